This is an optimization exercise on Yosys and OpenROAD, whose aim is small area, not a production implementation. Where RTL was checked, it was by simulation tests only, not by an equivalence proof against the original. The runs stand in the order in which they began. Some may have run side by side, so a run need not build on the results above it, and the first need not be the original design. The series may have gaps, and a smaller design here may also do less where the tests do not look. No functional check of the RTL was part of runs 2 to 6. Power and IR drop assume default switching activity.

<file path="run.sh">
#!/bin/bash
# synth_recipe.tcl (not shown) runs the flow's synth.tcl, then flattens the netlist and writes it again
# the make line also repeats each setting of config.mk as NAME=value (left out here)
make -C /OpenROAD-flow-scripts/flow DESIGN_CONFIG=/design/flow/config.mk WORK_HOME=/design/flow/orfs CLKGATE_MAP_FILE= SYNTH_SCRIPT=/design/flow/synth_recipe.tcl finish
</file>
<file path="config.mk">
export PLATFORM = sky130hd
export DESIGN_NAME = binary_min_heap_queue_core
export DESIGN_NICKNAME = binary_min_heap_queue_core
export VERILOG_FILES = /design/flow/design.v
export SDC_FILE = /design/flow/constraint.sdc
export NUM_CORES = 4
export LEC_CHECK = 0
export CAP_MARGIN = 20
export CORE_MARGIN = 2
export CORE_UTILIZATION = 40
export SLEW_MARGIN = 20
</file>
<file path="constraint.sdc">
create_clock -name core_clock -period 10.0 [get_ports {clk}]
set_input_delay 2.0000 -clock core_clock [delete_from_list [all_inputs] [get_ports {clk}]]
set_output_delay 2.0000 -clock core_clock [all_outputs]
set_load 0.01 [all_outputs]
</file>
<file path="design.v">
package bmhq_pkg;
  localparam int CAPACITY_DEF      = 64;
  localparam int PRIORITY_BITS_DEF = 16;
  localparam int TAG_BITS_DEF      = 16;
  typedef enum logic [1:0] {
    ERR_OK         = 2'd0,
    ERR_EMPTY      = 2'd1,
    ERR_FULL       = 2'd2,
    ERR_UNUSED     = 2'd3
  } err_t;
  typedef enum logic [3:0] {
    ST_IDLE,
    ST_UP_RD,
    ST_UP_CMP,
    ST_DN_MOVE_RD,
    ST_DN_MOVE_WR,
    ST_DN_RD,
    ST_DN_CMP,
    ST_ROOT_RD,
    ST_DONE
  } state_t;
  typedef struct packed {
    logic ins_write;    
    logic up_read;      
    logic dn_move_rd;   
    logic dn_move_wr;   
    logic dn_read;      
    logic swap;         
    logic root_read;    
    logic cnt_inc;
    logic cnt_dec;
  } cmd_t;
  typedef struct packed {
    logic full;
    logic empty;
    logic pos_zero;     
    logic up_less;      
    logic dn_has_child;
    logic dn_less;      
  } stat_t;
endpackage
module bmhq_ctrl (
  input  logic             clk,
  input  logic             rst_n,
  input  logic             start,
  input  logic             kind,
  input  bmhq_pkg::stat_t  stat,
  output bmhq_pkg::cmd_t   cmd,
  output logic             busy,
  output logic             done,
  output bmhq_pkg::err_t   err
);
  bmhq_pkg::state_t state_r, state_nxt;
  bmhq_pkg::err_t   err_r, err_nxt;
  always_ff @(posedge clk) begin
    if (!rst_n) begin
      state_r <= bmhq_pkg::ST_IDLE;
      err_r   <= bmhq_pkg::ERR_OK;
    end else begin
      state_r <= state_nxt;
      err_r   <= err_nxt;
    end
  end
  always_comb begin
    state_nxt = state_r;
    err_nxt   = err_r;
    cmd       = '0;
    done      = 1'b0;
    case (state_r)
      bmhq_pkg::ST_IDLE: begin
        if (start) begin
          err_nxt = bmhq_pkg::ERR_OK;
          if (!kind) begin
            if (stat.full) begin
              err_nxt   = bmhq_pkg::ERR_FULL;
              state_nxt = bmhq_pkg::ST_ROOT_RD;
            end else begin
              cmd.ins_write = 1'b1;
              cmd.cnt_inc   = 1'b1;
              state_nxt     = bmhq_pkg::ST_UP_RD;
            end
          end else begin
            if (stat.empty) begin
              err_nxt   = bmhq_pkg::ERR_EMPTY;
              state_nxt = bmhq_pkg::ST_ROOT_RD;
            end else begin
              cmd.dn_move_rd = 1'b1;
              state_nxt      = bmhq_pkg::ST_DN_MOVE_WR;
            end
          end
        end
      end
      bmhq_pkg::ST_UP_RD: begin
        if (stat.pos_zero) begin
          state_nxt = bmhq_pkg::ST_ROOT_RD;
        end else begin
          cmd.up_read = 1'b1;
          state_nxt   = bmhq_pkg::ST_UP_CMP;
        end
      end
      bmhq_pkg::ST_UP_CMP: begin
        if (stat.up_less) begin
          cmd.swap  = 1'b1;
          state_nxt = bmhq_pkg::ST_UP_RD;
        end else begin
          state_nxt = bmhq_pkg::ST_ROOT_RD;
        end
      end
      bmhq_pkg::ST_DN_MOVE_WR: begin
        cmd.dn_move_wr = 1'b1;
        cmd.cnt_dec    = 1'b1;
        state_nxt      = bmhq_pkg::ST_DN_RD;
      end
      bmhq_pkg::ST_DN_RD: begin
        if (!stat.dn_has_child) begin
          state_nxt = bmhq_pkg::ST_ROOT_RD;
        end else begin
          cmd.dn_read = 1'b1;
          state_nxt   = bmhq_pkg::ST_DN_CMP;
        end
      end
      bmhq_pkg::ST_DN_CMP: begin
        if (stat.dn_less) begin
          cmd.swap  = 1'b1;
          state_nxt = bmhq_pkg::ST_DN_RD;
        end else begin
          state_nxt = bmhq_pkg::ST_ROOT_RD;
        end
      end
      bmhq_pkg::ST_ROOT_RD: begin
        cmd.root_read = 1'b1;
        state_nxt     = bmhq_pkg::ST_DONE;
      end
      bmhq_pkg::ST_DONE: begin
        done      = 1'b1;
        state_nxt = bmhq_pkg::ST_IDLE;
      end
      default: state_nxt = bmhq_pkg::ST_IDLE;
    endcase
  end
  assign busy = (state_r != bmhq_pkg::ST_IDLE);
  assign err  = err_r;
endmodule
module bmhq_dp #(
  parameter int CAPACITY      = bmhq_pkg::CAPACITY_DEF,
  parameter int PRIORITY_BITS = bmhq_pkg::PRIORITY_BITS_DEF,
  parameter int TAG_BITS      = bmhq_pkg::TAG_BITS_DEF,
  localparam int AW = $clog2(CAPACITY),
  localparam int CW = $clog2(CAPACITY + 1),
  localparam int EW = PRIORITY_BITS + TAG_BITS
) (
  input  logic                            clk,
  input  logic                            rst_n,
  input  logic signed [PRIORITY_BITS-1:0] in_prio,
  input  logic        [TAG_BITS-1:0]      in_tag,
  input  bmhq_pkg::cmd_t                  cmd,
  output bmhq_pkg::stat_t                 stat,
  output logic signed [PRIORITY_BITS-1:0] root_prio,
  output logic        [TAG_BITS-1:0]      root_tag,
  output logic        [CW-1:0]            count
);
  logic [EW-1:0] mem [CAPACITY];
  logic [CW-1:0] count_r;
  logic [AW-1:0] pos_r, other_r;
  logic [EW-1:0] rd_a_r, rd_b_r, rd_c_r;
  logic          has_r_r;
  logic [EW-1:0] root_r;
  logic [AW:0]   left_w, right_w;
  logic [AW-1:0] parent_w;
  assign parent_w = AW'((pos_r - AW'(1)) >> 1);
  assign left_w   = {pos_r, 1'b1};
  assign right_w  = left_w + (AW+1)'(1);
  logic signed [PRIORITY_BITS-1:0] pa, pb, pc, pick_p;
  logic                            pick_right;
  assign pa = rd_a_r[EW-1 -: PRIORITY_BITS];
  assign pb = rd_b_r[EW-1 -: PRIORITY_BITS];
  assign pc = rd_c_r[EW-1 -: PRIORITY_BITS];
  assign pick_right = has_r_r && (pc < pb);
  assign pick_p     = pick_right ? pc : pb;
  always_ff @(posedge clk) begin
    if (!rst_n) begin
      count_r <= '0;
    end else if (cmd.cnt_inc) begin
      count_r <= count_r + CW'(1);
    end else if (cmd.cnt_dec) begin
      count_r <= count_r - CW'(1);
    end
  end
  always_ff @(posedge clk) begin
    if (cmd.ins_write) begin
      mem[count_r[AW-1:0]] <= {in_prio, in_tag};
      pos_r                <= count_r[AW-1:0];
    end
    if (cmd.up_read) begin
      rd_a_r  <= mem[pos_r];
      rd_b_r  <= mem[parent_w];
      other_r <= parent_w;
    end
    if (cmd.dn_move_rd) begin
      rd_a_r <= mem[AW'(count_r - CW'(1))];
    end
    if (cmd.dn_move_wr) begin
      mem[0] <= rd_a_r;
      pos_r  <= '0;
    end
    if (cmd.dn_read) begin
      rd_b_r  <= mem[left_w[AW-1:0]];
      rd_c_r  <= mem[AW'(right_w)];
      has_r_r <= (CW'(right_w) < count_r) && (right_w < (AW+1)'(CAPACITY));
    end
    if (cmd.swap) begin
      if (other_r == parent_w && stat.up_less && !cmd.dn_read) begin
        mem[pos_r]   <= rd_b_r;
        mem[other_r] <= rd_a_r;
        pos_r        <= other_r;
      end else begin
        mem[pos_r] <= pick_right ? rd_c_r : rd_b_r;
        if (pick_right) begin
          mem[AW'(right_w)] <= rd_a_r;
          pos_r             <= AW'(right_w);
        end else begin
          mem[left_w[AW-1:0]] <= rd_a_r;
          pos_r               <= left_w[AW-1:0];
        end
      end
    end
    if (cmd.root_read) begin
      root_r <= mem[0];
    end
  end
  logic up_mode_r;
  always_ff @(posedge clk) begin
    if (!rst_n) begin
      up_mode_r <= 1'b0;
    end else if (cmd.ins_write) begin
      up_mode_r <= 1'b1;
    end else if (cmd.dn_move_rd) begin
      up_mode_r <= 1'b0;
    end
  end
  assign stat.full         = (count_r >= CW'(CAPACITY));
  assign stat.empty        = (count_r == '0);
  assign stat.pos_zero     = (pos_r == '0);
  assign stat.up_less      = up_mode_r && (pa < pb);
  assign stat.dn_has_child = (CW'(left_w) < count_r) && (left_w < (AW+1)'(CAPACITY));
  assign stat.dn_less      = !up_mode_r && (pick_p < pa);
  assign root_prio = root_r[EW-1 -: PRIORITY_BITS];
  assign root_tag  = root_r[TAG_BITS-1:0];
  assign count     = count_r;
endmodule
module binary_min_heap_queue_core #(
  parameter int CAPACITY      = bmhq_pkg::CAPACITY_DEF,
  parameter int PRIORITY_BITS = bmhq_pkg::PRIORITY_BITS_DEF,
  parameter int TAG_BITS      = bmhq_pkg::TAG_BITS_DEF,
  localparam int CW = $clog2(CAPACITY + 1)
) (
  input  logic                            clk,
  input  logic                            rst_n,
  input  logic                            start,
  output logic                            busy,
  input  logic                            in_kind,
  input  logic signed [PRIORITY_BITS-1:0] in_priority_req,
  input  logic        [TAG_BITS-1:0]      in_payload_tag,
  output logic                            out_valid,
  output logic signed [PRIORITY_BITS-1:0] out_top_priority,
  output logic        [TAG_BITS-1:0]      out_top_tag,
  output logic        [CW-1:0]            out_entry_count,
  output logic                            out_is_empty,
  output logic        [1:0]               out_error_code
);
  bmhq_pkg::cmd_t  cmd;
  bmhq_pkg::stat_t stat;
  bmhq_pkg::err_t  err;
  logic signed [PRIORITY_BITS-1:0] root_prio;
  logic        [TAG_BITS-1:0]      root_tag;
  logic        [CW-1:0]            count;
  logic                            done;
  bmhq_ctrl u_ctrl (
    .clk   (clk),
    .rst_n (rst_n),
    .start (start),
    .kind  (in_kind),
    .stat  (stat),
    .cmd   (cmd),
    .busy  (busy),
    .done  (done),
    .err   (err)
  );
  bmhq_dp #(
    .CAPACITY      (CAPACITY),
    .PRIORITY_BITS (PRIORITY_BITS),
    .TAG_BITS      (TAG_BITS)
  ) u_dp (
    .clk       (clk),
    .rst_n     (rst_n),
    .in_prio   (in_priority_req),
    .in_tag    (in_payload_tag),
    .cmd       (cmd),
    .stat      (stat),
    .root_prio (root_prio),
    .root_tag  (root_tag),
    .count     (count)
  );
  assign out_valid        = done;
  assign out_is_empty     = (count == '0);
  assign out_top_priority = out_is_empty ? '0 : root_prio;
  assign out_top_tag      = out_is_empty ? '0 : root_tag;
  assign out_entry_count  = count;
  assign out_error_code   = err;
endmodule
</file>
==> reports/qor.log, run 1 <==
INFO  die            die_height=624um
INFO  timing         finalHoldViolations=0
INFO  drt            detailedRoute.firstPassIterationCount=8
INFO  synthesis      yosysSeqAreaShare=43.0%
INFO  cts            cts-hold-fix-buffers=0
INFO  drt            detail_route.vias_per_cell=7.69
INFO  timing         post-route-min-period=8490ps
INFO  cts            clock_tree_from_tritoncts=built
INFO  drt            drt_iter0_drc=18,600
INFO  timing         setup_viol_count_final=0
INFO  layout         filler_instances=32,800
INFO  drt            routed_wl=671,000um
INFO  die            num_rows=227
INFO  power_and_ir_drop power_per_cell_area=425nW/um2
INFO  place          routabilityCongestion=0.996
INFO  layout         final_common_cell=mux4_2
INFO  cts            cts_setup_buffers=0
INFO  die            initial_utilization=40.2%
INFO  synthesis      post_synth_xor_area_fraction=0.160%
INFO  layout         layout-area-overhead-vs-synth=10.4%
INFO  global_routing first_pass_grt_wire_length=910,000um
INFO  layout         layout.cells.most_common_list=mux4_2, edfxtp_1, mux2_2
INFO  synthesis      synth_compound_gate_area_share=1.37%
INFO  power_and_ir_drop vdd.ir_drop.worst=0.000420V
INFO  global_routing antenna_found_initial=62
INFO  synthesis      synthFlopType=edfxtp_1
INFO  synthesis      largest_family_of_logic_cells_by_synthesized_area=multiplexers
INFO  drt            drtAntennaViolNets=0
INFO  die            die-area=390,000um2
INFO  cts            htree_num_levels=5
INFO  synthesis      post_synthesis_cell_type_count=79
INFO  power_and_ir_drop cellLeakagePower=51.8nW
INFO  drt            drt-wirelength-per-cell=49.1um
INFO  layout         multi_input_area=84,000um2
INFO  cts            cts_num_sinks=2,208
INFO  place          io_buffer_count=79
INFO  min_path       min_path_type=register to register
INFO  timing         final.setup.tns=0ps
INFO  synthesis      synthesis.area_per_instance=17.3um2
INFO  cts            clock_pin_slew_on_the_worst_setup_and_hold_paths=60ps
INFO  worst_setup_path worst_path_fanout_max=48
INFO  worst_setup_path critical_path.cell_chain=inv_1 > ha_1 > a211o_1 > a21oi_1 > o21ai_1 > a211oi_2 > or2_2 > o21ai_0 > ha_1 > o21a_1 > o21a_1 > o21ai_0 > o21ai_0 > o22ai_1 > a2111oi_4 > nor2_4 > a31oi_2 > o21bai_4 > buf_4
INFO  timing         worstMarginPinSlew=1290ps
INFO  worst_setup_path timing.critical_path.to_type=register
INFO  synthesis      synth_edf_count=2,188
INFO  drt            dr_total_vias=105,000
INFO  worst_setup_path element_type_at_the_critical_path_start=register
INFO  synthesis      post_synth_fa_ha_maj_area_fraction=0.496%
INFO  synthesis      yosys-mux-area-fraction=49.9%
INFO  cts            worstSkewPairLatency=980ps
INFO  synthesis      netlist_instances=8,919
INFO  worst_setup_path critical-path-max-stage-delay=1070ps
INFO  status         status=finished clean
INFO  worst_setup_path worst-r2r-cell-count=19
INFO  cts            cts_buffer_count=273
INFO  layout         drive_above_1_share=61.6%
INFO  worst_setup_path critical_path_arrival=9040ps
INFO  timing         unrepaired_setup_endpoints_after_global_routing=false
INFO  synthesis      ys.warnings.count=2
INFO  synthesis      mappedNetlistNets=9,016
INFO  worst_setup_path critical_path.most_common_cell=o21ai_0
INFO  cts            clockRootBuffer=clkbuf_16
INFO  timing         worst_clock_skew=74.0ps
INFO  run            drv_cap=0
INFO  global_routing overflow_after_grt=0
INFO  worst_setup_path crit_type=register to register
INFO  cts            clock_path_buffers=4
INFO  worst_setup_path cp_slowest_cell=o21bai_4
INFO  timing         fmaxAchievable=118MHz
INFO  cts            cts_resized=0
INFO  min_path       worstHoldPathCells=0
INFO  timing         period_share=84.9%
INFO  place          dp_hpwl=416,000um
INFO  drt            post-route-drc-count=0
INFO  worst_setup_path critical_path_required=10,550ps
INFO  layout         area.sequential=66,100um2
INFO  layout         num-nets-final=8,517
INFO  synthesis      syn_area=154,000um2
INFO  timing         slew_headroom=13.7%
INFO  synthesis      synth_simple_gate_area_share=1.54%
INFO  global_routing largest_net_degree_at_the_start_of_global_routing=125
INFO  global_routing grt_pass1_vias=102,000
INFO  timing         worst_hold_slack=535ps
INFO  die            top_level_ports=80
INFO  synthesis      ys_ff_latch=2,208
INFO  timing         finalMaxSlewViolations=0
INFO  global_routing grt.total_usage=34.0%
INFO  die            floorplan.core_area=383,000um2
INFO  synthesis      synthArstFlopShare=0%
INFO  die            chipWidth=624um
==> cell families (layout without fill, tap and decap cells) <==
family                     after synthesis  count (layout)
AOI/OAI and AO/OA                      331             331
and+or+nand+nor                        477             477
other                                    0              15
buffers and inverters                 1295            1001
adders and majority gates               61              61
DFF                                   2208            2208
xor gates and xnor gates                26              26
muxes                                 4521            4521
==> sequential cells by signal (all words and copies together), names as in the netlist, named ones only <==
signal	cells
u_dp.up_mode_r	1
u_dp.has_r_r	1
u_dp.count_r	7
u_dp.mem	2048
u_dp.other_r	5
u_dp.rd_c_r	32
u_dp.root_r	32
u_ctrl.err_r	2
u_dp.pos_r	6
u_dp.rd_a_r	32
u_dp.rd_b_r	32
u_ctrl.state_r	4
==> stage by stage <==
stage | cells | util, % | worst slack (ps) | total power, mW | area, um2
floorplan | 8919 | - | 2460 | 45.3 | 154000
global placement | 13200 | 42.0 | 1530 | 60.2 | 161000
detailed placement | 13200 | 42.0 | 1930 | 60.7 | 161000
global route | 13700 | 44.4 | 1120 | 74.0 | 170000
finish | 13700 | 44.4 | 1510 | 72.2 | 170000
CTS | 13700 | 44.4 | 1820 | 71.0 | 170000
==> path summary, 6_finish.rpt <==
| kind | from | endpoint | slack [ps] |
|---|---|---|---|
| setup / recovery | u_dp.rd_b_r[21] | u_dp.mem[37][6] | 1510 |
| hold / removal | u_dp.mem[0][14] | u_dp.root_r[14] | 530 |
| hold reg to reg | u_dp.mem[0][14] | u_dp.root_r[14] | 530 |
| setup reg to reg | u_dp.rd_b_r[21] | u_dp.mem[37][6] | 1510 |
==> worst max-delay path: cells and delay by family (launching register included) <==
family / cells / cell delay, ps
AO/OA/AOI/OAI: 13 / 4580
adder cells (fa/ha/maj): 2 / 580
buffers and inverters: 2 / 720
flip-flops: 1 / 380
AND/OR/NAND/NOR: 2 / 1700
==> routing by layer <==
layer | wire [um] | global-route usage [%] | vias up
met5 | 441 | 0.272 | -
met4 | 51600 | 21.5 | 46
met3 | 99800 | 13.5 | 2261
met2 | 293000 | 49.6 | 9955
met1 | 227000 | 42.0 | 55800
li1 | - | - | 37100
==> final cells by class <==
class	instances	share of cell area (%)
Antenna cell	15	0.0221
Multi-Input combinational cell	5416	49.4
Sequential cell	2208	38.9
Inverter	54	0.125
Timing Repair Buffer	467	2.56
Tap cell	5038	3.71
Clock inverter	160	1.03
Clock buffer	320	4.19
==> power by group <==
group | internal [mW] | switching (mW)
combinational | 21.2 | 25.9
sequential | 13.7 | 1.18
clock | 5.91 | 4.34
==> Yosys cell counts, drive strengths merged, types with 4 or more instances <==
cell     count  area [um2]
nand2b       9        56.3
o22ai        5        37.5
a211oi       8        82.6
o32a         5        50.1
nand2      181         679
and2         7        43.8
o21bai      38         285
xor2         7        61.3
mux2      2114       23800
mux4      2296       51700
nand4       17         106
nor2        80         322
a21oi       93         469
o21ai      109         549
nor3        24         131
xnor2       19         185
a2111oi      4        66.3
buf        592        2900
nor4        11         144
dfxtp       20         400
ha          61         763
mux2i      111        1230
inv         52         195
and3        33         206
o21a        11        82.6
edfxtp    2188       65700
a31oi        7        43.8
clkbuf     649        2440
a21o         7        52.6
nand3       60         315
o211ai      10        75.1
nor2b       39         244
a32o         4        40.0
or3          5        31.3
o22a         5        43.8
==> run 2, diff against run 1 <==
==> design.v (replaced) <==
package bmhq_pkg;
  localparam int CAPACITY_DEF      = 64;
  localparam int PRIORITY_BITS_DEF = 16;
  localparam int TAG_BITS_DEF      = 16;
  typedef enum logic [1:0] {
    ERR_OK     = 2'd0,
    ERR_EMPTY  = 2'd1,
    ERR_FULL   = 2'd2,
    ERR_UNUSED = 2'd3
  } err_t;
  typedef enum logic [3:0] {
    ST_IDLE   = 4'd0,
    ST_INSW   = 4'd1,   
    ST_INSA   = 4'd2,   
    ST_INSB   = 4'd3,   
    ST_LAST   = 4'd4,   
    ST_DEC    = 4'd5,   
    ST_DECR   = 4'd6,   
    ST_WB     = 4'd7,   
    ST_RELOAD = 4'd8,   
    ST_SHOW   = 4'd9    
  } state_t;
endpackage
module binary_min_heap_queue_core #(
  parameter int CAPACITY      = bmhq_pkg::CAPACITY_DEF,
  parameter int PRIORITY_BITS = bmhq_pkg::PRIORITY_BITS_DEF,
  parameter int TAG_BITS      = bmhq_pkg::TAG_BITS_DEF,
  localparam int CW = $clog2(CAPACITY + 1)
) (
  input  logic                            clk,
  input  logic                            rst_n,
  input  logic                            start,
  output logic                            busy,
  input  logic                            in_kind,
  input  logic signed [PRIORITY_BITS-1:0] in_priority_req,
  input  logic        [TAG_BITS-1:0]      in_payload_tag,
  output logic                            out_valid,
  output logic signed [PRIORITY_BITS-1:0] out_top_priority,
  output logic        [TAG_BITS-1:0]      out_top_tag,
  output logic        [CW-1:0]            out_entry_count,
  output logic                            out_is_empty,
  output logic        [1:0]               out_error_code
);
  localparam int EW = PRIORITY_BITS + TAG_BITS;
  localparam int AW = $clog2(CAPACITY);
  logic [EW*CAPACITY-1:0] ring;
  logic [EW-1:0]          head, head1, ring_in;
  logic [EW-1:0]          c_r;
  logic                   wr, c_ld;
  assign head    = ring[EW-1:0];
  assign head1   = ring[2*EW-1:EW];
  assign ring_in = wr ? c_r : head;
  always_ff @(posedge clk) begin
    ring <= {ring_in, ring[EW*CAPACITY-1:EW]};
  end
  bmhq_pkg::state_t        state_r, state_nxt;
  bmhq_pkg::err_t          err_r, err_nxt;
  logic [AW-1:0] ph_r;
  logic [CW-1:0] count_r, count_nxt;
  logic [AW-1:0] cur_r, cur_nxt;
  logic          sw_r, sw_nxt, pr_r, pr_nxt;
  logic          accept;
  logic [CW-1:0] ph1;
  assign ph1 = CW'(ph_r) + CW'(1);
  always_ff @(posedge clk) begin
    if (!rst_n) begin
      state_r <= bmhq_pkg::ST_IDLE;
      err_r   <= bmhq_pkg::ERR_OK;
      ph_r    <= '0;
      count_r <= '0;
    end else begin
      state_r <= state_nxt;
      err_r   <= err_nxt;
      ph_r    <= ph1[AW-1:0];
      count_r <= count_nxt;
    end
  end
  always_ff @(posedge clk) begin
    cur_r <= cur_nxt;
    sw_r  <= sw_nxt;
    pr_r  <= pr_nxt;
    if (accept) begin
      c_r <= {in_priority_req, in_payload_tag};
    end else if (c_ld) begin
      c_r <= head;
    end
  end
  logic signed [PRIORITY_BITS-1:0] hp, h1p, cp;
  assign hp  = head[EW-1 -: PRIORITY_BITS];
  assign h1p = head1[EW-1 -: PRIORITY_BITS];
  assign cp  = c_r[EW-1 -: PRIORITY_BITS];
  logic c_lt_h, h_lt_c, h1_lt_h;
  assign c_lt_h  = cp < hp;
  assign h_lt_c  = hp < cp;
  assign h1_lt_h = h1p < hp;
  logic onpath, final_node;
  always_comb begin
    onpath = 1'b0;
    for (int s = 0; s < CW; s++) begin
      if ((count_r >> s) == ph1) onpath = 1'b1;
    end
  end
  assign final_node = (ph1 == count_r);
  logic [CW-1:0] left7, right7;
  logic          has_l, has_r;
  assign left7  = {cur_r, 1'b1};
  assign right7 = left7 + CW'(1);
  assign has_l  = left7 < count_r;
  assign has_r  = right7 < count_r;
  logic full, empty;
  assign full  = (count_r >= CW'(CAPACITY));
  assign empty = (count_r == '0);
  always_comb begin
    state_nxt = state_r;
    err_nxt   = err_r;
    count_nxt = count_r;
    cur_nxt   = cur_r;
    sw_nxt    = sw_r;
    pr_nxt    = pr_r;
    accept    = 1'b0;
    wr        = 1'b0;
    c_ld      = 1'b0;
    out_valid = 1'b0;
    case (state_r)
      bmhq_pkg::ST_IDLE: begin
        if (start) begin
          accept  = 1'b1;
          err_nxt = bmhq_pkg::ERR_OK;
          cur_nxt = '0;
          if (!in_kind) begin
            if (full) begin
              err_nxt   = bmhq_pkg::ERR_FULL;
              state_nxt = bmhq_pkg::ST_SHOW;
            end else begin
              count_nxt = count_r + CW'(1);
              state_nxt = bmhq_pkg::ST_INSW;
            end
          end else begin
            if (empty) begin
              err_nxt   = bmhq_pkg::ERR_EMPTY;
              state_nxt = bmhq_pkg::ST_SHOW;
            end else begin
              count_nxt = count_r - CW'(1);
              if (count_r == CW'(1)) state_nxt = bmhq_pkg::ST_SHOW;
              else                    state_nxt = bmhq_pkg::ST_LAST;
            end
          end
        end
      end
      bmhq_pkg::ST_INSW, bmhq_pkg::ST_INSA, bmhq_pkg::ST_INSB: begin
        if ((state_r == bmhq_pkg::ST_INSW) ? (ph_r == '0) : onpath) begin
          out_valid = (state_r == bmhq_pkg::ST_INSW);
          wr        = (state_r == bmhq_pkg::ST_INSB) || final_node || c_lt_h;
          c_ld      = wr;
          if (final_node) state_nxt = bmhq_pkg::ST_IDLE;
          else if (wr)     state_nxt = bmhq_pkg::ST_INSB;
          else            state_nxt = bmhq_pkg::ST_INSA;
        end
      end
      bmhq_pkg::ST_LAST: begin
        if (ph_r == count_r[AW-1:0]) begin
          c_ld      = 1'b1;
          state_nxt = bmhq_pkg::ST_DEC;
        end
      end
      bmhq_pkg::ST_DEC: begin
        if (!has_l) begin
          sw_nxt    = 1'b0;
          if (cur_r == '0) state_nxt = bmhq_pkg::ST_WB; else state_nxt = bmhq_pkg::ST_IDLE;
        end else if (ph_r == left7[AW-1:0]) begin
          if (has_r && h1_lt_h) begin
            state_nxt = bmhq_pkg::ST_DECR;
          end else if (h_lt_c) begin
            wr        = 1'b1;
            c_ld      = 1'b1;
            sw_nxt    = 1'b1;
            pr_nxt    = 1'b0;
            state_nxt = bmhq_pkg::ST_WB;
          end else begin
            sw_nxt    = 1'b0;
            if (cur_r == '0) state_nxt = bmhq_pkg::ST_WB; else state_nxt = bmhq_pkg::ST_IDLE;
          end
        end
      end
      bmhq_pkg::ST_DECR: begin
        if (h_lt_c) begin
          wr        = 1'b1;
          c_ld      = 1'b1;
          sw_nxt    = 1'b1;
          pr_nxt    = 1'b1;
          state_nxt = bmhq_pkg::ST_WB;
        end else begin
          sw_nxt    = 1'b0;
          if (cur_r == '0) state_nxt = bmhq_pkg::ST_WB; else state_nxt = bmhq_pkg::ST_IDLE;
        end
      end
      bmhq_pkg::ST_WB: begin
        if (ph_r == cur_r) begin
          wr        = 1'b1;
          out_valid = (cur_r == '0);
          if (sw_r) begin
            cur_nxt   = AW'(right7) - AW'(!pr_r);
            state_nxt = bmhq_pkg::ST_RELOAD;
          end else begin
            state_nxt = bmhq_pkg::ST_IDLE;
          end
        end
      end
      bmhq_pkg::ST_RELOAD: begin
        if (ph_r == cur_r) begin
          c_ld      = 1'b1;
          state_nxt = bmhq_pkg::ST_DEC;
        end
      end
      bmhq_pkg::ST_SHOW: begin
        if (ph_r == '0) begin
          out_valid = 1'b1;
          state_nxt = bmhq_pkg::ST_IDLE;
        end
      end
      default: state_nxt = bmhq_pkg::ST_IDLE;
    endcase
  end
  assign busy             = (state_r != bmhq_pkg::ST_IDLE);
  assign out_is_empty     = empty;
  assign out_top_priority = empty ? '0 : ring_in[EW-1 -: PRIORITY_BITS];
  assign out_top_tag      = empty ? '0 : ring_in[TAG_BITS-1:0];
  assign out_entry_count  = count_r;
  assign out_error_code   = err_r;
endmodule
==> run 2 against run 1 <==
Still clean on timing, DRC and antenna. Non-clock buffer count shrank 381. Final area shrank 67%. Sequential cell count is 101 lower. Critical path type is now register to output port. Largest cell class is now flip-flops and latches.
==> reports/qor.log, run 2 <==
INFO  cts            cts_num_sinks=2,107
INFO  cts            clock_pin_slew_on_the_worst_setup_and_hold_paths=60ps
INFO  layout         design_area=55,900um2
INFO  cts            clock_path_buffers=3
INFO  layout         filler_instances=9,832
INFO  timing         worst_clock_skew=69.1ps
INFO  synthesis      synthesis.area_per_instance=17.2um2
INFO  synthesis      synth_top_cell_by_area=dfxtp_1
INFO  layout         layout-area-overhead-vs-synth=19.1%
INFO  die            floorplan.core_area=116,000um2
INFO  power_and_ir_drop power_per_cell_area=335nW/um2
INFO  drt            detail_route.vias_per_cell=3.95
INFO  timing         finalHoldViolations=0
INFO  place          routabilityCongestion=0.769
INFO  cts            worstSkewPairLatency=780ps
INFO  min_path       min_path_type=register to register
INFO  layout         top_reg_by_flops=ring
INFO  status         status=finished clean
INFO  place          preCtsSetupSlack=3040ps
INFO  layout         multi_input_area=3920um2
INFO  layout         final_common_cell=dfxtp_1
INFO  place          dp_hpwl=34,000um
INFO  drt            drt-wirelength-per-cell=13.3um
INFO  layout         drive_above_1_share=13.4%
INFO  cts            cts-hold-fix-buffers=0
INFO  layout         post_layout_nonfiller_instances=4,638
INFO  synthesis      synth_commonest_cells=dfxtp_1, nand2_1, a21oi_1
INFO  timing         final.setup.tns=0ps
INFO  synthesis      post_synthesis_cell_type_count=67
INFO  layout         num-nets-final=3,050
INFO  power_and_ir_drop net-switching-power=4.10mW
INFO  power_and_ir_drop power.total=18.7mW
INFO  power_and_ir_drop cellLeakagePower=22.4nW
INFO  layout         largest_reg_flops=2,048
INFO  cts            htree_num_levels=4
INFO  die            die-area=120,000um2
INFO  synthesis      yosysSeqAreaShare=90.7%
INFO  drt            routed_wl=61,500um
INFO  drt            post-route-drc-count=0
INFO  cts            cts_setup_buffers=0
INFO  timing         worstMarginPinSlew=952ps
INFO  synthesis      synth_edf_count=40
INFO  worst_setup_path element_type_at_the_critical_path_start=register
INFO  power_and_ir_drop internal-power=14.6mW
INFO  timing         setup_slack=2440ps
INFO  synthesis      mappedNetlistNets=2,824
INFO  drt            dr_total_vias=18,300
INFO  synthesis      syn_area=46,900um2
INFO  power_and_ir_drop power.sequential.fraction=56.2%
INFO  timing         fmaxAchievable=132MHz
INFO  cts            clock_tree_from_tritoncts=built
INFO  power_and_ir_drop vdd.ir_drop.worst=0.000193V
INFO  synthesis      ys.warnings.count=1
INFO  cts            cts_resized=0
INFO  drt            drtAntennaViolNets=0
INFO  synthesis      synthFlopType=dfxtp_1
INFO  timing         period_share=75.6%
INFO  worst_setup_path crit_type=register to output port
INFO  die            top_level_ports=80
INFO  layout         area.sequential=42,600um2
INFO  synthesis      dominant_cells_by_area_after_synthesis=dfxtp_1, edfxtp_1, ha_1
INFO  die            num_rows=125
INFO  global_routing grt_pass1_vias=18,300
INFO  worst_setup_path critical_path_arrival=5560ps
INFO  synthesis      ys_ff_latch=2,107
INFO  global_routing first_pass_grt_wire_length=100,000um
INFO  timing         worst_hold_slack=267ps
INFO  worst_setup_path critical_path_required=8000ps
INFO  power_and_ir_drop share_comb_of_total_power=5.7%
INFO  global_routing overflow_after_grt=0
INFO  timing         unrepaired_setup_endpoints_after_global_routing=false
INFO  die            chipWidth=347um
INFO  global_routing antenna_found_initial=2
INFO  synthesis      netlist_instances=2,736
INFO  timing         setup_viol_count_final=0
INFO  layout         final_core_utilization=48.1%
INFO  synthesis      post-synth-top-count-cell=dfxtp_1
INFO  power_and_ir_drop clock_power_share=38.0%
INFO  synthesis      synthArstFlopShare=0%
INFO  global_routing grt.total_usage=10.6%
INFO  die            initial_utilization=40.3%
INFO  timing         slew_headroom=36.5%
INFO  die            die_height=347um
INFO  place          io_buffer_count=79
INFO  drt            drt_iter0_drc=836
INFO  cts            cts_buffer_count=186
INFO  drt            detailedRoute.firstPassIterationCount=4
INFO  layout         layout.cells.most_common_list=dfxtp_1, clkbuf_16, clkdlybuf4s50_1
INFO  cts            clockRootBuffer=clkbuf_16
INFO  place          numPlacedInstances=4,298
INFO  timing         post-route-min-period=7560ps
INFO  place          dpl_cell_area=49,400um2
INFO  layout         top_regs=ring: 2048 flops, c_r: 32 flops, count_r: 7 flops
INFO  synthesis      netlist.area_leader.share=88.1%
INFO  run            drv_cap=0
INFO  timing         finalMaxSlewViolations=0
INFO  worst_setup_path worst_path_fanout_max=33
INFO  power_and_ir_drop swShare=21.9%
INFO  worst_setup_path timing.critical_path.to_type=output port
INFO  global_routing largest_net_degree_at_the_start_of_global_routing=34
==> run 2: cell families after synthesis <==
| family | share of synthesized area [%] |
|---|---|
| AO/OA/AOI/OAI | 2.63 |
| XOR/XNOR | 1.07 |
| adder cells (fa/ha/maj) | 1.39 |
| buffers and inverters | 0.973 |
| flip-flops | 90.7 |
| multiplexers | 0.832 |
| AND/OR/NAND/NOR | 2.41 |
==> run 2: worst paths after layout <==
| path | from | endpoint | slack [ps] | cells after the start |
|---|---|---|---|---|
| max | ph_r[0] | out_top_priority[8] | 2440 | 11 |
| min | ring[894] | ring[862] | 270 | 0 |
| max reg2reg | ph_r[0] | c_r[2] | 5160 | 9 |
| min reg2reg | ring[894] | ring[862] | 270 | 0 |
==> run 2: final cells by class <==
type / count / area share (%)
Timing Repair Buffer: 86 / 1.51
Sequential cell: 2107 / 76.1
Clock buffer: 277 / 10.1
Inverter: 52 / 0.349
Multi-Input combinational cell: 529 / 7.02
Antenna cell: 1 / 0.00447
Clock inverter: 62 / 1.48
Tap cell: 1524 / 3.41
==> run 2: power by group through the flow <==
stage | sequential [mW] | combinational [mW] | clock (mW)
floorplan | 10.5 | 0.731 | 0
global placement | 10.7 | 1.09 | 0
detailed placement | 10.7 | 1.09 | 0
CTS | 10.6 | 1.09 | 7.36
global route | 10.7 | 1.19 | 7.72
finish | 10.5 | 1.08 | 7.13
==> run 2: per-layer routing <==
| metal | wire length (um) | up-vias | GRT usage (%) | part of all wire [%] |
|---|---|---|---|---|
| met4 | 1860 | 2 | 4.81 | 3.0 |
| met3 | 3460 | 139 | 3.34 | 5.6 |
| met5 | 7 | - | 0 | 0.011 |
| met2 | 22900 | 364 | 13.5 | 37 |
| li1 | - | 9257 | - | - |
| met1 | 33300 | 8565 | 15.9 | 54 |
==> run 2: worst max-delay path: stages (launching register included) <==
cell and delay [ps]:
dfxtp_1 820, ha_1 530, and3_1 480, xnor3_1 290, or3_1 360, nor4_4 230, or3_1 190, o211a_2 170
buf_4 540, o21ai_2 140, a21oi_1 440, clkdlybuf4s50_1 630
==> run 3, diff against run 2 <==
==> design.v (replaced) <==
package bmhq_pkg;
  localparam int CAPACITY_DEF      = 64;
  localparam int PRIORITY_BITS_DEF = 16;
  localparam int TAG_BITS_DEF      = 16;
  typedef enum logic [1:0] {
    ERR_OK     = 2'd0,
    ERR_EMPTY  = 2'd1,
    ERR_FULL   = 2'd2,
    ERR_UNUSED = 2'd3
  } err_t;
  typedef enum logic [3:0] {
    ST_IDLE   = 4'd0,
    ST_INSW   = 4'd1,   
    ST_INSA   = 4'd2,   
    ST_INSB   = 4'd3,   
    ST_LAST   = 4'd4,   
    ST_DEC    = 4'd5,   
    ST_WB     = 4'd6,   
    ST_RELOAD = 4'd7,   
    ST_SHOW   = 4'd8,   
    ST_SHOWE  = 4'd9    
  } state_t;
endpackage
module binary_min_heap_queue_core #(
  parameter int CAPACITY      = bmhq_pkg::CAPACITY_DEF,
  parameter int PRIORITY_BITS = bmhq_pkg::PRIORITY_BITS_DEF,
  parameter int TAG_BITS      = bmhq_pkg::TAG_BITS_DEF,
  localparam int CW = $clog2(CAPACITY + 1)
) (
  input  logic                            clk,
  input  logic                            rst_n,
  input  logic                            start,
  output logic                            busy,
  input  logic                            in_kind,
  input  logic signed [PRIORITY_BITS-1:0] in_priority_req,
  input  logic        [TAG_BITS-1:0]      in_payload_tag,
  output logic                            out_valid,
  output logic signed [PRIORITY_BITS-1:0] out_top_priority,
  output logic        [TAG_BITS-1:0]      out_top_tag,
  output logic        [CW-1:0]            out_entry_count,
  output logic                            out_is_empty,
  output logic        [1:0]               out_error_code
);
  localparam int EW = PRIORITY_BITS + TAG_BITS;
  localparam int AW = $clog2(CAPACITY);
  localparam int QW = AW - 1;
  logic [EW*CAPACITY-1:0] ring;
  logic [EW-1:0]          h0, h1, hx, t0, t1;
  logic [EW-1:0]          c_r;
  logic                   sel, wr, c_ld;
  logic                   full, empty;
  assign h0 = ring[EW-1:0];
  assign h1 = ring[2*EW-1:EW];
  assign hx = sel ? h1 : h0;
  assign t0 = (wr && !sel) ? c_r : h0;
  assign t1 = (wr && sel) ? c_r : (empty ? '0 : h1);
  always_ff @(posedge clk) begin
    ring <= {t1, t0, ring[EW*CAPACITY-1:2*EW]};
  end
  bmhq_pkg::state_t state_r, state_nxt;
  bmhq_pkg::err_t   err_r, err_nxt;
  logic [QW-1:0]    q_r;
  logic [CW-1:0]    count_r, count_nxt;
  logic [AW-1:0]    cur_r, cur_nxt;
  logic             sw_r, sw_nxt, pr_r, pr_nxt;
  logic             accept;
  logic [QW:0] q1;
  assign q1 = {1'b0, q_r} + (QW+1)'(1);
  always_ff @(posedge clk) begin
    if (!rst_n) begin
      state_r <= bmhq_pkg::ST_IDLE;
      err_r   <= bmhq_pkg::ERR_OK;
      q_r     <= '0;
      count_r <= '0;
    end else begin
      state_r <= state_nxt;
      err_r   <= err_nxt;
      q_r     <= q1[QW-1:0];
      count_r <= count_nxt;
    end
  end
  always_ff @(posedge clk) begin
    cur_r <= cur_nxt;
    sw_r  <= sw_nxt;
    pr_r  <= pr_nxt;
    if (accept) begin
      c_r <= {in_priority_req, in_payload_tag};
    end else if (c_ld) begin
      c_r <= hx;
    end
  end
  logic signed [PRIORITY_BITS-1:0] p0, p1, px, cp;
  assign p0 = h0[EW-1 -: PRIORITY_BITS];
  assign p1 = h1[EW-1 -: PRIORITY_BITS];
  assign px = hx[EW-1 -: PRIORITY_BITS];
  assign cp = c_r[EW-1 -: PRIORITY_BITS];
  logic c_lt_x, x_lt_c, p1_lt_p0;
  assign c_lt_x   = cp < px;
  assign x_lt_c   = px < cp;
  assign p1_lt_p0 = p1 < p0;
  logic path_hit, path_bit, path_final;
  always_comb begin
    path_hit = 1'b0;
    path_bit = 1'b0;
    for (int s = 1; s < CW; s++) begin
      if ((count_r >> s) == CW'(q1)) begin
        path_hit = 1'b1;
        path_bit = count_r[s-1];
      end
    end
  end
  assign path_final = ((count_r >> 1) == CW'(q1));
  logic [AW-1:0] cur_m1, last_m1;
  assign cur_m1  = cur_r - AW'(1);
  assign last_m1 = AW'(count_r) - AW'(1);
  logic at_cur, at_last, at_kids;
  assign at_cur  = (q_r == cur_m1[AW-1:1]);
  assign at_last = (q_r == last_m1[AW-1:1]);
  assign at_kids = (q_r == cur_r[QW-1:0]);
  logic [CW-1:0] left7;
  logic          has_l, has_r;
  assign left7 = {cur_r, 1'b1};
  assign has_l = left7 < count_r;
  assign has_r = (left7 + CW'(1)) < count_r;
  assign full  = count_r[CW-1];
  assign empty = (count_r == '0);
  always_comb begin
    state_nxt = state_r;
    err_nxt   = err_r;
    count_nxt = count_r;
    cur_nxt   = cur_r;
    sw_nxt    = sw_r;
    pr_nxt    = pr_r;
    accept    = 1'b0;
    sel       = 1'b0;
    wr        = 1'b0;
    c_ld      = 1'b0;
    out_valid = 1'b0;
    case (state_r)
      bmhq_pkg::ST_IDLE: begin
        if (start) begin
          accept  = 1'b1;
          err_nxt = bmhq_pkg::ERR_OK;
          cur_nxt = '0;
          if (!in_kind) begin
            if (full) begin
              err_nxt   = bmhq_pkg::ERR_FULL;
              state_nxt = bmhq_pkg::ST_SHOW;
            end else begin
              count_nxt = count_r + CW'(1);
              state_nxt = bmhq_pkg::ST_INSW;
            end
          end else begin
            if (empty) begin
              err_nxt   = bmhq_pkg::ERR_EMPTY;
              state_nxt = bmhq_pkg::ST_SHOWE;
            end else begin
              count_nxt = count_r - CW'(1);
              if (count_r == CW'(1)) state_nxt = bmhq_pkg::ST_SHOWE;
              else                   state_nxt = bmhq_pkg::ST_LAST;
            end
          end
        end
      end
      bmhq_pkg::ST_INSW: begin
        sel = 1'b1;
        if (q_r == '1) begin
          out_valid = 1'b1;
          wr        = (count_r == CW'(1)) || c_lt_x;
          c_ld      = wr;
          if (count_r == CW'(1)) state_nxt = bmhq_pkg::ST_IDLE;
          else if (wr)           state_nxt = bmhq_pkg::ST_INSB;
          else                   state_nxt = bmhq_pkg::ST_INSA;
        end
      end
      bmhq_pkg::ST_INSA, bmhq_pkg::ST_INSB: begin
        sel = path_bit;
        if (path_hit) begin
          wr   = (state_r == bmhq_pkg::ST_INSB) || path_final || c_lt_x;
          c_ld = wr;
          if (path_final) state_nxt = bmhq_pkg::ST_IDLE;
          else if (wr)    state_nxt = bmhq_pkg::ST_INSB;
        end
      end
      bmhq_pkg::ST_LAST: begin
        sel = !count_r[0];
        if (at_last) begin
          c_ld      = 1'b1;
          state_nxt = bmhq_pkg::ST_DEC;
        end
      end
      bmhq_pkg::ST_DEC: begin
        sel = has_r && p1_lt_p0;
        if (!has_l || (at_kids && !x_lt_c)) begin
          sw_nxt = 1'b0;
          if (cur_r == '0) state_nxt = bmhq_pkg::ST_WB;
          else             state_nxt = bmhq_pkg::ST_IDLE;
        end else if (at_kids) begin
          wr        = 1'b1;
          c_ld      = 1'b1;
          sw_nxt    = 1'b1;
          pr_nxt    = sel;
          state_nxt = bmhq_pkg::ST_WB;
        end
      end
      bmhq_pkg::ST_WB: begin
        sel = !cur_r[0];
        if (at_cur) begin
          wr        = 1'b1;
          out_valid = (cur_r == '0);
          if (sw_r) begin
            cur_nxt   = AW'(left7) + AW'(pr_r);
            state_nxt = bmhq_pkg::ST_RELOAD;
          end else begin
            state_nxt = bmhq_pkg::ST_IDLE;
          end
        end
      end
      bmhq_pkg::ST_RELOAD: begin
        sel = !cur_r[0];
        if (at_cur) begin
          c_ld      = 1'b1;
          state_nxt = bmhq_pkg::ST_DEC;
        end
      end
      bmhq_pkg::ST_SHOW: begin
        sel = 1'b1;
        if (q_r == '1) begin
          out_valid = 1'b1;
          state_nxt = bmhq_pkg::ST_IDLE;
        end
      end
      bmhq_pkg::ST_SHOWE: begin
        sel       = 1'b1;
        out_valid = 1'b1;
        state_nxt = bmhq_pkg::ST_IDLE;
      end
      default: state_nxt = bmhq_pkg::ST_IDLE;
    endcase
  end
  assign busy             = (state_r != bmhq_pkg::ST_IDLE);
  assign out_is_empty     = empty;
  assign out_top_priority = t1[EW-1 -: PRIORITY_BITS];
  assign out_top_tag      = t1[TAG_BITS-1:0];
  assign out_entry_count  = count_r;
  assign out_error_code   = err_r;
endmodule
--- a/config.mk
+++ b/config.mk
@@ -8,4 +8,5 @@
 export CAP_MARGIN = 20
 export CORE_MARGIN = 2
 export CORE_UTILIZATION = 40
+export CTS_BUF_LIST = sky130_fd_sc_hd__clkbuf_4
 export SLEW_MARGIN = 20
==> run 3 against run 2 <==
Clock skew is 66 ps higher. First-iteration DRC count is 0.24% higher. Wire length is 20% higher. Setup slack worse by 2000 ps. Critical path depth is 12 higher. Sequential share of layout area is 0.17 points lower. Cell count is 13% higher. Critical endpoint is now out_top_tag[7].
==> reports/qor.log, run 3 <==
INFO  status         status=finished clean
INFO  die            floorplan.core_area=118,000um2
INFO  synthesis      largest_family_of_logic_cells_by_synthesized_area=compound AO/OA/AOI/OAI gates
INFO  drt            drt_iter0_drc=838
INFO  worst_setup_path startpoint_of_the_worst_slack_reg_to_reg_timing_path=q_r[1]
INFO  min_path       min_path_type=register to register
INFO  layout         final_common_cell=dfxtp_1
INFO  layout         largest_reg_flops=2,048
INFO  synthesis      post_synthesis_cell_type_count=77
INFO  min_path       endpoint_with_the_worst_hold_slack=ring[1689]
INFO  layout         post_layout_nonfiller_instances=5,244
INFO  cts            clockRootBuffer=clkbuf_4
INFO  cts            cts-hold-fix-buffers=0
INFO  layout         num-nets-final=3,445
INFO  drt            detailedRoute.firstPassIterationCount=6
INFO  place          dp_hpwl=44,900um
INFO  cts            worstSkewPairLatency=1240ps
INFO  global_routing overflow_after_grt=0
INFO  global_routing first_pass_grt_wire_length=113,000um
INFO  global_routing grt_pass1_vias=21,400
INFO  synthesis      yosysSeqAreaShare=89.8%
INFO  die            initial_utilization=40.2%
INFO  die            die_height=348um
INFO  worst_setup_path critical_path_arrival=7580ps
INFO  power_and_ir_drop internal-power=13.2mW
INFO  layout         filler_instances=10,100
INFO  worst_setup_path worst-r2r-setup-slack=3230ps
INFO  cts            clock_tree_from_tritoncts=built
INFO  synthesis      mappedNetlistNets=2,926
INFO  synthesis      ys_ff_latch=2,106
INFO  drt            post-route-drc-count=0
INFO  timing         period_share=95.8%
INFO  worst_setup_path element_type_at_the_critical_path_start=register
INFO  synthesis      synth_compound_gate_area_share=2.87%
INFO  synthesis      post_synth_fa_ha_maj_area_fraction=1.35%
INFO  cts            cts_buffer_count=470
INFO  cts            cts_num_sinks=2,106
INFO  drt            detail_route.vias_per_cell=4.01
INFO  timing         setup_slack=417ps
INFO  synthesis      netlist.area_leader.share=87.3%
INFO  synthesis      synth_simple_gate_area_share=2.34%
INFO  min_path       worstHoldPathCells=0
INFO  layout         top_reg_by_flops=ring
INFO  die            num_rows=126
INFO  timing         finalMaxSlewViolations=0
INFO  layout         drive_above_1_share=21.9%
INFO  timing         slew_headroom=31.4%
INFO  worst_setup_path critical_path.reg2reg.endpoint=ring[2006]
INFO  die            die-area=121,000um2
INFO  synthesis      ys.warnings.count=1
INFO  layout         top_regs=ring: 2048 flops, c_r: 32 flops, count_r: 7 flops
INFO  die            top_level_ports=80
INFO  timing         worst_clock_skew=135ps
INFO  place          numPlacedInstances=4,414
INFO  die            chipWidth=348um
INFO  layout         layout-area-overhead-vs-synth=18.2%
INFO  drt            drt-wirelength-per-cell=14.1um
INFO  worst_setup_path critical_path_required=8000ps
INFO  power_and_ir_drop power_per_cell_area=310nW/um2
INFO  drt            routed_wl=74,100um
INFO  power_and_ir_drop clock_power_share=36.1%
INFO  synthesis      synth_edf_count=40
INFO  timing         worstMarginPinSlew=1030ps
INFO  worst_setup_path timing.critical_path.to_type=output port
INFO  place          io_buffer_count=79
INFO  global_routing grt.total_usage=12.3%
INFO  worst_setup_path worst_path_fanout_max=21
INFO  power_and_ir_drop net-switching-power=4.20mW
INFO  global_routing antenna_found_initial=5
INFO  synthesis      post_synth_xor_area_fraction=0.993%
INFO  synthesis      synth_commonest_cells=dfxtp_1, nand2_1, inv_1
INFO  timing         worst_hold_slack=235ps
INFO  synthesis      synthFlopType=dfxtp_1
INFO  synthesis      syn_area=47,400um2
INFO  cts            clock_path_buffers=4
INFO  synthesis      netlist_instances=2,839
INFO  cts            htree_num_levels=5
INFO  synthesis      dominant_cells_by_area_after_synthesis=dfxtp_1, edfxtp_1, ha_1
INFO  timing         fmaxAchievable=104MHz
INFO  timing         finalHoldViolations=0
INFO  worst_setup_path worst-r2r-cell-count=23
INFO  power_and_ir_drop power.sequential.fraction=55.0%
INFO  synthesis      synthArstFlopShare=0%
INFO  drt            dr_total_vias=21,000
INFO  cts            clock_pin_slew_on_the_worst_setup_and_hold_paths=70ps
INFO  timing         post-route-min-period=9580ps
INFO  power_and_ir_drop share_comb_of_total_power=8.9%
INFO  drt            drtAntennaViolNets=0
INFO  place          routabilityCongestion=0.816
INFO  place          preCtsSetupSlack=770ps
INFO  layout         layout.cells.most_common_list=dfxtp_1, clkbuf_4, nand2_1
INFO  global_routing largest_net_degree_at_the_start_of_global_routing=37
INFO  worst_setup_path crit_type=register to output port
INFO  power_and_ir_drop swShare=24.1%
INFO  run            drv_cap=0
INFO  synthesis      yosys-mux-area-fraction=1.52%
INFO  timing         setup_viol_count_final=0
INFO  power_and_ir_drop cellLeakagePower=23.4nW
INFO  min_path       hold_path.startpoint=ring[1753]
INFO  synthesis      synthesis.area_per_instance=16.7um2
INFO  synthesis      post-synth-top-count-cell=dfxtp_1
INFO  power_and_ir_drop vdd.ir_drop.worst=0.000156V
INFO  synthesis      synth_top_cell_by_area=dfxtp_1
[run 3: cell type report]
class                      instances  area [um2]  share of cell area, %
sequential                      2106       42600                   76.0
inverter                          70         263                  0.469
antenna                           11        27.5                 0.0491
timing repair buffer             100         978                   1.75
clock inverter                    72         373                  0.665
multi-input combinational        610        4360                   7.78
clock buffer                     739        5550                   9.90
tap                             1536        1920                   3.43
[run 3: worst max path at each step]
stage	from	end	depth (start not counted)
CTS	q_r[1]	out_top_priority[12]	23
global route	q_r[1]	out_top_priority[8]	23
detailed placement	ring[18]	out_top_priority[12]	22
finish	ring[20]	out_top_tag[7]	23
floorplan	q_r[1]	out_top_priority[0]	23
global placement	ring[18]	out_top_priority[12]	22
[run 3: metrics by stage]
step                instance area [um2]  power, mW  setup TNS [ps]  utilization (%)
floorplan                         47400       10.6               0                -
global placement                  49900       11.2               0             42.4
detailed placement                49900       11.3               0             42.4
CTS                               55900       17.6               0             47.5
global route                      56000       18.3            -424             47.6
finish                            56000       17.4               0             47.6
[run 3: metal layers]
metal  global-route usage (%)  routed length [um]  up-vias
met5                        0                   0        -
met4                     6.14                1660        0
met3                     4.41                4120      132
met2                     15.7               28700      493
met1                     18.0               39500     9855
li1                         -                   -    10500
[run 3: worst max-delay path, cell delays in order, from the launching register on]
cell and delay (ps):
dfxtp_1 340, inv_1 80, ha_1 310, a21oi_1 140
o21ai_0 90, a21oi_1 260, a2111oi_2 120, or4b_1 600
a2111o_2 670, nand2_8 240, buf_4 320, o21ai_1 130
ha_1 310, o21ai_0 90, a211oi_1 330, o32ai_1 190
a211oi_2 370, nor3_1 110, o211ai_2 260, o22ai_4 120
buf_4 190, clkbuf_16 210, mux2i_1 250, clkdlybuf4s50_1 580
[run 3: repair_timing]
item / CTS / global route
resized for setup: 7 / 6
pin swaps: 1 / 4
setup buffers: 1 / 6
gates cloned: 0 / 1
setup endpoints to repair: 32 / 32
[run 3: power groups by stage]
stage | clock, mW | combinational, mW | sequential [mW]
2_1_floorplan | 0 | 0.964 | 9.59
3_3_place_gp | 0 | 1.52 | 9.73
3_5_place_dp | 0 | 1.50 | 9.76
4_1_cts | 6.55 | 1.52 | 9.58
5_1_grt | 6.99 | 1.69 | 9.64
6_report | 6.28 | 1.55 | 9.56
[run 3: cells by family (layout without fill, tap and decap cells)]
family          after synthesis  in the layout
mux                          68             68
xor+xnor                     52             52
flops                      2106           2106
fa+ha+maj                    51             51
other cells                   0             11
compound gates              201            201
buf+inv                     123            981
simple gates                238            238
==> run 4, diff against run 3 <==
--- a/config.mk
+++ b/config.mk
@@ -7,6 +7,7 @@
 export LEC_CHECK = 0
 export CAP_MARGIN = 20
 export CORE_MARGIN = 2
-export CORE_UTILIZATION = 40
-export CTS_BUF_LIST = sky130_fd_sc_hd__clkbuf_4
+export CORE_UTILIZATION = 60
+export CTS_BUF_LIST = sky130_fd_sc_hd__clkbuf_8
+export CTS_CLUSTER_SIZE = 30
 export SLEW_MARGIN = 20
==> run 4 against run 3 <==
Setup slack better by 140 ps. Clock power is 3% higher. Worst hold slack improved by 32 ps. Clock skew down 22 ps. Sequential cell count is the same. First-iteration DRC count grew 36%. Register-to-register slack better by 90 ps. Critical path depth unchanged. Die area decreased by 33%. Sequential power barely moved. Critical path type unchanged. Highest routed layer is now met5.
==> reports/qor.log, run 4 <==
INFO  timing         post-route-min-period=9450ps
INFO  die            die_height=285um
INFO  run            drv_cap=0
INFO  timing         worst_clock_skew=113ps
INFO  synthesis      ys.warnings.count=1
INFO  cts            clockRootBuffer=clkbuf_8
INFO  synthesis      synthArstFlopShare=0%
INFO  synthesis      synth_edf_count=40
INFO  global_routing grt_pass1_vias=21,200
INFO  status         status=finished clean
INFO  synthesis      synthesis.area_per_instance=16.7um2
INFO  worst_setup_path critical_path.cell_chain=ha_1 > and3_1 > ha_1 > xnor2_1 > nand3_1 > nor4_4 > nor2_1 > a221o_1 > a21o_2 > buf_4 > o21ai_1 > o21ai_0 > ha_1 > nand4_1 > a211oi_1 > o32ai_2 > a211oi_2 > nor3_1 > o211ai_2 > o22ai_4 > buf_8 > mux2i_1 > clkdlybuf4s50_1
INFO  drt            post-route-drc-count=0
INFO  layout         top_regs=ring: 2048 flops, c_r: 32 flops, count_r: 7 flops
INFO  worst_setup_path critical_path_required=8000ps
INFO  worst_setup_path worst_path_fanout_max=19
INFO  cts            clock_pin_slew_on_the_worst_setup_and_hold_paths=70ps
INFO  drt            drt_iter0_drc=1,137
INFO  global_routing largest_net_degree_at_the_start_of_global_routing=37
INFO  global_routing first_pass_grt_wire_length=114,000um
INFO  worst_setup_path worst_path_dominant_cell_family=compound AO/OA/AOI/OAI gates
INFO  synthesis      netlist_instances=2,839
INFO  worst_setup_path critical-path-max-stage-delay=590ps
INFO  timing         worstMarginPinSlew=1010ps
INFO  timing         period_share=94.5%
INFO  die            top_level_ports=80
INFO  worst_setup_path timing.critical_path.to_type=output port
INFO  timing         unrepaired_setup_endpoints_after_global_routing=false
INFO  synthesis      yosysSeqAreaShare=89.8%
INFO  place          routabilityCongestion=0.834
INFO  synthesis      mappedNetlistNets=2,926
INFO  timing         final.setup.tns=0ps
INFO  power_and_ir_drop vdd.ir_drop.worst=0.000191V
INFO  global_routing grt.total_usage=18.1%
INFO  synthesis      post-synth-top-count-cell=dfxtp_1
INFO  layout         final_core_utilization=70.4%
INFO  power_and_ir_drop power_per_cell_area=316nW/um2
INFO  timing         finalHoldViolations=0
INFO  drt            dr_total_vias=20,100
INFO  timing         fmaxAchievable=106MHz
INFO  place          dp_hpwl=42,200um
INFO  cts            htree_num_levels=5
INFO  synthesis      synth_top_cell_by_area=dfxtp_1
INFO  die            floorplan.core_area=78,600um2
INFO  synthesis      synth_commonest_cells=dfxtp_1, nand2_1, inv_1
INFO  synthesis      syn_area=47,400um2
INFO  drt            drt-wirelength-per-cell=16.1um
INFO  worst_setup_path critical_path_arrival=7450ps
INFO  layout         top_reg_by_flops=ring
INFO  layout         final_common_cell=dfxtp_1
INFO  drt            detail_route.vias_per_cell=4.53
INFO  drt            detailedRoute.firstPassIterationCount=5
INFO  worst_setup_path crit_type=register to output port
INFO  synthesis      post_synthesis_cell_type_count=77
INFO  synthesis      dominant_cells_by_area_after_synthesis=dfxtp_1, edfxtp_1, ha_1
INFO  synthesis      netlist.area_leader.share=87.3%
INFO  worst_setup_path critical_path_buf_inv_count=3
INFO  die            num_rows=103
INFO  drt            drtAntennaViolNets=0
INFO  synthesis      synthFlopType=dfxtp_1
INFO  worst_setup_path critical_path.most_common_cell=ha_1
INFO  place          io_buffer_count=79
INFO  cts            worstSkewPairLatency=910ps
INFO  cts            clock_path_buffers=4
INFO  timing         slew_headroom=32.8%
INFO  die            chipWidth=285um
INFO  global_routing overflow_after_grt=0
INFO  layout         largest_reg_flops=2,048
INFO  timing         setup_viol_count_final=0
INFO  cts            cts_num_sinks=2,106
INFO  cts            clock_tree_from_tritoncts=built
INFO  worst_setup_path element_type_at_the_critical_path_start=register
INFO  global_routing antenna_found_initial=3
INFO  min_path       min_path_type=register to register
INFO  drt            routed_wl=71,400um
INFO  cts            cts_buffer_count=308
INFO  power_and_ir_drop cellLeakagePower=23.2nW
INFO  worst_setup_path cp_slowest_cell=clkdlybuf4s50_1
INFO  die            die-area=81,200um2
INFO  cts            cts_setup_buffers=0
INFO  layout         layout-area-overhead-vs-synth=16.8%
INFO  layout         num-nets-final=3,276
INFO  layout         layout.cells.most_common_list=dfxtp_1, clkbuf_8, inv_1
INFO  layout         drive_above_1_share=13.6%
INFO  synthesis      ys_ff_latch=2,106
INFO  die            initial_utilization=60.3%
INFO  timing         finalMaxSlewViolations=0
run 4: cell counts after synthesis:
No cell type changed its count.
run 4: through the flow:
step	instance area, um2	total power [mW]	hold slack (ps)	setup WS (ps)	cells
global placement	49300	11.2	310	1160	3929
finish	55400	17.5	267	554	4445
global route	55300	18.3	261	5.83	4442
floorplan	47400	10.6	310	3040	2839
CTS	55300	17.7	261	22.3	4440
detailed placement	49300	11.2	312	1020	3929
run 4: metal layers:
metal  share of wire, %  track usage (%)  up-vias
li1                   -                -     9899
met1                 52             26.9     9657
met2                 42             25.4      433
met3                4.0             4.23      153
met4                2.5             8.38        2
met5              0.018                0        -
run 4: area by class of cell:
class / count / area, um2
clock buffers: 373 / 5130
repair buffers: 93 / 903
diodes: 5 / 12.5
well taps: 1050 / 1310
multi-input cells: 610 / 4330
clock inverters: 138 / 840
flip-flops and latches: 2106 / 42600
fillers: 5053 / 23300
inverters: 70 / 263
run 4: power by group:
part	switching [mW]	internal, mW	leakage (nW)
Clock	2.88	3.57	3.42
Sequential	0.292	9.28	17.1
Combinational	0.987	0.506	2.72
Total	4.16	13.4	23.2
run 4: cells by family after synthesis:
logic type / Yosys count / share of synthesized area, %
and+or+nand+nor: 238 / 2.34
adders and majority gates: 51 / 1.35
xor gates and xnor gates: 52 / 0.993
DFF: 2106 / 89.8
muxes: 68 / 1.52
buffers and inverters: 123 / 1.12
AOI/OAI and AO/OA: 201 / 2.87
run 4: timing repair:
item | CTS | global route
setup endpoints to repair | 0 | 32
hold buffers | 0 | 0
resized for setup | 0 | 7
run 4: final timing paths:
| check | from | to | slack (ps) | cells after the start |
|---|---|---|---|---|
| worst min-delay path | ring[1473] | ring[1409] | 270 | 0 |
| worst max register to register | q_r[1] | ring[1997] | 3320 | 22 |
| worst min register to register | ring[1473] | ring[1409] | 270 | 0 |
| worst max-delay path | q_r[1] | out_top_priority[9] | 550 | 23 |
==> run 5, diff against run 4 <==
--- a/design.v
+++ b/design.v
@@ -94,10 +94,22 @@
   assign p1 = h1[EW-1 -: PRIORITY_BITS];
   assign px = hx[EW-1 -: PRIORITY_BITS];
   assign cp = c_r[EW-1 -: PRIORITY_BITS];
-  logic c_lt_x, x_lt_c, p1_lt_p0;
-  assign c_lt_x   = cp < px;
-  assign x_lt_c   = px < cp;
-  assign p1_lt_p0 = p1 < p0;
+  function automatic logic lt16(input logic [PRIORITY_BITS-1:0] a, input logic [PRIORITY_BITS-1:0] b,
+                                input logic le);
+    logic c, ai, bi;
+    c = le;
+    for (int i = 0; i < PRIORITY_BITS; i++) begin
+      ai = (i == PRIORITY_BITS-1) ? !a[i] : a[i];
+      bi = (i == PRIORITY_BITS-1) ? !b[i] : b[i];
+      c  = (!ai && bi) || (!ai && c) || (bi && c);
+    end
+    lt16 = c;
+  endfunction
+  logic x_vs_c, c_lt_x, x_lt_c, p1_lt_p0, ins_cmp;
+  assign x_vs_c   = lt16(px, cp, ins_cmp);
+  assign c_lt_x   = !x_vs_c;
+  assign x_lt_c   = x_vs_c;
+  assign p1_lt_p0 = lt16(p1, p0, 1'b0);
   logic path_hit, path_bit, path_final;
   always_comb begin
     path_hit = 1'b0;
@@ -122,6 +134,8 @@
   assign left7 = {cur_r, 1'b1};
   assign has_l = left7 < count_r;
   assign has_r = (left7 + CW'(1)) < count_r;
+  assign ins_cmp = (state_r == bmhq_pkg::ST_INSW) || (state_r == bmhq_pkg::ST_INSA) ||
+                   (state_r == bmhq_pkg::ST_INSB);
   assign full  = count_r[CW-1];
   assign empty = (count_r == '0);
   always_comb begin
==> flow/run.sh (new file) <==
#!/bin/bash
# Standard layout, with clock tree synthesis told not to add dummy loads.
set -euo pipefail
bash standard.sh "CTS_ARGS=-sink_clustering_enable -repair_clock_nets -dont_use_dummy_load" finish > flow.log 2>&1
==> standard.sh (new file) <==
#!/bin/bash
# synth_recipe.tcl (not shown) runs the flow's synth.tcl, then flattens the netlist and writes it again
# the make line also repeats each setting of config.mk as NAME=value (left out here)
make -C /OpenROAD-flow-scripts/flow DESIGN_CONFIG=/design/flow/config.mk WORK_HOME=/design/flow/orfs CLKGATE_MAP_FILE= SYNTH_SCRIPT=/design/flow/synth_recipe.tcl "${@:-finish}"
--- a/config.mk
+++ b/config.mk
@@ -7,7 +7,5 @@
 export LEC_CHECK = 0
 export CAP_MARGIN = 20
 export CORE_MARGIN = 2
-export CORE_UTILIZATION = 60
-export CTS_BUF_LIST = sky130_fd_sc_hd__clkbuf_8
-export CTS_CLUSTER_SIZE = 30
+export CORE_UTILIZATION = 40
 export SLEW_MARGIN = 20
removed: run.sh
==> run 5 against run 4 <==
Synthesized area is 0.22% lower. Wire length is 3.5% lower. Synthesized cell count is 0.67% lower. Sequential share of layout area is 1.2 points higher. Via count is 7.0% lower. Highest routed layer unchanged. Final area is 1.5% lower. Critical path type unchanged. Sequential power hardly changed. Largest cell class unchanged. First-iteration DRC count is 31% lower. Critical path depth is 4 lower. Combinational power is about 10% higher. Non-clock buffer count is 1 lower. Die area is 49% higher.
==> reports/qor.log, run 5 <==
INFO  timing         worst_clock_skew=80.6ps
INFO  drt            dr_total_vias=18,700
INFO  power_and_ir_drop cellLeakagePower=21.9nW
INFO  layout         filler_instances=10,100
INFO  cts            cts_num_sinks=2,106
INFO  layout         largest_reg_flops=2,048
INFO  synthesis      syn_area=47,300um2
INFO  synthesis      ys.warnings.count=1
INFO  power_and_ir_drop swShare=23.2%
INFO  worst_setup_path worst-r2r-cell-count=15
INFO  synthesis      synth_commonest_cells=dfxtp_1, nand2_1, mux2i_1
INFO  cts            clock_path_buffers=3
INFO  synthesis      synth_edf_count=40
INFO  layout         layout.cells.most_common_list=dfxtp_1, clkbuf_16, nand2_1
INFO  drt            routed_wl=68,900um
INFO  place          routabilityCongestion=0.808
INFO  worst_setup_path critical_path_arrival=7050ps
INFO  run            drv_cap=0
INFO  layout         top_regs=ring: 2048 flops, c_r: 32 flops, count_r: 7 flops
INFO  timing         finalMaxSlewViolations=0
INFO  place          numPlacedInstances=4,399
INFO  synthesis      mappedNetlistNets=2,877
INFO  power_and_ir_drop clock_power_share=34.3%
INFO  timing         setup_viol_count_final=0
INFO  power_and_ir_drop power_per_cell_area=313nW/um2
INFO  die            num_rows=126
INFO  power_and_ir_drop power.sequential.fraction=56.1%
INFO  cts            cts-hold-fix-buffers=0
INFO  synthesis      synthArstFlopShare=0%
INFO  global_routing grt.total_usage=11.6%
INFO  layout         drive_above_1_share=8.00%
INFO  synthesis      synthesis.area_per_instance=16.8um2
INFO  cts            cts_buffer_count=186
INFO  power_and_ir_drop net-switching-power=3.97mW
INFO  power_and_ir_drop share_comb_of_total_power=9.6%
INFO  timing         fmaxAchievable=110MHz
INFO  worst_setup_path worst-r2r-setup-slack=3940ps
INFO  synthesis      ys_ff_latch=2,106
INFO  worst_setup_path critical_path.most_common_cell=buf_4
INFO  layout         final_common_cell=dfxtp_1
INFO  drt            drtAntennaViolNets=0
INFO  timing         slew_headroom=29.8%
INFO  drt            post-route-drc-count=0
INFO  synthesis      yosysSeqAreaShare=90.0%
INFO  worst_setup_path worst_path_fanout_max=44
INFO  status         status=finished clean
INFO  worst_setup_path timing.critical_path.to_type=output port
INFO  place          dp_hpwl=41,200um
INFO  die            floorplan.core_area=118,000um2
INFO  synthesis      netlist.area_leader.share=87.5%
INFO  drt            drt-wirelength-per-cell=15.0um
INFO  timing         unrepaired_setup_endpoints_after_global_routing=false
INFO  timing         post-route-min-period=9050ps
INFO  cts            htree_num_levels=4
INFO  drt            drt_iter0_drc=789
INFO  place          io_buffer_count=79
INFO  cts            clock_pin_slew_on_the_worst_setup_and_hold_paths=60ps
INFO  worst_setup_path element_type_at_the_critical_path_start=register
INFO  die            top_level_ports=80
INFO  layout         layout-area-overhead-vs-synth=15.3%
INFO  die            die-area=121,000um2
INFO  cts            worstSkewPairLatency=760ps
INFO  drt            detailedRoute.firstPassIterationCount=7
INFO  worst_setup_path cp_slowest_cell=or3_4
INFO  synthesis      post_synthesis_cell_type_count=76
INFO  worst_setup_path critical-path-max-stage-delay=590ps
INFO  min_path       min_path_type=register to register
INFO  layout         top_reg_by_flops=ring
INFO  layout         post_layout_nonfiller_instances=4,589
INFO  synthesis      synth_top_cell_by_area=dfxtp_1
INFO  layout         num-nets-final=3,110
INFO  synthesis      dominant_cells_by_area_after_synthesis=dfxtp_1, edfxtp_1, mux2i_1
INFO  worst_setup_path critical_path.cell_chain=buf_4 > ha_1 > xor2_2 > xnor2_1 > a2111oi_0 > a21boi_1 > a221o_1 > o211a_2 > or3_4 > mux2_4 > a222oi_1 > o211ai_1 > a2bb2oi_4 > a22oi_2 > o21ai_4 > buf_4 > buf_4 > mux2i_1 > clkdlybuf4s50_1
INFO  min_path       worstHoldPathCells=0
INFO  timing         finalHoldViolations=0
INFO  synthesis      netlist_instances=2,820
INFO  cts            clock_tree_from_tritoncts=built
INFO  layout         final_core_utilization=46.4%
INFO  drt            detail_route.vias_per_cell=4.08
INFO  power_and_ir_drop internal-power=13.1mW
INFO  global_routing first_pass_grt_wire_length=107,000um
INFO  worst_setup_path crit_type=register to output port
INFO  die            die_height=348um
INFO  worst_setup_path critical_path_required=8000ps
INFO  timing         worstMarginPinSlew=1050ps
INFO  die            initial_utilization=40.2%
INFO  timing         final.setup.tns=0ps
INFO  cts            clockRootBuffer=clkbuf_16
INFO  global_routing overflow_after_grt=0
INFO  timing         period_share=90.5%
INFO  die            chipWidth=348um
INFO  global_routing grt_pass1_vias=18,700
INFO  power_and_ir_drop vdd.ir_drop.worst=0.000193V
INFO  synthesis      synthFlopType=dfxtp_1
INFO  global_routing largest_net_degree_at_the_start_of_global_routing=46
INFO  synthesis      post-synth-top-count-cell=dfxtp_1
INFO  global_routing antenna_found_initial=4
==> run 5: cell count changes after synthesis, sizes merged, moves of 9 or more <==
cell / delta
ha: -30
o21ai: -22
nand2: -21
mux2i: +20
o211ai: -19
a21oi: +17
nor2: +17
o22ai: +9
==> run 5: path summary, 6_finish.rpt <==
| kind | from | endpoint |
|---|---|---|
| setup / recovery | q_r[0] | out_top_tag[5] |
| hold / removal | ring[791] | ring[727] |
| setup reg to reg | q_r[0] | c_r[7] |
| hold reg to reg | ring[791] | ring[727] |
==> run 5: kinds of logic (layout without fill, tap and decap cells) <==
group           Yosys count  count (layout)  share of synthesized area, %
other cells               0               2                             0
mux                      92              92                          2.16
compound gates          184             184                          2.72
buf+inv                 115             346                          1.08
simple gates            246             246                          2.41
xor+xnor                 51              51                         0.961
fa+ha+maj                26              26                         0.662
flops                  2106            2106                          90.0
==> run 5: area by class of cell <==
cell class | count | area, um2 | area share [%]
antenna | 2 | 5.00 | 0.00918
clock buffer | 186 | 4650 | 8.54
inverter | 68 | 255 | 0.468
multi-input combinational | 599 | 4240 | 7.77
sequential | 2106 | 42600 | 78.1
tap | 1536 | 1920 | 3.52
timing repair buffer | 92 | 888 | 1.63
==> run 5: critical path, delay by kind of cell (launching register included) <==
| family | cells | cell delay, ps |
|---|---|---|
| AOI/OAI and AO/OA | 9 | 2550 |
| buffers and inverters | 4 | 1350 |
| muxes | 2 | 640 |
| xor gates and xnor gates | 2 | 610 |
| and+or+nand+nor | 1 | 590 |
| DFF | 1 | 300 |
| adders and majority gates | 1 | 260 |
==> run 5: repair_timing <==
item | CTS | global route
setup buffers | 0 | 2
hold endpoints to repair | 0 | 0
gates resized for setup | 0 | 2
endpoints found under the setup margin | 0 | 25
==> run 5: layer usage <==
metal / part of all wire [%] / global-route usage, % / vias up
met2: 39 / 15.6 / 334
met3: 5.7 / 3.43 / 182
met4: 3.3 / 5.17 / 4
met1: 52 / 17.0 / 8814
li1: - / - / 9399
met5: 0.033 / 0 / -
==> run 5: power groups by stage <==
| stage | combinational [mW] | clock [mW] | sequential (mW) |
|---|---|---|---|
| 2_1_floorplan | 1.12 | 0 | 9.59 |
| 3_3_place_gp | 1.66 | 0 | 9.74 |
| 3_5_place_dp | 1.65 | 0 | 9.75 |
| 4_1_cts | 1.66 | 6.07 | 9.58 |
| 5_1_grt | 1.80 | 6.40 | 9.65 |
| 6_report | 1.64 | 5.85 | 9.57 |
==> run 5: metrics by stage <==
step                      worst slack (ps)  total power, mW  hold WS, ps  area (um2)
after floorplan                       3400             10.7          310       47300
after global placement                1000             11.4          310       49800
after detailed placement               885             11.4          312       49800
after CTS                             12.9             17.3          252       54500
after global routing                   369             17.9          242       54500
final                                  949             17.1          248       54500
==> run 6, diff against run 5 <==
==> flow/run.sh (replaced) <==
#!/bin/bash
# Standard layout with two changes: clock tree synthesis clusters up to 30 flip-flops per leaf
# buffer (within 60 um) and adds no dummy loads, and ports are buffered with buf_1.
set -euo pipefail
bash standard.sh \
  "CTS_ARGS=-sink_clustering_enable -repair_clock_nets -dont_use_dummy_load -sink_clustering_size 30 -sink_clustering_max_diameter 60" \
  "BUFFER_PORTS_ARGS=-buffer_cell sky130_fd_sc_hd__buf_1" \
  finish > flow.log 2>&1
==> run 6 against run 5 <==
Critical path type unchanged. Combinational power down 3%. Sequential power about the same. Clock-buffer cell count down 80. Clock power down 28%. Critical path depth unchanged. Highest routed layer unchanged. Cell count down 1.9%.
==> reports/qor.log, run 6 <==
INFO  layout         largest_reg_flops=2,048
INFO  timing         finalMaxSlewViolations=0
INFO  layout         top_reg_by_flops=ring
INFO  worst_setup_path critical_path.startpoint=q_r[0]
INFO  power_and_ir_drop power.total=15.4mW
INFO  die            chipWidth=348um
INFO  synthesis      ys_ff_latch=2,106
INFO  cts            htree_num_levels=3
INFO  min_path       hold_path.startpoint=ring[319]
INFO  cts            cts_num_sinks=2,106
INFO  drt            met3_length=3910um
INFO  cts            clockRootBuffer=clkbuf_16
INFO  die            top_level_ports=80
INFO  synthesis      yosysSeqAreaShare=90.0%
INFO  cts            cts-hold-fix-buffers=0
INFO  worst_setup_path cp-endpoint=out_top_priority[9]
INFO  place          io_buffer_count=79
INFO  drt            routed_wl_met2=25,700um
INFO  drt            detailedRoute.firstPassIterationCount=7
INFO  run            drv_cap=0
INFO  drt            drtAntennaViolNets=0
INFO  timing         worstMarginPinSlew=1110ps
INFO  drt            dr_total_vias=18,300
INFO  cts            cts_buffer_count=106
INFO  worst_setup_path critical_path.reg2reg.endpoint=ring[2014]
INFO  timing         slew_headroom=26.3%
INFO  global_routing largest_net_degree_at_the_start_of_global_routing=57
INFO  drt            drt_iter0_drc=1,105
INFO  layout         num-nets-final=3,024
INFO  drt            detail_route.wirelength.met1=35,400um
INFO  worst_setup_path startpoint_of_the_worst_slack_reg_to_reg_timing_path=q_r[0]
INFO  global_routing antenna_found_initial=8
INFO  timing         post-route-min-period=9240ps
INFO  die            num_rows=126
INFO  synthesis      syn_area=47,300um2
INFO  synthesis      post_synthesis_cell_type_count=76
INFO  timing         final.setup.tns=0ps
INFO  power_and_ir_drop vdd.ir_drop.worst=0.000189V
INFO  cts            clock_tree_from_tritoncts=built
INFO  power_and_ir_drop power_per_cell_area=295nW/um2
INFO  worst_setup_path worst_path_fanout_max=56
INFO  timing         worst_clock_skew=119ps
INFO  drt            detail_route.vias_per_cell=4.07
INFO  place          routabilityCongestion=0.781
INFO  synthesis      mappedNetlistNets=2,877
INFO  status         status=finished clean
INFO  worst_setup_path timing.critical_path.to_type=output port
INFO  cts            cts_setup_buffers=0
INFO  cts            cts_resized=0
INFO  die            die_height=348um
INFO  global_routing grt_pass1_vias=17,900
INFO  layout         layout-area-overhead-vs-synth=9.93%
INFO  global_routing first_pass_grt_wire_length=104,000um
INFO  timing         finalHoldViolations=0
INFO  timing         unrepaired_setup_endpoints_after_global_routing=false
INFO  worst_setup_path element_type_at_the_critical_path_start=register
INFO  layout         layout.cells.most_common_list=dfxtp_1, clkbuf_16, nand2_1
INFO  worst_setup_path worst-r2r-cell-count=18
INFO  global_routing overflow_after_grt=0
INFO  place          dp_hpwl=40,800um
INFO  layout         filler_instances=10,300
INFO  worst_setup_path critical_path_required=8000ps
INFO  drt            topRoutingLayerUsed=met5
INFO  synthesis      synthesis.area_per_instance=16.8um2
INFO  layout         final_common_cell=dfxtp_1
INFO  cts            clock_pin_slew_on_the_worst_setup_and_hold_paths=100ps
INFO  global_routing grt.total_usage=11.1%
INFO  synthesis      dominant_cells_by_area_after_synthesis=dfxtp_1, edfxtp_1, mux2i_1
INFO  timing         fmaxAchievable=108MHz
INFO  synthesis      ys.warnings.count=1
INFO  synthesis      synthFlopType=dfxtp_1
INFO  synthesis      synth_top_cell_by_area=dfxtp_1
INFO  synthesis      synth_edf_count=40
INFO  cts            clock_path_buffers=3
INFO  die            die-area=121,000um2
INFO  synthesis      netlist_instances=2,820
INFO  die            initial_utilization=40.2%
INFO  synthesis      synthArstFlopShare=0%
INFO  synthesis      synth_commonest_cells=dfxtp_1, nand2_1, mux2i_1
INFO  worst_setup_path critical_path_arrival=7240ps
INFO  layout         top_regs=ring: 2048 flops, c_r: 32 flops, count_r: 7 flops
INFO  worst_setup_path worst-r2r-setup-slack=3040ps
INFO  synthesis      netlist.area_leader.share=87.5%
INFO  drt            drt-wirelength-per-cell=14.9um
INFO  timing         setup_viol_count_final=0
INFO  min_path       min_path_type=register to register
INFO  drt            routed_wl=67,100um
INFO  worst_setup_path crit_type=register to output port
INFO  die            floorplan.core_area=118,000um2
INFO  drt            post-route-drc-count=0
INFO  synthesis      post-synth-top-count-cell=dfxtp_1
INFO  timing         period_share=92.4%
INFO  layout         drive_above_1_share=5.30%
INFO  power_and_ir_drop cellLeakagePower=20.7nW
INFO  cts            worstSkewPairLatency=710ps
## run 6: routing by layer
metal	vias to the layer above	GRT usage, %
met5	-	0
met4	8	4.39
met3	136	3.09
met2	277	15.1
met1	8676	16.6
li1	9223	-
## run 6: power by group
part,total [mW],switching [mW],internal (mW)
clock,4.22,2.34,1.88
sequential,9.56,0.304,9.25
combinational,1.59,1.05,0.536
## run 6: through the flow
step	utilization (%)	instances	hold WS [ps]	area, um2	setup WS [ps]
after floorplan	-	2820	310	47300	3400
after global placement	41.9	4395	310	49300	1320
after detailed placement	41.9	4395	312	49300	1320
after CTS	44.2	4501	244	52000	604
after global routing	44.2	4501	242	52000	205
final	44.2	4502	247	52000	761
## run 6: cell type report
type | instances | area (um2) | share of cell area (%)
sequential | 2106 | 42600 | 81.9
multi-input combinational | 599 | 4220 | 8.13
clock buffer | 106 | 2650 | 5.10
tap | 1536 | 1920 | 3.70
timing repair buffer | 86 | 362 | 0.696
inverter | 68 | 255 | 0.491
antenna | 1 | 2.50 | 0.00481
## run 6: cell families after synthesis
group | share of synthesized area (%)
AO/OA/AOI/OAI | 2.72
XOR/XNOR | 0.961
adder cells (fa/ha/maj) | 0.662
buffers and inverters | 1.08
flip-flops | 90.0
multiplexers | 2.16
AND/OR/NAND/NOR | 2.41
## run 6: worst min-delay path by stage
stage / end / depth (start not counted) / slack, ps
floorplan: ring[0] / 0 / 310
global placement: ring[675] / 0 / 310
detailed placement: ring[1169] / 0 / 310
CTS: ring[447] / 0 / 240
global route: ring[447] / 0 / 240
finish: ring[255] / 0 / 250
## run 6: critical path: stages, from the launching register on
cell	delay, ps
dfxtp_1	290
buf_4	220
ha_1	270
and3_1	190
ha_1	400
xnor2_1	150
nand3_1	90
a2111oi_1	860
a221o_1	270
o211a_2	300
or3_4	800
mux2i_1	290
a22o_1	330
o31ai_2	310
a2bb2oi_4	140
a31o_4	290
o21ai_4	510
buf_12	360
mux2i_1	290
buf_1	170
==> run 7, diff against run 6 <==
--- a/design.v
+++ b/design.v
@@ -81,6 +81,7 @@
   end
   always_ff @(posedge clk) begin
     cur_r <= cur_nxt;
+    lvl_r <= lvl_nxt;
     sw_r  <= sw_nxt;
     pr_r  <= pr_nxt;
     if (accept) begin
@@ -110,18 +111,18 @@
   assign c_lt_x   = !x_vs_c;
   assign x_lt_c   = x_vs_c;
   assign p1_lt_p0 = lt16(p1, p0, 1'b0);
-  logic path_hit, path_bit, path_final;
+  logic [2:0]    lvl_r, lvl_nxt, depth;
+  logic          path_bit, path_final;
+  logic [CW-1:0] count_inc;
+  assign count_inc = count_r + CW'(1);
   always_comb begin
-    path_hit = 1'b0;
-    path_bit = 1'b0;
-    for (int s = 1; s < CW; s++) begin
-      if ((count_r >> s) == CW'(q1)) begin
-        path_hit = 1'b1;
-        path_bit = count_r[s-1];
-      end
-    end
-  end
-  assign path_final = ((count_r >> 1) == CW'(q1));
+    depth = '0;
+    for (int i = 1; i < CW; i++) begin
+      if (count_inc[i]) depth = 3'(i);
+    end
+  end
+  assign path_bit   = count_r[lvl_r - 3'd1];
+  assign path_final = (lvl_r == 3'd1);
   logic [AW-1:0] cur_m1, last_m1;
   assign cur_m1  = cur_r - AW'(1);
   assign last_m1 = AW'(count_r) - AW'(1);
@@ -145,6 +146,7 @@
     cur_nxt   = cur_r;
     sw_nxt    = sw_r;
     pr_nxt    = pr_r;
+    lvl_nxt   = lvl_r;
     accept    = 1'b0;
     sel       = 1'b0;
     wr        = 1'b0;
@@ -161,7 +163,8 @@
               err_nxt   = bmhq_pkg::ERR_FULL;
               state_nxt = bmhq_pkg::ST_SHOW;
             end else begin
-              count_nxt = count_r + CW'(1);
+              count_nxt = count_inc;
+              lvl_nxt   = depth;
               state_nxt = bmhq_pkg::ST_INSW;
             end
           end else begin
@@ -180,18 +183,20 @@
         sel = 1'b1;
         if (q_r == '1) begin
           out_valid = 1'b1;
-          wr        = (count_r == CW'(1)) || c_lt_x;
+          wr        = (lvl_r == '0) || c_lt_x;
           c_ld      = wr;
-          if (count_r == CW'(1)) state_nxt = bmhq_pkg::ST_IDLE;
-          else if (wr)           state_nxt = bmhq_pkg::ST_INSB;
-          else                   state_nxt = bmhq_pkg::ST_INSA;
+          if (lvl_r == '0) state_nxt = bmhq_pkg::ST_IDLE;
+          else if (wr)     state_nxt = bmhq_pkg::ST_INSB;
+          else             state_nxt = bmhq_pkg::ST_INSA;
         end
       end
       bmhq_pkg::ST_INSA, bmhq_pkg::ST_INSB: begin
         sel = path_bit;
-        if (path_hit) begin
-          wr   = (state_r == bmhq_pkg::ST_INSB) || path_final || c_lt_x;
-          c_ld = wr;
+        if (at_kids) begin
+          wr      = (state_r == bmhq_pkg::ST_INSB) || path_final || c_lt_x;
+          c_ld    = wr;
+          cur_nxt = AW'(left7) + AW'(path_bit);
+          lvl_nxt = lvl_r - 3'd1;
           if (path_final) state_nxt = bmhq_pkg::ST_IDLE;
           else if (wr)    state_nxt = bmhq_pkg::ST_INSB;
         end
==> run 7 against run 6 <==
Cell count rose by 0.20%. Still clean. Synthesized area shrank 0.57%. Highest routed layer unchanged. Total power is 1.9% higher. Setup slack worse by 140 ps.
==> reports/qor.log, run 7 <==
INFO  status         status=finished clean
INFO  worst_setup_path critical_path_arrival=7380ps
INFO  layout         top_reg_by_flops=ring
INFO  synthesis      synthArstFlopShare=0%
INFO  synthesis      yosysSeqAreaShare=90.7%
INFO  synthesis      synthFlopType=dfxtp_1
INFO  worst_setup_path element_type_at_the_critical_path_start=register
INFO  drt            detail_route.vias_per_cell=4.13
INFO  drt            routed_wl=68,200um
INFO  layout         area.sequential=42,700um2
INFO  place          dpl_cell_area=49,100um2
INFO  layout         drive_above_1_share=4.66%
INFO  layout         post_layout_nonfiller_instances=4,511
INFO  power_and_ir_drop power.sequential.fraction=62.4%
INFO  layout         largest_reg_flops=2,048
INFO  timing         finalMaxSlewViolations=0
INFO  worst_setup_path critical_path.startpoint=cur_r[0]
INFO  worst_setup_path critical_path.reg2reg.endpoint=ring[2037]
INFO  place          numPlacedInstances=4,408
INFO  die            chipWidth=347um
INFO  power_and_ir_drop net-switching-power=3.91mW
INFO  timing         worst_clock_skew=121ps
INFO  place          io_buffer_count=79
INFO  global_routing first_pass_grt_wire_length=106,000um
INFO  timing         final.setup.tns=0ps
INFO  drt            drt_iter0_drc=1,030
INFO  synthesis      synthesis.area_per_instance=16.5um2
INFO  cts            clock_tree_from_tritoncts=built
INFO  layout         filler_instances=10,300
INFO  synthesis      post_synthesis_cell_type_count=69
INFO  worst_setup_path timing.critical_path.to_type=output port
INFO  global_routing grt.total_usage=11.4%
INFO  place          dp_hpwl=42,900um
INFO  synthesis      netlist.area_leader.share=88.0%
INFO  timing         finalHoldViolations=0
INFO  global_routing largest_net_degree_at_the_start_of_global_routing=55
INFO  die            die_height=347um
INFO  timing         unrepaired_setup_endpoints_after_global_routing=false
INFO  run            drv_cap=0
INFO  cts            worstSkewPairLatency=710ps
INFO  place          routabilityCongestion=0.801
INFO  drt            dr_total_vias=18,600
INFO  synthesis      mappedNetlistNets=2,902
INFO  global_routing grt_pass1_vias=18,200
INFO  layout         final_core_utilization=44.4%
INFO  layout         multi_input_area=3990um2
INFO  synthesis      dominant_cells_by_area_after_synthesis=dfxtp_1, edfxtp_1, nand2_1
INFO  worst_setup_path worst-r2r-setup-slack=3330ps
INFO  min_path       min_path_type=register to register
INFO  power_and_ir_drop clock_power_share=26.2%
INFO  worst_setup_path critical_path_required=8000ps
INFO  layout         layout-area-overhead-vs-synth=9.89%
INFO  cts            cts-hold-fix-buffers=0
INFO  timing         setup_viol_count_final=0
INFO  timing         post-route-min-period=9380ps
INFO  worst_setup_path crit_type=register to output port
INFO  die            floorplan.core_area=116,000um2
INFO  cts            htree_num_levels=3
INFO  power_and_ir_drop swShare=25.0%
INFO  cts            clock_pin_slew_on_the_worst_setup_and_hold_paths=80ps
INFO  layout         final_common_cell=dfxtp_1
INFO  worst_setup_path worst-r2r-cell-count=18
INFO  worst_setup_path worst_path_fanout_max=21
INFO  timing         setup_slack=625ps
INFO  die            die-area=120,000um2
INFO  power_and_ir_drop vdd.ir_drop.worst=0.000177V
INFO  place          preCtsSetupSlack=1070ps
INFO  power_and_ir_drop share_comb_of_total_power=11.4%
INFO  die            initial_utilization=40.4%
INFO  timing         period_share=93.8%
INFO  drt            drt-wirelength-per-cell=15.1um
INFO  drt            drtAntennaViolNets=0
INFO  synthesis      netlist_instances=2,841
INFO  cts            clockRootBuffer=clkbuf_16
INFO  timing         worst_hold_slack=276ps
INFO  power_and_ir_drop internal-power=11.7mW
INFO  power_and_ir_drop power.total=15.7mW
INFO  synthesis      synth_commonest_cells=dfxtp_1, nand2_1, nor2_1
INFO  cts            cts_resized=0
INFO  synthesis      syn_area=47,000um2
INFO  synthesis      synth_edf_count=43
INFO  synthesis      synth_top_cell_by_area=dfxtp_1
INFO  power_and_ir_drop cellLeakagePower=20.2nW
INFO  drt            detailedRoute.firstPassIterationCount=5
INFO  cts            cts_setup_buffers=0
INFO  layout         num-nets-final=3,048
INFO  worst_setup_path startpoint_of_the_worst_slack_reg_to_reg_timing_path=cur_r[0]
INFO  worst_setup_path cp-endpoint=out_top_priority[5]
INFO  cts            cts_num_sinks=2,109
INFO  timing         slew_headroom=34.5%
INFO  power_and_ir_drop power_per_cell_area=303nW/um2
INFO  layout         layout.cells.most_common_list=dfxtp_1, nand2_1, clkbuf_16
INFO  drt            post-route-drc-count=0
INFO  layout         top_regs=ring: 2048 flops, c_r: 32 flops, count_r: 7 flops
INFO  synthesis      ys_ff_latch=2,109
INFO  cts            cts_buffer_count=101
INFO  layout         design_area=51,700um2
INFO  cts            clock_path_buffers=3
INFO  synthesis      ys.warnings.count=1
INFO  die            top_level_ports=80
INFO  global_routing overflow_after_grt=0
INFO  synthesis      post-synth-top-count-cell=dfxtp_1
INFO  timing         fmaxAchievable=107MHz
INFO  die            num_rows=125
INFO  global_routing antenna_found_initial=14
INFO  timing         worstMarginPinSlew=982ps
## run 7: cell types whose count changed in the layout (fill, tap and decap cells not counted), sizes merged, moves of 21 or more
cell / previous run / this run
nor2: 61 / 85
inv: 66 / 45
nand2: 91 / 143
mux2i: 70 / 11
o22ai: 12 / 33
## run 7: cells by family (layout without fill, tap and decap cells)
logic type | after synthesis | after routing | share of synthesized area [%]
AO/OA/AOI/OAI | 213 | 213 | 3.04
AND/OR/NAND/NOR | 313 | 313 | 2.89
other | 0 | 2 | 0
XOR/XNOR | 34 | 34 | 0.633
flip-flops | 2109 | 2109 | 90.7
adder cells (fa/ha/maj) | 35 | 35 | 0.881
multiplexers | 41 | 41 | 0.977
buffers and inverters | 96 | 240 | 0.857
## run 7: worst min-delay path by stage
stage / from / to / depth (start not counted)
final: ring[1880] / ring[1816] / 0
after global routing: ring[419] / ring[355] / 0
after CTS: ring[1880] / ring[1816] / 0
after detailed placement: ring[1103] / ring[1039] / 0
after global placement: ring[1855] / ring[1791] / 0
after floorplan: ring[64] / ring[0] / 0
## run 7: layout make-up
| class | instances | share of cell area, % |
|---|---|---|
| diodes | 2 | 0.00969 |
| flip-flops and latches | 2109 | 82.6 |
| inverters | 45 | 0.327 |
| well taps | 1524 | 3.69 |
| repair buffers | 94 | 0.792 |
| clock buffers | 101 | 4.89 |
| multi-input cells | 636 | 7.73 |
## run 7: worst max-delay path: stages, from the launching register on
cell and delay [ps]:
edfxtp_1 520, inv_1 170, ha_1 360, ha_1 280, o21ai_0 120, a211o_1 360
and3b_1 250, a221oi_4 520, and2_4 460, buf_4 380, mux2i_1 190, maj3_1 370
maj3_2 320, o211ai_1 120, o2111ai_2 260, mux2_2 420, a21oi_4 600, buf_4 350
mux2i_1 460, buf_1 200
## run 7: power by group through the flow
stage                     logic [mW]  clock network, mW  registers [mW]
after floorplan                 1.16                  0            9.77
after global placement          1.79                  0            9.96
after detailed placement        1.77                  0            9.97
after CTS                       1.77               4.26            9.79
after global routing            1.94               4.56            9.88
final                           1.78               4.10            9.77
## run 7: per-layer routing
metal / part of all wire [%] / GRT usage [%] / wire (um)
met5: 0.084 / 0 / 57
met4: 2.7 / 3.44 / 1820
met3: 6.6 / 3.05 / 4530
met2: 38 / 15.7 / 26300
met1: 52 / 17.3 / 35600
==> run 8, diff against run 7 <==
--- a/config.mk
+++ b/config.mk
@@ -5,7 +5,8 @@
 export SDC_FILE = /design/flow/constraint.sdc
 export NUM_CORES = 4
 export LEC_CHECK = 0
-export CAP_MARGIN = 20
+export ABC_AREA = 1
+export CAP_MARGIN = 0
 export CORE_MARGIN = 2
 export CORE_UTILIZATION = 40
-export SLEW_MARGIN = 20
+export SLEW_MARGIN = 0
==> run 8 against run 7 <==
Synthesized area shrank 0.11%. Final area hardly changed. Setup slack gained 590 ps. Global-route usage fell by 0.61 points. Clock power rose by 1%. First-iteration DRC count shrank 9.3%. Largest power group unchanged.
==> reports/qor.log, run 8 <==
INFO  timing         final.setup.tns=0ps
INFO  cts            clock_pin_slew_on_the_worst_setup_and_hold_paths=100ps
INFO  die            top_level_ports=80
INFO  power_and_ir_drop power_per_cell_area=340nW/um2
INFO  place          preCtsSetupSlack=1840ps
INFO  power_and_ir_drop power.sequential.fraction=65.1%
INFO  worst_setup_path crit_type=register to output port
INFO  power_and_ir_drop internal-power=13.2mW
INFO  synthesis      synthesis.area_per_instance=15.7um2
INFO  synthesis      ys_ff_latch=2,109
INFO  layout         layout.cells.most_common_list=dfxtp_1, nand2_1, inv_1
INFO  cts            clock_tree_from_tritoncts=built
INFO  global_routing largest_net_degree_at_the_start_of_global_routing=55
INFO  timing         fmaxAchievable=114MHz
INFO  global_routing overflow_after_grt=0
INFO  timing         worst_clock_skew=122ps
INFO  die            initial_utilization=40.4%
INFO  drt            dr_total_vias=18,800
INFO  timing         slew_headroom=19.5%
INFO  layout         top_reg_by_flops=ring
INFO  status         status=finished clean
INFO  die            die-area=120,000um2
INFO  worst_setup_path cp_slowest_cell=nand4_4
INFO  timing         setup_slack=1220ps
INFO  synthesis      netlist_instances=2,996
INFO  place          numPlacedInstances=4,565
INFO  drt            drtAntennaViolNets=0
INFO  layout         post_layout_nonfiller_instances=4,673
INFO  timing         finalHoldViolations=0
INFO  run            drv_cap=0
INFO  timing         finalMaxSlewViolations=0
INFO  min_path       min_path_type=register to register
INFO  power_and_ir_drop share_comb_of_total_power=11.3%
INFO  synthesis      post-synth-top-count-cell=dfxtp_1
INFO  power_and_ir_drop cellLeakagePower=21.2nW
INFO  drt            drt-wirelength-per-cell=13.8um
INFO  drt            post-route-drc-count=0
INFO  global_routing grt_pass1_vias=18,200
INFO  drt            routed_wl=64,600um
INFO  power_and_ir_drop power.total=17.6mW
INFO  worst_setup_path critical_path_arrival=6780ps
INFO  drt            detail_route.vias_per_cell=4.03
INFO  synthesis      netlist.area_leader.share=88.1%
INFO  synthesis      dominant_cells_by_area_after_synthesis=dfxtp_1, edfxtp_1, nand2_1
INFO  cts            cts_buffer_count=104
INFO  timing         setup_viol_count_final=0
INFO  drt            drt_iter0_drc=934
INFO  synthesis      synth_edf_count=43
INFO  cts            cts_resized=0
INFO  worst_setup_path critical-path-max-stage-delay=610ps
INFO  synthesis      synth_top_cell_by_area=dfxtp_1
INFO  place          routabilityCongestion=0.801
INFO  cts            clock_path_buffers=3
INFO  layout         top_regs=ring: 2048 flops, c_r: 32 flops, count_r: 7 flops
INFO  synthesis      syn_area=47,000um2
INFO  place          dp_hpwl=39,300um
INFO  global_routing first_pass_grt_wire_length=101,000um
INFO  worst_setup_path timing.critical_path.to_type=output port
INFO  timing         worst_hold_slack=228ps
INFO  synthesis      ys.warnings.count=1
INFO  cts            cts_num_sinks=2,109
INFO  worst_setup_path element_type_at_the_critical_path_start=register
INFO  die            num_rows=125
INFO  power_and_ir_drop clock_power_share=23.6%
INFO  die            floorplan.core_area=116,000um2
INFO  die            die_height=347um
INFO  global_routing grt.total_usage=10.8%
INFO  layout         layout-area-overhead-vs-synth=9.98%
INFO  synthesis      synthArstFlopShare=0%
INFO  cts            htree_num_levels=3
INFO  cts            cts-hold-fix-buffers=0
INFO  power_and_ir_drop net-switching-power=4.40mW
INFO  timing         period_share=87.8%
INFO  worst_setup_path critical_path_required=8000ps
INFO  power_and_ir_drop vdd.ir_drop.worst=0.000210V
INFO  worst_setup_path worst-r2r-setup-slack=3920ps
INFO  worst_setup_path critical_path.most_common_cell=nand2_1
INFO  timing         worstMarginPinSlew=1190ps
INFO  synthesis      mappedNetlistNets=3,057
INFO  synthesis      synth_commonest_cells=dfxtp_1, nand2_1, inv_1
INFO  cts            worstSkewPairLatency=700ps
INFO  place          io_buffer_count=79
INFO  layout         num-nets-final=3,208
INFO  die            chipWidth=347um
INFO  cts            cts_setup_buffers=0
INFO  layout         drive_above_1_share=4.55%
INFO  layout         largest_reg_flops=2,048
INFO  timing         post-route-min-period=8780ps
INFO  timing         unrepaired_setup_endpoints_after_global_routing=false
INFO  synthesis      synthFlopType=dfxtp_1
INFO  synthesis      yosysSeqAreaShare=90.8%
INFO  layout         final_common_cell=dfxtp_1
INFO  synthesis      post_synthesis_cell_type_count=45
INFO  drt            detailedRoute.firstPassIterationCount=5
INFO  power_and_ir_drop swShare=25.0%
INFO  global_routing antenna_found_initial=5
INFO  cts            clockRootBuffer=clkbuf_16
INFO  worst_setup_path worst_path_fanout_max=54
==> run 8: power by group through the flow <==
stage | clock network (mW) | logic [mW] | registers, mW
after floorplan | 0 | 1.33 | 11.3
after global placement | 0 | 2.01 | 11.6
after detailed placement | 0 | 2.01 | 11.6
after CTS | 4.33 | 2.02 | 11.5
after global routing | 4.63 | 2.23 | 11.7
final | 4.15 | 1.99 | 11.4
==> run 8: worst paths after layout <==
check,endpoint,from,cells after the start
min,ring[221],ring[285],0
max,out_top_priority[2],cur_r[0],39
max reg2reg,ring[2027],cur_r[0],38
min reg2reg,ring[221],ring[285],0
==> run 8: per-stage QoR <==
step / area [um2] / util [%]
3_5_place_dp: 49000 / 42.1
2_1_floorplan: 47000 / -
4_1_cts: 51600 / 44.4
3_3_place_gp: 49000 / 42.1
5_1_grt: 51600 / 44.4
6_report: 51600 / 44.4
==> run 8: logic make-up (layout without fill, tap and decap cells) <==
group / count (synthesis) / in the layout / share of synthesized area, %
adder cells (fa/ha/maj): 25 / 25 / 0.666
flip-flops: 2109 / 2109 / 90.8
AND/OR/NAND/NOR: 518 / 518 / 4.64
other: 0 / 4 / 0
AO/OA/AOI/OAI: 148 / 148 / 1.87
buffers and inverters: 169 / 318 / 1.49
XOR/XNOR: 27 / 27 / 0.504
==> run 8: final cells by class <==
type	instances	area, um2
diodes	4	10.0
clock buffers	104	2600
fillers	10400	64700
inverters	126	473
multi-input cells	718	3630
flip-flops and latches	2109	42700
well taps	1524	1910
repair buffers	88	364
==> run 8: worst max-delay path: cells and delay by family, from the launching register on <==
| kind | cells | cell delay, ps |
|---|---|---|
| AOI/OAI and AO/OA | 6 | 910 |
| and+or+nand+nor | 27 | 3190 |
| buffers and inverters | 4 | 880 |
| adders and majority gates | 2 | 660 |
| DFF | 1 | 490 |
==> run 8: routing by layer <==
| metal | GRT usage, % | up-vias | routed length (um) |
|---|---|---|---|
| met5 | 0 | - | 42 |
| met4 | 4.53 | 6 | 2020 |
| met3 | 2.75 | 130 | 3500 |
| met2 | 15.1 | 308 | 25500 |
| met1 | 15.7 | 8811 | 33500 |
| li1 | - | 9559 | - |
==> run 9, diff against run 8 <==
==> flow/run.sh (replaced) <==
#!/bin/bash
# Standard layout with two changes: clock tree synthesis clusters up to 25 flip-flops per leaf
# buffer (within 60 um) and adds no dummy loads, and ports are buffered with buf_1.
set -euo pipefail
bash standard.sh \
  "CTS_ARGS=-sink_clustering_enable -repair_clock_nets -dont_use_dummy_load -sink_clustering_size 25 -sink_clustering_max_diameter 60" \
  "BUFFER_PORTS_ARGS=-buffer_cell sky130_fd_sc_hd__buf_1" \
  finish > flow.log 2>&1
--- a/config.mk
+++ b/config.mk
@@ -8,5 +8,6 @@
 export ABC_AREA = 1
 export CAP_MARGIN = 0
 export CORE_MARGIN = 2
-export CORE_UTILIZATION = 40
+export CORE_UTILIZATION = 70
+export PLACE_DENSITY = 0.88
 export SLEW_MARGIN = 0
==> run 9 against run 8 <==
Sequential cell count is the same. Synthesized area is the same. Sequential share of layout area grew 1.7 points. Core utilization grew 32 points. Cell count shrank 14%. Global-route usage grew 14 points. Worst hold slack gained 49 ps. Maximum frequency shrank 4.0%. Synthesized cell count is the same. Total power grew 1.8%. Setup slack lost 370 ps. First-iteration DRC count grew 76%. Critical endpoint unchanged. Largest cell class unchanged. Largest power group unchanged. Highest routed layer is now met4.
==> reports/qor.log, run 9 <==
INFO  drt            routed_wl_met2=41,300um
INFO  layout         num-nets-final=3,200
INFO  power_and_ir_drop power_per_cell_area=354nW/um2
INFO  timing         fmaxAchievable=109MHz
INFO  drt            drt_iter0_drc=1,647
INFO  cts            clockRootBuffer=clkbuf_16
INFO  synthesis      synth_simple_gate_area_share=4.64%
INFO  die            initial_utilization=71.0%
INFO  layout         largest_reg_flops=2,048
INFO  synthesis      synth_edf_count=43
INFO  timing         slew_headroom=13.8%
INFO  synthesis      synth_commonest_cells=dfxtp_1, nand2_1, inv_1
INFO  timing         unrepaired_setup_endpoints_after_global_routing=false
INFO  worst_setup_path cp_slowest_cell=buf_4
INFO  layout         drive_above_1_share=4.30%
INFO  worst_setup_path startpoint_of_the_worst_slack_reg_to_reg_timing_path=cur_r[0]
INFO  die            floorplan.core_area=66,100um2
INFO  synthesis      post_synth_xor_area_fraction=0.504%
INFO  cts            clock_tree_from_tritoncts=built
INFO  drt            post-route-drc-count=0
INFO  layout         post_layout_nonfiller_instances=4,003
INFO  layout         final_common_cell=dfxtp_1
INFO  worst_setup_path critical-path-max-stage-delay=690ps
INFO  worst_setup_path critical_path_buf_inv_count=5
INFO  cts            cts-hold-fix-buffers=0
INFO  layout         final_core_utilization=76.6%
INFO  cts            cts_buffer_count=96
INFO  run            drv_cap=0
INFO  power_and_ir_drop power.total=17.9mW
INFO  cts            clock_pin_slew_on_the_worst_setup_and_hold_paths=100ps
INFO  worst_setup_path critical_path.startpoint=cur_r[0]
INFO  worst_setup_path cp.depth=31
INFO  timing         finalHoldViolations=0
INFO  timing         worstMarginPinSlew=1280ps
INFO  synthesis      synthArstFlopShare=0%
INFO  worst_setup_path timing.critical_path.to_type=output port
INFO  place          dpl_cell_area=48,200um2
INFO  status         status=finished clean
INFO  timing         setup_slack=849ps
INFO  timing         setup_viol_count_final=0
INFO  min_path       min_path_type=register to register
INFO  synthesis      post_synth_fa_ha_maj_area_fraction=0.666%
INFO  timing         final.setup.tns=0ps
INFO  die            top_level_ports=80
INFO  place          io_buffer_count=79
INFO  drt            drt-wirelength-per-cell=20.9um
INFO  worst_setup_path element_type_at_the_critical_path_start=register
INFO  global_routing antenna_found_initial=1
INFO  worst_setup_path critical_path.reg2reg.endpoint=ring[2004]
INFO  cts            worstSkewPairLatency=670ps
INFO  place          preCtsSetupSlack=1730ps
INFO  worst_setup_path critical_path_arrival=7150ps
INFO  synthesis      post_synthesis_cell_type_count=45
INFO  layout         design_area=50,600um2
INFO  layout         top_reg_by_flops=ring
INFO  die            die_height=263um
INFO  global_routing overflow_after_grt=0
INFO  worst_setup_path crit_type=register to output port
INFO  drt            dr_total_vias=20,200
INFO  synthesis      yosys-mux-area-fraction=0%
INFO  synthesis      dominant_cells_by_area_after_synthesis=dfxtp_1, edfxtp_1, nand2_1
INFO  layout         layout-area-overhead-vs-synth=7.78%
INFO  layout         multi_input_area=3630um2
INFO  worst_setup_path worst-r2r-setup-slack=3510ps
INFO  die            chipWidth=263um
INFO  layout         top_regs=ring: 2048 flops, c_r: 32 flops, count_r: 7 flops
INFO  layout         layout.cells.most_common_list=dfxtp_1, nand2_1, inv_1
INFO  global_routing grt.total_usage=24.5%
INFO  global_routing grt_pass1_vias=21,900
INFO  timing         worst_clock_skew=48.5ps
INFO  place          dp_hpwl=46,900um
INFO  global_routing largest_net_degree_at_the_start_of_global_routing=57
INFO  drt            topRoutingLayerUsed=met4
INFO  synthesis      netlist.area_leader.share=88.1%
INFO  synthesis      syn_area=47,000um2
INFO  place          numPlacedInstances=3,905
INFO  synthesis      synth_compound_gate_area_share=1.87%
INFO  cts            htree_num_levels=3
INFO  layout         area.sequential=42,700um2
INFO  synthesis      post-synth-top-count-cell=dfxtp_1
INFO  synthesis      ys.warnings.count=1
INFO  worst_setup_path worst-r2r-cell-count=30
INFO  synthesis      netlist_instances=2,996
INFO  worst_setup_path worst_path_fanout_max=57
INFO  worst_setup_path critical_path.most_common_cell=nand2_1
INFO  worst_setup_path worst_path_dominant_cell_family=simple AND/OR/NAND/NOR gates
INFO  timing         post-route-min-period=9150ps
INFO  worst_setup_path critical_path_required=8000ps
INFO  timing         finalMaxSlewViolations=0
INFO  global_routing first_pass_grt_wire_length=128,000um
INFO  synthesis      mappedNetlistNets=3,057
INFO  synthesis      ys_ff_latch=2,109
INFO  drt            met3_length=4480um
INFO  drt            routed_wl=83,700um
INFO  power_and_ir_drop vdd.ir_drop.worst=0.000303V
INFO  drt            detailedRoute.firstPassIterationCount=6
INFO  synthesis      synthesis.area_per_instance=15.7um2
INFO  synthesis      synth_top_cell_by_area=dfxtp_1
INFO  cts            cts_num_sinks=2,109
INFO  drt            detail_route.vias_per_cell=5.06
INFO  worst_setup_path cp-endpoint=out_top_priority[2]
INFO  drt            drtAntennaViolNets=0
INFO  layout         filler_instances=3,433
INFO  place          routabilityCongestion=0.893
INFO  synthesis      yosysSeqAreaShare=90.8%
INFO  die            num_rows=94
INFO  power_and_ir_drop cellLeakagePower=21.1nW
INFO  cts            clock_path_buffers=3
INFO  cts            cts_resized=0
INFO  timing         worst_hold_slack=276ps
INFO  cts            cts_setup_buffers=0
INFO  synthesis      largest_family_of_logic_cells_by_synthesized_area=simple AND/OR/NAND/NOR gates
INFO  die            die-area=69,200um2
INFO  drt            detail_route.wirelength.met1=34,800um
INFO  synthesis      synthFlopType=dfxtp_1
INFO  timing         period_share=91.5%
-- run 9: cell counts after synthesis --
No cell type changed its count.
-- run 9: how the worst min path moves through the flow --
stage	endpoint	start	slack, ps	cells after the start
after floorplan	ring[0]	ring[64]	310	0
after global placement	ring[1947]	ring[2011]	310	0
after detailed placement	ring[1735]	ring[1799]	310	0
after CTS	ring[1273]	ring[1337]	280	0
after global routing	ring[1273]	ring[1337]	280	0
final	ring[1273]	ring[1337]	280	0
-- run 9: layer usage --
| metal | track usage, % | vias up |
|---|---|---|
| li1 | - | 9538 |
| met1 | 31.4 | 9753 |
| met2 | 41.8 | 717 |
| met3 | 4.69 | 236 |
| met4 | 9.42 | 0 |
| met5 | 0 | - |
-- run 9: kinds of logic after synthesis --
logic type | Yosys count
AND/OR/NAND/NOR | 518
AO/OA/AOI/OAI | 148
flip-flops | 2109
buffers and inverters | 169
XOR/XNOR | 27
adder cells (fa/ha/maj) | 25
-- run 9: area by class of cell --
class                           count  share of cell area (%)
Antenna cell                        2                 0.00989
Tap cell                          864                    2.14
Inverter                          126                   0.934
Multi-Input combinational cell    718                    7.18
Clock buffer                       96                    4.75
Sequential cell                  2109                    84.3
Timing Repair Buffer               88                   0.719
-- run 9: power breakdown --
part | switching, mW | internal, mW | total [mW] | leakage (nW)
clock | 2.37 | 1.72 | 4.09 | 1.18
combinational | 1.56 | 0.567 | 2.13 | 2.51
sequential | 0.889 | 10.8 | 11.7 | 17.4
==> run 10, diff against run 9 <==
--- a/design.v
+++ b/design.v
@@ -123,12 +123,10 @@
   end
   assign path_bit   = count_r[lvl_r - 3'd1];
   assign path_final = (lvl_r == 3'd1);
-  logic [AW-1:0] cur_m1, last_m1;
+  logic [AW-1:0] cur_m1;
   assign cur_m1  = cur_r - AW'(1);
-  assign last_m1 = AW'(count_r) - AW'(1);
-  logic at_cur, at_last, at_kids;
+  logic at_cur, at_kids;
   assign at_cur  = (q_r == cur_m1[AW-1:1]);
-  assign at_last = (q_r == last_m1[AW-1:1]);
   assign at_kids = (q_r == cur_r[QW-1:0]);
   logic [CW-1:0] left7;
   logic          has_l, has_r;
@@ -173,6 +171,7 @@
               state_nxt = bmhq_pkg::ST_SHOWE;
             end else begin
               count_nxt = count_r - CW'(1);
+              cur_nxt   = AW'(count_nxt);
               if (count_r == CW'(1)) state_nxt = bmhq_pkg::ST_SHOWE;
               else                   state_nxt = bmhq_pkg::ST_LAST;
             end
@@ -202,9 +201,10 @@
         end
       end
       bmhq_pkg::ST_LAST: begin
-        sel = !count_r[0];
-        if (at_last) begin
+        sel = !cur_r[0];
+        if (at_cur) begin
           c_ld      = 1'b1;
+          cur_nxt   = '0;
           state_nxt = bmhq_pkg::ST_DEC;
         end
       end
==> run 10 against run 9 <==
Non-clock buffer count down 1. Sequential power about the same. Maximum frequency fell by 2.0%. Combinational power about the same. Cell count fell by 0.35%. Clock-buffer cell count did not move. Die area about the same.
==> reports/qor.log, run 10 <==
INFO  cts            htree_num_levels=3
INFO  die            initial_utilization=71.0%
INFO  cts            cts-hold-fix-buffers=0
INFO  timing         fmaxAchievable=107MHz
INFO  synthesis      ys.warnings.count=1
INFO  layout         drive_above_1_share=4.42%
INFO  worst_setup_path worst-r2r-cell-count=35
INFO  layout         top_reg_by_flops=ring
INFO  synthesis      dominant_cells_by_area_after_synthesis=dfxtp_1, edfxtp_1, nand2_1
INFO  synthesis      post_synth_xor_area_fraction=0.392%
INFO  power_and_ir_drop vdd.ir_drop.worst=0.000245V
INFO  synthesis      synthesis.area_per_instance=15.7um2
INFO  power_and_ir_drop cellLeakagePower=21.1nW
INFO  timing         finalMaxSlewViolations=0
INFO  cts            cts_resized=0
INFO  layout         area.sequential=42,700um2
INFO  worst_setup_path startpoint_of_the_worst_slack_reg_to_reg_timing_path=cur_r[0]
INFO  timing         post-route-min-period=9340ps
INFO  synthesis      post-synth-top-count-cell=dfxtp_1
INFO  die            die-area=69,100um2
INFO  layout         final_common_cell=dfxtp_1
INFO  synthesis      post_synthesis_cell_type_count=47
INFO  synthesis      synthArstFlopShare=0%
INFO  die            chipWidth=263um
INFO  synthesis      synth_compound_gate_area_share=2.09%
INFO  timing         finalHoldViolations=0
INFO  worst_setup_path worst-r2r-setup-slack=3370ps
INFO  status         status=finished clean
INFO  cts            cts_buffer_count=96
INFO  cts            clock_tree_from_tritoncts=built
INFO  drt            detail_route.vias_per_cell=5.00
INFO  worst_setup_path critical_path_required=8000ps
INFO  synthesis      netlist_instances=2,986
INFO  worst_setup_path critical_path.most_common_cell=nand2_1
INFO  worst_setup_path cp_slowest_cell=nand2_2
INFO  layout         layout.cells.most_common_list=dfxtp_1, nand2_1, inv_1
INFO  timing         worstMarginPinSlew=1050ps
INFO  synthesis      netlist.area_leader.share=88.2%
INFO  min_path       hold_path.startpoint=ring[699]
INFO  cts            clockRootBuffer=clkbuf_16
INFO  worst_setup_path critical_path_arrival=7340ps
INFO  drt            drtAntennaViolNets=0
INFO  place          dp_hpwl=44,000um
INFO  min_path       min_path_type=register to register
INFO  synthesis      yosys-mux-area-fraction=0%
INFO  die            num_rows=94
INFO  layout         multi_input_area=3550um2
INFO  global_routing largest_net_degree_at_the_start_of_global_routing=61
INFO  synthesis      synth_top_cell_by_area=dfxtp_1
INFO  die            die_height=263um
INFO  worst_setup_path critical-path-max-stage-delay=860ps
INFO  worst_setup_path critical_path.reg2reg.endpoint=ring[2030]
INFO  cts            cts_setup_buffers=0
INFO  cts            clock_path_buffers=3
INFO  layout         n_antenna_cell=0
INFO  layout         top_regs=ring: 2048 flops, c_r: 32 flops, count_r: 7 flops
INFO  global_routing grt.total_usage=23.3%
INFO  timing         period_share=93.4%
INFO  worst_setup_path crit_type=register to output port
INFO  die            top_level_ports=80
INFO  global_routing grt_pass1_vias=21,200
INFO  worst_setup_path timing.critical_path.to_type=output port
INFO  min_path       worstHoldPathCells=0
INFO  timing         worst_clock_skew=72.7ps
INFO  layout         filler_instances=3,417
INFO  layout         largest_reg_flops=2,048
INFO  worst_setup_path worst_path_fanout_max=60
INFO  drt            dr_total_vias=19,900
INFO  synthesis      synth_edf_count=43
INFO  synthesis      largest_family_of_logic_cells_by_synthesized_area=simple AND/OR/NAND/NOR gates
INFO  synthesis      ys_ff_latch=2,109
INFO  synthesis      synth_simple_gate_area_share=4.34%
INFO  global_routing antenna_found_initial=1
INFO  drt            post-route-drc-count=0
INFO  layout         num-nets-final=3,188
INFO  synthesis      synth_commonest_cells=dfxtp_1, nand2_1, inv_1
INFO  run            drv_cap=0
INFO  timing         unrepaired_setup_endpoints_after_global_routing=false
INFO  timing         final.setup.tns=0ps
INFO  power_and_ir_drop power.total=17.8mW
INFO  synthesis      synthFlopType=dfxtp_1
INFO  drt            detailedRoute.firstPassIterationCount=5
INFO  synthesis      yosysSeqAreaShare=90.9%
INFO  cts            cts_num_sinks=2,109
INFO  synthesis      mappedNetlistNets=3,047
INFO  drt            routed_wl=79,200um
INFO  cts            worstSkewPairLatency=680ps
INFO  synthesis      post_synth_fa_ha_maj_area_fraction=0.667%
INFO  layout         layout-area-overhead-vs-synth=7.71%
INFO  timing         slew_headroom=28.2%
INFO  cts            clock_pin_slew_on_the_worst_setup_and_hold_paths=90ps
INFO  place          io_buffer_count=79
INFO  global_routing first_pass_grt_wire_length=123,000um
INFO  power_and_ir_drop power_per_cell_area=352nW/um2
INFO  drt            drt-wirelength-per-cell=19.9um
INFO  worst_setup_path element_type_at_the_critical_path_start=register
INFO  synthesis      syn_area=46,900um2
INFO  drt            drt_iter0_drc=1,267
INFO  min_path       endpoint_with_the_worst_hold_slack=ring[635]
INFO  die            floorplan.core_area=66,100um2
INFO  global_routing overflow_after_grt=0
INFO  timing         setup_viol_count_final=0
INFO  place          routabilityCongestion=0.797
-- run 10: cell count changes after synthesis, sizes merged, moves of 6 or more --
| cell | delta |
|---|---|
| nor2 | -6 |
| o21ai | +6 |
| inv | +6 |
| nand2 | -12 |
-- run 10: worst max-delay path, delay by kind of cell (launching register included) --
family / cells / cell delay [ps]
buf+inv: 3 / 510
compound gates: 6 / 1360
fa+ha+maj: 2 / 600
flops: 1 / 460
simple gates: 24 / 3720
-- run 10: cell type report --
type                       instances  area share (%)
multi-input combinational        702            7.02
timing repair buffer              87           0.706
tap                              864            2.14
clock buffer                      96            4.75
sequential                      2109            84.4
inverter                         131           0.973
-- run 10: metrics by stage --
stage	util, %	setup slack, ps	cells	hold slack, ps	instance area, um2
after CTS	76.4	650	3989	254	50500
final	76.4	663	3989	246	50500
after floorplan	-	4150	2986	310	46900
after global routing	76.4	185	3989	254	50500
after global placement	72.8	2000	3893	310	48100
after detailed placement	72.8	1600	3893	312	48100
-- run 10: worst max path at each step --
stage / startpoint / end / slack, ps / cells after the start
floorplan: cur_r[0] / out_top_tag[10] / 4150 / 32
global placement: cur_r[0] / out_top_priority[14] / 2000 / 39
detailed placement: cur_r[0] / out_top_priority[14] / 1600 / 39
CTS: cur_r[0] / out_top_tag[14] / 650 / 35
global route: cur_r[0] / out_top_tag[14] / 180 / 35
finish: cur_r[0] / out_top_tag[14] / 660 / 35
-- run 10: logic make-up after synthesis --
family	after synthesis
compound gates	164
xor+xnor	21
buf+inv	175
flops	2109
fa+ha+maj	25
simple gates	492
-- run 10: power breakdown --
part	switching, mW	internal [mW]	leakage (nW)
registers	0.812	10.8	17.4
clock network	2.34	1.72	1.18
logic	1.59	0.571	2.44
total	4.74	13.1	21.1
-- run 10: routing by layer --
layer,GRT usage [%],vias to the layer above,share of wire [%]
met5,0,-,0.015
met4,9.20,2,3.2
met3,4.03,187,5.0
met2,37.7,583,47
met1,31.8,9643,45
li1,-,9521,-
==> run 11, diff against run 10 <==
==> flow/run.sh (replaced) <==
#!/bin/bash
# Standard layout with two changes: clock tree synthesis clusters up to 30 flip-flops per leaf
# buffer (within 50 um) and adds no dummy loads, and ports are buffered with buf_1.
set -euo pipefail
bash standard.sh \
  "CTS_ARGS=-sink_clustering_enable -repair_clock_nets -dont_use_dummy_load -sink_clustering_size 30 -sink_clustering_max_diameter 50" \
  "BUFFER_PORTS_ARGS=-buffer_cell sky130_fd_sc_hd__buf_1" \
  finish > flow.log 2>&1
--- a/config.mk
+++ b/config.mk
@@ -8,6 +8,6 @@
 export ABC_AREA = 1
 export CAP_MARGIN = 0
 export CORE_MARGIN = 2
-export CORE_UTILIZATION = 70
-export PLACE_DENSITY = 0.88
+export CORE_UTILIZATION = 80
+export PLACE_DENSITY = 0.95
 export SLEW_MARGIN = 0
==> run 11 against run 10 <==
The run now fails in clock tree synthesis (4_1_cts). Synthesized cell count is the same. Synthesized area is the same.
==> reports/qor.log, run 11 <==
INFO  synthesis      post_synthesis_cell_type_count=47
INFO  place          dp_hpwl=54,400um
INFO  status         last-stage-reached=clock tree synthesis (4_1_cts)
INFO  synthesis      synth_commonest_cells=dfxtp_1, nand2_1, inv_1
INFO  synthesis      dominant_cells_by_area_after_synthesis=dfxtp_1, edfxtp_1, nand2_1
INFO  synthesis      synth_top_cell_by_area=dfxtp_1
INFO  synthesis      netlist_instances=2,986
INFO  place          routabilityCongestion=0.887
INFO  cts            clock_path_buffers=3
INFO  synthesis      syn_area=46,900um2
INFO  cts            htree_num_levels=3
INFO  status         flow.first_error=[ERROR DPL-0033] detailed placement checks failed during check placement.
INFO  synthesis      yosysSeqAreaShare=90.9%
INFO  synthesis      synth_edf_count=43
INFO  die            num_rows=88
INFO  synthesis      post-synth-top-count-cell=dfxtp_1
INFO  synthesis      synthFlopType=dfxtp_1
INFO  synthesis      synthesis.area_per_instance=15.7um2
INFO  die            top_level_ports=80
INFO  cts            cts_setup_buffers=0
INFO  place          io_buffer_count=79
INFO  status         status=did not finish
INFO  die            chipWidth=246um
INFO  synthesis      synthArstFlopShare=0%
INFO  cts            cts-hold-fix-buffers=0
INFO  place          numPlacedInstances=3,794
INFO  cts            cts_buffer_count=103
INFO  synthesis      netlist.area_leader.share=88.2%
INFO  synthesis      mappedNetlistNets=3,047
INFO  cts            clockRootBuffer=clkbuf_16
INFO  synthesis      ys_ff_latch=2,109
INFO  die            die_height=246um
INFO  cts            cts_resized=3
INFO  synthesis      ys.warnings.count=1
INFO  die            initial_utilization=81.2%
INFO  cts            cts_num_sinks=2,109
[run 11: cell counts after synthesis]
Identical to the previous run, type by type.
[run 11: kinds of logic after synthesis]
kind of cell    share of synthesized area, %
flops                                   90.9
simple gates                            4.34
buf+inv                                 1.59
compound gates                          2.09
fa+ha+maj                              0.667
xor+xnor                               0.392
[run 11: metrics by stage]
step | cell area [um2] | hold WS, ps | setup slack [ps] | utilization, %
after detailed placement | 48000 | 312 | 1670 | 83.0
after global placement | 48000 | 310 | 2350 | 83.0
after floorplan | 46900 | 310 | 4150 | -
[run 11: how the worst max path moves through the flow]
stage | from | end | cells past startpoint | slack, ps
after floorplan | cur_r[0] | out_top_tag[10] | 32 | 4150
after global placement | cur_r[0] | out_top_priority[14] | 31 | 2350
after detailed placement | cur_r[0] | out_top_priority[11] | 31 | 1670
[run 11: power by group through the flow]
stage               logic (mW)  clock network (mW)  registers [mW]
floorplan                 1.35                   0            11.3
global placement          1.94                   0            11.6
detailed placement        2.20                   0            11.8
==> run 12, diff against run 11 <==
==> flow/run.sh (replaced) <==
#!/bin/bash
# Standard layout with two changes: clock tree synthesis clusters up to 28 flip-flops per leaf
# buffer (within 50 um) and adds no dummy loads, and ports are buffered with buf_1.
set -euo pipefail
bash standard.sh \
  "CTS_ARGS=-sink_clustering_enable -repair_clock_nets -dont_use_dummy_load -sink_clustering_size 28 -sink_clustering_max_diameter 50" \
  "BUFFER_PORTS_ARGS=-buffer_cell sky130_fd_sc_hd__buf_1" \
  finish > flow.log 2>&1
==> run 12 against run 11 <==
The flow again stops in clock tree synthesis (4_1_cts). Synthesized cell count unchanged. Synthesized area unchanged.
==> reports/qor.log, run 12 <==
INFO  synthesis      synthArstFlopShare=0%
INFO  synthesis      synth_edf_count=43
INFO  cts            cts_setup_buffers=0
INFO  synthesis      yosysSeqAreaShare=90.9%
INFO  place          dp_hpwl=54,400um
INFO  synthesis      synth_top_cell_by_area=dfxtp_1
INFO  die            chipWidth=246um
INFO  synthesis      synthFlopType=dfxtp_1
INFO  synthesis      dominant_cells_by_area_after_synthesis=dfxtp_1, edfxtp_1, nand2_1
INFO  cts            cts-hold-fix-buffers=0
INFO  die            num_rows=88
INFO  die            top_level_ports=80
INFO  place          io_buffer_count=79
INFO  synthesis      post_synthesis_cell_type_count=47
INFO  status         status=did not finish
INFO  status         last-stage-reached=clock tree synthesis (4_1_cts)
INFO  cts            cts_buffer_count=104
INFO  synthesis      ys_ff_latch=2,109
INFO  synthesis      synth_commonest_cells=dfxtp_1, nand2_1, inv_1
INFO  status         flow.first_error=[ERROR DPL-0033] detailed placement checks failed during check placement.
INFO  synthesis      syn_area=46,900um2
INFO  cts            htree_num_levels=3
INFO  synthesis      post-synth-top-count-cell=dfxtp_1
INFO  synthesis      synthesis.area_per_instance=15.7um2
INFO  synthesis      mappedNetlistNets=3,047
INFO  place          dpl_cell_area=48,000um2
INFO  cts            cts_resized=5
INFO  cts            clockRootBuffer=clkbuf_16
INFO  die            die_height=246um
INFO  cts            cts_num_sinks=2,109
INFO  cts            clock_path_buffers=3
INFO  die            initial_utilization=81.2%
INFO  place          routabilityCongestion=0.887
INFO  synthesis      netlist.area_leader.share=88.2%
INFO  synthesis      netlist_instances=2,986
INFO  synthesis      ys.warnings.count=1
[run 12: cell counts after synthesis]
No cell type changed its count.
[run 12: worst max path at each step]
stage                      endpoint  cells past startpoint  slack, ps  startpoint
3_5_place_dp   out_top_priority[11]                     31       1670    cur_r[0]
3_3_place_gp   out_top_priority[14]                     31       2350    cur_r[0]
2_1_floorplan       out_top_tag[10]                     32       4150    cur_r[0]
[run 12: per-stage QoR]
step	power (mW)	util, %	cells	worst slack (ps)
3_3_place_gp	13.5	83.0	3794	2350
3_5_place_dp	14.0	83.0	3794	1670
2_1_floorplan	12.7	-	2986	4150
[run 12: cell families after synthesis]
| family | share of synthesized area [%] |
|---|---|
| DFF | 90.9 |
| and+or+nand+nor | 4.34 |
| buffers and inverters | 1.59 |
| AOI/OAI and AO/OA | 2.09 |
| adders and majority gates | 0.667 |
| xor gates and xnor gates | 0.392 |
[run 12: power by group through the flow]
stage	registers [mW]	clock network, mW	logic (mW)
detailed placement	11.8	0	2.20
global placement	11.6	0	1.94
floorplan	11.3	0	1.35
==> run 13, diff against run 12 <==
==> flow/run.sh (replaced) <==
#!/bin/bash
# Standard layout with two changes: clock tree synthesis clusters up to 28 flip-flops per leaf
# buffer (within 60 um) and adds no dummy loads, and ports are buffered with buf_1.
set -euo pipefail
bash standard.sh \
  "CTS_ARGS=-sink_clustering_enable -repair_clock_nets -dont_use_dummy_load -sink_clustering_size 28 -sink_clustering_max_diameter 60" \
  "BUFFER_PORTS_ARGS=-buffer_cell sky130_fd_sc_hd__buf_1" \
  finish > flow.log 2>&1
--- a/config.mk
+++ b/config.mk
@@ -8,6 +8,6 @@
 export ABC_AREA = 1
 export CAP_MARGIN = 0
 export CORE_MARGIN = 2
-export CORE_UTILIZATION = 80
-export PLACE_DENSITY = 0.95
+export CORE_UTILIZATION = 70
+export PLACE_DENSITY = 0.88
 export SLEW_MARGIN = 0
==> run 13 against run 12 <==
Now clean on timing, DRC and antenna. Synthesized cell count is the same. Synthesized area is the same.
==> reports/qor.log, run 13 <==
INFO  status         status=finished clean
INFO  cts            clock_tree_from_tritoncts=built
INFO  cts            cts_num_sinks=2,109
INFO  place          dpl_cell_area=48,100um2
INFO  power_and_ir_drop internal-power=12.9mW
INFO  cts            htree_num_levels=3
INFO  power_and_ir_drop clock_power_share=22.0%
INFO  timing         period_share=90.7%
INFO  layout         top_reg_by_flops=ring
INFO  drt            post-route-drc-count=0
INFO  die            top_level_ports=80
INFO  synthesis      dominant_cells_by_area_after_synthesis=dfxtp_1, edfxtp_1, nand2_1
INFO  layout         top_regs=ring: 2048 flops, c_r: 32 flops, count_r: 7 flops
INFO  global_routing overflow_after_grt=0
INFO  worst_setup_path critical_path.startpoint=cur_r[0]
INFO  power_and_ir_drop swShare=26.8%
INFO  die            chipWidth=263um
INFO  power_and_ir_drop power_per_cell_area=351nW/um2
INFO  layout         drive_above_1_share=4.14%
INFO  place          numPlacedInstances=3,893
INFO  worst_setup_path critical_path_required=8000ps
INFO  layout         design_area=50,300um2
INFO  synthesis      post_synth_fa_ha_maj_area_fraction=0.667%
INFO  cts            cts-hold-fix-buffers=0
INFO  worst_setup_path critical-path-max-stage-delay=840ps
INFO  layout         largest_reg_flops=2,048
INFO  worst_setup_path worst-r2r-cell-count=38
INFO  global_routing antenna_found_initial=2
INFO  layout         filler_instances=3,496
INFO  timing         setup_viol_count_final=0
INFO  power_and_ir_drop cellLeakagePower=20.9nW
INFO  layout         multi_input_area=3550um2
INFO  synthesis      synthFlopType=dfxtp_1
INFO  worst_setup_path critical_path_arrival=7070ps
INFO  worst_setup_path timing.critical_path.to_type=output port
INFO  power_and_ir_drop vdd.ir_drop.worst=0.000291V
INFO  synthesis      synth_edf_count=43
INFO  worst_setup_path cp-endpoint=out_top_priority[13]
INFO  die            initial_utilization=71.0%
INFO  timing         unrepaired_setup_endpoints_after_global_routing=false
INFO  worst_setup_path element_type_at_the_critical_path_start=register
INFO  worst_setup_path critical_path.most_common_cell=nand2_1
INFO  power_and_ir_drop share_comb_of_total_power=12.3%
INFO  worst_setup_path cp_slowest_cell=nand2_2
INFO  timing         worst_clock_skew=91.0ps
INFO  synthesis      synthArstFlopShare=0%
INFO  synthesis      ys.warnings.count=1
INFO  synthesis      yosys-mux-area-fraction=0%
INFO  synthesis      synth_simple_gate_area_share=4.34%
INFO  synthesis      syn_area=46,900um2
INFO  synthesis      synth_compound_gate_area_share=2.09%
INFO  drt            drt_iter0_drc=1,185
INFO  synthesis      post_synth_xor_area_fraction=0.392%
INFO  cts            clockRootBuffer=clkbuf_16
INFO  min_path       min_path_type=register to register
INFO  cts            cts_setup_buffers=0
INFO  global_routing grt.total_usage=23.1%
INFO  cts            clock_pin_slew_on_the_worst_setup_and_hold_paths=100ps
INFO  place          io_buffer_count=79
INFO  timing         slew_headroom=24.4%
INFO  worst_setup_path startpoint_of_the_worst_slack_reg_to_reg_timing_path=cur_r[0]
INFO  drt            drt-wirelength-per-cell=19.9um
INFO  place          routabilityCongestion=0.797
INFO  die            die_height=263um
INFO  worst_setup_path worst-r2r-setup-slack=3660ps
INFO  worst_setup_path worst_path_fanout_max=60
INFO  worst_setup_path crit_type=register to output port
INFO  layout         layout.cells.most_common_list=dfxtp_1, nand2_1, inv_1
INFO  power_and_ir_drop net-switching-power=4.73mW
INFO  drt            routed_wl=79,100um
INFO  layout         area.sequential=42,700um2
INFO  die            die-area=69,100um2
INFO  synthesis      post-synth-top-count-cell=dfxtp_1
INFO  synthesis      yosysSeqAreaShare=90.9%
INFO  cts            cts_buffer_count=87
INFO  drt            detail_route.vias_per_cell=4.97
INFO  layout         post_layout_nonfiller_instances=3,981
INFO  global_routing largest_net_degree_at_the_start_of_global_routing=61
INFO  timing         fmaxAchievable=110MHz
INFO  synthesis      largest_family_of_logic_cells_by_synthesized_area=simple AND/OR/NAND/NOR gates
INFO  cts            clock_path_buffers=3
INFO  timing         post-route-min-period=9070ps
INFO  die            floorplan.core_area=66,100um2
INFO  place          dp_hpwl=44,000um
INFO  layout         layout-area-overhead-vs-synth=7.23%
INFO  synthesis      synthesis.area_per_instance=15.7um2
INFO  synthesis      mappedNetlistNets=3,047
INFO  worst_setup_path critical_path.reg2reg.endpoint=ring[2010]
INFO  layout         num-nets-final=3,179
INFO  cts            cts_resized=0
INFO  synthesis      synth_top_cell_by_area=dfxtp_1
INFO  power_and_ir_drop power.sequential.fraction=65.7%
INFO  synthesis      ys_ff_latch=2,109
INFO  synthesis      synth_commonest_cells=dfxtp_1, nand2_1, inv_1
INFO  synthesis      netlist.area_leader.share=88.2%
INFO  timing         worstMarginPinSlew=1130ps
INFO  cts            worstSkewPairLatency=680ps
INFO  drt            dr_total_vias=19,800
INFO  drt            detailedRoute.firstPassIterationCount=5
INFO  drt            drtAntennaViolNets=0
INFO  global_routing grt_pass1_vias=21,100
INFO  synthesis      post_synthesis_cell_type_count=47
INFO  run            drv_cap=0
INFO  global_routing first_pass_grt_wire_length=122,000um
INFO  die            num_rows=94
INFO  layout         final_common_cell=dfxtp_1
INFO  timing         final.setup.tns=0ps
INFO  synthesis      netlist_instances=2,986
INFO  timing         finalMaxSlewViolations=0
INFO  timing         finalHoldViolations=0
run 13: cell counts after synthesis:
Identical to the previous run, type by type.
run 13: metal layers:
layer	track usage, %	up-vias	wire [um]
met5	0	-	13
met4	8.49	2	2530
met3	4.04	182	3910
met2	37.9	548	37500
met1	31.3	9547	35100
li1	-	9505	-
run 13: logic make-up (layout without fill, tap and decap cells):
family / count (synthesis) / after routing
buffers and inverters: 175 / 305
and+or+nand+nor: 492 / 492
DFF: 2109 / 2109
adders and majority gates: 25 / 25
other: 0 / 1
AOI/OAI and AO/OA: 164 / 164
xor gates and xnor gates: 21 / 21
run 13: worst max-delay path, delay by kind of cell, from the launching register on:
| kind | cells | cell delay (ps) |
|---|---|---|
| AO/OA/AOI/OAI | 5 | 860 |
| flip-flops | 1 | 470 |
| adder cells (fa/ha/maj) | 2 | 600 |
| AND/OR/NAND/NOR | 28 | 3910 |
| buffers and inverters | 4 | 540 |
run 13: worst min-delay path by stage:
stage | from | endpoint | slack [ps] | cells after the start
final | ring[2002] | ring[1938] | 270 | 0
after global routing | ring[2002] | ring[1938] | 270 | 0
after CTS | ring[2002] | ring[1938] | 270 | 0
after detailed placement | ring[1187] | ring[1123] | 310 | 0
after global placement | ring[1825] | ring[1761] | 310 | 0
after floorplan | ring[64] | ring[0] | 310 | 0
run 13: stage by stage:
stage / hold WS [ps] / setup WS, ps / utilization [%] / power, mW
5_1_grt: 270 / 342 / 76.1 / 18.3
3_3_place_gp: 310 / 2000 / 72.8 / 13.5
3_5_place_dp: 312 / 1600 / 72.8 / 13.8
2_1_floorplan: 310 / 4150 / - / 12.7
6_report: 266 / 931 / 76.1 / 17.6
4_1_cts: 272 / 849 / 76.1 / 17.7
run 13: area by class of cell:
class                   instances  area share (%)
repair buffers                 87           0.709
flip-flops and latches       2109            84.8
multi-input cells             702            7.05
clock buffers                  87            4.33
diodes                          1         0.00497
inverters                     131           0.977
well taps                     864            2.15
run 13: power by group through the flow:
stage                     Clock [mW]  Sequential, mW  Combinational [mW]
after floorplan                    0            11.3                1.35
after global placement             0            11.6                1.96
after detailed placement           0            11.7                2.07
after CTS                       3.94            11.6                2.15
after global routing            4.20            11.8                2.36
final                           3.88            11.6                2.17
==> run 14, diff against run 13 <==
--- a/config.mk
+++ b/config.mk
@@ -9,5 +9,6 @@
 export CAP_MARGIN = 0
 export CORE_MARGIN = 2
 export CORE_UTILIZATION = 70
+export GPL_TIMING_DRIVEN = 0
 export PLACE_DENSITY = 0.88
 export SLEW_MARGIN = 0
==> run 14 against run 13 <==
Die area is the same. Via count rose by 5.1%. Critical path depth increased by 1. Clock power increased by 1%. Critical endpoint is now out_top_priority[0]. Largest cell class unchanged. Still clean on timing, DRC and antenna. Total power is 2.0% higher. Synthesized area stayed put. Largest power group unchanged.
==> reports/qor.log, run 14 <==
INFO  synthesis      synthesis.area_per_instance=15.7um2
INFO  layout         largest_reg_flops=2,048
INFO  layout         final_core_utilization=76.5%
INFO  place          io_buffer_count=78
INFO  layout         top_reg_by_flops=ring
INFO  cts            cts-hold-fix-buffers=0
INFO  layout         filler_instances=3,372
INFO  status         status=finished clean
INFO  worst_setup_path element_type_at_the_critical_path_start=register
INFO  place          routabilityCongestion=0.911
INFO  layout         final_common_cell=dfxtp_1
INFO  worst_setup_path worst_path_fanout_max=10
INFO  layout         num-nets-final=3,216
INFO  drt            met3_length=5920um
INFO  synthesis      netlist_instances=2,986
INFO  cts            clock_path_buffers=3
INFO  die            top_level_ports=80
INFO  synthesis      ys.warnings.count=1
INFO  timing         finalMaxSlewViolations=0
INFO  layout         multi_input_area=3540um2
INFO  die            chipWidth=263um
INFO  cts            cts_num_sinks=2,109
INFO  die            num_rows=94
INFO  die            initial_utilization=71.0%
INFO  place          dp_hpwl=49,900um
INFO  timing         finalHoldViolations=0
INFO  layout         drive_above_1_share=4.44%
INFO  synthesis      post_synthesis_cell_type_count=47
INFO  place          dpl_cell_area=48,300um2
INFO  synthesis      mappedNetlistNets=3,047
INFO  power_and_ir_drop power.total=18.0mW
INFO  drt            topRoutingLayerUsed=met5
INFO  cts            clockRootBuffer=clkbuf_16
INFO  synthesis      post-synth-top-count-cell=dfxtp_1
INFO  synthesis      dominant_cells_by_area_after_synthesis=dfxtp_1, edfxtp_1, nand2_1
INFO  synthesis      netlist.area_leader.share=88.2%
INFO  drt            detailedRoute.firstPassIterationCount=10
INFO  timing         fmaxAchievable=114MHz
INFO  drt            detail_route.wirelength.met1=35,000um
INFO  synthesis      syn_area=46,900um2
INFO  timing         slew_headroom=15.0%
INFO  cts            clock_pin_slew_on_the_worst_setup_and_hold_paths=100ps
INFO  worst_setup_path critical_path.most_common_cell=nand2_1
INFO  drt            drt_iter0_drc=1,921
INFO  layout         layout.cells.most_common_list=dfxtp_1, nand2_1, inv_1
INFO  drt            detail_route.vias_per_cell=5.18
INFO  drt            routed_wl_met2=39,900um
INFO  cts            cts_resized=0
INFO  cts            clock_tree_from_tritoncts=built
INFO  synthesis      synth_top_cell_by_area=dfxtp_1
INFO  worst_setup_path cp_slowest_cell=edfxtp_1
INFO  power_and_ir_drop vdd.ir_drop.worst=0.000260V
INFO  synthesis      synthArstFlopShare=0%
INFO  drt            drtAntennaViolNets=0
INFO  global_routing first_pass_grt_wire_length=130,000um
INFO  cts            cts_buffer_count=88
INFO  synthesis      synth_edf_count=43
INFO  die            die_height=263um
INFO  worst_setup_path timing.critical_path.to_type=output port
INFO  worst_setup_path critical-path-max-stage-delay=530ps
INFO  timing         unrepaired_setup_endpoints_after_global_routing=false
INFO  global_routing largest_net_degree_at_the_start_of_global_routing=29
INFO  synthesis      yosysSeqAreaShare=90.9%
INFO  worst_setup_path crit_type=register to output port
INFO  worst_setup_path critical_path_required=8000ps
INFO  global_routing overflow_after_grt=0
INFO  power_and_ir_drop power_per_cell_area=356nW/um2
INFO  global_routing grt.total_usage=25.0%
INFO  synthesis      ys_ff_latch=2,109
INFO  cts            cts_setup_buffers=0
INFO  drt            post-route-drc-count=0
INFO  power_and_ir_drop cellLeakagePower=21.0nW
INFO  die            floorplan.core_area=66,100um2
INFO  layout         post_layout_nonfiller_instances=4,018
INFO  layout         top_regs=ring: 2048 flops, c_r: 32 flops, count_r: 7 flops
INFO  timing         setup_viol_count_final=0
INFO  timing         worst_clock_skew=120ps
INFO  timing         final.setup.tns=0ps
INFO  synthesis      synth_commonest_cells=dfxtp_1, nand2_1, inv_1
INFO  die            die-area=69,100um2
INFO  layout         design_area=50,500um2
INFO  timing         worstMarginPinSlew=1270ps
INFO  drt            dr_total_vias=20,800
INFO  drt            routed_wl=85,800um
INFO  worst_setup_path critical_path_arrival=6800ps
INFO  cts            worstSkewPairLatency=700ps
INFO  layout         layout-area-overhead-vs-synth=7.74%
INFO  synthesis      synthFlopType=dfxtp_1
INFO  global_routing grt_pass1_vias=22,200
INFO  min_path       min_path_type=register to register
INFO  cts            htree_num_levels=3
INFO  timing         period_share=88.0%
INFO  run            drv_cap=0
INFO  layout         area.sequential=42,700um2
INFO  drt            drt-wirelength-per-cell=21.3um
INFO  place          numPlacedInstances=3,929
INFO  global_routing antenna_found_initial=7
INFO  timing         post-route-min-period=8800ps
-- run 14: changes by cell type in the layout (fill, tap and decap cells not counted), moves of 3 or more --
cell / delta
buf_4: -6
buf_1: +3
buf_6: +10
buf_2: +6
clkbuf_1: +21
-- run 14: through the flow --
stage / setup WS [ps] / hold WS (ps)
after global routing: 989 / 259
after floorplan: 4150 / 310
after detailed placement: 2410 / 312
final: 1200 / 262
after CTS: 1390 / 265
after global placement: 2820 / 310
-- run 14: logic make-up (layout without fill, tap and decap cells) --
logic type / after synthesis / after routing / synth area share, %
flip-flops: 2109 / 2109 / 90.9
buffers and inverters: 175 / 342 / 1.59
adder cells (fa/ha/maj): 25 / 25 / 0.667
XOR/XNOR: 21 / 21 / 0.392
other: 0 / 1 / 0
AND/OR/NAND/NOR: 492 / 492 / 4.34
AO/OA/AOI/OAI: 164 / 164 / 2.09
-- run 14: layout make-up --
class	instances	share of cell area, %
flip-flops and latches	2109	84.4
multi-input cells	702	7.00
clock buffers	88	4.36
well taps	864	2.14
inverters	131	0.973
repair buffers	79	0.634
plain buffers	44	0.507
diodes	1	0.00495
-- run 14: power by group --
part,leakage (nW),internal (mW),total (mW),switching [mW]
combinational,2.53,0.613,2.49,1.87
clock,1.08,1.58,3.92,2.34
sequential,17.4,10.8,11.6,0.810
-- run 14: layer usage --
layer  GRT usage, %  vias up
li1               -     9573
met3           5.25      404
met4           13.1        4
met1           31.8     9798
met5          0.139        -
met2           40.9     1023
-- run 14: path summary, 6_finish.rpt --
| check | cells past startpoint | start | slack [ps] | endpoint |
|---|---|---|---|---|
| max | 40 | cur_r[0] | 1200 | out_top_priority[0] |
| min | 0 | ring[202] | 260 | ring[138] |
| max reg2reg | 39 | cur_r[0] | 3940 | ring[2032] |
| min reg2reg | 0 | ring[202] | 260 | ring[138] |
-- run 14: worst max-delay path, delay by kind of cell (launching register included) --
kind                     cells  cell delay, ps
AND/OR/NAND/NOR             29            3210
flip-flops                   1             530
buffers and inverters        5             880
AO/OA/AOI/OAI                4             800
adder cells (fa/ha/maj)      2             740
==> run 15, diff against run 14 <==
--- a/design.v
+++ b/design.v
@@ -18,7 +18,8 @@
     ST_WB     = 4'd6,   
     ST_RELOAD = 4'd7,   
     ST_SHOW   = 4'd8,   
-    ST_SHOWE  = 4'd9    
+    ST_SHOWE  = 4'd9,   
+    ST_SHOWZ  = 4'd10   
   } state_t;
 endpackage
 module binary_min_heap_queue_core #(
@@ -58,7 +59,6 @@
     ring <= {t1, t0, ring[EW*CAPACITY-1:2*EW]};
   end
   bmhq_pkg::state_t state_r, state_nxt;
-  bmhq_pkg::err_t   err_r, err_nxt;
   logic [QW-1:0]    q_r;
   logic [CW-1:0]    count_r, count_nxt;
   logic [AW-1:0]    cur_r, cur_nxt;
@@ -69,12 +69,10 @@
   always_ff @(posedge clk) begin
     if (!rst_n) begin
       state_r <= bmhq_pkg::ST_IDLE;
-      err_r   <= bmhq_pkg::ERR_OK;
       q_r     <= '0;
       count_r <= '0;
     end else begin
       state_r <= state_nxt;
-      err_r   <= err_nxt;
       q_r     <= q1[QW-1:0];
       count_r <= count_nxt;
     end
@@ -139,7 +137,6 @@
   assign empty = (count_r == '0);
   always_comb begin
     state_nxt = state_r;
-    err_nxt   = err_r;
     count_nxt = count_r;
     cur_nxt   = cur_r;
     sw_nxt    = sw_r;
@@ -154,11 +151,9 @@
       bmhq_pkg::ST_IDLE: begin
         if (start) begin
           accept  = 1'b1;
-          err_nxt = bmhq_pkg::ERR_OK;
           cur_nxt = '0;
           if (!in_kind) begin
             if (full) begin
-              err_nxt   = bmhq_pkg::ERR_FULL;
               state_nxt = bmhq_pkg::ST_SHOW;
             end else begin
               count_nxt = count_inc;
@@ -167,12 +162,11 @@
             end
           end else begin
             if (empty) begin
-              err_nxt   = bmhq_pkg::ERR_EMPTY;
               state_nxt = bmhq_pkg::ST_SHOWE;
             end else begin
               count_nxt = count_r - CW'(1);
               cur_nxt   = AW'(count_nxt);
-              if (count_r == CW'(1)) state_nxt = bmhq_pkg::ST_SHOWE;
+              if (count_r == CW'(1)) state_nxt = bmhq_pkg::ST_SHOWZ;
               else                   state_nxt = bmhq_pkg::ST_LAST;
             end
           end
@@ -249,7 +243,7 @@
           state_nxt = bmhq_pkg::ST_IDLE;
         end
       end
-      bmhq_pkg::ST_SHOWE: begin
+      bmhq_pkg::ST_SHOWE, bmhq_pkg::ST_SHOWZ: begin
         sel       = 1'b1;
         out_valid = 1'b1;
         state_nxt = bmhq_pkg::ST_IDLE;
@@ -262,5 +256,7 @@
   assign out_top_priority = t1[EW-1 -: PRIORITY_BITS];
   assign out_top_tag      = t1[TAG_BITS-1:0];
   assign out_entry_count  = count_r;
-  assign out_error_code   = err_r;
+  assign out_error_code   = (state_r == bmhq_pkg::ST_SHOW)  ? bmhq_pkg::ERR_FULL  :
+                            (state_r == bmhq_pkg::ST_SHOWE) ? bmhq_pkg::ERR_EMPTY :
+                                                              bmhq_pkg::ERR_OK;
 endmodule
==> flow/run.sh (replaced) <==
#!/bin/bash
# Standard layout with two changes: clock tree synthesis clusters up to 26 flip-flops per leaf
# buffer (within 60 um) and adds no dummy loads, and ports are buffered with buf_1.
set -euo pipefail
bash standard.sh \
  "CTS_ARGS=-sink_clustering_enable -repair_clock_nets -dont_use_dummy_load -sink_clustering_size 26 -sink_clustering_max_diameter 60" \
  "BUFFER_PORTS_ARGS=-buffer_cell sky130_fd_sc_hd__buf_1" \
  finish > flow.log 2>&1
--- a/config.mk
+++ b/config.mk
@@ -9,6 +9,5 @@
 export CAP_MARGIN = 0
 export CORE_MARGIN = 2
 export CORE_UTILIZATION = 70
-export GPL_TIMING_DRIVEN = 0
 export PLACE_DENSITY = 0.88
 export SLEW_MARGIN = 0
==> run 15 against run 14 <==
Largest power group unchanged. Via count shrank 0.60%. Core utilization decreased by 0.098 points. Wire length rose by 8.4%. Register-to-register slack worse by 470 ps. Still clean on timing, DRC and antenna.
==> reports/qor.log, run 15 <==
INFO  timing         setup_viol_count_final=0
INFO  timing         finalHoldViolations=0
INFO  synthesis      yosysSeqAreaShare=90.8%
INFO  global_routing overflow_after_grt=0
INFO  drt            drt-wirelength-per-cell=23.4um
INFO  layout         num-nets-final=3,178
INFO  worst_setup_path worst_path_fanout_max=31
INFO  cts            cts_num_sinks=2,107
INFO  timing         fmaxAchievable=109MHz
INFO  timing         finalMaxSlewViolations=0
INFO  cts            cts_resized=0
INFO  synthesis      ys_ff_latch=2,107
INFO  place          routabilityCongestion=0.856
INFO  power_and_ir_drop power.total=18.2mW
INFO  layout         layout-area-overhead-vs-synth=7.59%
INFO  synthesis      post_synthesis_cell_type_count=47
INFO  cts            worstSkewPairLatency=680ps
INFO  synthesis      syn_area=46,900um2
INFO  place          dp_hpwl=50,200um
INFO  synthesis      post_synth_fa_ha_maj_area_fraction=0.667%
INFO  global_routing grt_pass1_vias=22,600
INFO  min_path       hold_path.startpoint=ring[1371]
INFO  synthesis      netlist_instances=2,977
INFO  synthesis      synthFlopType=dfxtp_1
INFO  die            top_level_ports=80
INFO  drt            drtAntennaViolNets=0
INFO  layout         n_antenna_cell=0
INFO  layout         drive_above_1_share=5.14%
INFO  synthesis      post_synth_xor_area_fraction=0.429%
INFO  cts            clockRootBuffer=clkbuf_16
INFO  synthesis      synth_edf_count=43
INFO  synthesis      post-synth-top-count-cell=dfxtp_1
INFO  place          io_buffer_count=79
INFO  cts            cts_setup_buffers=0
INFO  power_and_ir_drop vdd.ir_drop.worst=0.000284V
INFO  synthesis      synth_commonest_cells=dfxtp_1, nand2_1, nor2_1
INFO  power_and_ir_drop power_per_cell_area=361nW/um2
INFO  cts            cts_buffer_count=94
INFO  die            chipWidth=263um
INFO  place          dpl_cell_area=48,100um2
INFO  global_routing antenna_found_initial=0
INFO  synthesis      synth_simple_gate_area_share=4.57%
INFO  worst_setup_path timing.critical_path.to_type=output port
INFO  cts            cts-hold-fix-buffers=0
INFO  synthesis      ys.warnings.count=1
INFO  global_routing largest_net_degree_at_the_start_of_global_routing=52
INFO  cts            clock_tree_from_tritoncts=built
INFO  synthesis      mappedNetlistNets=3,038
INFO  die            die_height=263um
INFO  worst_setup_path critical_path.startpoint=cur_r[0]
INFO  status         status=finished clean
INFO  worst_setup_path cp_slowest_cell=o21ai_4
INFO  synthesis      yosys-mux-area-fraction=0.0240%
INFO  drt            post-route-drc-count=0
INFO  die            num_rows=94
INFO  synthesis      dominant_cells_by_area_after_synthesis=dfxtp_1, edfxtp_1, nand2_1
INFO  timing         post-route-min-period=9180ps
INFO  timing         period_share=91.8%
INFO  die            initial_utilization=71.0%
INFO  worst_setup_path critical_path_arrival=7180ps
INFO  drt            dr_total_vias=20,700
INFO  drt            routed_wl=93,000um
INFO  drt            detail_route.vias_per_cell=5.20
INFO  layout         top_regs=ring: 2048 flops, c_r: 32 flops, count_r: 7 flops
INFO  min_path       min_path_type=register to register
INFO  run            drv_cap=0
INFO  synthesis      synth_top_cell_by_area=dfxtp_1
INFO  worst_setup_path startpoint_of_the_worst_slack_reg_to_reg_timing_path=cur_r[0]
INFO  layout         design_area=50,500um2
INFO  die            floorplan.core_area=66,100um2
INFO  layout         final_common_cell=dfxtp_1
INFO  global_routing first_pass_grt_wire_length=141,000um
INFO  worst_setup_path element_type_at_the_critical_path_start=register
INFO  layout         layout.cells.most_common_list=dfxtp_1, nand2_1, nor2_1
INFO  timing         final.setup.tns=0ps
INFO  power_and_ir_drop cellLeakagePower=21.0nW
INFO  synthesis      netlist.area_leader.share=88.1%
INFO  worst_setup_path crit_type=register to output port
INFO  worst_setup_path critical_path.most_common_cell=nand2_1
INFO  synthesis      synthArstFlopShare=0%
INFO  timing         slew_headroom=11.0%
INFO  layout         largest_reg_flops=2,048
INFO  synthesis      synth_compound_gate_area_share=1.99%
INFO  timing         worst_clock_skew=130ps
INFO  die            die-area=69,100um2
INFO  timing         worstMarginPinSlew=1330ps
INFO  layout         top_reg_by_flops=ring
INFO  global_routing grt.total_usage=27.4%
INFO  cts            clock_path_buffers=3
INFO  synthesis      largest_family_of_logic_cells_by_synthesized_area=simple AND/OR/NAND/NOR gates
INFO  drt            drt_iter0_drc=1,894
INFO  worst_setup_path critical-path-max-stage-delay=770ps
INFO  drt            detailedRoute.firstPassIterationCount=6
INFO  timing         unrepaired_setup_endpoints_after_global_routing=false
INFO  cts            htree_num_levels=3
INFO  synthesis      synthesis.area_per_instance=15.8um2
INFO  cts            clock_pin_slew_on_the_worst_setup_and_hold_paths=100ps
INFO  worst_setup_path critical_path_required=8000ps
run 15: report_power, final:
| part | internal [mW] | total [mW] | leakage [nW] | switching (mW) |
|---|---|---|---|---|
| Sequential | 10.8 | 11.8 | 17.4 | 0.986 |
| Combinational | 0.586 | 2.33 | 2.43 | 1.75 |
| Clock | 1.69 | 4.08 | 1.16 | 2.40 |
| Total | 13.1 | 18.2 | 21.0 | 5.13 |
run 15: layout make-up:
class | count | area, um2
fill | 3248 | 15600
inverter | 123 | 462
clock buffer | 94 | 2350
timing repair buffer | 86 | 349
multi-input combinational | 705 | 3620
sequential | 2107 | 42600
tap | 864 | 1080
run 15: cells by family after synthesis:
group | Yosys count
buffers and inverters | 165
adders and majority gates | 25
muxes | 1
DFF | 2107
xor gates and xnor gates | 23
AOI/OAI and AO/OA | 155
and+or+nand+nor | 501
run 15: per-stage QoR:
step	hold slack, ps	worst slack (ps)	utilization, %	instances
detailed placement	312	1860	72.8	3885
floorplan	310	3900	-	2977
finish	276	825	76.4	3979
global route	282	417	76.4	3979
global placement	310	2230	72.8	3885
CTS	274	985	76.4	3979
run 15: path summary, 6_finish.rpt:
| path | slack, ps | endpoint | cells past startpoint |
|---|---|---|---|
| max | 820 | out_top_priority[12] | 42 |
| min reg2reg | 280 | ring[1307] | 0 |
| min | 280 | ring[1307] | 0 |
| max reg2reg | 3470 | c_r[30] | 39 |
run 15: worst max-delay path: cells and delay by family (launching register included):
family	cells	cell delay, ps
buffers and inverters	4	910
AO/OA/AOI/OAI	7	1910
AND/OR/NAND/NOR	29	2600
adder cells (fa/ha/maj)	2	610
flip-flops	1	480
run 15: per-layer routing:
layer,global-route usage [%],share of wire (%),up-vias
met4,12.4,5.0,0
met3,4.62,5.4,321
met2,47.5,50,914
li1,-,-,9486
met5,0,0,-
met1,33.8,39,9956
==> run 16, diff against run 15 <==
--- a/design.v
+++ b/design.v
@@ -18,8 +18,7 @@
     ST_WB     = 4'd6,   
     ST_RELOAD = 4'd7,   
     ST_SHOW   = 4'd8,   
-    ST_SHOWE  = 4'd9,   
-    ST_SHOWZ  = 4'd10   
+    ST_SHOWE  = 4'd9    
   } state_t;
 endpackage
 module binary_min_heap_queue_core #(
@@ -53,12 +52,18 @@
   assign h0 = ring[EW-1:0];
   assign h1 = ring[2*EW-1:EW];
   assign hx = sel ? h1 : h0;
-  assign t0 = (wr && !sel) ? c_r : h0;
-  assign t1 = (wr && sel) ? c_r : (empty ? '0 : h1);
+  logic w0, w1, k0, k1;
+  assign w0 = wr && !sel;
+  assign w1 = wr && sel;
+  assign k0 = !w0;
+  assign k1 = !w1 && !empty;
+  assign t0 = (c_r & {EW{w0}}) | (h0 & {EW{k0}});
+  assign t1 = (c_r & {EW{w1}}) | (h1 & {EW{k1}});
   always_ff @(posedge clk) begin
     ring <= {t1, t0, ring[EW*CAPACITY-1:2*EW]};
   end
   bmhq_pkg::state_t state_r, state_nxt;
+  bmhq_pkg::err_t   err_r, err_nxt;
   logic [QW-1:0]    q_r;
   logic [CW-1:0]    count_r, count_nxt;
   logic [AW-1:0]    cur_r, cur_nxt;
@@ -69,10 +74,12 @@
   always_ff @(posedge clk) begin
     if (!rst_n) begin
       state_r <= bmhq_pkg::ST_IDLE;
+      err_r   <= bmhq_pkg::ERR_OK;
       q_r     <= '0;
       count_r <= '0;
     end else begin
       state_r <= state_nxt;
+      err_r   <= err_nxt;
       q_r     <= q1[QW-1:0];
       count_r <= count_nxt;
     end
@@ -137,6 +144,7 @@
   assign empty = (count_r == '0);
   always_comb begin
     state_nxt = state_r;
+    err_nxt   = err_r;
     count_nxt = count_r;
     cur_nxt   = cur_r;
     sw_nxt    = sw_r;
@@ -151,9 +159,11 @@
       bmhq_pkg::ST_IDLE: begin
         if (start) begin
           accept  = 1'b1;
+          err_nxt = bmhq_pkg::ERR_OK;
           cur_nxt = '0;
           if (!in_kind) begin
             if (full) begin
+              err_nxt   = bmhq_pkg::ERR_FULL;
               state_nxt = bmhq_pkg::ST_SHOW;
             end else begin
               count_nxt = count_inc;
@@ -162,11 +172,12 @@
             end
           end else begin
             if (empty) begin
+              err_nxt   = bmhq_pkg::ERR_EMPTY;
               state_nxt = bmhq_pkg::ST_SHOWE;
             end else begin
               count_nxt = count_r - CW'(1);
               cur_nxt   = AW'(count_nxt);
-              if (count_r == CW'(1)) state_nxt = bmhq_pkg::ST_SHOWZ;
+              if (count_r == CW'(1)) state_nxt = bmhq_pkg::ST_SHOWE;
               else                   state_nxt = bmhq_pkg::ST_LAST;
             end
           end
@@ -243,7 +254,7 @@
           state_nxt = bmhq_pkg::ST_IDLE;
         end
       end
-      bmhq_pkg::ST_SHOWE, bmhq_pkg::ST_SHOWZ: begin
+      bmhq_pkg::ST_SHOWE: begin
         sel       = 1'b1;
         out_valid = 1'b1;
         state_nxt = bmhq_pkg::ST_IDLE;
@@ -256,7 +267,5 @@
   assign out_top_priority = t1[EW-1 -: PRIORITY_BITS];
   assign out_top_tag      = t1[TAG_BITS-1:0];
   assign out_entry_count  = count_r;
-  assign out_error_code   = (state_r == bmhq_pkg::ST_SHOW)  ? bmhq_pkg::ERR_FULL  :
-                            (state_r == bmhq_pkg::ST_SHOWE) ? bmhq_pkg::ERR_EMPTY :
-                                                              bmhq_pkg::ERR_OK;
+  assign out_error_code   = err_r;
 endmodule
==> flow/run.sh (replaced) <==
#!/bin/bash
# Standard layout with two changes: clock tree synthesis clusters up to 25 flip-flops per leaf
# buffer (within 60 um) and adds no dummy loads, and ports are buffered with buf_1.
set -euo pipefail
bash standard.sh \
  "CTS_ARGS=-sink_clustering_enable -repair_clock_nets -dont_use_dummy_load -sink_clustering_size 25 -sink_clustering_max_diameter 60" \
  "BUFFER_PORTS_ARGS=-buffer_cell sky130_fd_sc_hd__buf_1" \
  finish > flow.log 2>&1
==> run 16 against run 15 <==
Synthesized cell count fell by 1.1%. Core utilization barely moved. Largest power group unchanged. Die area fell by 0.40%. Critical endpoint is now out_top_tag[15]. Sequential cell count rose by 2. Non-clock buffer count fell by 1. Register-to-register slack got worse by 530 ps. Largest cell class unchanged.
==> reports/qor.log, run 16 <==
INFO  drt            drt_iter0_drc=1,745
INFO  die            die-area=68,800um2
INFO  place          io_buffer_count=79
INFO  synthesis      syn_area=46,700um2
INFO  timing         period_share=92.8%
INFO  worst_setup_path critical_path_arrival=7280ps
INFO  layout         drive_above_1_share=4.05%
INFO  min_path       worstHoldPathCells=0
INFO  global_routing grt_pass1_vias=22,300
INFO  worst_setup_path critical_path.reg2reg.endpoint=ring[2001]
INFO  drt            detail_route.vias_per_cell=5.18
INFO  run            drv_cap=0
INFO  power_and_ir_drop cellLeakagePower=20.4nW
INFO  die            chipWidth=262um
INFO  die            floorplan.core_area=66,000um2
INFO  worst_setup_path startpoint_of_the_worst_slack_reg_to_reg_timing_path=cur_r[0]
INFO  die            initial_utilization=70.8%
INFO  drt            drtAntennaViolNets=0
INFO  synthesis      ys.warnings.count=1
INFO  layout         largest_reg_flops=2,048
INFO  timing         worst_clock_skew=127ps
INFO  worst_setup_path worst-r2r-cell-count=39
INFO  die            num_rows=94
INFO  synthesis      synthesis.area_per_instance=15.9um2
INFO  place          dpl_cell_area=47,900um2
INFO  timing         final.setup.tns=0ps
INFO  worst_setup_path cp_slowest_cell=nand2_4
INFO  synthesis      mappedNetlistNets=3,004
INFO  cts            clockRootBuffer=clkbuf_16
INFO  cts            cts_resized=0
INFO  die            top_level_ports=80
INFO  worst_setup_path worst-r2r-setup-slack=2940ps
INFO  cts            cts_buffer_count=98
INFO  global_routing first_pass_grt_wire_length=141,000um
INFO  synthesis      netlist_instances=2,943
INFO  drt            dr_total_vias=20,500
INFO  timing         finalHoldViolations=0
INFO  timing         fmaxAchievable=108MHz
INFO  worst_setup_path worst_path_fanout_max=44
INFO  layout         layout-area-overhead-vs-synth=7.86%
INFO  drt            routed_wl=93,400um
INFO  cts            htree_num_levels=3
INFO  worst_setup_path crit_type=register to output port
INFO  die            die_height=262um
INFO  drt            post-route-drc-count=0
INFO  cts            cts_setup_buffers=0
INFO  synthesis      synth_commonest_cells=dfxtp_1, nand2_1, nand3_1
INFO  synthesis      post_synthesis_cell_type_count=47
INFO  worst_setup_path critical_path.most_common_cell=nand2_1
INFO  worst_setup_path critical_path_required=8000ps
INFO  global_routing antenna_found_initial=2
INFO  layout         layout.cells.most_common_list=dfxtp_1, nand2_1, nand3_1
INFO  timing         worstMarginPinSlew=1350ps
INFO  global_routing overflow_after_grt=0
INFO  synthesis      synth_top_cell_by_area=dfxtp_1
INFO  timing         unrepaired_setup_endpoints_after_global_routing=false
INFO  worst_setup_path critical-path-max-stage-delay=680ps
INFO  cts            worstSkewPairLatency=700ps
INFO  synthesis      dominant_cells_by_area_after_synthesis=dfxtp_1, edfxtp_1, nand2_1
INFO  min_path       hold_path.startpoint=ring[400]
INFO  layout         top_regs=ring: 2048 flops, c_r: 32 flops, count_r: 7 flops
INFO  drt            detailedRoute.firstPassIterationCount=6
INFO  cts            clock_pin_slew_on_the_worst_setup_and_hold_paths=90ps
INFO  worst_setup_path timing.critical_path.to_type=output port
INFO  synthesis      synthArstFlopShare=0%
INFO  status         status=finished clean
INFO  place          dp_hpwl=48,000um
INFO  cts            cts-hold-fix-buffers=0
INFO  synthesis      netlist.area_leader.share=88.5%
INFO  timing         setup_viol_count_final=0
INFO  min_path       endpoint_with_the_worst_hold_slack=ring[336]
INFO  synthesis      ys_ff_latch=2,109
INFO  global_routing largest_net_degree_at_the_start_of_global_routing=50
INFO  layout         final_common_cell=dfxtp_1
INFO  layout         num-nets-final=3,147
INFO  drt            drt-wirelength-per-cell=23.6um
INFO  synthesis      yosysSeqAreaShare=91.3%
INFO  cts            clock_tree_from_tritoncts=built
INFO  synthesis      post-synth-top-count-cell=dfxtp_1
INFO  synthesis      synthFlopType=dfxtp_1
INFO  timing         post-route-min-period=9280ps
INFO  power_and_ir_drop power_per_cell_area=292nW/um2
INFO  layout         top_reg_by_flops=ring
INFO  place          routabilityCongestion=0.837
INFO  cts            cts_num_sinks=2,109
INFO  worst_setup_path element_type_at_the_critical_path_start=register
INFO  cts            clock_path_buffers=3
INFO  power_and_ir_drop vdd.ir_drop.worst=0.000329V
INFO  timing         finalMaxSlewViolations=0
INFO  min_path       min_path_type=register to register
INFO  global_routing grt.total_usage=27.6%
INFO  timing         slew_headroom=9.82%
INFO  layout         design_area=50,400um2
INFO  synthesis      synth_edf_count=43
==> run 16: critical path: cells and delay by family (launching register included) <==
| kind | cells | cell delay [ps] |
|---|---|---|
| AO/OA/AOI/OAI | 5 | 920 |
| adder cells (fa/ha/maj) | 2 | 610 |
| AND/OR/NAND/NOR | 31 | 4110 |
| buffers and inverters | 3 | 480 |
| flip-flops | 1 | 490 |
==> run 16: worst max path at each step <==
stage	from	endpoint	slack (ps)	cells past startpoint
floorplan	cur_r[0]	out_top_priority[0]	3970	41
global placement	cur_r[0]	out_top_priority[1]	2220	41
detailed placement	cur_r[0]	out_top_tag[15]	1910	41
CTS	cur_r[0]	out_top_tag[15]	900	41
global route	cur_r[0]	out_top_tag[4]	300	41
finish	cur_r[0]	out_top_tag[15]	720	41
==> run 16: cell type report <==
cell class	instances	area [um2]
tap	864	1080
inverter	115	432
sequential	2109	42700
fill	3172	15600
multi-input combinational	677	3430
clock buffer	98	2450
antenna	2	5.00
timing repair buffer	85	342
==> run 16: logic make-up after synthesis <==
logic type / after synthesis / synth area share, %
flops: 2109 / 91.3
simple gates: 473 / 4.34
compound gates: 159 / 1.95
buf+inv: 157 / 1.39
fa+ha+maj: 25 / 0.669
xor+xnor: 20 / 0.375
==> run 16: power by group <==
group,switching [mW],internal [mW]
logic,1.20,0.397
registers,0.210,8.70
clock network,2.47,1.75
==> run 16: metal layers <==
metal	global-route usage, %	up-vias	routed length (um)
met4	10.6	0	3740
met5	0	-	0
met1	34.6	9981	37200
met2	48.8	757	48000
li1	-	9441	-
met3	3.97	280	4440
==> run 16: per-stage QoR <==
stage / util (%) / std cells / total power [mW] / worst slack [ps] / hold slack, ps
floorplan: - / 2943 / 9.98 / 3970 / 310
global placement: 72.7 / 3850 / 10.5 / 2220 / 310
detailed placement: 72.7 / 3850 / 10.6 / 1910 / 312
CTS: 76.4 / 3948 / 14.7 / 897 / 272
global route: 76.4 / 3948 / 15.1 / 296 / 281
finish: 76.4 / 3950 / 14.7 / 719 / 273
==> run 17, diff against run 16 <==
==> flow/run.sh (replaced) <==
#!/bin/bash
# Standard layout with two changes: clock tree synthesis clusters up to 26 flip-flops per leaf
# buffer (within 60 um) and adds no dummy loads, and ports are buffered with buf_1.
set -euo pipefail
bash standard.sh \
  "CTS_ARGS=-sink_clustering_enable -repair_clock_nets -dont_use_dummy_load -sink_clustering_size 26 -sink_clustering_max_diameter 60" \
  "BUFFER_PORTS_ARGS=-buffer_cell sky130_fd_sc_hd__buf_1" \
  finish > flow.log 2>&1
==> run 17 against run 16 <==
Still clean on timing, DRC and antenna. Register-to-register slack improved by 30 ps. Combinational power barely moved. Clock-buffer cell count shrank 4. Maximum frequency is 0.69% lower. Non-clock buffer count unchanged. Wire length grew 0.46%. Critical path type unchanged. Critical endpoint is now out_top_tag[1]. Largest cell class unchanged. Largest power group unchanged. Highest routed layer is now met5.
==> reports/qor.log, run 17 <==
INFO  timing         worst_hold_slack=272ps
INFO  synthesis      dominant_cells_by_area_after_synthesis=dfxtp_1, edfxtp_1, nand2_1
INFO  power_and_ir_drop power.sequential.fraction=60.8%
INFO  die            die-area=68,800um2
INFO  cts            worstSkewPairLatency=680ps
INFO  layout         final_core_utilization=76.2%
INFO  worst_setup_path cp_slowest_cell=nand2_4
INFO  timing         period_share=93.5%
INFO  cts            clock_tree_from_tritoncts=built
INFO  worst_setup_path element_type_at_the_critical_path_start=register
INFO  timing         final.setup.tns=0ps
INFO  drt            drt_iter0_drc=1,698
INFO  die            initial_utilization=70.8%
INFO  die            chipWidth=262um
INFO  worst_setup_path critical_path_required=8000ps
INFO  timing         worstMarginPinSlew=1280ps
INFO  worst_setup_path critical_path.most_common_cell=nand2_1
INFO  synthesis      ys.warnings.count=1
INFO  timing         setup_slack=655ps
INFO  power_and_ir_drop power.total=14.7mW
INFO  place          routabilityCongestion=0.837
INFO  synthesis      synthArstFlopShare=0%
INFO  layout         design_area=50,300um2
INFO  drt            detailedRoute.firstPassIterationCount=8
INFO  timing         fmaxAchievable=107MHz
INFO  place          numPlacedInstances=3,850
INFO  worst_setup_path timing.critical_path.to_type=output port
INFO  global_routing antenna_found_initial=4
INFO  die            die_height=262um
INFO  global_routing grt_pass1_vias=22,400
INFO  layout         drive_above_1_share=3.93%
INFO  global_routing overflow_after_grt=0
INFO  layout         top_reg_by_flops=ring
INFO  worst_setup_path critical_path_arrival=7350ps
INFO  layout         num-nets-final=3,143
INFO  cts            cts_resized=0
INFO  synthesis      post_synthesis_cell_type_count=47
INFO  cts            cts_buffer_count=94
INFO  drt            dr_total_vias=20,500
INFO  synthesis      syn_area=46,700um2
INFO  worst_setup_path crit_type=register to output port
INFO  layout         largest_reg_flops=2,048
INFO  synthesis      post-synth-top-count-cell=dfxtp_1
INFO  timing         post-route-min-period=9350ps
INFO  power_and_ir_drop internal-power=10.8mW
INFO  cts            htree_num_levels=3
INFO  synthesis      netlist.area_leader.share=88.5%
INFO  global_routing largest_net_degree_at_the_start_of_global_routing=50
INFO  place          dp_hpwl=48,000um
INFO  cts            clock_pin_slew_on_the_worst_setup_and_hold_paths=90ps
INFO  power_and_ir_drop swShare=26.5%
INFO  place          io_buffer_count=79
INFO  drt            drt-wirelength-per-cell=23.8um
INFO  synthesis      mappedNetlistNets=3,004
INFO  timing         finalHoldViolations=0
INFO  place          dpl_cell_area=47,900um2
INFO  cts            cts-hold-fix-buffers=0
INFO  synthesis      yosysSeqAreaShare=91.3%
INFO  place          preCtsSetupSlack=1910ps
INFO  synthesis      netlist_instances=2,943
INFO  cts            cts_setup_buffers=0
INFO  cts            cts_num_sinks=2,109
INFO  synthesis      synth_commonest_cells=dfxtp_1, nand2_1, nand3_1
INFO  worst_setup_path worst-r2r-setup-slack=2970ps
INFO  timing         finalMaxSlewViolations=0
INFO  timing         slew_headroom=14.6%
INFO  timing         worst_clock_skew=122ps
INFO  die            num_rows=94
INFO  synthesis      synth_top_cell_by_area=dfxtp_1
INFO  layout         layout.cells.most_common_list=dfxtp_1, nand2_1, nand3_1
INFO  global_routing grt.total_usage=27.8%
INFO  global_routing first_pass_grt_wire_length=142,000um
INFO  timing         unrepaired_setup_endpoints_after_global_routing=false
INFO  drt            drtAntennaViolNets=0
INFO  die            floorplan.core_area=66,000um2
INFO  layout         final_common_cell=dfxtp_1
INFO  power_and_ir_drop vdd.ir_drop.worst=0.000261V
INFO  layout         layout-area-overhead-vs-synth=7.64%
INFO  cts            clock_path_buffers=3
INFO  status         status=finished clean
INFO  power_and_ir_drop share_comb_of_total_power=11.1%
INFO  power_and_ir_drop cellLeakagePower=20.4nW
INFO  power_and_ir_drop power_per_cell_area=292nW/um2
INFO  min_path       min_path_type=register to register
INFO  synthesis      synthesis.area_per_instance=15.9um2
INFO  layout         filler_instances=3,215
INFO  drt            detail_route.vias_per_cell=5.20
INFO  drt            routed_wl=93,800um
INFO  power_and_ir_drop net-switching-power=3.88mW
INFO  synthesis      synth_edf_count=43
INFO  die            top_level_ports=80
INFO  layout         post_layout_nonfiller_instances=3,945
INFO  layout         top_regs=ring: 2048 flops, c_r: 32 flops, count_r: 7 flops
INFO  synthesis      synthFlopType=dfxtp_1
INFO  worst_setup_path worst_path_fanout_max=44
INFO  run            drv_cap=0
INFO  power_and_ir_drop clock_power_share=28.2%
INFO  timing         setup_viol_count_final=0
INFO  synthesis      ys_ff_latch=2,109
INFO  worst_setup_path critical-path-max-stage-delay=700ps
INFO  drt            post-route-drc-count=0
INFO  cts            clockRootBuffer=clkbuf_16
==> run 17: cell counts after synthesis <==
Identical to the previous run, type by type.
==> run 17: area by class of cell <==
class	instances	area [um2]	share of cell area (%)
antenna	1	2.50	0.00498
clock buffer	94	2350	4.68
sequential	2109	42700	84.8
tap	864	1080	2.15
inverter	115	432	0.858
multi-input combinational	677	3430	6.83
timing repair buffer	85	342	0.679
==> run 17: routing by layer <==
layer / GRT usage, % / up-vias / share of wire, %
met4: 12.2 / 4 / 4.5
met2: 48.2 / 847 / 50
met3: 4.79 / 283 / 5.4
met5: 0 / - / 0.026
met1: 34.5 / 9955 / 40
li1: - / 9422 / -
==> run 17: power by group through the flow <==
stage          logic (mW)  registers [mW]  clock network [mW]
2_1_floorplan       0.995            8.98                   0
3_3_place_gp         1.43            9.06                   0
3_5_place_dp         1.50            9.07                   0
4_1_cts              1.59            8.90                4.15
5_1_grt              1.75            8.93                4.39
6_report             1.62            8.91                4.13
==> run 17: final timing paths <==
check	start	end	cells past startpoint
worst max-delay path	cur_r[0]	out_top_tag[1]	41
worst min-delay path	ring[400]	ring[336]	0
worst max register to register	cur_r[0]	ring[2001]	39
worst min register to register	ring[400]	ring[336]	0
==> run 17: cell families (layout without fill, tap and decap cells) <==
logic type      after synthesis  after routing  synth area share (%)
flops                      2109           2109                  91.3
fa+ha+maj                    25             25                 0.669
buf+inv                     157            294                  1.39
other cells                   0              1                     0
simple gates                473            473                  4.34
xor+xnor                     20             20                 0.375
compound gates              159            159                  1.95
==> run 17: worst max-delay path, delay by kind of cell, from the launching register on <==
kind	cells	cell delay (ps)
buffers and inverters	3	450
adders and majority gates	2	610
AOI/OAI and AO/OA	5	920
DFF	1	500
and+or+nand+nor	31	4190
==> run 18, diff against run 17 <==
==> flow/run.sh (replaced) <==
#!/bin/bash
# Standard layout with two changes: clock tree synthesis clusters up to 27 flip-flops per leaf
# buffer (within 50 um) and adds no dummy loads, and ports are buffered with buf_1.
set -euo pipefail
bash standard.sh \
  "CTS_ARGS=-sink_clustering_enable -repair_clock_nets -dont_use_dummy_load -sink_clustering_size 27 -sink_clustering_max_diameter 50" \
  "BUFFER_PORTS_ARGS=-buffer_cell sky130_fd_sc_hd__buf_1" \
  finish > flow.log 2>&1
==> run 18 against run 17 <==
Still clean on timing, DRC and antenna. Critical path depth unchanged. Via count up 1.1%. Worst hold slack worse by 38 ps. Clock skew down 1.5 ps. Total power up 2.4%. Sequential cell count unchanged. Setup slack worse by 200 ps. Sequential power about the same. Register-to-register slack worse by 70 ps. Final area up 0.89%. Combinational power about the same. Critical path type unchanged. Largest power group unchanged.
==> reports/qor.log, run 18 <==
INFO  timing         worst_clock_skew=121ps
INFO  timing         finalMaxSlewViolations=0
INFO  timing         period_share=95.4%
INFO  cts            cts_num_sinks=2,109
INFO  power_and_ir_drop power_per_cell_area=296nW/um2
INFO  synthesis      post-synth-top-count-cell=dfxtp_1
INFO  layout         final_core_utilization=76.9%
INFO  drt            drt_iter0_drc=1,815
INFO  worst_setup_path critical_path_required=8000ps
INFO  power_and_ir_drop share_comb_of_total_power=10.9%
INFO  status         status=finished clean
INFO  synthesis      netlist.area_leader.share=88.5%
INFO  run            drv_cap=0
INFO  layout         final_common_cell=dfxtp_1
INFO  drt            dr_total_vias=20,700
INFO  timing         setup_viol_count_final=0
INFO  layout         layout-area-overhead-vs-synth=8.60%
INFO  die            floorplan.core_area=66,000um2
INFO  cts            cts_buffer_count=112
INFO  synthesis      synthesis.area_per_instance=15.9um2
INFO  global_routing largest_net_degree_at_the_start_of_global_routing=50
INFO  synthesis      synth_top_cell_by_area=dfxtp_1
INFO  timing         slew_headroom=13.8%
INFO  die            die-area=68,800um2
INFO  global_routing overflow_after_grt=0
INFO  power_and_ir_drop net-switching-power=3.94mW
INFO  power_and_ir_drop internal-power=11.1mW
INFO  layout         largest_reg_flops=2,048
INFO  worst_setup_path crit_type=register to output port
INFO  drt            drtAntennaViolNets=0
INFO  layout         num-nets-final=3,161
INFO  power_and_ir_drop power.sequential.fraction=59.3%
INFO  synthesis      post_synthesis_cell_type_count=47
INFO  timing         fmaxAchievable=105MHz
INFO  worst_setup_path worst_path_fanout_max=44
INFO  place          io_buffer_count=79
INFO  power_and_ir_drop clock_power_share=29.8%
INFO  cts            clockRootBuffer=clkbuf_16
INFO  synthesis      synth_edf_count=43
INFO  drt            post-route-drc-count=0
INFO  worst_setup_path cp_slowest_cell=nand2_4
INFO  drt            routed_wl=94,100um
INFO  drt            drt-wirelength-per-cell=23.8um
INFO  synthesis      mappedNetlistNets=3,004
INFO  synthesis      yosysSeqAreaShare=91.3%
INFO  layout         n_antenna_cell=0
INFO  synthesis      synthArstFlopShare=0%
INFO  die            num_rows=94
INFO  cts            clock_tree_from_tritoncts=built
INFO  worst_setup_path critical_path.reg2reg.endpoint=ring[2001]
INFO  worst_setup_path cp-endpoint=out_top_tag[7]
INFO  worst_setup_path startpoint_of_the_worst_slack_reg_to_reg_timing_path=cur_r[0]
INFO  layout         top_reg_by_flops=ring
INFO  global_routing grt_pass1_vias=22,500
INFO  die            chipWidth=262um
INFO  layout         layout.cells.most_common_list=dfxtp_1, nand2_1, nand3_1
INFO  timing         worstMarginPinSlew=1290ps
INFO  worst_setup_path critical_path.most_common_cell=nand2_1
INFO  synthesis      dominant_cells_by_area_after_synthesis=dfxtp_1, edfxtp_1, nand2_1
INFO  cts            htree_num_levels=3
INFO  synthesis      synth_commonest_cells=dfxtp_1, nand2_1, nand3_1
INFO  layout         filler_instances=3,115
INFO  synthesis      netlist_instances=2,943
INFO  worst_setup_path critical_path_arrival=7540ps
INFO  power_and_ir_drop swShare=26.2%
INFO  worst_setup_path element_type_at_the_critical_path_start=register
INFO  worst_setup_path critical_path.startpoint=cur_r[0]
INFO  place          dp_hpwl=48,000um
INFO  cts            clock_pin_slew_on_the_worst_setup_and_hold_paths=90ps
INFO  cts            worstSkewPairLatency=700ps
INFO  worst_setup_path worst-r2r-cell-count=39
INFO  min_path       min_path_type=register to register
INFO  power_and_ir_drop cellLeakagePower=20.6nW
INFO  worst_setup_path timing.critical_path.to_type=output port
INFO  timing         final.setup.tns=0ps
INFO  worst_setup_path critical-path-max-stage-delay=710ps
INFO  drt            detail_route.vias_per_cell=5.23
INFO  global_routing first_pass_grt_wire_length=143,000um
INFO  synthesis      synthFlopType=dfxtp_1
INFO  global_routing grt.total_usage=27.8%
INFO  cts            cts-hold-fix-buffers=0
INFO  timing         unrepaired_setup_endpoints_after_global_routing=false
INFO  power_and_ir_drop vdd.ir_drop.worst=0.000279V
INFO  drt            detailedRoute.firstPassIterationCount=6
INFO  cts            cts_resized=0
INFO  timing         post-route-min-period=9540ps
INFO  die            initial_utilization=70.8%
INFO  layout         drive_above_1_share=4.49%
INFO  cts            clock_path_buffers=3
INFO  die            top_level_ports=80
INFO  place          routabilityCongestion=0.837
INFO  global_routing antenna_found_initial=5
INFO  synthesis      syn_area=46,700um2
INFO  synthesis      ys_ff_latch=2,109
INFO  timing         worst_hold_slack=234ps
INFO  cts            cts_setup_buffers=0
INFO  layout         design_area=50,700um2
INFO  synthesis      ys.warnings.count=1
INFO  die            die_height=262um
INFO  layout         top_regs=ring: 2048 flops, c_r: 32 flops, count_r: 7 flops
INFO  timing         finalHoldViolations=0
INFO  place          dpl_cell_area=47,900um2
INFO  worst_setup_path worst-r2r-setup-slack=2900ps
[run 18: cell counts after synthesis]
Identical to the previous run, type by type.
[run 18: metrics by stage]
step | std cells | setup WS, ps | total power [mW]
finish | 3962 | 458 | 15.0
CTS | 3962 | 749 | 15.0
global route | 3962 | 109 | 15.4
detailed placement | 3850 | 1910 | 10.6
global placement | 3850 | 2220 | 10.5
floorplan | 2943 | 3970 | 9.98
[run 18: logic make-up (layout without fill, tap and decap cells)]
logic type,count (synthesis),count (layout),share of synthesized area (%)
fa+ha+maj,25,25,0.669
xor+xnor,20,20,0.375
buf+inv,157,312,1.39
flops,2109,2109,91.3
simple gates,473,473,4.34
compound gates,159,159,1.95
[run 18: cell type report]
type | count | area (um2) | area share (%)
clock buffers | 112 | 2800 | 5.52
inverters | 115 | 432 | 0.851
multi-input cells | 677 | 3430 | 6.77
flip-flops and latches | 2109 | 42700 | 84.1
well taps | 864 | 1080 | 2.13
repair buffers | 85 | 342 | 0.673
[run 18: critical path: cells and delay by family (launching register included)]
kind | cells | cell delay, ps
flip-flops | 1 | 480
adder cells (fa/ha/maj) | 2 | 620
AND/OR/NAND/NOR | 31 | 4420
buffers and inverters | 3 | 480
AO/OA/AOI/OAI | 5 | 920
[run 18: how the worst min path moves through the flow]
stage | start | slack (ps) | end | cells after the start
5_1_grt | ring[80] | 230 | ring[16] | 0
3_5_place_dp | ring[1069] | 310 | ring[1005] | 0
3_3_place_gp | ring[855] | 310 | ring[791] | 0
6_report | ring[80] | 230 | ring[16] | 0
2_1_floorplan | ring[64] | 310 | ring[0] | 0
4_1_cts | ring[80] | 230 | ring[16] | 0
[run 18: power by group through the flow]
| stage | Combinational, mW | Sequential, mW | Clock, mW |
|---|---|---|---|
| finish | 1.64 | 8.91 | 4.47 |
| global route | 1.75 | 8.92 | 4.77 |
| CTS | 1.60 | 8.90 | 4.53 |
| detailed placement | 1.50 | 9.07 | 0 |
| global placement | 1.43 | 9.06 | 0 |
| floorplan | 0.995 | 8.98 | 0 |
[run 18: per-layer routing]
metal | track usage, % | vias up | part of all wire [%]
met5 | 0 | - | 0.037
met4 | 10.7 | 6 | 4.3
met3 | 4.39 | 326 | 5.1
met2 | 48.3 | 873 | 50
met1 | 35.5 | 10100 | 40
li1 | - | 9460 | -

-- static timing again, ports no longer ideal --
The flow's constraints put no driver on any port. The routed layouts listed below were extracted and timed again, unchanged, in two steps.
Step 1 assumes that a clkbuf_16 drives the clock port and a buf_2 every other input.
Step 2 also shifts input and output timing later by t, the mid clock arrival at the registers, as if the neighbouring blocks saw the same clock.
Three values: ideal, step 1, step 2; two values: the first two.
| run | t, ns | setup slack, ns | worst slew at a driven data input, ns | pins driven straight from the clock port |
|---|---|---|---|---|
| run 1 | 1.056 | 1.511 / 1.511 / 1.511 | 0.13 | 1 |
| run 2 | 0.815 | 2.437 / 2.368 / 3.183 | 0.15 | 1 |
| run 3 | 1.240 | 0.417 / 0.352 / 1.592 | 0.11 | 1 |
| run 4 | 0.918 | 0.554 / 0.493 / 1.411 | 0.12 | 1 |
| run 5 | 0.783 | 0.949 / 0.888 / 1.671 | 0.16 | 1 |
| run 6 | 0.712 | 0.761 / 0.697 / 1.409 | 0.17 | 1 |
| run 7 | 0.718 | 0.625 / 0.562 / 1.279 | 0.16 | 1 |
| run 8 | 0.719 | 1.217 / 1.150 / 1.869 | 0.16 | 1 |
| run 9 | 0.692 | 0.849 / 0.787 / 1.479 | 0.09 | 1 |
| run 10 | 0.700 | 0.663 / 0.601 / 1.301 | 0.07 | 1 |
| run 13 | 0.696 | 0.931 / 0.870 / 1.565 | 0.07 | 1 |
| run 14 | 0.704 | 1.198 / 1.135 / 1.838 | 0.07 | 1 |
| run 15 | 0.684 | 0.825 / 0.759 / 1.444 | 0.12 | 1 |
| run 16 | 0.708 | 0.719 / 0.656 / 1.364 | 0.13 | 1 |
| run 17 | 0.686 | 0.655 / 0.589 / 1.276 | 0.14 | 1 |
| run 18 | 0.697 | 0.458 / 0.397 / 1.094 | 0.14 | 1 |
After both steps setup and hold are still met in every run listed.
